From an optimization exercise on the open Yosys and OpenROAD flow, aimed at small area, a short achievable clock period and few clock cycles; shortcuts taken in it are not production practice. RTL that was checked went through simulation tests only; none was proved equivalent to the original. Runs are listed by start time; runs that overlapped did not see each other's results, and the first one shown may already differ from the original design. Not every run is shown, and edits may drop behaviour that the tests do not exercise. No functional check of the RTL was part of runs 3 and 5.

$ cat flow/design.v
`timescale 1ns / 1ps
package cnda_pkg;
    localparam int VecDim = 16;
    localparam int IdxW = 4;
    localparam logic [2:0] REQ_SAMPLE  = 3'd0;
    localparam logic [2:0] REQ_ADAPT   = 3'd1;
    localparam logic [2:0] REQ_WIN     = 3'd2;
    localparam logic [2:0] REQ_DENSITY = 3'd3;
    localparam logic [2:0] REQ_WWRITE  = 3'd4;
    localparam logic KIND_DIST    = 1'b0;
    localparam logic KIND_DENSITY = 1'b1;
    typedef struct packed {
        logic [2:0]         req_type;
        logic [3:0]         elem_index;
        logic signed [15:0] elem_value;
        logic               last_elem;
        logic               is_winner;
        logic [15:0]        mean_density;
    } in_item_t;
    typedef struct packed {
        logic        result_kind;
        logic [17:0] distance;
        logic [15:0] density;
    } out_item_t;
endpackage
`timescale 1ns / 1ps
module competitive_node_distance_adapt (
    input  logic                  clk,
    input  logic                  rst_n,
    input  logic                  cfg_we,
    input  logic [15:0]           cfg_wdata,
    input  logic                  in_valid,
    output logic                  in_stall,
    input  logic [40:0]           in_data,
    output logic                  out_valid,
    input  logic                  out_stall,
    output logic [34:0]           out_data
);
    localparam logic [3:0] S_IDLE  = 4'd0;
    localparam logic [3:0] S_SQ    = 4'd1;
    localparam logic [3:0] S_ROOT  = 4'd2;
    localparam logic [3:0] S_AMUL  = 4'd3;
    localparam logic [3:0] S_ADIV  = 4'd4;
    localparam logic [3:0] S_AWB   = 4'd5;
    localparam logic [3:0] S_DM1   = 4'd6;
    localparam logic [3:0] S_DM2   = 4'd7;
    localparam logic [3:0] S_DDIV  = 4'd8;
    localparam logic [3:0] S_OUT   = 4'd9;
    localparam logic [3:0] S_DEN0  = 4'd10;
    localparam int IW = cnda_pkg::IdxW;
    logic [3:0]  state_reg, state_next;
    logic [15:0] rate_reg;
    logic signed [15:0] wgt_reg [cnda_pkg::VecDim];
    logic signed [15:0] smp_reg [cnda_pkg::VecDim];
    logic [31:0] sum_reg;
    logic [15:0] win_reg;
    cnda_pkg::in_item_t item_reg;
    logic [IW:0] idx_reg;
    logic [47:0] num_reg;      
    logic [47:0] rem_reg;
    logic [47:0] quo_reg;
    logic [47:0] den_reg;
    logic [5:0]  cnt_reg;
    logic        neg_reg;
    logic        ovalid_reg;
    cnda_pkg::out_item_t odata_reg;
    logic accept;
    cnda_pkg::in_item_t in_item;
    assign in_item  = cnda_pkg::in_item_t'(in_data);
    assign in_stall = (state_reg != S_IDLE) || ovalid_reg;
    assign accept   = in_valid && !in_stall;
    assign out_valid = ovalid_reg;
    assign out_data  = odata_reg;
    logic [15:0] m_eff;
    assign m_eff = (win_reg == 16'd0) ? 16'd1 : win_reg;
    logic [47:0] rem_sh;
    logic        rem_ge;
    assign rem_sh = {rem_reg[46:0], num_reg[47]};
    assign rem_ge = rem_sh >= den_reg;
    logic [33:0] rt_trial;
    logic [33:0] rt_rem;
    assign rt_rem   = {rem_reg[31:0], num_reg[31:30]};
    assign rt_trial = {quo_reg[15:0], 2'b01};
    logic [IW-1:0] ai;
    assign ai = idx_reg[IW-1:0];
    logic signed [16:0] samp_diff;
    assign samp_diff = 17'(item_reg.elem_value) - 17'(wgt_reg[item_reg.elem_index]);
    logic [47:0] quo_next_div;
    assign quo_next_div = {quo_reg[46:0], rem_ge};
    logic signed [17:0] nw_full;
    logic signed [16:0] q_signed;
    assign q_signed = neg_reg ? -$signed({1'b0, quo_reg[15:0]}) : $signed({1'b0, quo_reg[15:0]});
    assign nw_full = 18'(wgt_reg[ai]) + 18'(q_signed);
    always_comb
    begin
        state_next = state_reg;
        unique case (state_reg)
            S_IDLE:
            begin
                if (accept)
                begin
                    unique case (in_item.req_type)
                        cnda_pkg::REQ_SAMPLE:  state_next = S_SQ;
                        cnda_pkg::REQ_ADAPT:   state_next = S_AMUL;
                        cnda_pkg::REQ_DENSITY: state_next = S_DEN0;
                        default:               state_next = S_IDLE;
                    endcase
                end
            end
            S_SQ:   state_next = item_reg.last_elem ? S_ROOT : S_IDLE;
            S_ROOT: state_next = (cnt_reg == 6'd15) ? S_OUT : S_ROOT;
            S_AMUL: state_next = S_ADIV;
            S_ADIV: state_next = (cnt_reg == 6'd47) ? S_AWB : S_ADIV;
            S_AWB:  state_next = (idx_reg == (IW+1)'(cnda_pkg::VecDim - 1)) ? S_IDLE : S_AMUL;
            S_DEN0: state_next = S_DM1;
            S_DM1:  state_next = S_DM2;
            S_DM2:  state_next = S_DDIV;
            S_DDIV: state_next = (cnt_reg == 6'd47) ? S_OUT : S_DDIV;
            S_OUT:  state_next = S_IDLE;
            default: state_next = S_IDLE;
        endcase
    end
    always_ff @(posedge clk or negedge rst_n)
    begin
        if (!rst_n)
        begin
            state_reg  <= S_IDLE;
            rate_reg   <= 16'd32768;
            sum_reg    <= '0;
            win_reg    <= 16'd1;
            ovalid_reg <= 1'b0;
            odata_reg  <= '0;
            item_reg   <= '0;
            idx_reg    <= '0;
            num_reg    <= '0;
            rem_reg    <= '0;
            quo_reg    <= '0;
            den_reg    <= '0;
            cnt_reg    <= '0;
            neg_reg    <= 1'b0;
            for (int i = 0; i < cnda_pkg::VecDim; i++)
            begin
                wgt_reg[i] <= '0;
                smp_reg[i] <= '0;
            end
        end
        else
        begin
            state_reg <= state_next;
            if (cfg_we)
                rate_reg <= cfg_wdata;
            if (ovalid_reg && !out_stall)
                ovalid_reg <= 1'b0;
            if (accept)
            begin
                item_reg <= in_item;
                if (in_item.req_type == cnda_pkg::REQ_WIN && win_reg != 16'hFFFF)
                    win_reg <= win_reg + 16'd1;
                if (in_item.req_type == cnda_pkg::REQ_WWRITE)
                    wgt_reg[in_item.elem_index] <= in_item.elem_value;
                if (in_item.req_type == cnda_pkg::REQ_ADAPT)
                    idx_reg <= '0;
            end
            unique case (state_reg)
                S_SQ:
                begin
                    begin
                        logic [33:0] sq;
                        logic [32:0] s;
                        sq = 34'($signed(samp_diff) * $signed(samp_diff));
                        s  = 33'(sum_reg) + 33'(sq);
                        smp_reg[item_reg.elem_index] <= item_reg.elem_value;
                        if (item_reg.last_elem)
                        begin
                            num_reg <= {16'd0, (s[32] ? 32'hFFFF_FFFF : s[31:0])};
                            rem_reg <= '0;
                            quo_reg <= '0;
                            cnt_reg <= '0;
                            sum_reg <= '0;
                        end
                        else
                            sum_reg <= s[32] ? 32'hFFFF_FFFF : s[31:0];
                    end
                end
                S_ROOT:
                begin
                    num_reg <= {num_reg[45:0], 2'b00};
                    cnt_reg <= cnt_reg + 6'd1;
                    if (rt_rem >= rt_trial)
                    begin
                        rem_reg <= 48'(rt_rem - rt_trial);
                        quo_reg <= {quo_reg[46:0], 1'b1};
                    end
                    else
                    begin
                        rem_reg <= 48'(rt_rem);
                        quo_reg <= {quo_reg[46:0], 1'b0};
                    end
                    if (cnt_reg == 6'd15)
                    begin
                        odata_reg.result_kind <= cnda_pkg::KIND_DIST;
                        odata_reg.density     <= '0;
                        odata_reg.distance    <= {2'b00,
                            quo_reg[14:0], (rt_rem >= rt_trial)};
                    end
                end
                S_AMUL:
                begin
                    begin
                        logic signed [16:0] d;
                        logic [16:0] ad;
                        d  = 17'(smp_reg[ai]) - 17'(wgt_reg[ai]);
                        ad = d[16] ? 17'(-d) : d;
                        neg_reg <= d[16];
                        num_reg <= 48'(ad * rate_reg) << 15;
                        den_reg <= item_reg.is_winner ? (48'(m_eff) << 16) :
                                   ((48'(m_eff) * 48'd100) << 16);
                        rem_reg <= '0;
                        quo_reg <= '0;
                        cnt_reg <= 6'd15;
                    end
                end
                S_ADIV:
                begin
                    num_reg <= {num_reg[46:0], 1'b0};
                    rem_reg <= rem_ge ? rem_sh - den_reg : rem_sh;
                    quo_reg <= quo_next_div;
                    cnt_reg <= cnt_reg + 6'd1;
                end
                S_AWB:
                begin
                    if (nw_full > 18'sd32767)
                        wgt_reg[ai] <= 16'sh7FFF;
                    else if (nw_full < -18'sd32768)
                        wgt_reg[ai] <= 16'sh8000;
                    else
                        wgt_reg[ai] <= nw_full[15:0];
                    idx_reg <= idx_reg + 1'b1;
                end
                S_DEN0:
                begin
                    num_reg <= 48'(17'd4096 + 17'(item_reg.mean_density));
                end
                S_DM1:
                begin
                    num_reg <= 48'(num_reg[16:0] * num_reg[16:0]);
                end
                S_DM2:
                begin
                    begin
                        logic [49:0] dprod;
                        dprod = 50'(num_reg[33:0]) * 50'(m_eff);
                        den_reg <= (dprod[49:48] != 2'b00) ? 48'hFFFF_FFFF_FFFF : dprod[47:0];
                    end
                    num_reg <= 48'h0100_0000_0000;
                    rem_reg <= '0;
                    quo_reg <= '0;
                    cnt_reg <= '0;
                end
                S_DDIV:
                begin
                    num_reg <= {num_reg[46:0], 1'b0};
                    rem_reg <= rem_ge ? rem_sh - den_reg : rem_sh;
                    quo_reg <= quo_next_div;
                    cnt_reg <= cnt_reg + 6'd1;
                    if (cnt_reg == 6'd47)
                    begin
                        odata_reg.result_kind <= cnda_pkg::KIND_DENSITY;
                        odata_reg.distance    <= '0;
                        odata_reg.density     <= (quo_next_div[47:16] != 0) ?
                                                 16'hFFFF : quo_next_div[15:0];
                    end
                end
                S_OUT:
                    ovalid_reg <= 1'b1;
                default: ;
            endcase
        end
    end
endmodule
$ cat flow/constraint.sdc
create_clock -name core_clock -period 12.0 [get_ports {clk}]
set_input_delay 2.4000 -clock core_clock [delete_from_list [all_inputs] [get_ports {clk}]]
set_output_delay 2.4000 -clock core_clock [all_outputs]
set_load 0.01 [all_outputs]
$ cat flow/config.mk
export PLATFORM = sky130hd
export DESIGN_NAME = competitive_node_distance_adapt
export DESIGN_NICKNAME = competitive_node_distance_adapt
export VERILOG_FILES = /design/flow/design.v
export SDC_FILE = /design/flow/constraint.sdc
export NUM_CORES = 4
export LEC_CHECK = 0
export CAP_MARGIN = 20
export CORE_MARGIN = 2
export CORE_UTILIZATION = 40
export SLEW_MARGIN = 20
$ cat flow/run.sh
#!/bin/bash
# synth_recipe.tcl (not shown) runs the flow's synth.tcl, then flattens the netlist and writes it again
# the make line also repeats each setting of config.mk as NAME=value (left out here)
make -C /OpenROAD-flow-scripts/flow DESIGN_CONFIG=/design/flow/config.mk WORK_HOME=/design/flow/orfs CLKGATE_MAP_FILE= SYNTH_SCRIPT=/design/flow/synth_recipe.tcl finish
==> impl_metrics.ini, run 1 <==
[critical_path]
crit_type = reg -> reg
endpoint_kind = register
crit_required_ps = 12630
path_max_fanout = 11
cpPeakStageDelay_ps = 840
arrival_ps = 12170
crit_slowest_cell = and2_1
cp_common_cell = fa_1
cp-start-kind = register

[placed_design]
gp_congestion = 0.987
io_buffers = 96
hpwl_mm = 246
dp_cells = 13200

[routing]
first_pass_iters = 10
drc = 0
wl_per_cell_um = 24.9
drt_wl_total_mm = 333
final_antenna_net_count = 0
vias_per_cell = 5.74
vias = 76800
first_iter_violations = 7614

[logic_synthesis]
async_flop_share_pct = 100
ys_ff_latch = 854
synth_flop_cell = dfrtp_1
netlist_top_cells_count = 1,483 x inv_1, 1,411 x nand2_1, 1,166 x fa_1
synth_cells = 10200
syn-mean-instance-area_um2 = 9.18
syn_area_um2 = 94000
yosysWarnings = 3
synth.area.top_cells = fa_1 25%, dfrtp_1 23%, ha_1 8.2%, mux2_2 6.2%, inv_1 5.9%
yosysTopAreaCell = fa_1
synth-edff-count = 0
synthMostInstantiatedCell = inv_1
ys_types = 94
synth-seq-area-share_pct = 22.7
yosysTopAreaCellShare_pct = 24.8

[timing]
finalHoldViolations = 0
setup_viol = 0
finalMaxSlewViolations = 0
max_clock_freq_mhz = 86.7
fin_crit_ps = 11540
maxSlewHeadroom_pct = 20.9
tightest_slew_ps = 1190
rsz0062_at_grt = true
fin_crit_sh_pct = 96.2
fin_hold_ws_ps = 480
clock_skew_ps = 57.3

[flow_run]
drv_cap = 0

[worst_hold_path]
hold_class = reg -> reg

[global_routing]
grt_pass1_vias = 79500
antenna_found_initial = 20
overflow = 0
track_usage_pct = 27.9
grt_pass1_wl_mm = 506
grt_max_degree = 140

[clock_network]
clkLatencyLatePin_ps = 780
root_buffer = clkbuf_16
htreeDepth = 3
hold_buffers = 0
cts.path.max_buffers = 3
clock_sinks = 854
numCtsBuffers = 99
cts_tree = built
clkTransAtPathRegs_ps = 70

[layout]
drive_gt1_share_pct = 10.9
nets = 12000
final_cells = 13400
syn_to_final_growth_pct = 9.38

[die]
die_y_um = 489
io_pins = 99
die-area_um2 = 239000
std_cell_rows = 178
fp.coreArea_um2 = 235000
die_w_um = 489
start_util_pct = 40.1

[run_status]
status = finished clean
==> routing by layer <==
| metal | GRT usage, % | routed length (um) | up-vias |
|---|---|---|---|
| met5 | 0 | 64 | - |
| met4 | 11.8 | 16000 | 10 |
| met3 | 4.55 | 25800 | 791 |
| met2 | 44.9 | 153000 | 3254 |
| met1 | 37.2 | 138000 | 39200 |
| li1 | - | - | 33600 |
==> final timing paths <==
| path | startpoint | endpoint | slack (ps) | cells after the start |
|---|---|---|---|---|
| min in group asynchronous | rst_n | smp_reg[1][13] | 1740 | 1 |
| hold / removal | smp_reg[9][1] | smp_reg[9][1] | 480 | 2 |
| setup / recovery | idx_reg[3] | num_reg[47] | 460 | 37 |
| setup reg to reg | idx_reg[3] | num_reg[47] | 460 | 37 |
| max in group asynchronous | rst_n | quo_reg[37] | 7870 | 3 |
| hold reg to reg | smp_reg[9][1] | smp_reg[9][1] | 480 | 2 |
==> metrics by stage <==
stage,setup TNS [ps],setup WS [ps],cell area (um^2),util [%]
floorplan,0,698,94000,-
global placement,0,63.3,99300,42.3
detailed placement,0,114,99400,42.4
CTS,0,25.9,103000,43.8
global route,-46.1,-39.3,103000,43.9
finish,0,461,103000,43.9
==> cell families (layout without fill, tap and decap cells) <==
kind of cell,after synthesis,count (layout),share of synthesized area (%)
adders and majority gates,1789,1789,33.1
buffers and inverters,2089,2054,8.39
AOI/OAI and AO/OA,1943,1943,13.5
and+or+nand+nor,2725,2725,13.0
muxes,552,552,6.57
xor gates and xnor gates,290,290,2.70
other,1,15,0.00399
DFF,854,854,22.7
==> area by class of cell <==
cell class / count / area, um^2
timing repair buffer: 378 / 3280
tap: 3150 / 3940
inverter: 1499 / 5630
antenna: 13 / 32.5
fill: 22600 / 132000
clock buffer: 128 / 2770
multi-input combinational: 7301 / 65200
clock inverter: 49 / 592
sequential: 854 / 21400
==> cell usage in the layout, fill, tap and decap left out, types with 19 or more instances in the layout <==
cell and n:
clkdlybuf4s50_1 95, a21o_1 117, or3_1 38, mux2_2 518, o211ai_1 25, and3_1 119, ha_1 619, o21a_1 39
o21bai_1 28, nand2b_1 62, o31ai_1 33, xnor2_1 185, nand2_1 1397, a211oi_1 39, nor2_1 425, fa_1 1166
clkinv_2 19, o22ai_1 47, a221oi_1 57, inv_1 1481, dfrtp_1 847, nor2b_1 69, a31oi_1 43, and2_1 187
a21boi_0 21, nor4_1 20, nor3_1 73, nand3_1 128, a22o_1 63, a21oi_1 324, a222oi_1 49, xor2_1 99
buf_4 264, o21ai_0 598, mux2i_1 32, or2_2 21, a22oi_1 268, nand4_1 84, clkbuf_16 100, nor3_2 19
==> timing repair <==
action | in CTS | in global routing
endpoints found under the setup margin | 0 | 75
setup buffers | 0 | 0
gates resized for setup | 0 | 32
==> critical path: cells and delay by family, from the launching register on <==
kind	cells	cell delay [ps]
AOI/OAI and AO/OA	11	3400
xor gates and xnor gates	1	250
adders and majority gates	8	3750
buffers and inverters	5	550
DFF	1	540
muxes	1	360
and+or+nand+nor	11	2550
Testbench counts, summed over its fixed seeds: cycles 123,997.
Power of run 1 is not shown: default switching activity piles up to over one toggle a cycle in this logic, so the estimate is an artifact.
==> run 2: changes to the inputs <==
==> flow/design.v (replaced) <==
`timescale 1ns / 1ps
package cnda_pkg;
    localparam int VecDim = 16;
    localparam int IdxW = 4;
    localparam logic [2:0] REQ_SAMPLE  = 3'd0;
    localparam logic [2:0] REQ_ADAPT   = 3'd1;
    localparam logic [2:0] REQ_WIN     = 3'd2;
    localparam logic [2:0] REQ_DENSITY = 3'd3;
    localparam logic [2:0] REQ_WWRITE  = 3'd4;
    localparam logic KIND_DIST    = 1'b0;
    localparam logic KIND_DENSITY = 1'b1;
    typedef struct packed {
        logic [2:0]         req_type;
        logic [3:0]         elem_index;
        logic signed [15:0] elem_value;
        logic               last_elem;
        logic               is_winner;
        logic [15:0]        mean_density;
    } in_item_t;
    typedef struct packed {
        logic        result_kind;
        logic [17:0] distance;
        logic [15:0] density;
    } out_item_t;
endpackage
`timescale 1ns / 1ps
module competitive_node_distance_adapt (
    input  logic                  clk,
    input  logic                  rst_n,
    input  logic                  cfg_we,
    input  logic [15:0]           cfg_wdata,
    input  logic                  in_valid,
    output logic                  in_stall,
    input  logic [40:0]           in_data,
    output logic                  out_valid,
    input  logic                  out_stall,
    output logic [34:0]           out_data
);
    localparam logic [1:0] K_SMP  = 2'd0;
    localparam logic [1:0] K_WW   = 2'd1;
    localparam logic [1:0] K_DEN  = 2'd2;
    localparam logic [1:0] DV_IDLE  = 2'd0;
    localparam logic [1:0] DV_DENS  = 2'd1;
    localparam logic [1:0] DV_RECIP = 2'd2;
    localparam logic [1:0] DV_DWAIT = 2'd3;
    logic [15:0] rate_reg;
    logic [15:0] wgt [16];
    logic [15:0] smp [16];
    logic [31:0] sum_reg;
    logic [15:0] win_reg;
    logic [16:0] mcur, mnext;
    logic [4:0]  lcur, lnext;
    logic        mnext_v;
    logic        ir_v;
    logic [40:0] ir;
    logic [2:0]  ir_type;
    logic [3:0]  ir_idx;
    logic [15:0] ir_val;
    logic        ir_last, ir_win;
    logic [15:0] ir_mean;
    assign ir_type = ir[40:38];
    assign ir_idx  = ir[37:34];
    assign ir_val  = ir[33:18];
    assign ir_last = ir[17];
    assign ir_win  = ir[16];
    assign ir_mean = ir[15:0];
    logic        p_v    [1:4];
    logic [1:0]  p_k    [1:4];
    logic [3:0]  p_idx  [1:4];
    logic [15:0] p_val  [1:4];
    logic        p_last [1:4];
    logic        pa_v, pa_den, pa_last;
    logic [16:0] pa_x;
    logic        a_run;
    logic [3:0]  a_cnt;
    logic [15:0] a_R;
    logic [16:0] a_m;
    logic [4:0]  a_l;
    logic        a_win;
    logic        e1_v, e2_v, e3_v, e3_d;
    logic [3:0]  e1_idx, e2_idx, e3_idx;
    logic        e1_neg, e2_neg, e3_neg;
    logic        e1_win, e2_win, e3_win;
    logic [16:0] e2_m;
    logic [4:0]  e2_l;
    logic [15:0] e1_ad, e2_n;
    logic [16:0] e3_q;
    logic [15:0] e1_w, e2_w, e3_w;
    logic        dens_busy, dens_done;
    logic [16:0] d_m;
    logic [4:0]  d_l;
    logic [15:0] dens_res;
    logic [1:0]  dv_st;
    logic [33:0] dv_r;
    logic [32:0] dv_b;
    logic [16:0] dv_q;
    logic [4:0]  dv_cnt;
    logic [4:0]  dv_l;
    logic        dv_in;
    logic        sq_busy, sq_done;
    logic [31:0] sq_rad;
    logic [16:0] sq_rem;
    logic [15:0] sq_root;
    logic [2:0]  sq_cnt;
    logic        dist_busy;
    logic [1:0]  of_cnt;
    logic        of0, of1;        
    logic        ov;
    logic [34:0] od;
    assign out_valid = ov;
    assign out_data  = od;
    logic adapt_busy, ww_inflight, idx_hz, issue_ok, issue, accept;
    assign adapt_busy  = a_run | e1_v | e2_v | e3_v;
    assign ww_inflight = (p_v[1] && p_k[1] == K_WW) || (p_v[2] && p_k[2] == K_WW) ||
                         (p_v[3] && p_k[3] == K_WW);
    assign idx_hz      = a_run && (ir_idx > a_cnt);
    always_comb
    begin
        unique case (ir_type)
            cnda_pkg::REQ_SAMPLE:  issue_ok = !idx_hz && !(ir_last && dist_busy);
            cnda_pkg::REQ_ADAPT:   issue_ok = !a_run && !ww_inflight;
            cnda_pkg::REQ_WIN:     issue_ok = (win_reg == 16'hFFFF) || mnext_v;
            cnda_pkg::REQ_DENSITY: issue_ok = !dens_busy;
            cnda_pkg::REQ_WWRITE:  issue_ok = !idx_hz;
            default:               issue_ok = 1'b1;
        endcase
    end
    assign in_stall = ir_v && !issue_ok;
    assign issue    = ir_v && issue_ok;
    assign accept   = in_valid && !in_stall;
    logic is_smp, is_adapt, is_win, is_den, is_ww;
    assign is_smp   = issue && ir_type == cnda_pkg::REQ_SAMPLE;
    assign is_adapt = issue && ir_type == cnda_pkg::REQ_ADAPT;
    assign is_win   = issue && ir_type == cnda_pkg::REQ_WIN;
    assign is_den   = issue && ir_type == cnda_pkg::REQ_DENSITY;
    assign is_ww    = issue && ir_type == cnda_pkg::REQ_WWRITE;
    logic [15:0] acc_w;
    logic signed [16:0] acc_d;
    logic [16:0] acc_ad;
    assign acc_w  = wgt[p_idx[4]];
    assign acc_d  = $signed({p_val[4][15], p_val[4]}) - $signed({acc_w[15], acc_w});
    assign acc_ad = acc_d[16] ? 17'(-acc_d) : 17'(acc_d);
    logic [33:0] sq_acc;
    logic [31:0] sum_sat;
    assign sq_acc  = {2'b00, (pa_den ? 32'd0 : sum_reg)} + 34'(pa_x) * 34'(pa_x);
    assign sum_sat = (sq_acc[33:32] != 2'b00) ? 32'hFFFF_FFFF : sq_acc[31:0];
    logic [15:0] e1s_s, e1s_w;
    logic signed [16:0] e1s_d;
    assign e1s_s = smp[a_cnt];
    assign e1s_w = wgt[a_cnt];
    assign e1s_d = $signed({e1s_s[15], e1s_s}) - $signed({e1s_w[15], e1s_w});
    logic [31:0] e2s_p;
    assign e2s_p = 32'(e1_ad) * 32'(a_R);
    logic        e3s_den;
    logic [16:0] e3s_n, e3s_m;
    logic [4:0]  e3s_l;
    logic [33:0] e3s_p;
    logic [17:0] e3s_sh;
    assign e3s_den = !e2_v && (dv_st == DV_DWAIT);
    assign e3s_n   = e2_v ? {1'b0, e2_n} : dv_q;
    assign e3s_m   = e2_v ? e2_m : d_m;
    assign e3s_l   = e2_v ? e2_l : d_l;
    assign e3s_p   = 34'(e3s_n) * 34'(e3s_m);
    assign e3s_sh  = e3s_p[33:16] >> e3s_l;
    logic [32:0] e4s_c;
    logic [15:0] e4s_q, e4s_nw;
    assign e4s_c  = 33'(e3_q[15:0]) * 33'd83887;
    assign e4s_q  = e3_win ? e3_q[15:0] : {6'd0, e4s_c[32:23]};
    assign e4s_nw = e3_neg ? (e3_w - e4s_q) : (e3_w + e4s_q);
    logic [33:0] dv_t1, dv_t2, dv_r1, dv_r2;
    logic [34:0] dv_diff1, dv_diff2;
    logic        dv_ge1, dv_ge2;
    assign dv_t1    = {dv_r[32:0], dv_in};
    assign dv_diff1 = {1'b0, dv_t1} - {2'b00, dv_b};
    assign dv_ge1   = !dv_diff1[34];
    assign dv_r1    = dv_ge1 ? dv_diff1[33:0] : dv_t1;
    assign dv_t2    = {dv_r1[32:0], 1'b0};
    assign dv_diff2 = {1'b0, dv_t2} - {2'b00, dv_b};
    assign dv_ge2   = !dv_diff2[34];
    assign dv_r2    = dv_ge2 ? dv_diff2[33:0] : dv_t2;
    logic [4:0] m_bitlen;
    always_comb
    begin
        m_bitlen = 5'd0;
        for (int i = 0; i < 16; i++)
            if (win_reg[i])
                m_bitlen = 5'(i + 1);
    end
    logic [18:0] sr_t1, sr_t2;
    logic [18:0] sr_c1, sr_c2;
    logic [16:0] sr_rem1, sr_rem2;
    logic [15:0] sr_root1, sr_root2;
    assign sr_t1 = {sq_rem, sq_rad[31:30]};
    assign sr_c1 = {1'b0, sq_root, 2'b01};
    assign sr_rem1  = (sr_t1 >= sr_c1) ? 17'(sr_t1 - sr_c1) : sr_t1[16:0];
    assign sr_root1 = {sq_root[14:0], (sr_t1 >= sr_c1)};
    assign sr_t2 = {sr_rem1, sq_rad[29:28]};
    assign sr_c2 = {1'b0, sr_root1, 2'b01};
    assign sr_rem2  = (sr_t2 >= sr_c2) ? 17'(sr_t2 - sr_c2) : sr_t2[16:0];
    assign sr_root2 = {sr_root1[14:0], (sr_t2 >= sr_c2)};
    logic out_free, give_dist, give_den, pop, push, push_kind;
    assign out_free  = !ov || !out_stall;
    assign give_dist = out_free && (of_cnt != 2'd0) && !of0 && sq_done;
    assign give_den  = out_free && (of_cnt != 2'd0) && of0 && dens_done;
    assign pop       = give_dist || give_den;
    assign push      = (is_smp && ir_last) || is_den;
    assign push_kind = is_den;
    always_ff @(posedge clk or negedge rst_n)
    begin
        if (!rst_n)
        begin
            rate_reg  <= 16'd32768;
            sum_reg   <= '0;
            win_reg   <= 16'd1;
            mcur      <= 17'd65537;
            lcur      <= 5'd0;
            mnext     <= 17'd65537;
            lnext     <= 5'd1;
            mnext_v   <= 1'b1;
            for (int i = 0; i < 16; i++)
            begin
                wgt[i] <= '0;
                smp[i] <= '0;
            end
            ir_v      <= 1'b0;
            for (int k = 1; k <= 4; k++)
                p_v[k] <= 1'b0;
            pa_v      <= 1'b0;
            a_run     <= 1'b0;
            a_cnt     <= '0;
            e1_v      <= 1'b0;
            e2_v      <= 1'b0;
            e3_v      <= 1'b0;
            e3_d      <= 1'b0;
            dens_busy <= 1'b0;
            dens_done <= 1'b0;
            dv_st     <= DV_IDLE;
            sq_busy   <= 1'b0;
            sq_done   <= 1'b0;
            dist_busy <= 1'b0;
            of_cnt    <= '0;
            ov        <= 1'b0;
        end
        else
        begin
            if (cfg_we)
                rate_reg <= cfg_wdata;
            if (accept)
                ir_v <= 1'b1;
            else if (issue)
                ir_v <= 1'b0;
            if (is_smp)
                smp[ir_idx] <= ir_val;
            if (is_win && win_reg != 16'hFFFF)
            begin
                win_reg <= win_reg + 16'd1;
                mcur    <= mnext;
                lcur    <= lnext;
                mnext_v <= 1'b0;
            end
            if (is_smp && ir_last)
                dist_busy <= 1'b1;
            else if (give_dist)
                dist_busy <= 1'b0;
            if (is_den)
                dens_busy <= 1'b1;
            else if (give_den)
                dens_busy <= 1'b0;
            p_v[1] <= is_smp || is_ww || is_den;
            for (int k = 2; k <= 4; k++)
                p_v[k] <= p_v[k-1];
            pa_v <= p_v[4] && (p_k[4] != K_WW);
            if (p_v[4] && p_k[4] == K_WW)
                wgt[p_idx[4]] <= p_val[4];
            if (pa_v && !pa_den)
            begin
                if (pa_last)
                    sum_reg <= '0;
                else
                    sum_reg <= sum_sat;
            end
            if (is_adapt)
            begin
                a_run <= 1'b1;
                a_cnt <= '0;
            end
            else if (a_run)
            begin
                a_cnt <= a_cnt + 4'd1;
                if (a_cnt == 4'd15)
                    a_run <= 1'b0;
            end
            e1_v <= a_run;
            e2_v <= e1_v;
            e3_v <= e2_v;
            e3_d <= e3s_den;
            if (e3_v)
                wgt[e3_idx] <= e4s_nw;
            if (e3_d)
                dens_done <= 1'b1;
            else if (give_den)
                dens_done <= 1'b0;
            if (pa_v && pa_den)
                dv_st <= DV_DENS;
            else if (dv_st == DV_IDLE && !mnext_v && win_reg != 16'hFFFF)
                dv_st <= DV_RECIP;
            else if (dv_st == DV_DENS || dv_st == DV_RECIP)
            begin
                if (dv_cnt == 5'd8)
                begin
                    if (dv_st == DV_DENS)
                        dv_st <= DV_DWAIT;
                    else
                    begin
                        dv_st   <= DV_IDLE;
                        mnext_v <= 1'b1;
                        mnext   <= {dv_q[14:0], dv_ge1, dv_ge2} + 17'd1;
                        lnext   <= dv_l;
                    end
                end
            end
            else if (e3s_den)
                dv_st <= DV_IDLE;
            if (pa_v && !pa_den && pa_last)
                sq_busy <= 1'b1;
            else if (sq_busy)
            begin
                if (sq_cnt == 3'd7)
                begin
                    sq_busy <= 1'b0;
                    sq_done <= 1'b1;
                end
            end
            else if (give_dist)
                sq_done <= 1'b0;
            begin
                logic f0, f1;
                logic [1:0] c;
                f0 = of0;
                f1 = of1;
                c  = of_cnt;
                if (pop)
                begin
                    f0 = f1;
                    c  = c - 2'd1;
                end
                if (push)
                begin
                    if (c == 2'd0)
                        f0 = push_kind;
                    else
                        f1 = push_kind;
                    c = c + 2'd1;
                end
                of0    <= f0;
                of1    <= f1;
                of_cnt <= c;
            end
            if (give_dist || give_den)
                ov <= 1'b1;
            else if (!out_stall)
                ov <= 1'b0;
        end
    end
    always_ff @(posedge clk)
    begin
        if (accept)
            ir <= in_data;
        if (is_smp || is_ww)
        begin
            p_k[1]    <= is_smp ? K_SMP : K_WW;
            p_idx[1]  <= ir_idx;
            p_val[1]  <= ir_val;
            p_last[1] <= ir_last;
        end
        else if (is_den)
        begin
            p_k[1]    <= K_DEN;
            p_val[1]  <= ir_mean;
            p_last[1] <= 1'b0;
        end
        for (int k = 2; k <= 4; k++)
        begin
            p_k[k]    <= p_k[k-1];
            p_idx[k]  <= p_idx[k-1];
            p_val[k]  <= p_val[k-1];
            p_last[k] <= p_last[k-1];
        end
        pa_den  <= (p_k[4] == K_DEN);
        pa_last <= p_last[4];
        pa_x    <= (p_k[4] == K_DEN) ? (17'd4096 + 17'(p_val[4])) : acc_ad;
        if (is_adapt)
        begin
            a_R   <= rate_reg;
            a_m   <= mcur;
            a_l   <= lcur;
            a_win <= ir_win;
        end
        e1_idx <= a_cnt;
        e1_neg <= e1s_d[16];
        e1_ad  <= e1s_d[16] ? 16'(-e1s_d) : e1s_d[15:0];
        e1_w   <= e1s_w;
        e1_win <= a_win;
        e2_win <= e1_win;
        e3_win <= e2_win;
        e2_m   <= a_m;
        e2_l   <= a_l;
        e2_idx <= e1_idx;
        e2_neg <= e1_neg;
        e2_n   <= e2s_p[31:16];
        e2_w   <= e1_w;
        e3_idx <= e2_idx;
        e3_neg <= e2_neg;
        e3_q   <= e3s_sh[16:0];
        e3_w   <= e2_w;
        if (is_den)
        begin
            d_m <= mcur;
            d_l <= lcur;
        end
        if (e3_d)
            dens_res <= e3_q[16] ? 16'hFFFF : e3_q[15:0];
        if (pa_v && pa_den)
        begin
            dv_r   <= 34'h40_0000;
            dv_in  <= 1'b0;
            dv_b   <= sq_acc[32:0];
            dv_cnt <= '0;
            dv_q   <= '0;
        end
        else if (dv_st == DV_IDLE && !mnext_v)
        begin
            dv_r   <= 34'(17'd1 << (m_bitlen - 5'd2));
            dv_in  <= (m_bitlen == 5'd1);
            dv_b   <= 33'(win_reg) + 33'd1;
            dv_l   <= m_bitlen;
            dv_cnt <= '0;
            dv_q   <= '0;
        end
        else if (dv_st == DV_DENS || dv_st == DV_RECIP)
        begin
            dv_r   <= dv_r2;
            dv_in  <= 1'b0;
            dv_cnt <= dv_cnt + 5'd1;
            dv_q   <= {dv_q[14:0], dv_ge1, dv_ge2};
        end
        if (pa_v && !pa_den && pa_last)
        begin
            sq_rad  <= sum_sat;
            sq_rem  <= '0;
            sq_root <= '0;
            sq_cnt  <= '0;
        end
        else if (sq_busy)
        begin
            sq_rad  <= {sq_rad[27:0], 4'd0};
            sq_rem  <= sr_rem2;
            sq_root <= sr_root2;
            sq_cnt  <= sq_cnt + 3'd1;
        end
        if (give_dist)
            od <= {cnda_pkg::KIND_DIST, 2'b00, sq_root, 16'd0};
        else if (give_den)
            od <= {cnda_pkg::KIND_DENSITY, 18'd0, dens_res};
    end
endmodule
==> run 2 against run 1 <==
Count of clock-buffer cells in the layout increased by 52. Maximum frequency increased by 21%. Clock skew increased by 25 ps. Utilization increased by 0.43 points. Critical path depth decreased by 7. Synthesized cell count decreased by 9.5%. Sequential share of layout area increased by 9.0 points. First-iteration DRC count decreased by 8.5%. Worst hold slack got worse by 170 ps. Worst setup slack improved by 2000 ps. Wire length decreased by 18%. Design area decreased by 3.0%. Largest cell class unchanged.
==> impl_metrics.ini, run 2 <==
[clock_network]
cts.path.max_buffers = 3
clkLatencyLatePin_ps = 840
clock_sinks = 1209
cts_tree = built
cts_setup_buffers = 0
numCtsBuffers = 135
root_buffer = clkbuf_16
hold_buffers = 0
htreeDepth = 4
clkTransAtPathRegs_ps = 70
post_cts_resized = 0

[layout]
layout_common_cells = 1,133 x inv_1, 953 x nand2_1, 742 x fa_1, 636 x dfrtp_1, 616 x ha_1
nets = 10600
syn_to_final_growth_pct = 9.85
fill_cells = 21300
drive_gt1_share_pct = 9.81
final_common_cell = inv_1

[placed_design]
gp_congestion = 0.932
hpwl_mm = 193
io_buffers = 96

[logic_synthesis]
yosysTopAreaCellShare_pct = 17.6
syn_area_um2 = 90900
synth-xor-area-share_pct = 2.66
muxShareOfSynthArea_pct = 8.41
netlist_top_cells_count = 1,134 x inv_1, 957 x nand2_1, 742 x fa_1
synth_comb_area_leader = adder cells
synthMostInstantiatedCell = inv_1
synth.area.top_cells = dfrtp_1 18%, fa_1 16%, ha_1 8.5%, edfxtp_1 7.6%, dfxtp_1 7.4%
synth-seq-area-share_pct = 32.7
yosys.area_share.simple_pct = 12.3
ys_types = 115
ys_ff_latch = 1209
yosysTopAreaCell = dfrtp_1
synth-edff-count = 229
synth_flop_cell = dfrtp_1
synth_cells = 9275
yosysWarnings = 8
syn-mean-instance-area_um2 = 9.80
synth_compound_area_share_pct = 12.3
synth_fa_ha_area_share_pct = 24.8
async_flop_share_pct = 53.4

[routing]
wl_per_cell_um = 22.1
first_pass_iters = 8
final_antenna_net_count = 0
drc = 0
vias = 68800
drt_wl_total_mm = 272
vias_per_cell = 5.60
first_iter_violations = 6966

[die]
die_y_um = 481
fp.coreArea_um2 = 225000
io_pins = 99
die_w_um = 481
die-area_um2 = 231000
std_cell_rows = 174
start_util_pct = 40.3

[critical_path]
critical_path_buf_inv_count = 3
cpPeakStageDelay_ps = 640
crit_slowest_cell = dfxtp_1
path_max_fanout = 16
arrival_ps = 10180
crit_family = adder cells
crit_start = e3_q[10]
cp_common_cell = fa_1
endpoint_kind = register
crit_type = reg -> reg
cp-start-kind = register
crit_required_ps = 12620
reg2reg_from = e3_q[10]

[timing]
fin_tns_setup_ps = 0
fin_crit_sh_pct = 79.7
finalMaxSlewViolations = 0
rsz0062_at_grt = false
clock_skew_ps = 81.9
max_clock_freq_mhz = 105
finalHoldViolations = 0
maxSlewHeadroom_pct = 17.5
fin_hold_ws_ps = 305
fin_crit_ps = 9560
setup_viol = 0
tightest_slew_ps = 1230

[flow_run]
drv_cap = 0

[global_routing]
track_usage_pct = 23.5
antenna_found_initial = 10
grt_pass1_vias = 70700
grt_max_degree = 162
overflow = 0
grt_pass1_wl_mm = 421

[worst_hold_path]
hold_path_startpoint = e1_w[15]
hold_class = reg -> reg

[run_status]
status = finished clean
## run 2: cell types whose count changed after synthesis, moves of 214 or more
cell      before   now
nand2_1     1411   957
dfxtp_1        0   334
inv_1       1483  1134
edfxtp_1       0   229
mux2i_1       33   321
dfrtp_1      852   638
fa_1        1166   742
## run 2: path summary, 6_finish.rpt
kind	end	slack [ps]	cells after the start
max in group asynchronous	mnext[1]	8150	3
hold reg to reg	e2_w[15]	310	0
setup / recovery	wgt[5][15]	2440	30
hold / removal	e2_w[15]	310	0
min in group asynchronous	wgt[5][8]	1610	1
setup reg to reg	wgt[5][15]	2440	30
## run 2: metal layers
metal  vias to the layer above  track usage, %  routed length (um)
met5                         -               0                  27
met4                         4            9.75               12400
met1                     34300            31.5              116000
li1                      31200               -                   -
met2                      2697            37.4              123000
met3                       687            4.05               19900
## run 2: kinds of logic (layout without fill, tap and decap cells)
kind of cell	Yosys count	after routing
simple gates	2389	2389
flops	1209	1209
xor+xnor	276	276
buf+inv	1619	1639
compound gates	1722	1722
other cells	1	6
fa+ha+maj	1359	1359
mux	700	700
## run 2: final cells by class
type / instances / area [um^2] / area share [%]
multi-input cells: 6448 / 55200 / 55.3
flip-flops and latches: 1209 / 29700 / 29.8
inverters: 1140 / 4280 / 4.29
clock buffers: 180 / 3800 / 3.81
well taps: 2992 / 3740 / 3.75
repair buffers: 248 / 2140 / 2.14
clock inverters: 71 / 891 / 0.893
diodes: 4 / 10.0 / 0.0100
## run 2: per-stage QoR
step / util [%] / setup WS [ps] / instances / instance area (um^2)
final: 44.3 / 2440 / 12300 / 99800
after detailed placement: 42.2 / 2510 / 12000 / 95100
after global routing: 44.3 / 1860 / 12300 / 99800
after CTS: 44.3 / 2480 / 12300 / 99800
after global placement: 42.2 / 2540 / 12000 / 95100
after floorplan: - / 3470 / 9276 / 90900
Testbench counts for the RTL of run 2, summed over its fixed seeds: cycles 4,833.
Power of run 2 is left out for the same reason.
==> run 3: changes to the inputs <==
==> flow/design.v (replaced) <==
`timescale 1ns / 1ps
package cnda_pkg;
    localparam int VecDim = 16;
    localparam int IdxW = 4;
    localparam logic [2:0] REQ_SAMPLE  = 3'd0;
    localparam logic [2:0] REQ_ADAPT   = 3'd1;
    localparam logic [2:0] REQ_WIN     = 3'd2;
    localparam logic [2:0] REQ_DENSITY = 3'd3;
    localparam logic [2:0] REQ_WWRITE  = 3'd4;
    localparam logic KIND_DIST    = 1'b0;
    localparam logic KIND_DENSITY = 1'b1;
    typedef struct packed {
        logic [2:0]         req_type;
        logic [3:0]         elem_index;
        logic signed [15:0] elem_value;
        logic               last_elem;
        logic               is_winner;
        logic [15:0]        mean_density;
    } in_item_t;
    typedef struct packed {
        logic        result_kind;
        logic [17:0] distance;
        logic [15:0] density;
    } out_item_t;
endpackage
`timescale 1ns / 1ps
module competitive_node_distance_adapt (
    input  logic                  clk,
    input  logic                  rst_n,
    input  logic                  cfg_we,
    input  logic [15:0]           cfg_wdata,
    input  logic                  in_valid,
    output logic                  in_stall,
    input  logic [40:0]           in_data,
    output logic                  out_valid,
    input  logic                  out_stall,
    output logic [34:0]           out_data
);
    localparam int L = 5;                
    localparam logic [1:0] K_SMP  = 2'd0;
    localparam logic [1:0] K_WW   = 2'd1;
    localparam logic [1:0] K_DEN  = 2'd2;
    localparam logic [2:0] DV_IDLE  = 3'd0;
    localparam logic [2:0] DV_D1    = 3'd1;    
    localparam logic [2:0] DV_D2    = 3'd2;    
    localparam logic [2:0] DV_DFIN  = 3'd3;
    localparam logic [2:0] DV_RC    = 3'd4;    
    localparam logic [2:0] DV_RFIN  = 3'd5;
    logic [15:0] rate_reg;
    logic [15:0] wgt [16];
    logic [15:0] smp [16];
    logic [31:0] sum_reg;
    logic [15:0] win_reg;
    logic [15:0] mcur;                   
    logic [4:0]  lcur;
    logic        mcur_v;
    logic [15:0] mnext;                  
    logic [4:0]  lnext;
    logic        mnext_v;
    logic        ir_v;
    logic [40:0] ir;
    logic [2:0]  ir_type;
    logic [3:0]  ir_idx;
    logic [15:0] ir_val;
    logic        ir_last, ir_win;
    logic [15:0] ir_mean;
    assign ir_type = ir[40:38];
    assign ir_idx  = ir[37:34];
    assign ir_val  = ir[33:18];
    assign ir_last = ir[17];
    assign ir_win  = ir[16];
    assign ir_mean = ir[15:0];
    logic        p_v    [1:L];
    logic [1:0]  p_k    [1:L];
    logic [3:0]  p_idx  [1:L];
    logic [15:0] p_val  [1:L];
    logic        p_last [1:L];
    logic        pa_v, pa_den, pa_last;
    logic [16:0] pa_x;
    logic        a_run;
    logic [3:0]  a_cnt;
    logic [15:0] a_R;
    logic [15:0] a_m;
    logic [4:0]  a_l;
    logic        a_win;
    logic        e1_v, e2_v, e3_v, e4_v;
    logic [3:0]  e1_idx, e2_idx, e3_idx, e4_idx;
    logic        e1_neg, e2_neg, e3_neg, e4_neg;
    logic        e1_win, e2_win, e3_win;
    logic [15:0] e1_w, e2_w, e3_w, e4_w;
    logic [15:0] e1_ad, e2_n, e4_q;
    logic [15:0] e2_m;
    logic [4:0]  e2_l, e3_l;
    logic [16:0] e3_p;
    logic        dens_busy, dens_done;
    logic [15:0] d_M;
    logic [15:0] dens_res;
    logic [2:0]  dv_st;
    logic [32:0] dv_r;
    logic [32:0] dv_b;
    logic [17:0] dv_q;
    logic [3:0]  dv_cnt;
    logic [4:0]  dv_l;
    logic        dv_cur;                 
    logic [16:0] dv_rb;                  
    logic        dens_pend;              
    logic [32:0] dv_div;
    assign dv_div = (dv_st == DV_D1) ? dv_b : (dv_st == DV_D2) ? 33'(d_M) : 33'(dv_rb);
    logic        sq_busy, sq_done;
    logic [31:0] sq_rad;
    logic [16:0] sq_rem;
    logic [15:0] sq_root;
    logic [2:0]  sq_cnt;
    logic        dist_busy;
    logic [1:0]  of_cnt;
    logic        of0, of1;        
    logic        ov;
    logic [34:0] od;
    assign out_valid = ov;
    assign out_data  = od;
    logic ww_inflight, idx_hz, issue_ok, issue, accept;
    always_comb
    begin
        ww_inflight = 1'b0;
        for (int k = 1; k < L; k++)
            if (p_v[k] && p_k[k] == K_WW)
                ww_inflight = 1'b1;
    end
    assign idx_hz = a_run && (ir_idx > a_cnt);
    always_comb
    begin
        unique case (ir_type)
            cnda_pkg::REQ_SAMPLE:  issue_ok = !idx_hz && !(ir_last && dist_busy);
            cnda_pkg::REQ_ADAPT:   issue_ok = !a_run && !ww_inflight && mcur_v;
            cnda_pkg::REQ_DENSITY: issue_ok = !dens_busy;
            cnda_pkg::REQ_WWRITE:  issue_ok = !idx_hz;
            default:               issue_ok = 1'b1;
        endcase
    end
    assign in_stall = ir_v && !issue_ok;
    assign issue    = ir_v && issue_ok;
    assign accept   = in_valid && !in_stall;
    logic is_smp, is_adapt, is_win, is_den, is_ww, win_inc;
    assign is_smp   = issue && ir_type == cnda_pkg::REQ_SAMPLE;
    assign is_adapt = issue && ir_type == cnda_pkg::REQ_ADAPT;
    assign is_win   = issue && ir_type == cnda_pkg::REQ_WIN;
    assign is_den   = issue && ir_type == cnda_pkg::REQ_DENSITY;
    assign is_ww    = issue && ir_type == cnda_pkg::REQ_WWRITE;
    assign win_inc  = is_win && (win_reg != 16'hFFFF);
    logic [15:0] acc_w;
    logic signed [16:0] acc_d;
    assign acc_w = wgt[p_idx[L]];
    assign acc_d = $signed({p_val[L][15], p_val[L]}) - $signed({acc_w[15], acc_w});
    logic [33:0] sq_acc;
    always_comb
    begin
        sq_acc = {2'b00, (pa_den ? 32'd0 : sum_reg)};
        for (int i = 0; i < 17; i++)
            sq_acc = sq_acc + ((34'(pa_x[i]) << (2 * i)) |
                               (34'({17{pa_x[i]}} & (pa_x >> (i + 1))) << (2 * i + 2)));
    end
    logic [31:0] sum_sat;
    assign sum_sat = (sq_acc[33:32] != 2'b00) ? 32'hFFFF_FFFF : sq_acc[31:0];
    logic [15:0] e1s_s, e1s_w;
    logic signed [16:0] e1s_d;
    assign e1s_s = smp[a_cnt];
    assign e1s_w = wgt[a_cnt];
    assign e1s_d = $signed({e1s_s[15], e1s_s}) - $signed({e1s_w[15], e1s_w});
    logic [31:0] e2s_p;
    assign e2s_p = 32'(e1_ad) * 32'(a_R);
    logic [32:0] e3s_p;
    assign e3s_p = (33'(e2_n) << 16) + 33'(e2_n) * 33'(e2_m);
    logic [15:0] e4s_q1;
    logic [32:0] e4s_c;
    assign e4s_q1 = 16'(e3_p >> e3_l);
    assign e4s_c  = 33'(e4s_q1[15:2]) * 33'd20972;
    logic [15:0] e5s_nw;
    assign e5s_nw = e4_neg ? (e4_w - e4_q) : (e4_w + e4_q);
    logic [33:0] dv_t1, dv_t2;
    logic [34:0] dv_diff1, dv_diff2;
    logic [32:0] dv_r1, dv_r2;
    logic        dv_ge1, dv_ge2;
    assign dv_t1    = {dv_r, dv_q[17]};
    assign dv_diff1 = {1'b0, dv_t1} - {2'b00, dv_div};
    assign dv_ge1   = !dv_diff1[34];
    assign dv_r1    = dv_ge1 ? dv_diff1[32:0] : dv_t1[32:0];
    assign dv_t2    = {dv_r1, dv_q[16]};
    assign dv_diff2 = {1'b0, dv_t2} - {2'b00, dv_div};
    assign dv_ge2   = !dv_diff2[34];
    assign dv_r2    = dv_ge2 ? dv_diff2[32:0] : dv_t2[32:0];
    logic        rc_cur;
    logic [16:0] rc_b;
    logic [15:0] rc_bm1;
    logic [4:0]  rc_l;
    logic [17:0] rc_r0;
    assign rc_cur = !mcur_v;
    assign rc_b   = rc_cur ? {1'b0, win_reg} : (17'(win_reg) + 17'd1);
    assign rc_bm1 = rc_cur ? (win_reg - 16'd1) : win_reg;
    always_comb
    begin
        rc_l = 5'd0;
        for (int i = 0; i < 16; i++)
            if (rc_bm1[i])
                rc_l = 5'(i + 1);
    end
    assign rc_r0 = (18'd1 << rc_l) - 18'(rc_b);    
    logic rc_start;
    logic d1_start;
    assign d1_start = (dv_st == DV_IDLE) && dens_pend;
    assign rc_start = (dv_st == DV_IDLE) && !dens_pend &&
                      (!mcur_v || (!mnext_v && win_reg != 16'hFFFF)) && !win_inc;
    logic [18:0] sr_t1, sr_t2;
    logic [18:0] sr_c1, sr_c2;
    logic [16:0] sr_rem1, sr_rem2;
    logic [15:0] sr_root1, sr_root2;
    assign sr_t1 = {sq_rem, sq_rad[31:30]};
    assign sr_c1 = {1'b0, sq_root, 2'b01};
    assign sr_rem1  = (sr_t1 >= sr_c1) ? 17'(sr_t1 - sr_c1) : sr_t1[16:0];
    assign sr_root1 = {sq_root[14:0], (sr_t1 >= sr_c1)};
    assign sr_t2 = {sr_rem1, sq_rad[29:28]};
    assign sr_c2 = {1'b0, sr_root1, 2'b01};
    assign sr_rem2  = (sr_t2 >= sr_c2) ? 17'(sr_t2 - sr_c2) : sr_t2[16:0];
    assign sr_root2 = {sr_root1[14:0], (sr_t2 >= sr_c2)};
    logic out_free, give_dist, give_den, pop, push, push_kind;
    assign out_free  = !ov || !out_stall;
    assign give_dist = out_free && (of_cnt != 2'd0) && !of0 && sq_done;
    assign give_den  = out_free && (of_cnt != 2'd0) && of0 && dens_done;
    assign pop       = give_dist || give_den;
    assign push      = (is_smp && ir_last) || is_den;
    assign push_kind = is_den;
    always_ff @(posedge clk or negedge rst_n)
    begin
        if (!rst_n)
        begin
            rate_reg  <= 16'd32768;
            sum_reg   <= '0;
            win_reg   <= 16'd1;
            mcur      <= 16'd1;          
            lcur      <= 5'd0;
            mcur_v    <= 1'b1;
            mnext     <= 16'd0;          
            lnext     <= 5'd1;
            mnext_v   <= 1'b1;
            for (int i = 0; i < 16; i++)
            begin
                wgt[i] <= '0;
                smp[i] <= '0;
            end
            ir_v      <= 1'b0;
            for (int k = 1; k <= L; k++)
                p_v[k] <= 1'b0;
            pa_v      <= 1'b0;
            a_run     <= 1'b0;
            a_cnt     <= '0;
            e1_v      <= 1'b0;
            e2_v      <= 1'b0;
            e3_v      <= 1'b0;
            e4_v      <= 1'b0;
            dens_busy <= 1'b0;
            dens_done <= 1'b0;
            dv_st     <= DV_IDLE;
            dens_pend <= 1'b0;
            sq_busy   <= 1'b0;
            sq_done   <= 1'b0;
            dist_busy <= 1'b0;
            of_cnt    <= '0;
            of0       <= 1'b0;
            of1       <= 1'b0;
            ov        <= 1'b0;
        end
        else
        begin
            if (cfg_we)
                rate_reg <= cfg_wdata;
            if (accept)
                ir_v <= 1'b1;
            else if (issue)
                ir_v <= 1'b0;
            if (is_smp)
                smp[ir_idx] <= ir_val;
            if (win_inc)
            begin
                win_reg <= win_reg + 16'd1;
                mcur    <= mnext + 16'd1;
                lcur    <= lnext;
                mcur_v  <= mnext_v;
                mnext_v <= 1'b0;
            end
            if (is_smp && ir_last)
                dist_busy <= 1'b1;
            else if (give_dist)
                dist_busy <= 1'b0;
            if (is_den)
                dens_busy <= 1'b1;
            else if (give_den)
                dens_busy <= 1'b0;
            p_v[1] <= is_smp || is_ww || is_den;
            for (int k = 2; k <= L; k++)
                p_v[k] <= p_v[k-1];
            pa_v <= p_v[L] && (p_k[L] != K_WW);
            if (p_v[L] && p_k[L] == K_WW)
                wgt[p_idx[L]] <= p_val[L];
            if (pa_v && !pa_den)
            begin
                if (pa_last)
                    sum_reg <= '0;
                else
                    sum_reg <= sum_sat;
            end
            if (is_adapt)
            begin
                a_run <= 1'b1;
                a_cnt <= '0;
            end
            else if (a_run)
            begin
                a_cnt <= a_cnt + 4'd1;
                if (a_cnt == 4'd15)
                    a_run <= 1'b0;
            end
            e1_v <= a_run;
            e2_v <= e1_v;
            e3_v <= e2_v;
            e4_v <= e3_v;
            if (e4_v)
                wgt[e4_idx] <= e5s_nw;
            if (dv_st == DV_DFIN)
                dens_done <= 1'b1;
            else if (give_den)
                dens_done <= 1'b0;
            if (pa_v && pa_den)
                dens_pend <= 1'b1;
            else if (d1_start)
                dens_pend <= 1'b0;
            if (d1_start)
                dv_st <= DV_D1;
            else if (win_inc && (dv_st == DV_RC || dv_st == DV_RFIN))
                dv_st <= DV_IDLE;
            else if (rc_start)
                dv_st <= DV_RC;
            else
            begin
                unique case (dv_st)
                    DV_D1:   if (dv_cnt == 4'd8) dv_st <= DV_D2;
                    DV_D2:   if (dv_cnt == 4'd8) dv_st <= DV_DFIN;
                    DV_DFIN: dv_st <= DV_IDLE;
                    DV_RC:   if (dv_cnt == 4'd7) dv_st <= DV_RFIN;
                    DV_RFIN: dv_st <= DV_IDLE;
                    default: ;
                endcase
            end
            if (dv_st == DV_RFIN && !win_inc)
            begin
                if (dv_cur)
                begin
                    mcur   <= dv_q[15:0] + 16'd1;
                    lcur   <= dv_l;
                    mcur_v <= 1'b1;
                end
                else
                begin
                    mnext   <= dv_q[15:0];
                    lnext   <= dv_l;
                    mnext_v <= 1'b1;
                end
            end
            if (pa_v && !pa_den && pa_last)
                sq_busy <= 1'b1;
            else if (sq_busy)
            begin
                if (sq_cnt == 3'd7)
                begin
                    sq_busy <= 1'b0;
                    sq_done <= 1'b1;
                end
            end
            else if (give_dist)
                sq_done <= 1'b0;
            begin
                logic f0, f1;
                logic [1:0] c;
                f0 = of0;
                f1 = of1;
                c  = of_cnt;
                if (pop)
                begin
                    f0 = f1;
                    c  = c - 2'd1;
                end
                if (push)
                begin
                    if (c == 2'd0)
                        f0 = push_kind;
                    else
                        f1 = push_kind;
                    c = c + 2'd1;
                end
                of0    <= f0;
                of1    <= f1;
                of_cnt <= c;
            end
            if (give_dist || give_den)
                ov <= 1'b1;
            else if (!out_stall)
                ov <= 1'b0;
        end
    end
    always_ff @(posedge clk)
    begin
        if (accept)
            ir <= in_data;
        if (is_smp || is_ww)
        begin
            p_k[1]    <= is_smp ? K_SMP : K_WW;
            p_idx[1]  <= ir_idx;
            p_val[1]  <= ir_val;
            p_last[1] <= ir_last;
        end
        else if (is_den)
        begin
            p_k[1]    <= K_DEN;
            p_val[1]  <= ir_mean;
            p_last[1] <= 1'b0;
        end
        for (int k = 2; k <= L; k++)
        begin
            p_k[k]    <= p_k[k-1];
            p_idx[k]  <= p_idx[k-1];
            p_val[k]  <= p_val[k-1];
            p_last[k] <= p_last[k-1];
        end
        pa_den  <= (p_k[L] == K_DEN);
        pa_last <= p_last[L];
        pa_x    <= (p_k[L] == K_DEN) ? (17'd4096 + 17'(p_val[L])) :
                   (acc_d[16] ? 17'(-acc_d) : 17'(acc_d));
        if (is_adapt)
        begin
            a_R   <= rate_reg;
            a_m   <= mcur;
            a_l   <= lcur;
            a_win <= ir_win;
        end
        if (is_den)
            d_M <= win_reg;
        e1_idx <= a_cnt;
        e1_neg <= e1s_d[16];
        e1_ad  <= e1s_d[16] ? 16'(-e1s_d) : e1s_d[15:0];
        e1_w   <= e1s_w;
        e1_win <= a_win;
        e2_idx <= e1_idx;
        e2_neg <= e1_neg;
        e2_n   <= e2s_p[31:16];
        e2_w   <= e1_w;
        e2_win <= e1_win;
        e2_m   <= a_m;
        e2_l   <= a_l;
        e3_idx <= e2_idx;
        e3_neg <= e2_neg;
        e3_p   <= e3s_p[32:16];
        e3_w   <= e2_w;
        e3_win <= e2_win;
        e3_l   <= e2_l;
        e4_idx <= e3_idx;
        e4_neg <= e3_neg;
        e4_q   <= e3_win ? e4s_q1 : {6'd0, e4s_c[28:19]};
        e4_w   <= e3_w;
        if (pa_v && pa_den)
            dv_b   <= sq_acc[32:0];
        if (d1_start)
        begin
            dv_r   <= 33'h40_0000;               
            dv_q   <= '0;
            dv_cnt <= '0;
        end
        else if (rc_start)
        begin
            dv_r   <= 33'(rc_r0);
            dv_q   <= '0;
            dv_rb  <= rc_b;
            dv_l   <= rc_l;
            dv_cur <= rc_cur;
            dv_cnt <= '0;
        end
        else if (dv_st == DV_D1 && dv_cnt == 4'd8)
        begin
            dv_r   <= '0;
            dv_q   <= {dv_q[15:0], dv_ge1, dv_ge2};
            dv_cnt <= '0;
        end
        else if (dv_st == DV_D1 || dv_st == DV_D2 || dv_st == DV_RC)
        begin
            dv_r   <= dv_r2;
            dv_q   <= {dv_q[15:0], dv_ge1, dv_ge2};
            dv_cnt <= dv_cnt + 4'd1;
        end
        if (dv_st == DV_DFIN)
            dens_res <= (dv_q[17:16] != 2'b00) ? 16'hFFFF : dv_q[15:0];
        if (pa_v && !pa_den && pa_last)
        begin
            sq_rad  <= sum_sat;
            sq_rem  <= '0;
            sq_root <= '0;
            sq_cnt  <= '0;
        end
        else if (sq_busy)
        begin
            sq_rad  <= {sq_rad[27:0], 4'd0};
            sq_rem  <= sr_rem2;
            sq_root <= sr_root2;
            sq_cnt  <= sq_cnt + 3'd1;
        end
        if (give_dist)
            od <= {cnda_pkg::KIND_DIST, 2'b00, sq_root, 16'd0};
        else if (give_den)
            od <= {cnda_pkg::KIND_DENSITY, 18'd0, dens_res};
    end
endmodule
--- a/flow/config.mk
+++ b/flow/config.mk
@@ -8,4 +8,6 @@
 export CAP_MARGIN = 20
 export CORE_MARGIN = 2
 export CORE_UTILIZATION = 40
+export SETUP_SLACK_MARGIN = 5
 export SLEW_MARGIN = 20
+export TNS_END_PERCENT = 100
==> run 3 against run 2 <==
Maximum frequency increased by 41%. Wire length decreased by 1.9%. Die area decreased by 2.6%. Synthesized cell count decreased by 3.5%. Sequential cell count increased by 76. Non-clock buffer count increased by 30. Design area decreased by 1.5%. First-iteration DRC count decreased by 13%. Worst hold slack improved by 16 ps. Critical path type unchanged.
==> impl_metrics.ini, run 3 <==
[die]
die-area_um2 = 225000
io_pins = 99
std_cell_rows = 172
start_util_pct = 40.3
fp.coreArea_um2 = 220000
die_w_um = 474
die_y_um = 474

[logic_synthesis]
yosysTopAreaCellShare_pct = 18.2
ys_types = 118
synth_compound_area_share_pct = 13.3
muxShareOfSynthArea_pct = 7.22
syn_area_um2 = 88500
yosysWarnings = 8
synth_cells = 8950
synth_flop_cell = dfrtp_1
synth.area.top_cells = dfrtp_1 18%, fa_1 13%, dfxtp_1 9.0%, ha_1 8.5%, edfxtp_1 8.1%
yosys.area_share.simple_pct = 13.1
synth_fa_ha_area_share_pct = 21.8
synth-edff-count = 238
synth-seq-area-share_pct = 35.4
syn-mean-instance-area_um2 = 9.89
ys_ff_latch = 1285
synthMostInstantiatedCell = nand2_1
netlist_top_cells_count = 916 x nand2_1, 891 x inv_1, 644 x dfrtp_1
synth-xor-area-share_pct = 3.01
async_flop_share_pct = 50.6
yosysTopAreaCell = dfrtp_1
synth_comb_area_leader = adder cells

[routing]
vias_per_cell = 5.59
wl_met2_mm = 121
first_iter_violations = 6068
vias = 66900
final_antenna_net_count = 0
wl_per_cell_um = 22.3
drt_wl_total_mm = 267
first_pass_iters = 8
highest_layer = met5
wl_met1_mm = 115
wl_met3_mm = 18.5
drc = 0

[timing]
finalHoldViolations = 0
finalMaxSlewViolations = 0
rsz0062_at_grt = false
fin_tns_setup_ps = 0
max_clock_freq_mhz = 147
clock_skew_ps = 53.5
maxSlewHeadroom_pct = 21.7
fin_crit_ps = 6780
tightest_slew_ps = 1170
setup_viol = 0
fin_crit_sh_pct = 56.5

[global_routing]
grt_max_degree = 198
grt_pass1_vias = 68200
track_usage_pct = 23.6
overflow = 0
antenna_found_initial = 5
grt_pass1_wl_mm = 410

[critical_path]
arrival_ps = 7470
path_max_fanout = 25
cp-start-kind = register
crit_type = reg -> reg
crit_required_ps = 12690
crit_start = dv_st[2]
reg2reg_from = dv_st[2]
endpoint_kind = register

[clock_network]
cts_tree = built
htreeDepth = 4
root_buffer = clkbuf_16
clock_sinks = 1285
cts.path.max_buffers = 3
clkLatencyLatePin_ps = 830
numCtsBuffers = 145
clkTransAtPathRegs_ps = 60

[layout]
final_common_cell = nand2_1
postLayoutCoreUtil_pct = 44.7
fill_cells = 20700
syn_to_final_growth_pct = 11.1
nets = 10100
drive_gt1_share_pct = 10.1
final_cells = 12000
layout_common_cells = 913 x nand2_1, 889 x inv_1, 640 x dfrtp_1, 597 x ha_1, 591 x fa_1

[placed_design]
gp_congestion = 0.901
dp_cells = 11700
io_buffers = 96
hpwl_mm = 181

[run_status]
status = finished clean

[worst_hold_path]
hold_class = reg -> reg
hold_path_startpoint = p_val[3][12]

[flow_run]
drv_cap = 0
run 3: kinds of logic after synthesis:
family | after synthesis
AO/OA/AOI/OAI | 1797
XOR/XNOR | 303
adder cells (fa/ha/maj) | 1189
buffers and inverters | 1391
flip-flops | 1285
multiplexers | 592
other | 1
AND/OR/NAND/NOR | 2392
run 3: final timing paths:
kind	end	slack, ps	depth (start not counted)
max	dv_r[12]	5220	27
min	p_val[4][12]	320	0
max reg2reg	dv_r[12]	5220	27
min reg2reg	p_val[4][12]	320	0
max in group asynchronous	smp[1][14]	8150	3
min in group asynchronous	smp[2][5]	1590	1
run 3: timing repair:
item,CTS,global route
endpoints found under the setup margin,45,121
setup buffers,2,29
hold buffers,0,0
gates cloned,0,4
pin swaps,1,15
gates resized for setup,29,63
run 3: routing by layer:
metal	track usage (%)	up-vias
met1	31.5	33200
met5	0	-
met4	9.98	2
li1	-	30600
met2	37.5	2442
met3	4.21	637
run 3: worst max-delay path, stage by stage (launching register included):
cell and delay (ps):
dfrtp_2 450, nand2b_2 240, nor2_4 160, buf_12 180, nand2_1 70, o21ai_1 150
ha_2 240, inv_1 60, fa_1 450, a211oi_2 270, o211ai_2 170, a41o_1 320
a211oi_4 350, o21ai_4 130, a21o_4 290, mux2_2 330, fa_1 420, nand2b_1 220
a21oi_2 220, o21a_1 210, o21ai_2 150, o311a_1 390, o21bai_2 210, or2_4 180
buf_12 170, mux2_4 320, a221oi_2 220, nor2_1 60
run 3: cell type report:
type | count | area, um^2 | area share (%)
timing repair buffer | 278 | 2510 | 2.55
inverter | 897 | 3370 | 3.43
tap | 2958 | 3700 | 3.76
sequential | 1285 | 31400 | 32.0
clock inverter | 70 | 861 | 0.876
clock buffer | 201 | 4200 | 4.27
multi-input combinational | 6277 | 52200 | 53.1
antenna | 2 | 5.00 | 0.00509
run 3: per-stage QoR:
stage	worst slack (ps)	hold WS, ps	cell area [um^2]
6_report	5220	321	98300
5_1_grt	4980	319	98300
4_1_cts	4980	320	97800
3_5_place_dp	3640	312	92600
3_3_place_gp	3820	310	92600
2_1_floorplan	5010	310	88500
Power of run 3 is left out for the same reason.
--- run 4: outline of the changes from run 3 ---
flow/design.v: 517 -> 3218 lines; modules unchanged: 0
  competitive_node_distance_adapt: edited, 491 -> 3192 lines, shown in part
==> module competitive_node_distance_adapt, changes in run 4, first 51 of 3266 lines <==
@@ -14,12 +14,24 @@
     localparam logic [1:0] K_SMP  = 2'd0;
     localparam logic [1:0] K_WW   = 2'd1;
     localparam logic [1:0] K_DEN  = 2'd2;
-    localparam logic [2:0] DV_IDLE  = 3'd0;
-    localparam logic [2:0] DV_D1    = 3'd1;    
-    localparam logic [2:0] DV_D2    = 3'd2;    
-    localparam logic [2:0] DV_DFIN  = 3'd3;
-    localparam logic [2:0] DV_RC    = 3'd4;    
-    localparam logic [2:0] DV_RFIN  = 3'd5;
+    localparam logic [2:0] DB_IDLE = 3'd0;
+    localparam logic [2:0] DB_DENS = 3'd1;    
+    localparam logic [2:0] DB_DFIN = 3'd2;
+    localparam logic [2:0] DB_RC   = 3'd3;    
+    localparam logic [2:0] DB_RFIN = 3'd4;
+    function automatic [26:0] booth_enc(input [16:0] v);
+        integer j;
+        reg [19:0] x;
+        begin
+            x = {2'b00, v, 1'b0};
+            for (j = 0; j < 9; j = j + 1)
+            begin
+                booth_enc[3*j]   = x[2*j+1] ^ x[2*j];
+                booth_enc[3*j+1] = (x[2*j+2] & ~x[2*j+1] & ~x[2*j]) | (~x[2*j+2] & x[2*j+1] & x[2*j]);
+                booth_enc[3*j+2] = x[2*j+2];
+            end
+        end
+    endfunction
     logic [15:0] rate_reg;
     logic [15:0] wgt [16];
     logic [15:0] smp [16];
@@ -32,18 +44,10 @@
     logic [4:0]  lnext;
     logic        mnext_v;
     logic        ir_v;
-    logic [40:0] ir;
     logic [2:0]  ir_type;
     logic [3:0]  ir_idx;
-    logic [15:0] ir_val;
+    logic [15:0] ir_val;                 
     logic        ir_last, ir_win;
-    logic [15:0] ir_mean;
-    assign ir_type = ir[40:38];
-    assign ir_idx  = ir[37:34];
-    assign ir_val  = ir[33:18];
-    assign ir_last = ir[17];
-    assign ir_win  = ir[16];
-    assign ir_mean = ir[15:0];
     logic        p_v    [1:L];
     logic [1:0]  p_k    [1:L];
     logic [3:0]  p_idx  [1:L];
==> run 4 against run 3 <==
Register-to-register slack improved by 360 ps. Die area decreased by 11%. Wire length decreased by 16%. Synthesized cell count decreased by 12%. Critical path depth decreased by 19. Count of clock-buffer cells in the layout increased by 9. Worst hold slack got worse by 14 ps. Highest routed layer unchanged. Clock skew decreased by 18 ps. Still clean. Design area decreased by 11%. Cell count decreased by 13%. Sequential cell count increased by 47.
==> impl_metrics.ini, run 4 <==
[critical_path]
worstPathCellList = clkinv_1 -> ha_1 -> a41oi_1 -> o21ai_0 -> a211oi_1 -> nand2_1 -> inv_1 -> clkdlybuf4s50_1
crit_type = reg -> out
arrival_ps = 4220
endpoint_kind = output pin
crit_slowest_cell = dfrtp_1
crit_required_ps = 9600
cp-start-kind = register
cpPeakStageDelay_ps = 750
path_max_fanout = 21

[timing]
maxSlewHeadroom_pct = 16.4
rsz0062_at_grt = false
tightest_slew_ps = 1240
fin_crit_sh_pct = 55.1
clock_skew_ps = 35.9
finalMaxSlewViolations = 0
fin_tns_setup_ps = 0
finalHoldViolations = 0
setup_slack_ps = 5380
fin_hold_ws_ps = 307
max_clock_freq_mhz = 151
setup_viol = 0
fin_crit_ps = 6620

[placed_design]
hpwl_mm = 151
io_buffers = 96
pre_cts_ws_ps = 5420
placed_area_um2 = 81800
gp_congestion = 0.900

[clock_network]
post_cts_resized = 0
htreeDepth = 4
clkTransAtPathRegs_ps = 60
clock_sinks = 1332
root_buffer = clkbuf_16
clkLatencyLatePin_ps = 800
numCtsBuffers = 149
cts.path.max_buffers = 3
cts_tree = built
hold_buffers = 0

[layout]
layout_common_cells = 692 x nand2_1, 644 x dfrtp_1, 573 x o21ai_0, 515 x inv_1, 478 x dfxtp_1
syn_to_final_growth_pct = 10.8
stdcell_area_um2 = 87000
regArea_um2 = 31900
nets = 8479
multi_input_area_um2 = 42800
fill_cells = 18500
drive_gt1_share_pct = 10.3
final_common_cell = nand2_1

[die]
std_cell_rows = 162
fp.coreArea_um2 = 195000
start_util_pct = 40.3
die-area_um2 = 200000
die_w_um = 447
io_pins = 99
die_y_um = 447

[global_routing]
grt_pass1_wl_mm = 349
track_usage_pct = 22.4
grt_max_degree = 195
antenna_found_initial = 13
grt_pass1_vias = 58600
overflow = 0

[routing]
first_pass_iters = 8
wl_per_cell_um = 21.6
drt_wl_total_mm = 225
vias = 58800
first_iter_violations = 5290
vias_per_cell = 5.63
drc = 0
final_antenna_net_count = 0

[logic_synthesis]
synthMostInstantiatedCell = nand2_1
synth.area.top_cells = dfrtp_1 21%, dfxtp_1 12%, fa_1 8.8%, edfxtp_1 7.6%, ha_1 6.0%
yosysTopAreaCellShare_pct = 20.6
synth_fa_ha_area_share_pct = 14.8
muxShareOfSynthArea_pct = 6.04
synth-edff-count = 200
synth-xor-area-share_pct = 6.55
syn-mean-instance-area_um2 = 10.0
ys_types = 95
netlist_top_cells_count = 697 x nand2_1, 647 x dfrtp_1, 575 x o21ai_0
yosysWarnings = 8
yosysTopAreaCell = dfrtp_1
synth_flop_cell = dfrtp_1
synth_comb_area_leader = compound AO/OA/AOI/OAI gates
synth_compound_area_share_pct = 16.1
synth-seq-area-share_pct = 40.7
async_flop_share_pct = 49.0
ys_ff_latch = 1332
synth_cells = 7833
syn_area_um2 = 78500
yosys.area_share.simple_pct = 10.8

[run_status]
status = finished clean

[worst_hold_path]
hold_class = reg -> reg

[flow_run]
drv_cap = 0
==> run 4: cell types whose count changed in the layout (fill, tap and decap cells not counted), moves of 196 or more <==
cell / change
a22oi_1: +269
fa_1: -247
o21ai_0: +253
xnor2_1: +245
a21oi_1: -196
ha_1: -218
inv_1: -374
nand2_1: -221
==> run 4: per-stage QoR <==
step | util [%] | std cells
after floorplan | - | 7834
after global placement | 42.0 | 10200
after detailed placement | 42.0 | 10200
after CTS | 44.5 | 10400
after global routing | 44.6 | 10400
final | 44.6 | 10400
==> run 4: what timing repair did <==
action	4_1_cts	5_1_grt
setup buffers	0	2
endpoints found under the hold margin	0	0
endpoints found under the setup margin	0	15
==> run 4: path summary, 6_finish.rpt <==
kind | cells past startpoint | to | from | slack, ps
worst max-delay path | 8 | in_stall | a_cnt[2] | 5380
worst min-delay path | 0 | sv_last | pa_last | 310
worst max register to register | 21 | e1_ad[6] | a_cnt[2] | 5580
worst min register to register | 0 | sv_last | pa_last | 310
max in group asynchronous | 4 | smp[3][11] | rst_n | 8280
min in group asynchronous | 1 | sum_reg[28] | rst_n | 1480
==> run 4: area by class of cell <==
type | count | area share (%)
antenna | 6 | 0.0173
tap | 2624 | 3.77
multi-input combinational | 5467 | 49.2
clock inverter | 65 | 0.838
timing repair buffer | 217 | 2.25
inverter | 527 | 2.27
sequential | 1332 | 36.7
clock buffer | 210 | 4.91
==> run 4: critical path, delay by kind of cell (launching register included) <==
| kind | cells | cell delay [ps] |
|---|---|---|
| AND/OR/NAND/NOR | 1 | 260 |
| flip-flops | 1 | 750 |
| adder cells (fa/ha/maj) | 1 | 420 |
| AO/OA/AOI/OAI | 3 | 890 |
| buffers and inverters | 3 | 1110 |
==> run 4: metal layers <==
layer / vias to the layer above / share of wire (%) / GRT usage, %
met2: 2139 / 46 / 36.4
met4: 6 / 4.6 / 9.35
met5: - / 0.020 / 0
met3: 516 / 6.5 / 3.73
li1: 27100 / - / -
met1: 29100 / 43 / 29.5
==> run 4: cells by family after synthesis <==
logic type	after synthesis
AOI/OAI and AO/OA	1925
and+or+nand+nor	1807
DFF	1332
buffers and inverters	1036
adders and majority gates	723
xor gates and xnor gates	587
muxes	422
other	1
Testbench counts for the RTL of run 4, summed over its fixed seeds: cycles 4,901.
Power of run 4 is left out for the same reason.
==> run 5: changes to the inputs <==
--- a/flow/design.v
+++ b/flow/design.v
@@ -36,7 +36,7 @@
     input  logic                  out_stall,
     output logic [34:0]           out_data
 );
-    localparam int L = 5;                
+    localparam int L = 7;                
     localparam logic [1:0] K_SMP  = 2'd0;
     localparam logic [1:0] K_WW   = 2'd1;
     localparam logic [1:0] K_DEN  = 2'd2;
@@ -89,11 +89,18 @@
     logic [26:0] a_mb;                   
     logic [4:0]  a_l;
     logic        a_win;
-    logic        e1_v, e2_v, e3_v, e4_v;
-    logic [3:0]  e1_idx, e2_idx, e3_idx, e4_idx;
-    logic        e1_neg, e2_neg, e3_neg, e4_neg;
-    logic        e1_win, e2_win, e3_win;
-    logic [15:0] e1_w, e2_w, e3_w, e4_w;
+    logic        e1_v, f2_v, e2_v, f3_v, e3_v, e4_v;
+    logic [3:0]  e1_idx, f2_idx, e2_idx, f3_idx, e3_idx, e4_idx;
+    logic        e1_neg, f2_neg, e2_neg, f3_neg, e3_neg, e4_neg;
+    logic        e1_win, f2_win, e2_win, f3_win, e3_win;
+    logic [15:0] e1_w, f2_w, e2_w, f3_w, e3_w, e4_w;
+    logic [15:0] f2_s, f2_c;             
+    logic        f2_co;                  
+    logic [16:0] f3_s, f3_c;             
+    logic        f3_co;
+    logic [4:0]  f2_l, f3_l;
+    logic [15:0] a_mlo;                  
+    logic        a_mcap2;
     logic [15:0] e1_ad, e2_n;
     logic        a_mcap;                 
     logic [4:0]  e2_l, e3_l, e4_l;
@@ -115,10 +122,13 @@
     logic [16:0] sq_rem;
     logic [15:0] sq_root;
     logic [2:0]  sq_cnt;
-    logic        dist_busy;
+    logic [1:0]  dcnt;                   
+    logic [3:0]  dgap;                   
+    logic        dres_v;                 
+    logic [15:0] dres;
     logic [1:0]  of_cnt;
-    logic        of0, of1;        
-    logic ww_inflight, idx_hz, issue_ok, issue, accept;
+    logic        of0, of1, of2;   
+    logic ww_inflight, idx_hz, issue, accept;
     always_comb
     begin
         ww_inflight = 1'b0;
@@ -128,20 +138,11 @@
     end
     assign idx_hz = a_run && (ir_idx > a_cnt);
     logic adapt_busy;
-    assign adapt_busy = a_run | e1_v | e2_v | e3_v | e4_v;
-    always_comb
-    begin
-        unique case (ir_type)
-            cnda_pkg::REQ_SAMPLE:  issue_ok = !idx_hz && !(ir_last && dist_busy);
-            cnda_pkg::REQ_ADAPT:   issue_ok = !a_run && !ww_inflight && mcur_v;
-            cnda_pkg::REQ_DENSITY: issue_ok = !dens_busy;
-            cnda_pkg::REQ_WWRITE:  issue_ok = !adapt_busy;
-            default:               issue_ok = 1'b1;
-        endcase
-    end
-    assign in_stall = ir_v && !issue_ok;
-    assign issue    = ir_v && issue_ok;
-    assign accept   = in_valid && !in_stall;
+    assign adapt_busy = a_run | e1_v | f2_v | e2_v | f3_v | e3_v | e4_v;
+    logic in_stall_r;
+    assign in_stall = in_stall_r;
+    assign issue    = ir_v && !in_stall_r;
+    assign accept   = in_valid && !in_stall_r;
     logic is_smp, is_adapt, is_win, is_den, is_ww, win_inc;
     assign is_smp   = issue && ir_type == cnda_pkg::REQ_SAMPLE;
     assign is_adapt = issue && ir_type == cnda_pkg::REQ_ADAPT;
@@ -149,6 +150,41 @@
     assign is_den   = issue && ir_type == cnda_pkg::REQ_DENSITY;
     assign is_ww    = issue && ir_type == cnda_pkg::REQ_WWRITE;
     assign win_inc  = is_win && (win_reg != 16'hFFFF);
+    logic       a_run_n, adapt_busy_n, ww_inflight_n, mcur_v_n, dens_busy_n, ir_v_n;
+    logic [3:0] a_cnt_n, dgap_n;
+    logic [1:0] dcnt_n;
+    logic [2:0] ir_type_n;
+    logic [3:0] ir_idx_n;
+    logic       ir_last_n, issue_ok_n;
+    assign a_run_n      = is_adapt | (a_run & (a_cnt != 4'd15));
+    assign a_cnt_n      = is_adapt ? 4'd0 : a_run ? (a_cnt + 4'd1) : a_cnt;
+    assign adapt_busy_n = a_run_n | a_run | e1_v | f2_v | e2_v | f3_v | e3_v;
+    always_comb
+    begin
+        ww_inflight_n = is_ww;
+        for (int k = 1; k < L - 1; k++)
+            if (p_v[k] && p_k[k] == K_WW)
+                ww_inflight_n = 1'b1;
+    end
+    assign mcur_v_n     = win_inc ? mnext_v : (db_st == DB_RFIN && db_cur) ? 1'b1 : mcur_v;
+    assign dens_busy_n  = is_den | (dens_busy & !give_den);
+    assign dcnt_n       = dcnt + {1'b0, (is_smp && ir_last)} - {1'b0, give_dist};
+    assign dgap_n       = (is_smp && ir_last) ? 4'd0 : (dgap != 4'd15) ? (dgap + 4'd1) : dgap;
+    assign ir_v_n       = in_stall_r | in_valid;
+    assign ir_type_n    = in_stall_r ? ir_type : in_data[40:38];
+    assign ir_idx_n     = in_stall_r ? ir_idx : in_data[37:34];
+    assign ir_last_n    = in_stall_r ? ir_last : in_data[17];
+    always_comb
+    begin
+        unique case (ir_type_n)
+            cnda_pkg::REQ_SAMPLE:  issue_ok_n = !(a_run_n && (ir_idx_n > a_cnt_n)) &&
+                                                !(ir_last_n && (dcnt_n == 2'd2 || dgap_n < 4'd10));
+            cnda_pkg::REQ_ADAPT:   issue_ok_n = !a_run_n && !ww_inflight_n && mcur_v_n;
+            cnda_pkg::REQ_DENSITY: issue_ok_n = !dens_busy_n;
+            cnda_pkg::REQ_WWRITE:  issue_ok_n = !adapt_busy_n;
+            default:               issue_ok_n = 1'b1;
+        endcase
+    end
     logic [15:0] acc_w;
     logic [16:0] acc_d1;
     assign acc_w  = wgt[p_idx[L]];
@@ -1724,8 +1760,10 @@
     logic [31:0] mr_s, mr_c;
     assign mr_s = {mr_w430, mr_w428, mr_w426, mr_w424, mr_w422, mr_w420, mr_w418, mr_w416, mr_w414, mr_w412, mr_w410, mr_w408, mr_w406, mr_w404, mr_w402, mr_w400, mr_w398, mr_w396, mr_w394, mr_w392, mr_w390, mr_w388, mr_w386, mr_w384, mr_w382, mr_w380, mr_w378, mr_w376, mr_w374, a_Rb[5], mr_w1, mr_w0};
     assign mr_c = {mr_w429, mr_w427, mr_w425, mr_w423, mr_w421, mr_w419, mr_w417, mr_w415, mr_w413, mr_w411, mr_w409, mr_w407, mr_w405, mr_w403, mr_w401, mr_w399, mr_w397, mr_w395, mr_w393, mr_w391, mr_w389, mr_w387, mr_w385, mr_w383, mr_w381, mr_w379, mr_w377, mr_w375, mr_w373, mr_w372, 1'b0, a_Rb[2]};
-    logic [31:0] e2s_p;
-    assign e2s_p = mr_s + mr_c;
+    logic [16:0] f2s_lo;
+    assign f2s_lo = {1'b0, mr_s[15:0]} + {1'b0, mr_c[15:0]};
+    logic [15:0] e2s_n;
+    assign e2s_n = f2_s + f2_c + {15'd0, f2_co};
     logic mm_w0;
     assign mm_w0 = ((a_mb[0] & e2_n[0])) ^ a_mb[2];
     logic mm_w1;
@@ -2597,8 +2635,10 @@
     logic [32:0] mm_s, mm_c;
     assign mm_s = {mm_w432, mm_w430, mm_w428, mm_w426, mm_w424, mm_w422, mm_w420, mm_w418, mm_w416, mm_w414, mm_w412, mm_w410, mm_w408, mm_w406, mm_w404, mm_w402, mm_w400, mm_w398, mm_w396, mm_w394, mm_w392, mm_w390, mm_w388, mm_w386, mm_w384, mm_w382, mm_w380, mm_w378, mm_w376, mm_w374, a_mb[5], mm_w1, mm_w0};
     assign mm_c = {mm_w431, mm_w429, mm_w427, mm_w425, mm_w423, mm_w421, mm_w419, mm_w417, mm_w415, mm_w413, mm_w411, mm_w409, mm_w407, mm_w405, mm_w403, mm_w401, mm_w399, mm_w397, mm_w395, mm_w393, mm_w391, mm_w389, mm_w387, mm_w385, mm_w383, mm_w381, mm_w379, mm_w377, mm_w375, mm_w373, mm_w372, 1'b0, a_mb[2]};
-    logic [32:0] e3s_p;
-    assign e3s_p = mm_s + mm_c;
+    logic [16:0] f3s_lo;
+    assign f3s_lo = {1'b0, mm_s[15:0]} + {1'b0, mm_c[15:0]};
+    logic [16:0] e3s_p;
+    assign e3s_p = f3_s + f3_c + {16'd0, f3_co};
     logic [14:0] e4s_y;
     logic [29:0] e4s_c;
     assign e4s_y = e3_p[16:2];
@@ -2909,8 +2949,8 @@
     assign sr_rem2  = sr_d2[19] ? sr_t2[16:0] : sr_d2[16:0];
     assign sr_root2 = {sr_root1[14:0], !sr_d2[19]};
     logic give, give_dist, give_den, push, push_kind;
-    assign out_valid = (of_cnt != 2'd0) && (of0 ? dens_done : sq_done);
-    assign out_data  = {of0, of0 ? 18'd0 : {2'b00, sq_root}, of0 ? dens_res : 16'd0};
+    assign out_valid = (of_cnt != 2'd0) && (of0 ? dens_done : dres_v);
+    assign out_data  = {of0, of0 ? 18'd0 : {2'b00, dres}, of0 ? dens_res : 16'd0};
     assign give      = out_valid && !out_stall;
     assign give_dist = give && !of0;
     assign give_den  = give && of0;
@@ -2935,6 +2975,7 @@
                 smp[i] <= '0;
             end
             ir_v      <= 1'b0;
+            in_stall_r <= 1'b0;
             for (int k = 1; k <= L; k++)
                 p_v[k] <= 1'b0;
             pa_v      <= 1'b0;
@@ -2943,8 +2984,11 @@
             a_mcap    <= 1'b0;
             a_cnt     <= '0;
             e1_v      <= 1'b0;
+            f2_v      <= 1'b0;
             e2_v      <= 1'b0;
+            f3_v      <= 1'b0;
             e3_v      <= 1'b0;
+            a_mcap2   <= 1'b0;
             e4_v      <= 1'b0;
             dens_busy <= 1'b0;
             dens_done <= 1'b0;
@@ -2954,10 +2998,13 @@
             db_st     <= DB_IDLE;
             sq_busy   <= 1'b0;
             sq_done   <= 1'b0;
-            dist_busy <= 1'b0;
+            dcnt      <= '0;
+            dgap      <= 4'd15;
+            dres_v    <= 1'b0;
             of_cnt    <= '0;
             of0       <= 1'b0;
             of1       <= 1'b0;
+            of2       <= 1'b0;
         end
         else
         begin
@@ -2967,6 +3014,7 @@
                 ir_v <= 1'b1;
             else if (issue)
                 ir_v <= 1'b0;
+            in_stall_r <= ir_v_n && !issue_ok_n;
             if (is_smp)
                 smp[ir_idx] <= ir_val;
             if (win_inc)
@@ -2977,10 +3025,14 @@
                 mcur_v  <= mnext_v;
                 mnext_v <= 1'b0;
             end
+            if ((is_smp && ir_last) && !give_dist)
+                dcnt <= dcnt + 2'd1;
+            else if (!(is_smp && ir_last) && give_dist)
+                dcnt <= dcnt - 2'd1;
             if (is_smp && ir_last)
-                dist_busy <= 1'b1;
-            else if (give_dist)
-                dist_busy <= 1'b0;
+                dgap <= 4'd0;
+            else if (dgap != 4'd15)
+                dgap <= dgap + 4'd1;
             if (is_den)
                 dens_busy <= 1'b1;
             else if (give_den)
@@ -3012,8 +3064,11 @@
                     a_run <= 1'b0;
             end
             e1_v <= a_run;
-            e2_v <= e1_v;
-            e3_v <= e2_v;
+            f2_v <= e1_v;
+            e2_v <= f2_v;
+            f3_v <= e2_v;
+            e3_v <= f3_v;
+            a_mcap2 <= a_mcap;
             e4_v <= e3_v;
             if (sv_v && sv_den)
                 dens_pend <= 1'b1;
@@ -3069,35 +3124,46 @@
                     sq_done <= 1'b1;
                 end
             end
-            else if (give_dist)
+            else if (sq_done && !dres_v)
                 sq_done <= 1'b0;
+            if (sq_done && !dres_v)
+                dres_v <= 1'b1;
+            else if (give_dist)
+                dres_v <= 1'b0;
             begin
-                logic f0, f1;
+                logic f0, f1, f2;
                 logic [1:0] c;
                 f0 = of0;
                 f1 = of1;
+                f2 = of2;
                 c  = of_cnt;
                 if (give)
                 begin
                     f0 = f1;
+                    f1 = f2;
                     c  = c - 2'd1;
                 end
                 if (push)
                 begin
                     if (c == 2'd0)
                         f0 = push_kind;
-                    else
+                    else if (c == 2'd1)
                         f1 = push_kind;
+                    else
+                        f2 = push_kind;
                     c = c + 2'd1;
                 end
                 of0    <= f0;
                 of1    <= f1;
+                of2    <= f2;
                 of_cnt <= c;
             end
         end
     end
     always_ff @(posedge clk)
     begin
+        if (sq_done && !dres_v)
+            dres <= sq_root;
         if (accept)
         begin
             ir_type <= in_data[40:38];
@@ -3138,20 +3204,38 @@
         e1_ad  <= e1s_d1[16] ? 16'(-e1s_d1) : e1s_d1[15:0];
         e1_w   <= e1s_w;
         e1_win <= a_win;
-        e2_idx <= e1_idx;
-        e2_neg <= e1_neg;
-        e2_n   <= e2s_p[31:16];
-        e2_w   <= e1_w;
-        e2_win <= e1_win;
-        if (a_mcap)
-            a_mb <= booth_enc({1'b1, mcur});
-        e2_l   <= a_l;
-        e3_idx <= e2_idx;
-        e3_neg <= e2_neg;
-        e3_p   <= e3s_p[32:16];
-        e3_w   <= e2_w;
-        e3_win <= e2_win;
-        e3_l   <= e2_l;
+        f2_idx <= e1_idx;
+        f2_neg <= e1_neg;
+        f2_s   <= mr_s[31:16];
+        f2_c   <= mr_c[31:16];
+        f2_co  <= f2s_lo[16];
+        f2_w   <= e1_w;
+        f2_win <= e1_win;
+        f2_l   <= a_l;
+        e2_idx <= f2_idx;
+        e2_neg <= f2_neg;
+        e2_n   <= e2s_n;
+        e2_w   <= f2_w;
+        e2_win <= f2_win;
+        if (is_adapt)
+            a_mlo <= mcur;
+        if (a_mcap2)
+            a_mb <= booth_enc({1'b1, a_mlo});
+        e2_l   <= f2_l;
+        f3_idx <= e2_idx;
+        f3_neg <= e2_neg;
+        f3_s   <= mm_s[32:16];
+        f3_c   <= mm_c[32:16];
+        f3_co  <= f3s_lo[16];
+        f3_w   <= e2_w;
+        f3_win <= e2_win;
+        f3_l   <= e2_l;
+        e3_idx <= f3_idx;
+        e3_neg <= f3_neg;
+        e3_p   <= e3s_p;
+        e3_w   <= f3_w;
+        e3_win <= f3_win;
+        e3_l   <= f3_l;
         e4_idx <= e3_idx;
         e4_neg <= e3_neg;
         e4_q   <= e3_win ? e3_p : {6'd0, e4s_c[29:19]};
==> flow/flow/run.sh (new file) <==
#!/bin/bash
# Standard layout, with timing repair aiming at 8 ns of setup slack and no dummy clock loads.
set -euo pipefail
bash standard.sh SETUP_SLACK_MARGIN=8 \
  CTS_ARGS="-sink_clustering_enable -repair_clock_nets -dont_use_dummy_load" \
  finish > flow_make.log 2>&1
==> flow/standard.sh (new file) <==
#!/bin/bash
# synth_recipe.tcl (not shown) runs the flow's synth.tcl, then flattens the netlist and writes it again
# the make line also repeats each setting of config.mk as NAME=value (left out here)
make -C /OpenROAD-flow-scripts/flow DESIGN_CONFIG=/design/flow/config.mk WORK_HOME=/design/flow/orfs CLKGATE_MAP_FILE= SYNTH_SCRIPT=/design/flow/synth_recipe.tcl "${@:-finish}"
--- a/flow/config.mk
+++ b/flow/config.mk
@@ -8,6 +8,5 @@
 export CAP_MARGIN = 20
 export CORE_MARGIN = 2
 export CORE_UTILIZATION = 40
-export SETUP_SLACK_MARGIN = 5
 export SLEW_MARGIN = 20
 export TNS_END_PERCENT = 100
removed: flow/run.sh
==> run 5 against run 4 <==
Utilization is 3.5 points higher. Critical endpoint is now db_r[5]. Wire length is 15% higher. Sequential cell count is 213 higher. Synthesized cell count is 5.3% higher. Maximum frequency is 26% higher. Critical path depth is 14 higher. Global-route usage is 0.99 points higher. First-iteration DRC count is 14% higher. Clock skew is 87 ps higher. Count of clock-buffer cells in the layout is 47 lower. Worst setup slack better by 1400 ps.
==> impl_metrics.ini, run 5 <==
[die]
die_w_um = 465
start_util_pct = 40.2
die-area_um2 = 216000
fp.coreArea_um2 = 211000
die_y_um = 465
io_pins = 99
std_cell_rows = 169

[logic_synthesis]
syn_area_um2 = 84900
ys_ff_latch = 1545
synth_cells = 8251
synth-edff-count = 232
syn-mean-instance-area_um2 = 10.3
ys_types = 104
async_flop_share_pct = 43.1
yosysTopAreaCellShare_pct = 19.3
synthMostInstantiatedCell = dfrtp_1
yosysTopAreaCell = dfrtp_1
synth-seq-area-share_pct = 43.1
yosysWarnings = 8
synth.area.top_cells = dfrtp_1 19%, dfxtp_1 15%, fa_1 8.2%, edfxtp_1 8.2%, ha_1 5.6%
netlist_top_cells_count = 656 x dfrtp_1, 647 x dfxtp_1, 588 x nand2_1
synth_flop_cell = dfrtp_1

[layout]
regArea_um2 = 36800
final_cells = 11400
drive_gt1_share_pct = 22.9
multi_input_area_um2 = 48200
layout_common_cells = 646 x dfrtp_1, 588 x dfxtp_1, 568 x nand2_1, 525 x inv_1, 453 x buf_4
nets = 9384
final_common_cell = dfrtp_1
postLayoutCoreUtil_pct = 48.1
syn_to_final_growth_pct = 19.9
fill_cells = 19200

[clock_network]
root_buffer = clkbuf_16
hold_buffers = 0
cts.path.max_buffers = 3
htreeDepth = 4
numCtsBuffers = 163
clkLatencyLatePin_ps = 830
clock_sinks = 1545
cts_tree = built
clkTransAtPathRegs_ps = 60

[routing]
first_pass_iters = 9
wl_per_cell_um = 22.7
final_antenna_net_count = 0
drc = 0
vias = 65200
drt_wl_total_mm = 259
first_iter_violations = 6035
vias_per_cell = 5.71

[timing]
maxSlewHeadroom_pct = 19.5
finalHoldViolations = 0
clock_skew_ps = 122
finalMaxSlewViolations = 0
fin_tns_setup_ps = 0
max_clock_freq_mhz = 191
tightest_slew_ps = 1200
setup_slack_ps = 6770
fin_crit_ps = 5230
rsz0062_at_grt = true
setup_viol = 0
fin_crit_sh_pct = 43.6

[global_routing]
antenna_found_initial = 9
grt_pass1_wl_mm = 394
track_usage_pct = 23.4
overflow = 0
grt_pass1_vias = 65400
grt_max_degree = 163

[placed_design]
pre_cts_ws_ps = 5900
dp_cells = 10700
io_buffers = 96
gp_congestion = 0.919
hpwl_mm = 162

[critical_path]
crit_family = compound AO/OA/AOI/OAI gates
crit_slowest_cell = or4_4
rrSetupSlack_ps = 6770
worstPathCellList = nor2b_4 -> nand3b_1 -> ha_2 -> nor2b_2 -> o31a_1 -> a21o_1 -> or4_4 -> nand3_4 -> o21ai_4 -> a21oi_4 -> mux2i_4 -> ha_1 -> nor2b_4 -> o31a_1 -> o31ai_4 -> a211oi_4 -> o211ai_1 -> a21boi_2 -> a2111o_2 -> and3_4 -> a211oi_2 -> o21ai_1
path_max_fanout = 7
arrival_ps = 5860
cp-start-kind = register
endpoint_kind = register
cpPeakStageDelay_ps = 510
critical_path_buf_inv_count = 0
crit_required_ps = 12630
crit_type = reg -> reg

[worst_hold_path]
hold_class = reg -> reg

[flow_run]
drv_cap = 0

[run_status]
status = finished clean
## run 5: per-stage QoR
step	hold slack (ps)	area, um^2
floorplan	309	85800
global placement	310	88800
detailed placement	312	88800
CTS	270	99000
global route	277	102000
finish	273	102000
## run 5: timing repair
| action | in CTS | in global routing |
|---|---|---|
| setup buffers | 355 | 122 |
| setup endpoints to repair | 467 | 539 |
| endpoints found under the hold margin | 0 | 0 |
| gates cloned | 18 | 5 |
| resized for setup | 844 | 432 |
| pin swaps | 213 | 279 |
## run 5: metal layers
metal	vias up	wire length [um]	global-route usage (%)
met4	4	9720	7.93
met1	32400	109000	30.8
li1	29500	-	-
met5	-	27	0
met3	685	18600	4.44
met2	2615	122000	38.5
## run 5: path summary, 6_finish.rpt
check                             endpoint  depth (start not counted)  startpoint
worst max-delay path               db_r[5]                         22    db_st[0]
worst min-delay path               f3_w[7]                          0     e2_w[7]
worst max register to register     db_r[5]                         22    db_st[0]
worst min register to register     f3_w[7]                          0     e2_w[7]
max in group asynchronous       wgt[14][6]                          3       rst_n
min in group asynchronous        of_cnt[0]                          1       rst_n
## run 5: worst reg2reg max path, stage by stage, from the launching register on
cell and delay, ps:
dfrtp_2 400, nor2b_4 130, nand3b_1 110, ha_2 200, nor2b_2 50, o31a_1 280, a21o_1 180, or4_4 510
nand3_4 110, o21ai_4 80, a21oi_4 210, mux2i_4 280, ha_1 250, nor2b_4 130, o31a_1 320, o31ai_4 320
a211oi_4 110, o211ai_1 300, a21boi_2 150, a2111o_2 510, and3_4 230, a211oi_2 140, o21ai_1 80
## run 5: cell families after synthesis
family,count (synthesis),synth area share [%]
AO/OA/AOI/OAI,2020,15.7
XOR/XNOR,581,5.99
adder cells (fa/ha/maj),730,13.8
buffers and inverters,1105,4.98
flip-flops,1545,43.1
multiplexers,427,5.67
other,1,0.00442
AND/OR/NAND/NOR,1842,10.8
## run 5: layout make-up
class / count / area share, %
tap: 2821 / 3.47
multi-input combinational: 5607 / 47.4
timing repair buffer: 709 / 6.85
clock buffer: 163 / 4.01
inverter: 565 / 2.14
antenna: 1 / 0.00246
timing repair inverter: 1 / 0.00860
sequential: 1545 / 36.1
Power of run 5 is left out for the same reason.
==> run 6: changes to the inputs <==
==> flow/design.v: back to that of run 4 <==
==> flow/flow/run.sh (replaced) <==
#!/bin/bash
# Standard layout, with timing repair aiming at 7 ns of setup slack and no dummy clock loads.
set -euo pipefail
bash standard.sh SETUP_SLACK_MARGIN=7 \
  CTS_ARGS="-sink_clustering_enable -repair_clock_nets -dont_use_dummy_load" \
  finish > flow_make.log 2>&1
==> run 6 against run 5 <==
First-iteration DRC count down 11%. Synthesized cell count down 5.1%. Design area down 12%. Worst setup slack worse by 250 ps. Global-route usage down 0.17 points. Die area down 7.5%. Wire length down 8.9%. Non-clock buffer count down 239. Critical path type unchanged. Critical endpoint is now e2_n[15]. Largest cell class unchanged.
==> impl_metrics.ini, run 6 <==
[global_routing]
grt_pass1_vias = 59800
top_usage_layer = met2
grt_max_degree = 123
grt_use_met1_pct = 30.3
grt_pass1_wl_mm = 359
antenna_found_initial = 4
grtUsageMet2_pct = 37.5
track_usage_pct = 23.2
use_met3_pct = 3.71
overflow = 0

[layout]
final_common_cell = nand2_1
nets = 8734
fill_cells = 18200
layout_common_cells = 689 x nand2_1, 637 x dfrtp_1, 543 x o21ai_0, 506 x inv_1, 447 x dfxtp_1
syn_to_final_growth_pct = 13.9
multi_input_area_um2 = 43900
drive_gt1_share_pct = 15.0
regArea_um2 = 32100

[critical_path]
cp_common_cell = fa_1
crit_type = reg -> reg
critical_path_buf_inv_count = 0
path_max_fanout = 5
endpoint_kind = register
cpPeakStageDelay_ps = 560
cp-start-kind = register
crit_slowest_cell = fa_1
crit_required_ps = 12700
reg2reg_to = e2_n[15]
rrSetupSlack_ps = 6510
reg2reg_depth = 18
worstPathCellList = a22oi_2 -> xnor2_2 -> fa_1 -> fa_1 -> fa_1 -> fa_1 -> ha_4 -> a21o_1 -> a21o_1 -> a21oi_2 -> o21ai_2 -> o311ai_2 -> o211ai_1 -> a41o_1 -> a311o_1 -> o31a_1 -> a21oi_2 -> xnor2_1
arrival_ps = 6180
reg2reg_from = a_Rb[4]
crit_family = compound AO/OA/AOI/OAI gates

[timing]
finalHoldViolations = 0
fin_crit_sh_pct = 45.7
clock_skew_ps = 154
setup_viol = 0
tightest_slew_ps = 1140
maxSlewHeadroom_pct = 23.7
rsz0062_at_grt = true
max_clock_freq_mhz = 182
fin_crit_ps = 5490
fin_tns_setup_ps = 0
finalMaxSlewViolations = 0

[clock_network]
clock_sinks = 1332
root_buffer = clkbuf_16
cts.path.max_buffers = 3
cts_tree = built
hold_buffers = 0
numCtsBuffers = 150
clkLatencyLatePin_ps = 870
htreeDepth = 4
clkTransAtPathRegs_ps = 60

[logic_synthesis]
yosysWarnings = 8
synth-seq-area-share_pct = 40.7
synthMostInstantiatedCell = nand2_1
ys_types = 95
syn_area_um2 = 78500
yosysTopAreaCell = dfrtp_1
synth_comb_area_leader = compound AO/OA/AOI/OAI gates
muxShareOfSynthArea_pct = 6.04
yosys.area_share.simple_pct = 10.8
synth_flop_cell = dfrtp_1
synth_cells = 7833
syn-mean-instance-area_um2 = 10.0
synth_fa_ha_area_share_pct = 14.8
netlist_top_cells_count = 697 x nand2_1, 647 x dfrtp_1, 575 x o21ai_0
async_flop_share_pct = 49.0
synth-edff-count = 200
yosysTopAreaCellShare_pct = 20.6
synth-xor-area-share_pct = 6.55
synth.area.top_cells = dfrtp_1 21%, dfxtp_1 12%, fa_1 8.8%, edfxtp_1 7.6%, ha_1 6.0%
synth_compound_area_share_pct = 16.1
ys_ff_latch = 1332

[placed_design]
gp_congestion = 0.907
hpwl_mm = 155
io_buffers = 96

[run_status]
status = finished clean

[die]
fp.coreArea_um2 = 195000
die_w_um = 447
std_cell_rows = 162
die_y_um = 447
io_pins = 99
die-area_um2 = 200000
start_util_pct = 40.3

[worst_hold_path]
hold_path_startpoint = e1_w[10]
holdPathEnd = e2_w[10]
hold_class = reg -> reg
hold_depth = 0

[routing]
first_pass_iters = 6
drt_wl_total_mm = 236
wl_per_cell_um = 22.3
vias = 60100
vias_per_cell = 5.69
first_iter_violations = 5375
final_antenna_net_count = 0
drc = 0

[flow_run]
drv_cap = 0
==> run 6: changes by cell type after synthesis, moves of 38 or more <==
cell      delta
dfxtp_1    -168
o21ai_0     +92
clkbuf_1    -38
xnor2_1     +43
inv_1       -42
nand2_1    +109
a21oi_1    -116
==> run 6: metal layers <==
| layer | share of wire (%) | wire (um) |
|---|---|---|
| met1 | 41 | 97800 |
| met2 | 46 | 109000 |
| met3 | 7.0 | 16600 |
| met4 | 5.2 | 12300 |
| met5 | 0.0047 | 11 |
==> run 6: cells by family after synthesis <==
kind of cell               after synthesis
adders and majority gates              723
xor gates and xnor gates               587
AOI/OAI and AO/OA                     1925
DFF                                   1332
other                                    1
buffers and inverters                 1036
and+or+nand+nor                       1807
muxes                                  422
==> run 6: layout make-up <==
class	instances	share of cell area [%]
clock buffer	150	4.20
timing repair buffer	470	4.97
tap	2624	3.67
inverter	527	2.23
timing repair inverter	1	0.00560
multi-input combinational	5467	49.1
antenna	1	0.00280
sequential	1332	35.8
==> run 6: worst reg2reg max path: stages, from the launching register on <==
cell	delay, ps
edfxtp_1	500
a22oi_2	280
xnor2_2	90
fa_1	560
fa_1	470
fa_1	530
fa_1	550
ha_4	220
a21o_1	160
a21o_1	180
a21oi_2	160
o21ai_2	80
o311ai_2	230
o211ai_1	250
a41o_1	270
a311o_1	290
o31a_1	320
a21oi_2	160
xnor2_1	120
==> run 6: worst max path at each step <==
stage	from	to	cells after the start
6_report	a_Rb[4]	e2_n[15]	18
5_1_grt	a_Rb[4]	e2_n[15]	18
4_1_cts	a_run	in_stall	8
3_5_place_dp	a_cnt[3]	e1_ad[6]	21
3_3_place_gp	a_cnt[0]	e1_ad[7]	22
2_1_floorplan	a_Rb[1]	e2_n[15]	20
==> run 6: repair_timing <==
action / 4_1_cts / 5_1_grt
setup buffers: 169 / 71
gates cloned: 5 / 3
setup endpoints to repair: 296 / 161
resized for setup: 190 / 180
pin swaps: 57 / 99
==> run 6: through the flow <==
step | instance area (um^2) | utilization [%] | cells | setup slack [ps] | hold slack [ps]
after detailed placement | 82100 | 42.1 | 10200 | 5710 | 312
after global routing | 89400 | 45.9 | 10600 | 6270 | 271
after global placement | 82100 | 42.1 | 10200 | 5880 | 310
final | 89400 | 45.9 | 10600 | 6510 | 257
after CTS | 88100 | 45.2 | 10500 | 6390 | 270
after floorplan | 78900 | - | 7834 | 6760 | 310
Testbench counts for the RTL of run 6, summed over its fixed seeds: cycles 4,901.
Power of run 6 is left out for the same reason.
==> run 7: changes to the inputs <==
--- a/flow/design.v
+++ b/flow/design.v
@@ -36,7 +36,7 @@
     input  logic                  out_stall,
     output logic [34:0]           out_data
 );
-    localparam int L = 5;                
+    localparam int L = 7;                
     localparam logic [1:0] K_SMP  = 2'd0;
     localparam logic [1:0] K_WW   = 2'd1;
     localparam logic [1:0] K_DEN  = 2'd2;
@@ -89,11 +89,18 @@
     logic [26:0] a_mb;                   
     logic [4:0]  a_l;
     logic        a_win;
-    logic        e1_v, e2_v, e3_v, e4_v;
-    logic [3:0]  e1_idx, e2_idx, e3_idx, e4_idx;
-    logic        e1_neg, e2_neg, e3_neg, e4_neg;
-    logic        e1_win, e2_win, e3_win;
-    logic [15:0] e1_w, e2_w, e3_w, e4_w;
+    logic        e1_v, f2_v, e2_v, f3_v, e3_v, e4_v;
+    logic [3:0]  e1_idx, f2_idx, e2_idx, f3_idx, e3_idx, e4_idx;
+    logic        e1_neg, f2_neg, e2_neg, f3_neg, e3_neg, e4_neg;
+    logic        e1_win, f2_win, e2_win, f3_win, e3_win;
+    logic [15:0] e1_w, f2_w, e2_w, f3_w, e3_w, e4_w;
+    logic [15:0] f2_s, f2_c;             
+    logic        f2_co;                  
+    logic [16:0] f3_s, f3_c;             
+    logic        f3_co;
+    logic [4:0]  f2_l, f3_l;
+    logic [15:0] a_mlo;                  
+    logic        a_mcap2;
     logic [15:0] e1_ad, e2_n;
     logic        a_mcap;                 
     logic [4:0]  e2_l, e3_l, e4_l;
@@ -106,6 +113,7 @@
     logic [4:0]  da_cnt;
     logic [2:0]  db_st;
     logic [15:0] db_r, db_b;
+    logic [17:0] db_b3;                  
     logic [17:0] db_q;
     logic [4:0]  db_cnt;
     logic [4:0]  db_l;
@@ -115,10 +123,13 @@
     logic [16:0] sq_rem;
     logic [15:0] sq_root;
     logic [2:0]  sq_cnt;
-    logic        dist_busy;
+    logic [1:0]  dcnt;                   
+    logic [3:0]  dgap;                   
+    logic        dres_v;                 
+    logic [15:0] dres;
     logic [1:0]  of_cnt;
-    logic        of0, of1;        
-    logic ww_inflight, idx_hz, issue_ok, issue, accept;
+    logic        of0, of1, of2;   
+    logic ww_inflight, idx_hz, issue, accept;
     always_comb
     begin
         ww_inflight = 1'b0;
@@ -128,20 +139,11 @@
     end
     assign idx_hz = a_run && (ir_idx > a_cnt);
     logic adapt_busy;
-    assign adapt_busy = a_run | e1_v | e2_v | e3_v | e4_v;
-    always_comb
-    begin
-        unique case (ir_type)
-            cnda_pkg::REQ_SAMPLE:  issue_ok = !idx_hz && !(ir_last && dist_busy);
-            cnda_pkg::REQ_ADAPT:   issue_ok = !a_run && !ww_inflight && mcur_v;
-            cnda_pkg::REQ_DENSITY: issue_ok = !dens_busy;
-            cnda_pkg::REQ_WWRITE:  issue_ok = !adapt_busy;
-            default:               issue_ok = 1'b1;
-        endcase
-    end
-    assign in_stall = ir_v && !issue_ok;
-    assign issue    = ir_v && issue_ok;
-    assign accept   = in_valid && !in_stall;
+    assign adapt_busy = a_run | e1_v | f2_v | e2_v | f3_v | e3_v | e4_v;
+    logic in_stall_r;
+    assign in_stall = in_stall_r;
+    assign issue    = ir_v && !in_stall_r;
+    assign accept   = in_valid && !in_stall_r;
     logic is_smp, is_adapt, is_win, is_den, is_ww, win_inc;
     assign is_smp   = issue && ir_type == cnda_pkg::REQ_SAMPLE;
     assign is_adapt = issue && ir_type == cnda_pkg::REQ_ADAPT;
@@ -149,6 +151,41 @@
     assign is_den   = issue && ir_type == cnda_pkg::REQ_DENSITY;
     assign is_ww    = issue && ir_type == cnda_pkg::REQ_WWRITE;
     assign win_inc  = is_win && (win_reg != 16'hFFFF);
+    logic       a_run_n, adapt_busy_n, ww_inflight_n, mcur_v_n, dens_busy_n, ir_v_n;
+    logic [3:0] a_cnt_n, dgap_n;
+    logic [1:0] dcnt_n;
+    logic [2:0] ir_type_n;
+    logic [3:0] ir_idx_n;
+    logic       ir_last_n, issue_ok_n;
+    assign a_run_n      = is_adapt | (a_run & (a_cnt != 4'd15));
+    assign a_cnt_n      = is_adapt ? 4'd0 : a_run ? (a_cnt + 4'd1) : a_cnt;
+    assign adapt_busy_n = a_run_n | a_run | e1_v | f2_v | e2_v | f3_v | e3_v;
+    always_comb
+    begin
+        ww_inflight_n = is_ww;
+        for (int k = 1; k < L; k++)
+            if (p_v[k] && p_k[k] == K_WW)
+                ww_inflight_n = 1'b1;
+    end
+    assign mcur_v_n     = win_inc ? mnext_v : (db_st == DB_RFIN && db_cur) ? 1'b1 : mcur_v;
+    assign dens_busy_n  = is_den | (dens_busy & !give_den);
+    assign dcnt_n       = dcnt + {1'b0, (is_smp && ir_last)} - {1'b0, give_dist};
+    assign dgap_n       = (is_smp && ir_last) ? 4'd0 : (dgap != 4'd15) ? (dgap + 4'd1) : dgap;
+    assign ir_v_n       = in_stall_r | in_valid;
+    assign ir_type_n    = in_stall_r ? ir_type : in_data[40:38];
+    assign ir_idx_n     = in_stall_r ? ir_idx : in_data[37:34];
+    assign ir_last_n    = in_stall_r ? ir_last : in_data[17];
+    always_comb
+    begin
+        unique case (ir_type_n)
+            cnda_pkg::REQ_SAMPLE:  issue_ok_n = !(a_run_n && (ir_idx_n > a_cnt_n)) &&
+                                                !(ir_last_n && (dcnt_n == 2'd2 || dgap_n < 4'd10));
+            cnda_pkg::REQ_ADAPT:   issue_ok_n = !a_run_n && !ww_inflight_n && mcur_v_n;
+            cnda_pkg::REQ_DENSITY: issue_ok_n = !dens_busy_n;
+            cnda_pkg::REQ_WWRITE:  issue_ok_n = !adapt_busy_n;
+            default:               issue_ok_n = 1'b1;
+        endcase
+    end
     logic [15:0] acc_w;
     logic [16:0] acc_d1;
     assign acc_w  = wgt[p_idx[L]];
@@ -852,10 +889,13 @@
     logic [31:0] sum_sat;
     assign sum_acc = {2'b00, (sv_den ? 32'd0 : sum_reg)} + sv_s + sv_c;
     assign sum_sat = (sum_acc[33:32] != 2'b00) ? 32'hFFFF_FFFF : sum_acc[31:0];
+    logic [15:0] e0_s, e0_w;
+    logic [3:0]  e0_i;
+    assign e0_i = a_run ? (a_cnt + 4'd1) : 4'd0;
     logic [15:0] e1s_s, e1s_w;
     logic [16:0] e1s_d1;
-    assign e1s_s  = smp[a_cnt];
-    assign e1s_w  = wgt[a_cnt];
+    assign e1s_s  = e0_s;
+    assign e1s_w  = e0_w;
     assign e1s_d1 = {e1s_s[15], e1s_s} - {e1s_w[15], e1s_w};
     logic mr_w0;
     assign mr_w0 = ((a_Rb[0] & e1_ad[0])) ^ a_Rb[2];
@@ -1724,8 +1764,10 @@
     logic [31:0] mr_s, mr_c;
     assign mr_s = {mr_w430, mr_w428, mr_w426, mr_w424, mr_w422, mr_w420, mr_w418, mr_w416, mr_w414, mr_w412, mr_w410, mr_w408, mr_w406, mr_w404, mr_w402, mr_w400, mr_w398, mr_w396, mr_w394, mr_w392, mr_w390, mr_w388, mr_w386, mr_w384, mr_w382, mr_w380, mr_w378, mr_w376, mr_w374, a_Rb[5], mr_w1, mr_w0};
     assign mr_c = {mr_w429, mr_w427, mr_w425, mr_w423, mr_w421, mr_w419, mr_w417, mr_w415, mr_w413, mr_w411, mr_w409, mr_w407, mr_w405, mr_w403, mr_w401, mr_w399, mr_w397, mr_w395, mr_w393, mr_w391, mr_w389, mr_w387, mr_w385, mr_w383, mr_w381, mr_w379, mr_w377, mr_w375, mr_w373, mr_w372, 1'b0, a_Rb[2]};
-    logic [31:0] e2s_p;
-    assign e2s_p = mr_s + mr_c;
+    logic [16:0] f2s_lo;
+    assign f2s_lo = {1'b0, mr_s[15:0]} + {1'b0, mr_c[15:0]};
+    logic [15:0] e2s_n;
+    assign e2s_n = f2_s + f2_c + {15'd0, f2_co};
     logic mm_w0;
     assign mm_w0 = ((a_mb[0] & e2_n[0])) ^ a_mb[2];
     logic mm_w1;
@@ -2597,8 +2639,10 @@
     logic [32:0] mm_s, mm_c;
     assign mm_s = {mm_w432, mm_w430, mm_w428, mm_w426, mm_w424, mm_w422, mm_w420, mm_w418, mm_w416, mm_w414, mm_w412, mm_w410, mm_w408, mm_w406, mm_w404, mm_w402, mm_w400, mm_w398, mm_w396, mm_w394, mm_w392, mm_w390, mm_w388, mm_w386, mm_w384, mm_w382, mm_w380, mm_w378, mm_w376, mm_w374, a_mb[5], mm_w1, mm_w0};
     assign mm_c = {mm_w431, mm_w429, mm_w427, mm_w425, mm_w423, mm_w421, mm_w419, mm_w417, mm_w415, mm_w413, mm_w411, mm_w409, mm_w407, mm_w405, mm_w403, mm_w401, mm_w399, mm_w397, mm_w395, mm_w393, mm_w391, mm_w389, mm_w387, mm_w385, mm_w383, mm_w381, mm_w379, mm_w377, mm_w375, mm_w373, mm_w372, 1'b0, a_mb[2]};
-    logic [32:0] e3s_p;
-    assign e3s_p = mm_s + mm_c;
+    logic [16:0] f3s_lo;
+    assign f3s_lo = {1'b0, mm_s[15:0]} + {1'b0, mm_c[15:0]};
+    logic [16:0] e3s_p;
+    assign e3s_p = f3_s + f3_c + {16'd0, f3_co};
     logic [14:0] e4s_y;
     logic [29:0] e4s_c;
     assign e4s_y = e3_p[16:2];
@@ -2861,18 +2905,25 @@
     assign da_t    = {da_r, 1'b0};
     assign da_diff = {1'b0, da_t} - {2'b00, da_b};
     assign da_ge   = !da_diff[34];
-    logic [16:0] db_t1, db_t2;
-    logic [17:0] db_d1, db_d2;
+    logic [16:0] db_t1;
+    logic [17:0] db_d1;
+    logic [18:0] db_da, db_db;
     logic [15:0] db_r1, db_r2;
     logic        db_ge1, db_ge2;
     assign db_t1  = {db_r, (db_st == DB_DENS) ? da_bit : 1'b0};
     assign db_d1  = {1'b0, db_t1} - {2'b00, db_b};
     assign db_ge1 = !db_d1[17];
     assign db_r1  = db_ge1 ? db_d1[15:0] : db_t1[15:0];
-    assign db_t2  = {db_r1, 1'b0};
-    assign db_d2  = {1'b0, db_t2} - {2'b00, db_b};
-    assign db_ge2 = !db_d2[17];
-    assign db_r2  = db_ge2 ? db_d2[15:0] : db_t2[15:0];
+    assign db_da  = {1'b0, db_r, 2'b00} - {3'b000, db_b};
+    assign db_db  = {1'b0, db_r, 2'b00} - {1'b0, db_b3};
+    assign db_ge2 = db_ge1 ? !db_db[18] : !db_da[18];
+    always_comb
+    begin
+        if (db_ge1)
+            db_r2 = db_ge2 ? db_db[15:0] : {db_d1[14:0], 1'b0};
+        else
+            db_r2 = db_ge2 ? db_da[15:0] : {db_r[13:0], 2'b00};
+    end
     logic        rc_cur;
     logic [15:0] rc_b, rc_bm1, rc_th;
     logic [4:0]  rc_l;
@@ -2909,8 +2960,8 @@
     assign sr_rem2  = sr_d2[19] ? sr_t2[16:0] : sr_d2[16:0];
     assign sr_root2 = {sr_root1[14:0], !sr_d2[19]};
     logic give, give_dist, give_den, push, push_kind;
-    assign out_valid = (of_cnt != 2'd0) && (of0 ? dens_done : sq_done);
-    assign out_data  = {of0, of0 ? 18'd0 : {2'b00, sq_root}, of0 ? dens_res : 16'd0};
+    assign out_valid = (of_cnt != 2'd0) && (of0 ? dens_done : dres_v);
+    assign out_data  = {of0, of0 ? 18'd0 : {2'b00, dres}, of0 ? dens_res : 16'd0};
     assign give      = out_valid && !out_stall;
     assign give_dist = give && !of0;
     assign give_den  = give && of0;
@@ -2935,6 +2986,7 @@
                 smp[i] <= '0;
             end
             ir_v      <= 1'b0;
+            in_stall_r <= 1'b0;
             for (int k = 1; k <= L; k++)
                 p_v[k] <= 1'b0;
             pa_v      <= 1'b0;
@@ -2943,8 +2995,11 @@
             a_mcap    <= 1'b0;
             a_cnt     <= '0;
             e1_v      <= 1'b0;
+            f2_v      <= 1'b0;
             e2_v      <= 1'b0;
+            f3_v      <= 1'b0;
             e3_v      <= 1'b0;
+            a_mcap2   <= 1'b0;
             e4_v      <= 1'b0;
             dens_busy <= 1'b0;
             dens_done <= 1'b0;
@@ -2954,10 +3009,13 @@
             db_st     <= DB_IDLE;
             sq_busy   <= 1'b0;
             sq_done   <= 1'b0;
-            dist_busy <= 1'b0;
+            dcnt      <= '0;
+            dgap      <= 4'd15;
+            dres_v    <= 1'b0;
             of_cnt    <= '0;
             of0       <= 1'b0;
             of1       <= 1'b0;
+            of2       <= 1'b0;
         end
         else
         begin
@@ -2967,6 +3025,7 @@
                 ir_v <= 1'b1;
             else if (issue)
                 ir_v <= 1'b0;
+            in_stall_r <= ir_v_n && !issue_ok_n;
             if (is_smp)
                 smp[ir_idx] <= ir_val;
             if (win_inc)
@@ -2977,10 +3036,14 @@
                 mcur_v  <= mnext_v;
                 mnext_v <= 1'b0;
             end
+            if ((is_smp && ir_last) && !give_dist)
+                dcnt <= dcnt + 2'd1;
+            else if (!(is_smp && ir_last) && give_dist)
+                dcnt <= dcnt - 2'd1;
             if (is_smp && ir_last)
-                dist_busy <= 1'b1;
-            else if (give_dist)
-                dist_busy <= 1'b0;
+                dgap <= 4'd0;
+            else if (dgap != 4'd15)
+                dgap <= dgap + 4'd1;
             if (is_den)
                 dens_busy <= 1'b1;
             else if (give_den)
@@ -3012,8 +3075,11 @@
                     a_run <= 1'b0;
             end
             e1_v <= a_run;
-            e2_v <= e1_v;
-            e3_v <= e2_v;
+            f2_v <= e1_v;
+            e2_v <= f2_v;
+            f3_v <= e2_v;
+            e3_v <= f3_v;
+            a_mcap2 <= a_mcap;
             e4_v <= e3_v;
             if (sv_v && sv_den)
                 dens_pend <= 1'b1;
@@ -3069,35 +3135,46 @@
                     sq_done <= 1'b1;
                 end
             end
-            else if (give_dist)
+            else if (sq_done && !dres_v)
                 sq_done <= 1'b0;
+            if (sq_done && !dres_v)
+                dres_v <= 1'b1;
+            else if (give_dist)
+                dres_v <= 1'b0;
             begin
-                logic f0, f1;
+                logic f0, f1, f2;
                 logic [1:0] c;
                 f0 = of0;
                 f1 = of1;
+                f2 = of2;
                 c  = of_cnt;
                 if (give)
                 begin
                     f0 = f1;
+                    f1 = f2;
                     c  = c - 2'd1;
                 end
                 if (push)
                 begin
                     if (c == 2'd0)
                         f0 = push_kind;
-                    else
+                    else if (c == 2'd1)
                         f1 = push_kind;
+                    else
+                        f2 = push_kind;
                     c = c + 2'd1;
                 end
                 of0    <= f0;
                 of1    <= f1;
+                of2    <= f2;
                 of_cnt <= c;
             end
         end
     end
     always_ff @(posedge clk)
     begin
+        if (sq_done && !dres_v)
+            dres <= sq_root;
         if (accept)
         begin
             ir_type <= in_data[40:38];
@@ -3137,21 +3214,41 @@
         e1_neg <= e1s_d1[16];
         e1_ad  <= e1s_d1[16] ? 16'(-e1s_d1) : e1s_d1[15:0];
         e1_w   <= e1s_w;
+        e0_s   <= smp[e0_i];
+        e0_w   <= wgt[e0_i];
         e1_win <= a_win;
-        e2_idx <= e1_idx;
-        e2_neg <= e1_neg;
-        e2_n   <= e2s_p[31:16];
-        e2_w   <= e1_w;
-        e2_win <= e1_win;
-        if (a_mcap)
-            a_mb <= booth_enc({1'b1, mcur});
-        e2_l   <= a_l;
-        e3_idx <= e2_idx;
-        e3_neg <= e2_neg;
-        e3_p   <= e3s_p[32:16];
-        e3_w   <= e2_w;
-        e3_win <= e2_win;
-        e3_l   <= e2_l;
+        f2_idx <= e1_idx;
+        f2_neg <= e1_neg;
+        f2_s   <= mr_s[31:16];
+        f2_c   <= mr_c[31:16];
+        f2_co  <= f2s_lo[16];
+        f2_w   <= e1_w;
+        f2_win <= e1_win;
+        f2_l   <= a_l;
+        e2_idx <= f2_idx;
+        e2_neg <= f2_neg;
+        e2_n   <= e2s_n;
+        e2_w   <= f2_w;
+        e2_win <= f2_win;
+        if (is_adapt)
+            a_mlo <= mcur;
+        if (a_mcap2)
+            a_mb <= booth_enc({1'b1, a_mlo});
+        e2_l   <= f2_l;
+        f3_idx <= e2_idx;
+        f3_neg <= e2_neg;
+        f3_s   <= mm_s[32:16];
+        f3_c   <= mm_c[32:16];
+        f3_co  <= f3s_lo[16];
+        f3_w   <= e2_w;
+        f3_win <= e2_win;
+        f3_l   <= e2_l;
+        e3_idx <= f3_idx;
+        e3_neg <= f3_neg;
+        e3_p   <= e3s_p;
+        e3_w   <= f3_w;
+        e3_win <= f3_win;
+        e3_l   <= f3_l;
         e4_idx <= e3_idx;
         e4_neg <= e3_neg;
         e4_q   <= e3_win ? e3_p : {6'd0, e4s_c[29:19]};
@@ -3182,6 +3279,7 @@
             db_r   <= ~rc_bm1 & rc_th;
             db_q   <= '0;
             db_b   <= rc_b;
+            db_b3  <= {2'b00, rc_b} + {1'b0, rc_b, 1'b0};
             db_l   <= rc_l;
             db_cur <= rc_cur;
             db_cnt <= '0;
==> flow/flow/run.sh (replaced) <==
#!/bin/bash
# Standard layout, with timing repair aiming at 7.4 ns of setup slack and no dummy clock loads.
set -euo pipefail
bash standard.sh SETUP_SLACK_MARGIN=7.4 \
  CTS_ARGS="-sink_clustering_enable -repair_clock_nets -dont_use_dummy_load" \
  finish > flow_make.log 2>&1
==> run 7 against run 6 <==
Still clean on timing, DRC and antenna. Synthesized cell count rose by 9.1%. Critical path depth fell by 2. Die area rose by 11%. Design area rose by 9.3%.
==> impl_metrics.ini, run 7 <==
[critical_path]
cp_common_cell = o31a_1
endpoint_kind = register
cp-start-kind = register
crit_family = compound AO/OA/AOI/OAI gates
path_max_fanout = 16
arrival_ps = 5180
crit_type = reg -> reg
worstPathCellList = dlymetal6s2s_1 -> or4_1 -> buf_8 -> o22ai_4 -> ha_4 -> nor2b_4 -> o31a_1 -> o311a_1 -> a211oi_4 -> xor2_1 -> nor3b_2 -> nand4_1 -> o31a_1 -> nand3_1 -> xnor2_1 -> a21oi_1
crit_slowest_cell = or4_1
critical_path_buf_inv_count = 2
crit_required_ps = 12610
cpPeakStageDelay_ps = 560
rrSetupSlack_ps = 7430

[logic_synthesis]
netlist_top_cells_count = 686 x nand2_1, 679 x dfxtp_1, 656 x dfrtp_1
yosysTopAreaCellShare_pct = 18.8
synth-seq-area-share_pct = 43.2
synth_flop_cell = dfxtp_1
synth.area.top_cells = dfrtp_1 19%, dfxtp_1 16%, edfxtp_1 8.6%, fa_1 8.0%, ha_1 5.9%
yosysTopAreaCell = dfrtp_1
syn-mean-instance-area_um2 = 10.2
syn_area_um2 = 87400
synthMostInstantiatedCell = nand2_1
synth_cells = 8545
async_flop_share_pct = 41.8
synth-edff-count = 250
ys_ff_latch = 1595
ys_types = 99
yosysWarnings = 8

[die]
start_util_pct = 40.2
std_cell_rows = 171
die-area_um2 = 222000
fp.coreArea_um2 = 217000
die_y_um = 471
io_pins = 99
die_w_um = 471

[layout]
layout_common_cells = 681 x nand2_1, 651 x dfrtp_1, 644 x dfxtp_1, 595 x inv_1, 481 x o21ai_0
nets = 9373
multi_input_area_um2 = 46400
stdcell_area_um2 = 97800
regArea_um2 = 37900
drive_gt1_share_pct = 12.3
final_cells = 11400
syn_to_final_growth_pct = 11.9
fill_cells = 20200
final_common_cell = nand2_1

[clock_network]
numCtsBuffers = 177
cts.path.max_buffers = 3
root_buffer = clkbuf_16
clkLatencyLatePin_ps = 830
cts_tree = built
hold_buffers = 0
clock_sinks = 1595
clkTransAtPathRegs_ps = 50
htreeDepth = 4

[placed_design]
gp_congestion = 0.873
hpwl_mm = 156
placed_area_um2 = 91100
pre_cts_ws_ps = 6090
dp_cells = 11100
io_buffers = 96

[global_routing]
antenna_found_initial = 5
grt_pass1_wl_mm = 364
overflow = 0
track_usage_pct = 20.5
grt_max_degree = 175
grt_pass1_vias = 63600

[timing]
rsz0062_at_grt = true
setup_viol = 0
finalHoldViolations = 0
tightest_slew_ps = 1160
max_clock_freq_mhz = 219
setup_slack_ps = 7430
fin_tns_setup_ps = 0
fin_crit_sh_pct = 38.1
fin_crit_ps = 4570
finalMaxSlewViolations = 0
maxSlewHeadroom_pct = 22.6
clock_skew_ps = 116

[routing]
vias = 63600
first_iter_violations = 5512
vias_per_cell = 5.58
first_pass_iters = 8
drt_wl_total_mm = 233
final_antenna_net_count = 0
drc = 0
wl_per_cell_um = 20.4

[worst_hold_path]
hold_class = reg -> reg

[flow_run]
drv_cap = 0

[run_status]
status = finished clean
## run 7: metrics by stage
step                      utilization, %  hold slack [ps]
final                               45.0              262
after global routing                45.0              273
after detailed placement            41.9              312
after CTS                           44.3              266
after floorplan                        -              310
after global placement              41.9              310
## run 7: logic make-up after synthesis
family | after synthesis | synth area share, %
fa+ha+maj | 762 | 13.9
other cells | 1 | 0.00429
flops | 1595 | 43.2
xor+xnor | 632 | 6.33
mux | 452 | 5.95
buf+inv | 1140 | 4.93
simple gates | 1943 | 10.5
compound gates | 2020 | 15.1
## run 7: repair_timing
item                                    CTS  global route
gates resized for setup                  99           194
endpoints found under the setup margin  322           290
pin swaps                                14            46
setup buffers                            29            94
hold endpoints to repair                  0             0
gates cloned                              2             5
## run 7: worst paths after layout
path                        startpoint           end  cells after the start
max                        p_idx[7][2]      pa_x[15]                     16
min                            e3_l[2]       e4_l[2]                      0
max reg2reg                p_idx[7][2]      pa_x[15]                     16
min reg2reg                    e3_l[2]       e4_l[2]                      0
max in group asynchronous        rst_n  rate_reg[12]                      3
min in group asynchronous        rst_n           of2                      1
## run 7: cell type report
| cell class | count | area share (%) |
|---|---|---|
| Antenna cell | 3 | 0.00768 |
| Clock buffer | 177 | 4.53 |
| Inverter | 611 | 2.36 |
| Timing Repair inverter | 2 | 0.0154 |
| Timing Repair Buffer | 350 | 3.31 |
| Tap cell | 2854 | 3.65 |
| Sequential cell | 1595 | 38.7 |
| Multi-Input combinational cell | 5812 | 47.4 |
## run 7: per-layer routing
metal  GRT usage (%)  wire, um
met3            4.00     15900
met1            27.1    100000
met2            33.6    109000
met5               0        11
met4            7.05      8030
Testbench counts for the RTL of run 7, summed over its fixed seeds: cycles 4,879.
Power of run 7 is left out for the same reason.
==> run 8: changes to the inputs <==
--- a/flow/config.mk
+++ b/flow/config.mk
@@ -7,6 +7,6 @@
 export LEC_CHECK = 0
 export CAP_MARGIN = 20
 export CORE_MARGIN = 2
-export CORE_UTILIZATION = 40
+export CORE_UTILIZATION = 55
 export SLEW_MARGIN = 20
 export TNS_END_PERCENT = 100
==> run 8 against run 7 <==
Still clean. Utilization is 16 points higher. Non-clock buffer count is 7 higher. Critical endpoint is now out_data[11]. Global-route usage is 8.0 points higher. Highest routed layer unchanged. Worst hold slack better by 35 ps. Synthesized cell count stayed put.
==> impl_metrics.ini, run 8 <==
[timing]
clock_skew_ps = 117
setup_viol = 0
fin_crit_sh_pct = 37.9
max_clock_freq_mhz = 220
finalMaxSlewViolations = 0
tightest_slew_ps = 1090
fin_crit_ps = 4540
fin_hold_ws_ps = 297
finalHoldViolations = 0
rsz0062_at_grt = true
fin_tns_setup_ps = 0
maxSlewHeadroom_pct = 27.2

[layout]
final_common_cell = nand2_1
fill_cells = 13300
regArea_um2 = 37900
multi_input_area_um2 = 46500
nets = 9374
syn_to_final_growth_pct = 10.8
layout_common_cells = 678 x nand2_1, 652 x dfrtp_1, 639 x dfxtp_1, 596 x inv_1, 465 x o21ai_0
drive_gt1_share_pct = 12.7

[critical_path]
cp-start-kind = register
cp-endpoint = out_data[11]
reg2reg_to = wgt[2][14]
cpPeakStageDelay_ps = 540
endpoint_kind = output pin
crit_type = reg -> out
crit_slowest_cell = clkdlybuf4s50_1
arrival_ps = 2140
rrSetupSlack_ps = 7470
reg2reg_from = e4_l[0]
worstPathCellList = buf_12 -> and2_1 -> clkdlybuf4s50_1
reg2reg_depth = 19
crit_required_ps = 9600
path_max_fanout = 37
crit_start = of0

[logic_synthesis]
synthMostInstantiatedCell = nand2_1
syn-mean-instance-area_um2 = 10.2
yosysTopAreaCell = dfrtp_1
synth_cells = 8545
synth_flop_cell = dfxtp_1
synth-seq-area-share_pct = 43.2
netlist_top_cells_count = 686 x nand2_1, 679 x dfxtp_1, 656 x dfrtp_1
synth.area.top_cells = dfrtp_1 19%, dfxtp_1 16%, edfxtp_1 8.6%, fa_1 8.0%, ha_1 5.9%
yosysTopAreaCellShare_pct = 18.8
syn_area_um2 = 87400
ys_ff_latch = 1595
async_flop_share_pct = 41.8
synth-edff-count = 250
yosysWarnings = 8
ys_types = 99

[die]
start_util_pct = 55.3
die-area_um2 = 162000
die_w_um = 403
fp.coreArea_um2 = 158000
die_y_um = 403
std_cell_rows = 146
io_pins = 99

[global_routing]
track_usage_pct = 28.5
overflow = 0
top_usage_layer = met2
use_met3_pct = 5.43
grt_max_degree = 183
grt_use_met1_pct = 40.4
grt_pass1_vias = 62700
grtUsageMet2_pct = 44.6
grt_pass1_wl_mm = 363
antenna_found_initial = 7

[routing]
first_iter_violations = 5633
drc = 0
first_pass_iters = 10
wl_per_cell_um = 21.9
drt_wl_total_mm = 233
vias_per_cell = 6.00
vias = 63700
final_antenna_net_count = 0

[worst_hold_path]
hold_class = reg -> reg

[clock_network]
clkLatencyLatePin_ps = 830
clock_sinks = 1595
cts_tree = built
numCtsBuffers = 171
root_buffer = clkbuf_16
cts.path.max_buffers = 3
hold_buffers = 0
clkTransAtPathRegs_ps = 60
htreeDepth = 4

[placed_design]
hpwl_mm = 156
gp_congestion = 0.892
io_buffers = 96

[run_status]
status = finished clean

[flow_run]
drv_cap = 0
==> run 8: cell counts after synthesis <==
Identical to the previous run, type by type.
==> run 8: worst min-delay path by stage <==
stage	from	end	slack (ps)	cells after the start
2_1_floorplan	f2_idx[0]	e2_idx[0]	310	0
3_3_place_gp	e1_idx[0]	f2_idx[0]	310	0
3_5_place_dp	f2_l[2]	e2_l[2]	310	0
4_1_cts	f2_w[3]	e2_w[3]	290	0
5_1_grt	e3_w[12]	e4_w[12]	310	0
6_report	f2_w[3]	e2_w[3]	300	0
==> run 8: logic make-up (layout without fill, tap and decap cells) <==
kind of cell	Yosys count	after routing	share of synthesized area, %
compound gates	2020	2020	15.1
simple gates	1943	1945	10.5
flops	1595	1595	43.2
buf+inv	1140	1140	4.93
fa+ha+maj	762	762	13.9
xor+xnor	632	632	6.33
mux	452	452	5.95
other cells	1	8	0.00429
==> run 8: metal layers <==
metal  up-vias  wire length (um)
met4         2              6720
met1     31500            104000
li1      29700                 -
met5         -                44
met2      2035            106000
met3       485             16100
==> run 8: layout make-up <==
cell class	instances	area share, %
clock buffers	171	4.42
inverters	611	2.38
well taps	2072	2.68
flip-flops and latches	1595	39.1
repair inverters	1	0.00775
multi-input cells	5813	48.1
repair buffers	357	3.35
diodes	6	0.0155
==> run 8: per-stage QoR <==
stage	utilization, %	worst slack [ps]	cell area, um^2	cells
3_3_place_gp	57.0	5680	90100	10300
4_1_cts	60.2	7370	95200	10500
5_1_grt	61.3	7280	96800	10600
2_1_floorplan	-	7430	87400	8546
6_report	61.3	7460	96900	10600
3_5_place_dp	57.0	5700	90100	10300
==> run 8: what timing repair did <==
| action | in CTS | in global routing |
|---|---|---|
| endpoints found under the setup margin | 353 | 234 |
| pin swaps | 19 | 51 |
| setup buffers | 31 | 100 |
| resized for setup | 111 | 221 |
| gates cloned | 4 | 1 |
==> run 8: worst max-delay path: cells and delay by family (launching register included) <==
family	cells	cell delay, ps
buffers and inverters	2	750
flip-flops	1	360
AND/OR/NAND/NOR	1	210
Power of run 8 is left out for the same reason.
==> run 9: changes to the inputs <==
--- a/flow/design.v
+++ b/flow/design.v
@@ -90,20 +90,20 @@
     logic [4:0]  a_l;
     logic        a_win;
     logic        e1_v, f2_v, e2_v, f3_v, e3_v, e4_v;
-    logic [3:0]  e1_idx, f2_idx, e2_idx, f3_idx, e3_idx, e4_idx;
+    logic [3:0]  wb_cnt;                 
     logic        e1_neg, f2_neg, e2_neg, f3_neg, e3_neg, e4_neg;
-    logic        e1_win, f2_win, e2_win, f3_win, e3_win;
+    logic        a_win4;                 
+    logic [4:0]  a_l5;                   
+    logic        a_d3, a_d4, a_d5;
     logic [15:0] e1_w, f2_w, e2_w, f3_w, e3_w, e4_w;
     logic [15:0] f2_s, f2_c;             
     logic        f2_co;                  
     logic [16:0] f3_s, f3_c;             
     logic        f3_co;
-    logic [4:0]  f2_l, f3_l;
     logic [15:0] a_mlo;                  
     logic        a_mcap2;
     logic [15:0] e1_ad, e2_n;
     logic        a_mcap;                 
-    logic [4:0]  e2_l, e3_l, e4_l;
     logic [16:0] e3_p, e4_q;
     logic        dens_busy, dens_done, dens_pend;
     logic [15:0] d_M;
@@ -2891,13 +2891,13 @@
     assign md_c = {md_w119, md_w117, md_w115, md_w113, md_w111, md_w109, md_w107, md_w105, md_w103, md_w101, md_w99, md_w97, md_w95, md_w93, md_w91, md_w89, md_w87, md_w85, md_w83, md_w81, md_w79, md_w77, md_w75, md_w73, md_w71, md_w70, 1'b0, 1'b1, 1'b0, 1'b0};
     assign e4s_c = md_s + md_c;
     logic [15:0] e5s_q, e5s_nw;
-    assign e5s_q  = 16'(e4_q >> e4_l);
+    assign e5s_q  = 16'(e4_q >> a_l5);
     assign e5s_nw = e4_w + (e5s_q ^ {16{e4_neg}}) + {15'd0, e4_neg};
     logic        w_we;
     logic [3:0]  w_wi;
     logic [15:0] w_wd;
     assign w_we = e4_v || (p_v[L] && p_k[L] == K_WW);
-    assign w_wi = e4_v ? e4_idx : p_idx[L];
+    assign w_wi = e4_v ? wb_cnt : p_idx[L];
     assign w_wd = e4_v ? e5s_nw : p_val[L];
     logic [33:0] da_t;
     logic [34:0] da_diff;
@@ -3000,6 +3000,10 @@
             f3_v      <= 1'b0;
             e3_v      <= 1'b0;
             a_mcap2   <= 1'b0;
+            a_d3      <= 1'b0;
+            a_d4      <= 1'b0;
+            a_d5      <= 1'b0;
+            wb_cnt    <= '0;
             e4_v      <= 1'b0;
             dens_busy <= 1'b0;
             dens_done <= 1'b0;
@@ -3080,6 +3084,11 @@
             f3_v <= e2_v;
             e3_v <= f3_v;
             a_mcap2 <= a_mcap;
+            a_d3    <= a_mcap2;
+            a_d4    <= a_d3;
+            a_d5    <= a_d4;
+            if (e4_v)
+                wb_cnt <= wb_cnt + 4'd1;
             e4_v <= e3_v;
             if (sv_v && sv_den)
                 dens_pend <= 1'b1;
@@ -3210,50 +3219,38 @@
         end
         if (is_den)
             d_M <= win_reg;
-        e1_idx <= a_cnt;
         e1_neg <= e1s_d1[16];
         e1_ad  <= e1s_d1[16] ? 16'(-e1s_d1) : e1s_d1[15:0];
         e1_w   <= e1s_w;
         e0_s   <= smp[e0_i];
         e0_w   <= wgt[e0_i];
-        e1_win <= a_win;
-        f2_idx <= e1_idx;
         f2_neg <= e1_neg;
         f2_s   <= mr_s[31:16];
         f2_c   <= mr_c[31:16];
         f2_co  <= f2s_lo[16];
         f2_w   <= e1_w;
-        f2_win <= e1_win;
-        f2_l   <= a_l;
-        e2_idx <= f2_idx;
         e2_neg <= f2_neg;
         e2_n   <= e2s_n;
         e2_w   <= f2_w;
-        e2_win <= f2_win;
         if (is_adapt)
             a_mlo <= mcur;
         if (a_mcap2)
             a_mb <= booth_enc({1'b1, a_mlo});
-        e2_l   <= f2_l;
-        f3_idx <= e2_idx;
         f3_neg <= e2_neg;
         f3_s   <= mm_s[32:16];
         f3_c   <= mm_c[32:16];
         f3_co  <= f3s_lo[16];
         f3_w   <= e2_w;
-        f3_win <= e2_win;
-        f3_l   <= e2_l;
-        e3_idx <= f3_idx;
         e3_neg <= f3_neg;
         e3_p   <= e3s_p;
         e3_w   <= f3_w;
-        e3_win <= f3_win;
-        e3_l   <= f3_l;
-        e4_idx <= e3_idx;
         e4_neg <= e3_neg;
-        e4_q   <= e3_win ? e3_p : {6'd0, e4s_c[29:19]};
+        e4_q   <= a_win4 ? e3_p : {6'd0, e4s_c[29:19]};
+        if (a_d4)
+            a_win4 <= a_win;
+        if (a_d5)
+            a_l5   <= a_l;
         e4_w   <= e3_w;
-        e4_l   <= e3_l;
         if (sv_v && sv_den)
             da_b <= sum_acc[32:0];
         if (d_start)
--- a/flow/config.mk
+++ b/flow/config.mk
@@ -7,6 +7,6 @@
 export LEC_CHECK = 0
 export CAP_MARGIN = 20
 export CORE_MARGIN = 2
-export CORE_UTILIZATION = 55
+export CORE_UTILIZATION = 40
 export SLEW_MARGIN = 20
 export TNS_END_PERCENT = 100
==> run 9 against run 8 <==
Critical path depth increased by 16. Utilization shrank 17 points. Synthesized cell count grew 0.67%. Worst hold slack got worse by 13 ps. Die area grew 36%.
==> impl_metrics.ini, run 9 <==
[timing]
rsz0062_at_grt = true
max_clock_freq_mhz = 214
finalHoldViolations = 0
finalMaxSlewViolations = 0
fin_tns_setup_ps = 0
fin_crit_ps = 4680
clock_skew_ps = 102
fin_crit_sh_pct = 39.0
maxSlewHeadroom_pct = 20.8
setup_viol = 0
tightest_slew_ps = 1180

[die]
die-area_um2 = 221000
fp.coreArea_um2 = 217000
start_util_pct = 40.1
die_y_um = 470
die_w_um = 470
std_cell_rows = 171
io_pins = 99

[worst_hold_path]
hold_class = reg -> reg

[global_routing]
grt_pass1_vias = 64000
grt_max_degree = 188
grt_pass1_wl_mm = 367
overflow = 0
antenna_found_initial = 12
track_usage_pct = 20.7

[logic_synthesis]
yosysTopAreaCell = dfrtp_1
ys_ff_latch = 1554
syn_area_um2 = 86900
netlist_top_cells_count = 669 x nand2_1, 663 x dfrtp_1, 625 x dfxtp_1
synth.area.top_cells = dfrtp_1 19%, dfxtp_1 14%, edfxtp_1 8.9%, fa_1 8.0%, ha_1 6.0%
synth_flop_cell = dfrtp_1
async_flop_share_pct = 43.3
yosysTopAreaCellShare_pct = 19.1
synthMostInstantiatedCell = nand2_1
yosysWarnings = 8
ys_types = 91
syn-mean-instance-area_um2 = 10.1
synth-seq-area-share_pct = 42.7
synth_cells = 8602
synth-edff-count = 256

[run_status]
status = finished clean

[routing]
final_antenna_net_count = 0
first_iter_violations = 5893
drc = 0
wl_per_cell_um = 20.5
first_pass_iters = 9
vias = 63900
drt_wl_total_mm = 234
vias_per_cell = 5.59

[clock_network]
htreeDepth = 4
numCtsBuffers = 169
clkTransAtPathRegs_ps = 60
cts.path.max_buffers = 3
clock_sinks = 1554
cts_tree = built
clkLatencyLatePin_ps = 850
root_buffer = clkbuf_16
hold_buffers = 0

[placed_design]
hpwl_mm = 157
io_buffers = 96
gp_congestion = 0.902

[critical_path]
crit_type = reg -> reg
arrival_ps = 5400
crit_required_ps = 12720
path_max_fanout = 7
endpoint_kind = register
cp-start-kind = register

[layout]
final_common_cell = nand2_1
nets = 9382
drive_gt1_share_pct = 11.3
syn_to_final_growth_pct = 11.2
layout_common_cells = 665 x nand2_1, 660 x dfrtp_1, 615 x dfxtp_1, 608 x inv_1, 540 x nor2_1

[flow_run]
drv_cap = 0
## run 9: changes by cell type after synthesis, moves of 19 or more
cell and change:
nor2_1 +116, a21oi_1 +113, o21ai_0 -86, dfxtp_1 -54, a31oi_1 -38, mux2i_1 +21
and2_1 -19, o311ai_0 +19
## run 9: per-layer routing
layer | part of all wire [%] | vias to the layer above | wire, um | global-route usage, %
li1 | - | 29700 | - | -
met1 | 44 | 31500 | 102000 | 28.0
met2 | 46 | 2150 | 107000 | 33.0
met3 | 6.7 | 537 | 15600 | 3.76
met4 | 4.0 | 8 | 9390 | 8.32
met5 | 0.020 | - | 47 | 0
## run 9: cells by family (layout without fill, tap and decap cells)
logic type	Yosys count	in the layout	share of synthesized area [%]
buf+inv	1161	1109	5.07
xor+xnor	618	618	6.23
simple gates	1987	1989	10.6
fa+ha+maj	763	763	14.0
other cells	1	8	0.00432
flops	1554	1554	42.7
compound gates	2048	2049	15.4
mux	470	471	6.05
## run 9: cell type report
cell class,instances,area (um^2)
antenna,6,15.0
clock buffer,169,4230
fill,20300,120000
inverter,620,2340
multi-input combinational,5892,46400
sequential,1554,37100
tap,2854,3570
timing repair buffer,320,2990
## run 9: worst max-delay path, cell delays in order (launching register included)
cell and delay (ps):
dfxtp_4 410, nand2b_4 200, nor2_2 70, buf_12 140, a22o_1 230, a221oi_2 180, nand3_1 140, o22ai_2 210
ha_4 240, nor2b_2 160, o21ai_2 220, a21boi_4 80, or3_4 410, a2111oi_4 410, o21ai_2 140, a2111oi_4 410
nand4b_1 270, buf_4 220, a311oi_2 250, a211o_1 150
## run 9: final timing paths
check	startpoint	slack, ps	endpoint	cells after the start
min	p_val[1][15]	280	p_val[2][15]	0
max	p_idx[7][0]	7320	pa_x[15]	19
max in group asynchronous	rst_n	8060	smp[3][5]	4
max reg2reg	p_idx[7][0]	7320	pa_x[15]	19
min in group asynchronous	rst_n	1610	sq_done	1
min reg2reg	p_val[1][15]	280	p_val[2][15]	0
## run 9: through the flow
| stage | hold WS [ps] | std cells | util (%) | area [um^2] | setup WS [ps] |
|---|---|---|---|---|---|
| after CTS | 289 | 11300 | 44.1 | 95400 | 7370 |
| after detailed placement | 312 | 11100 | 41.8 | 90500 | 5680 |
| after global routing | 295 | 11400 | 44.6 | 96600 | 7110 |
| final | 284 | 11400 | 44.6 | 96600 | 7320 |
| after global placement | 310 | 11100 | 41.8 | 90500 | 5800 |
| after floorplan | 310 | 8603 | - | 86900 | 7440 |
## run 9: what timing repair did
| item | CTS | global route |
|---|---|---|
| setup buffers | 30 | 68 |
| gates cloned | 2 | 2 |
| endpoints found under the setup margin | 260 | 279 |
| pin swaps | 11 | 33 |
| resized for setup | 76 | 112 |
Testbench counts for the RTL of run 9, summed over its fixed seeds: cycles 4,879.
Power of run 9 is left out for the same reason.
==> run 10: changes to the inputs <==
==> flow/flow/run.sh (replaced) <==
#!/bin/bash
# Standard layout, with timing repair aiming at 7.7 ns of setup slack and no dummy clock loads.
set -euo pipefail
bash standard.sh SETUP_SLACK_MARGIN=7.7 \
  CTS_ARGS="-sink_clustering_enable -repair_clock_nets -dont_use_dummy_load" \
  finish > flow_make.log 2>&1
==> run 10 against run 9 <==
Wire length rose by 2.2%. Utilization grew 0.82 points. Cell count is 1.1% higher. Non-clock buffer count is 123 higher. Synthesized area is the same. Via count up 1.6%. First-iteration DRC count grew 6.3%. Sequential cell count is the same. Maximum frequency is 3.5% higher. Global-route usage is 0.38 points higher. Critical path depth is 2 higher. Worst hold slack worse by 44 ps. Critical path type unchanged.
==> impl_metrics.ini, run 10 <==
[run_status]
status = finished clean

[worst_hold_path]
hold_path_startpoint = p_val[6][11]
hold_class = reg -> reg
holdPathEnd = p_val[7][11]
hold_depth = 0

[timing]
maxSlewHeadroom_pct = 19.3
setup_slack_ps = 7480
clock_skew_ps = 131
finalMaxSlewViolations = 0
fin_tns_setup_ps = 0
fin_crit_sh_pct = 37.6
max_clock_freq_mhz = 221
rsz0062_at_grt = true
setup_viol = 0
fin_crit_ps = 4520
tightest_slew_ps = 1200
finalHoldViolations = 0

[logic_synthesis]
synth_flop_cell = dfrtp_1
syn_area_um2 = 86900
synthMostInstantiatedCell = nand2_1
async_flop_share_pct = 43.3
ys_types = 91
ys_ff_latch = 1554
netlist_top_cells_count = 669 x nand2_1, 663 x dfrtp_1, 625 x dfxtp_1
yosysWarnings = 8
synth.area.top_cells = dfrtp_1 19%, dfxtp_1 14%, edfxtp_1 8.9%, fa_1 8.0%, ha_1 6.0%
synth-seq-area-share_pct = 42.7
synth_cells = 8602
yosysTopAreaCellShare_pct = 19.1
yosysTopAreaCell = dfrtp_1
synth-edff-count = 256
syn-mean-instance-area_um2 = 10.1

[placed_design]
pre_cts_ws_ps = 5980
placed_area_um2 = 90600
hpwl_mm = 162
gp_congestion = 0.959
io_buffers = 96

[critical_path]
rrSetupSlack_ps = 7480
arrival_ps = 5170
cpPeakStageDelay_ps = 390
cp-start-kind = register
reg2reg_to = pa_x[15]
reg2reg_from = p_idx[7][1]
crit_type = reg -> reg
reg2reg_depth = 21
path_max_fanout = 5
endpoint_kind = register
crit_slowest_cell = dfxtp_4
cp_common_cell = buf_4
crit_required_ps = 12660
worstPathCellList = buf_12 -> nand2b_4 -> nor3_4 -> buf_4 -> buf_4 -> a22oi_1 -> nand3_1 -> o22ai_4 -> ha_4 -> nor2_2 -> nor2_2 -> a21boi_2 -> or3_4 -> a2111oi_4 -> o21ai_2 -> a2111oi_4 -> nand4b_1 -> buf_4 -> nand2_2 -> a221oi_2 -> a211o_1
crit_start = p_idx[7][1]

[global_routing]
grt_pass1_vias = 64900
grt_max_degree = 177
antenna_found_initial = 9
grt_pass1_wl_mm = 374
overflow = 0
track_usage_pct = 21.1

[die]
die_y_um = 470
fp.coreArea_um2 = 217000
die_w_um = 470
die-area_um2 = 221000
std_cell_rows = 171
io_pins = 99
start_util_pct = 40.1

[layout]
stdcell_area_um2 = 98400
layout_common_cells = 661 x nand2_1, 657 x dfrtp_1, 601 x inv_1, 594 x dfxtp_1, 528 x nor2_1
nets = 9505
syn_to_final_growth_pct = 13.3
fill_cells = 20100
postLayoutCoreUtil_pct = 45.4
final_common_cell = nand2_1
drive_gt1_share_pct = 14.3

[routing]
wl_per_cell_um = 20.7
vias_per_cell = 5.62
vias = 64800
first_iter_violations = 6263
final_antenna_net_count = 0
first_pass_iters = 12
drt_wl_total_mm = 239
drc = 0

[clock_network]
hold_buffers = 0
htreeDepth = 4
clkLatencyLatePin_ps = 860
root_buffer = clkbuf_16
clock_sinks = 1554
numCtsBuffers = 169
cts_tree = built
clkTransAtPathRegs_ps = 60
cts.path.max_buffers = 3

[flow_run]
drv_cap = 0
## run 10: cell counts after synthesis
Identical to the previous run, type by type.
## run 10: routing by layer
metal | GRT usage (%) | wire length, um | vias up
met2 | 33.5 | 108000 | 2395
li1 | - | - | 29900
met1 | 28.3 | 103000 | 31900
met5 | 0 | 23 | -
met3 | 3.82 | 17300 | 663
met4 | 8.88 | 10800 | 4
## run 10: timing repair
| action | 4_1_cts | 5_1_grt |
|---|---|---|
| endpoints found under the setup margin | 341 | 313 |
| pin swaps | 40 | 96 |
| cloned | 3 | 3 |
| setup buffers | 115 | 104 |
| resized for setup | 260 | 265 |
## run 10: critical path, delay by kind of cell, from the launching register on
kind	cells	cell delay, ps
compound gates	8	1550
fa+ha+maj	1	270
buf+inv	4	770
flops	1	390
simple gates	8	1370
## run 10: layout make-up
class	instances	area [um^2]	share of cell area, %
sequential	1554	37100	37.8
inverter	620	2350	2.39
tap	2854	3570	3.63
multi-input combinational	5892	47200	47.9
antenna	6	15.0	0.0153
clock buffer	169	4230	4.30
timing repair buffer	443	3920	3.98
## run 10: per-stage QoR
step	cells	hold WS (ps)
2_1_floorplan	8603	310
3_3_place_gp	11100	310
3_5_place_dp	11100	312
4_1_cts	11400	247
5_1_grt	11500	247
6_report	11500	240
## run 10: cells by family after synthesis
kind of cell    count (synthesis)  synth area share (%)
other cells                     1               0.00432
mux                           470                  6.05
xor+xnor                      618                  6.23
flops                        1554                  42.7
simple gates                 1987                  10.6
fa+ha+maj                     763                  14.0
compound gates               2048                  15.4
buf+inv                      1161                  5.07
## run 10: worst max-delay path by stage
stage | to | slack (ps) | cells past startpoint
after floorplan | in_stall_r | 7650 | 12
after global placement | sq_rem[2] | 5940 | 22
after detailed placement | sq_rem[2] | 5980 | 22
after CTS | out_data[12] | 7440 | 5
after global routing | pa_x[15] | 7370 | 22
final | pa_x[15] | 7480 | 21
Power of run 10 is left out for the same reason.
==> run 11: changes to the inputs <==
==> flow/flow/run.sh (replaced) <==
#!/bin/bash
# Standard layout, with timing repair aiming at 7.5 ns of setup slack and no dummy clock loads.
set -euo pipefail
bash standard.sh SETUP_SLACK_MARGIN=7.5 \
  CTS_ARGS="-sink_clustering_enable -repair_clock_nets -dont_use_dummy_load" \
  finish > flow_make.log 2>&1
--- a/flow/config.mk
+++ b/flow/config.mk
@@ -7,6 +7,6 @@
 export LEC_CHECK = 0
 export CAP_MARGIN = 20
 export CORE_MARGIN = 2
-export CORE_UTILIZATION = 40
+export CORE_UTILIZATION = 55
 export SLEW_MARGIN = 20
 export TNS_END_PERCENT = 100
==> run 11 against run 10 <==
Still clean. Die area shrank 27%. Sequential cell count is the same. Design area shrank 2.8%. Worst hold slack gained 48 ps. Global-route usage grew 8.3 points. Highest routed layer unchanged. Cell count shrank 8.0%. Critical path depth shrank 2. Utilization grew 16 points. Wire length shrank 0.41%. Synthesized cell count is the same.
==> impl_metrics.ini, run 11 <==
[logic_synthesis]
async_flop_share_pct = 43.3
synth_flop_cell = dfrtp_1
synth_compound_area_share_pct = 15.4
yosysTopAreaCell = dfrtp_1
synth-xor-area-share_pct = 6.23
synth_cells = 8602
synth.area.top_cells = dfrtp_1 19%, dfxtp_1 14%, edfxtp_1 8.9%, fa_1 8.0%, ha_1 6.0%
synth-edff-count = 256
syn-mean-instance-area_um2 = 10.1
yosys.area_share.simple_pct = 10.6
synthMostInstantiatedCell = nand2_1
yosysTopAreaCellShare_pct = 19.1
ys_ff_latch = 1554
ys_types = 91
muxShareOfSynthArea_pct = 6.05
synth_fa_ha_area_share_pct = 14.0
synth_comb_area_leader = compound AO/OA/AOI/OAI gates
netlist_top_cells_count = 669 x nand2_1, 663 x dfrtp_1, 625 x dfxtp_1
synth-seq-area-share_pct = 42.7
syn_area_um2 = 86900
yosysWarnings = 8

[layout]
syn_to_final_growth_pct = 10.1
stdcell_area_um2 = 95600
layout_common_cells = 664 x nand2_1, 660 x dfrtp_1, 609 x dfxtp_1, 605 x inv_1, 540 x nor2_1
final_common_cell = nand2_1
drive_gt1_share_pct = 11.6
nets = 9384

[global_routing]
grt_max_degree = 176
overflow = 0
grt_pass1_vias = 63400
grt_pass1_wl_mm = 372
track_usage_pct = 29.4
antenna_found_initial = 11

[timing]
fin_crit_ps = 4520
fin_crit_sh_pct = 37.6
maxSlewHeadroom_pct = 20.6
setup_viol = 0
fin_tns_setup_ps = 0
finalMaxSlewViolations = 0
rsz0062_at_grt = true
clock_skew_ps = 98.0
tightest_slew_ps = 1190
finalHoldViolations = 0
fin_hold_ws_ps = 288
max_clock_freq_mhz = 221

[clock_network]
hold_buffers = 0
clkLatencyLatePin_ps = 810
clock_sinks = 1554
root_buffer = clkbuf_16
cts_tree = built
numCtsBuffers = 166
htreeDepth = 4
cts.path.max_buffers = 3
clkTransAtPathRegs_ps = 60

[placed_design]
gp_congestion = 0.967
placed_area_um2 = 89700
hpwl_mm = 163
io_buffers = 96

[critical_path]
path_max_fanout = 10
arrival_ps = 5220
endpoint_kind = register
rrSetupSlack_ps = 7480
crit_required_ps = 12700
cp-start-kind = register
crit_type = reg -> reg

[routing]
drt_wl_total_mm = 238
vias_per_cell = 6.02
vias = 64000
first_iter_violations = 6184
first_pass_iters = 8
final_antenna_net_count = 0
wl_per_cell_um = 22.4
drc = 0

[flow_run]
drv_cap = 0

[worst_hold_path]
hold_class = reg -> reg

[die]
die_y_um = 401
die_w_um = 401
start_util_pct = 55.5
fp.coreArea_um2 = 157000
die-area_um2 = 161000
io_pins = 99
std_cell_rows = 145

[run_status]
status = finished clean
run 11: timing repair:
item | 4_1_cts | 5_1_grt
pin swaps | 16 | 34
endpoints found under the setup margin | 242 | 221
setup buffers | 40 | 43
cloned | 3 | 0
resized for setup | 112 | 139
run 11: path summary, 6_finish.rpt:
check	depth (start not counted)	end	startpoint
setup / recovery	19	pa_x[15]	p_idx[7][2]
hold / removal	0	p_val[3][12]	p_val[2][12]
setup reg to reg	19	pa_x[15]	p_idx[7][2]
hold reg to reg	0	p_val[3][12]	p_val[2][12]
max in group asynchronous	3	smp[10][3]	rst_n
min in group asynchronous	1	rate_reg[0]	rst_n
run 11: cell families after synthesis:
| family | after synthesis |
|---|---|
| buffers and inverters | 1161 |
| flip-flops | 1554 |
| AND/OR/NAND/NOR | 1987 |
| other | 1 |
| multiplexers | 470 |
| AO/OA/AOI/OAI | 2048 |
| adder cells (fa/ha/maj) | 763 |
| XOR/XNOR | 618 |
run 11: final cells by class:
class                           count  area, um^2
Fill cell                       13200       61000
Multi-Input combinational cell   5889       46500
Sequential cell                  1554       37100
Clock buffer                      166        4150
Timing Repair Buffer              328        2940
Tap cell                         2058        2570
Inverter                          620        2350
Antenna cell                        3        7.51
run 11: per-layer routing:
layer  GRT usage [%]  share of wire (%)
met1            41.4                 45
met2            45.9                 45
met3            5.79                7.3
met4            9.00                3.2
met5               0              0.029
run 11: per-stage QoR:
step                      cells  utilization, %  setup slack, ps
after floorplan            8603               -             7440
after global placement    10400            57.2             6240
after detailed placement  10400            57.3             6120
after CTS                 10600            60.4             7490
after global routing      10600            61.1             7280
final                     10600            61.1             7480
run 11: critical path, cell delays in order (launching register included):
cell and delay, ps:
dfxtp_4 400, nand2b_4 180, buf_4 160, nor3_4 350, buf_6 260, a22oi_1 110
nand4_1 120, o22ai_1 150, ha_1 370, inv_1 60, nor2_1 280, a21boi_2 250
o21ai_2 140, a21bo_2 280, xnor2_1 160, o221ai_1 370, nand4b_1 190, buf_4 180
a221oi_1 300, a211o_1 130
Power of run 11 is left out for the same reason.

## re-timing with driven ports
In the flow no input, the clock included, has a driving cell. The finished layouts below were timed again as built, in two steps. Step 1 (the two cells are an assumption about what drives the block):
set clk [get_ports {clk}]
set_driving_cell -lib_cell sky130_fd_sc_hd__clkbuf_16 $clk
set_driving_cell -lib_cell sky130_fd_sc_hd__buf_2 [delete_from_list [all_inputs] $clk]
Step 2 times the ports against the registers' clock, not the clock port: input delays grow and output delays shrink by t, the midpoint of the rising clock arrivals with the driver on. a / b / c = no drivers / after step 1 / after step 2; a / b = the first two.
| run | t (ns) | setup slack, ns | clock arrival spread, ns |
|---|---|---|---|
| run 1 | 0.837 | 0.461 / 0.461 / 0.461 | 0.059 / 0.060 |
| run 2 | 0.890 | 2.442 / 2.442 / 2.442 | 0.082 / 0.082 |
| run 3 | 0.899 | 5.220 / 5.220 / 5.220 | 0.055 / 0.055 |
| run 4 | 0.868 | 5.383 / 5.296 / 5.584 | 0.039 / 0.040 |
| run 5 | 0.852 | 6.768 / 6.768 / 6.768 | 0.123 / 0.123 |
| run 6 | 0.876 | 6.515 / 6.515 / 6.515 | 0.154 / 0.154 |
| run 7 | 0.856 | 7.429 / 7.368 / 7.034 | 0.122 / 0.121 |
| run 8 | 0.858 | 7.456 / 7.367 / 6.872 | 0.125 / 0.125 |
| run 9 | 0.875 | 7.324 / 7.324 / 6.751 | 0.132 / 0.132 |
| run 10 | 0.884 | 7.484 / 7.468 / 7.138 | 0.139 / 0.139 |
| run 11 | 0.852 | 7.482 / 7.482 / 6.895 | 0.108 / 0.108 |
After both steps every run listed still meets setup and hold. For run 11, which loses most, drivers alone change the setup slack by 0.000 ns; drivers and shift together by -0.587 ns.
